Context: an optimization exercise on an open-source flow, tuned for small area, a short achievable clock period and few clock cycles. The choices shown serve that exercise and are no tape-out recipe. The RTL was checked by simulation tests, not by an equivalence proof against the original design. Runs are listed by start time; runs that overlapped did not see each other's results, and the first one shown may already differ from the original design. Not every run is shown, and edits may drop behaviour that the tests do not exercise. No activity file was given, so power comes from the tool's default toggle rates.

### design/flow/run.sh
#!/bin/bash
# synth_recipe.tcl (not shown) runs the flow's synth.tcl, then flattens the netlist and writes it again
# the make line also repeats each setting of config.mk as NAME=value (left out here)
make -C /OpenROAD-flow-scripts/flow DESIGN_CONFIG=/design/flow/config.mk WORK_HOME=/design/flow/orfs CLKGATE_MAP_FILE= SYNTH_SCRIPT=/design/flow/synth_recipe.tcl finish
### design/flow/config.mk
export PLATFORM = sky130hd
export DESIGN_NAME = rv_core
export DESIGN_NICKNAME = rv_core
export VERILOG_FILES = /design/flow/design.v
export SDC_FILE = /design/flow/constraint.sdc
export NUM_CORES = 8
export LEC_CHECK = 0
export CAP_MARGIN = 20
export CORE_MARGIN = 2
export CORE_UTILIZATION = 30
export PLACE_DENSITY = 0.5
export SLEW_MARGIN = 20
### design/flow/constraint.sdc
create_clock -name core_clock -period 7.5 [get_ports {clk}]
set_input_delay 1.5000 -clock core_clock [delete_from_list [all_inputs] [get_ports {clk}]]
set_output_delay 1.5000 -clock core_clock [all_outputs]
set_load 0.01 [all_outputs]
### design/flow/design.v
package rv_pkg;
    localparam int xlen      = 32;
    localparam int addr_w    = 30;  
    localparam int reg_idx_w = 5;
    localparam logic [31:0] nop_instr = 32'h0000_0013;
    localparam logic [6:0] op_r_type = 7'b0110011;
    localparam logic [6:0] op_i_type = 7'b0010011;
    localparam logic [6:0] op_load   = 7'b0000011;
    localparam logic [6:0] op_store  = 7'b0100011;
    localparam logic [3:0] alu_nop = 4'd0;  
    localparam logic [3:0] alu_add = 4'd1;
    localparam logic [3:0] alu_sub = 4'd2;
    localparam logic [3:0] alu_and = 4'd3;
    localparam logic [3:0] alu_or  = 4'd4;
    localparam logic [3:0] alu_xor = 4'd5;
    localparam logic [3:0] alu_sll = 4'd6;
    localparam logic [3:0] alu_srl = 4'd7;
    localparam logic [3:0] alu_sra = 4'd8;
    localparam logic [3:0] alu_slt = 4'd9;
    localparam logic [1:0] fwd_none = 2'd0;  
    localparam logic [1:0] fwd_mem  = 2'd1;  
    localparam logic [1:0] fwd_wb   = 2'd2;  
endpackage
`timescale 1ns/1ps
module rv_regfile (
    input  logic        clk,
    input  logic        rst_n,
    input  logic        we,
    input  logic [4:0]  wa,
    input  logic [31:0] wd,
    input  logic [4:0]  ra,
    input  logic [4:0]  rb,
    output logic [31:0] qa,
    output logic [31:0] qb
);
    logic [31:0] regs [1:31];
    logic [31:1] vld;
    always_ff @(posedge clk or negedge rst_n) begin
        if (!rst_n) begin
            vld <= '0;
        end else if (we) begin
            vld[wa] <= 1'b1;
        end
    end
    always_ff @(posedge clk) begin
        if (we) begin
            regs[wa] <= wd;
        end
    end
    always_comb begin
        qa = '0;
        qb = '0;
        for (int i = 1; i < 32; i++) begin
            qa = qa | ({32{ra == 5'(i) && vld[i]}} & regs[i]);
            qb = qb | ({32{rb == 5'(i) && vld[i]}} & regs[i]);
        end
    end
endmodule
`timescale 1ns/1ps
module rv_core #(
    parameter logic [rv_pkg::addr_w-1:0] reset_pc = '0
) (
    input  logic                      clk,
    input  logic                      rst_n,
    output logic [rv_pkg::addr_w-1:0] icache_addr,
    input  logic [31:0]               icache_rdata,
    input  logic                      icache_stall,
    output logic                      dcache_ren,
    output logic                      dcache_wen,
    output logic [rv_pkg::addr_w-1:0] dcache_addr,
    output logic [31:0]               dcache_wdata,
    input  logic [31:0]               dcache_rdata,
    input  logic                      dcache_stall
);
    logic [29:0] pc;
    logic        d_v;
    logic [31:0] d_ins;
    logic        e_v, e_wr, e_ld, e_st;
    logic [4:0]  e_rd;
    logic [31:0] e_a, e_b;
    logic [11:0] e_imm;
    logic        e_useimm, e_fa, e_fb;
    logic        c_add, c_sub, c_slt, c_xor, c_or, c_and, c_sll, c_sr, c_sra;
    logic        m_wr, m_ld, m_st;
    logic [4:0]  m_rd;
    logic [31:0] m_alu, m_sd;
    logic        replay, lu;
    logic [31:0] m_res, ld_data;
    assign icache_addr = pc;
    assign replay      = (m_ld | m_st) & dcache_stall;
    always_ff @(posedge clk or negedge rst_n) begin
        if (!rst_n) begin
            pc  <= reset_pc;
            d_v <= 1'b0;
        end else if (replay) begin
            pc  <= pc - {28'd0, 2'd1 + {1'b0, d_v} + {1'b0, e_v}};
            d_v <= 1'b0;
        end else if (!lu) begin
            if (!icache_stall) pc <= pc + 30'd1;
            d_v <= !icache_stall;
        end
    end
    always_ff @(posedge clk) begin
        if (!lu) begin
            d_ins <= {icache_rdata[7:0], icache_rdata[15:8],
                      icache_rdata[23:16], icache_rdata[31:24]};
        end
    end
    logic [6:0]  opcode;
    logic [2:0]  f3;
    logic [4:0]  rs1, rs2, rd;
    logic        is_r, is_i, is_ld, is_st, uses_rs1, wr;
    logic [31:0] rf_a, rf_b, qa, qb;
    assign opcode = d_ins[6:0];
    assign f3     = d_ins[14:12];
    assign rs1    = d_ins[19:15];
    assign rs2    = d_ins[24:20];
    assign rd     = d_ins[11:7];
    assign is_r     = d_v && opcode == rv_pkg::op_r_type;
    assign is_i     = d_v && opcode == rv_pkg::op_i_type;
    assign is_ld    = d_v && opcode == rv_pkg::op_load;
    assign is_st    = d_v && opcode == rv_pkg::op_store;
    assign uses_rs1 = is_r | is_i | is_ld | is_st;
    assign wr       = (is_r | is_i | is_ld) && rd != 5'd0;
    assign lu = e_wr && e_ld &&
                ((uses_rs1 && e_rd == rs1) || (is_r && e_rd == rs2));
    rv_regfile u_regfile (
        .clk, .rst_n, .we(m_wr && !replay), .wa(m_rd), .wd(m_res),
        .ra(rs1), .rb(rs2), .qa(rf_a), .qb(rf_b)
    );
    assign qa = (m_wr && m_rd == rs1) ? m_res : rf_a;
    assign qb = (m_wr && m_rd == rs2) ? m_res : rf_b;
    always_ff @(posedge clk or negedge rst_n) begin
        if (!rst_n) begin
            e_v  <= 1'b0;
            e_wr <= 1'b0;
            e_ld <= 1'b0;
            e_st <= 1'b0;
        end else begin
            e_v  <= d_v   && !lu && !replay;
            e_wr <= wr    && !lu && !replay;
            e_ld <= is_ld && !lu && !replay;
            e_st <= is_st && !lu && !replay;
        end
    end
    always_ff @(posedge clk) begin
        e_rd     <= rd;
        e_a      <= qa;
        e_b      <= qb;
        e_imm    <= is_st ? {d_ins[31:25], d_ins[11:7]} : d_ins[31:20];
        e_useimm <= !is_r;
        e_fa     <= e_wr && e_rd == rs1;
        e_fb     <= e_wr && e_rd == rs2;
        c_add    <= is_ld || is_st || ((is_r || is_i) && f3 == 3'b000);
        c_sub    <= (is_r && f3 == 3'b000 && d_ins[30]) || ((is_r || is_i) && f3 == 3'b010);
        c_slt    <= (is_r || is_i) && f3 == 3'b010;
        c_xor    <= (is_r || is_i) && f3 == 3'b100;
        c_or     <= (is_r || is_i) && f3 == 3'b110;
        c_and    <= (is_r || is_i) && f3 == 3'b111;
        c_sll    <= is_i && f3 == 3'b001;
        c_sr     <= is_i && f3 == 3'b101;
        c_sra    <= d_ins[30];
    end
    logic [31:0] a, bf, b, bx, sum, sd, sh_in, shr, shl, alu;
    logic        lt;
    assign a   = e_fa ? m_alu : e_a;
    assign bf  = e_fb ? m_alu : e_b;
    assign b   = e_useimm ? {{20{e_imm[11]}}, e_imm} : bf;
    assign sd  = e_fb ? m_res : e_b;    
    assign bx  = b ^ {32{c_sub}};
    assign sum = a + bx + {31'd0, c_sub};
    assign lt  = (a[31] ^ b[31]) ? a[31] : sum[31];
    always_comb begin
        for (int i = 0; i < 32; i++) sh_in[i] = c_sll ? a[31-i] : a[i];
    end
    assign shr = 32'($signed({c_sra & c_sr & a[31], sh_in}) >>> b[4:0]);
    always_comb begin
        for (int i = 0; i < 32; i++) shl[i] = shr[31-i];
    end
    assign alu = ({32{c_add}} & sum)
               | {31'd0, c_slt & lt}
               | ({32{c_xor}} & (a ^ b))
               | ({32{c_or}}  & (a | b))
               | ({32{c_and}} & (a & b))
               | ({32{c_sll}} & shl)
               | ({32{c_sr}}  & shr);
    always_ff @(posedge clk or negedge rst_n) begin
        if (!rst_n) begin
            m_wr <= 1'b0;
            m_ld <= 1'b0;
            m_st <= 1'b0;
        end else begin
            m_wr <= e_wr && !replay;
            m_ld <= e_ld && !replay;
            m_st <= e_st && !replay;
        end
    end
    always_ff @(posedge clk) begin
        m_rd  <= e_rd;
        m_alu <= alu;
        m_sd  <= sd;
    end
    assign dcache_ren   = m_ld;
    assign dcache_wen   = m_st;
    assign dcache_addr  = m_alu[31:2];
    assign dcache_wdata = {m_sd[7:0], m_sd[15:8], m_sd[23:16], m_sd[31:24]};
    assign ld_data      = {dcache_rdata[7:0], dcache_rdata[15:8],
                           dcache_rdata[23:16], dcache_rdata[31:24]};
    assign m_res        = m_ld ? ld_data : m_alu;
endmodule
==> results of run 1 <==
[worst paths after layout]
check | start | endpoint | slack, ns | cells after the start
max | e_fb | m_alu[28] | 2.65 | 14
min | d_ins[25] | e_imm[5] | 0.34 | 0
max reg2reg | e_fb | m_alu[28] | 2.65 | 14
min reg2reg | d_ins[25] | e_imm[5] | 0.34 | 0
max in group asynchronous | rst_n | m_ld | 5.93 | 1
min in group asynchronous | rst_n | pc[3] | 0.85 | 1
[worst reg2reg max path, delay by kind of cell (launching register included)]
| family | cells | cell delay, ns |
|---|---|---|
| and+or+nand+nor | 1 | 0.24 |
| adders and majority gates | 1 | 0.44 |
| DFF | 1 | 0.55 |
| xor gates and xnor gates | 2 | 0.30 |
| AOI/OAI and AO/OA | 9 | 2.61 |
| buffers and inverters | 1 | 0.63 |
[per-stage QoR]
| stage | std cells | hold slack [ns] |
|---|---|---|
| 5_1_grt | 7400 | 0.3466 |
| 2_1_floorplan | 4576 | 0.3233 |
| 3_3_place_gp | 7142 | 0.3294 |
| 4_1_cts | 7398 | 0.3417 |
| 3_5_place_dp | 7147 | 0.3279 |
| 6_report | 7418 | 0.3406 |
[cell usage after synthesis (20+ instances only)]
cell type	number	area, um2
edfxtp_1	1024	30750
a22oi_1	333	2500
clkbuf_1	325	1220
a221oi_1	294	2575
a22o_1	287	2514
nor2_1	198	743.2
a21oi_1	176	880.8
dfxtp_1	161	3223
nand2_1	153	574.3
nand3_1	148	740.7
inv_1	132	495.5
o21ai_0	120	600.6
ha_1	110	1376
nand4_1	110	688.2
nor3_1	94	470.5
xnor2_1	84	735.7
mux2i_1	82	820.8
and3_1	79	494.2
dfrtp_1	69	1727
a222oi_1	65	650.6
mux2_2	56	630.6
a21o_1	33	247.7
buf_4	32	240.2
xor2_1	28	245.2
mux4_2	24	540.5
buf_1	23	86.33
o211ai_1	21	157.7
o21bai_1	20	150.1
[kinds of logic after synthesis]
kind of cell	count (synthesis)
fa+ha+maj	112
xor+xnor	112
buf+inv	540
flops	1254
mux	179
simple gates	882
compound gates	1497
[power groups by stage]
| stage | logic, W | registers, W | clock network [W] |
|---|---|---|---|
| 2_1_floorplan | 0.000303 | 0.00768 | 0 |
| 3_3_place_gp | 0.000525 | 0.00772 | 0 |
| 3_5_place_dp | 0.000527 | 0.00772 | 0 |
| 4_1_cts | 0.000530 | 0.00757 | 0.00706 |
| 5_1_grt | 0.000580 | 0.00758 | 0.00733 |
| 6_report | 0.000538 | 0.00757 | 0.00704 |
[per-layer routing]
| layer | vias up | global-route usage, % |
|---|---|---|
| li1 | 18770 | - |
| met1 | 24810 | 36.26 |
| met2 | 5092 | 44.69 |
| met4 | 24 | 18.43 |
| met5 | - | 0 |
| met3 | 1455 | 12.37 |
[area by class of cell]
type / instances / share of cell area (%)
Sequential cell: 1254 / 52.09
Multi-Input combinational cell: 2782 / 31.03
Clock buffer: 174 / 5.496
Tap cell: 2624 / 4.788
Timing Repair Buffer: 354 / 4.653
Clock inverter: 77 / 1.144
Inverter: 135 / 0.7390
Antenna cell: 18 / 0.06569
[flip-flops by register name, indices dropped and copies added, names as in the netlist, 5 cells and up]
name            flops
d_ins              32
e_a                32
e_b                32
e_imm              12
e_rd                5
m_alu              32
m_rd                5
m_sd               32
pc                 30
u_regfile.regs    992
u_regfile.vld      31
==> results by group, run 1 <==
Routing
  – Total length of routed wires: 309.5 mm
  – Final ANT Viol Nets: 0
  – DRC errors left: 0
  – Routed wl met3: 44.44 mm
  – Pre-Repair DR Iteration Count: 16
  – Drt first-iter violations: 10.45k
  – M1 wire length: 109.8 mm
  – Met2 wire len: 130.9 mm
  – Via/cell ratio: 6.760
  – Wire per inst: 41.72 um
  – Via count: 50.15k
  – Highest routed layer: met5

STA
  – Max_slew headroom: 9.266%
  – Clk_skew: 0.03167 ns
  – Endpoints failing setup: 0
  – Setup_tns: 0 ns
  – Final Cycle Share: 64.71%
  – Worst Max-Slew Pin Slew: 1.351 ns
  – Max Slew Vio Count: 0
  – Fin crit period: 4.853 ns
  – Max Clock Freq: 206.0 MHz
  – Final WS setup: 2.647 ns
  – RSZ-0062 raised after global routing: no
  – Hold Vio Cnt, Final: 0

Floorplan
  – Number of I/O pins: 162
  – DIE HEIGHT: 446.5 um
  – # rows: 162
  – Die Wd: 446.5 um
  – Initial Util: 30.15%
  – Core Area: 194800 um2
  – Die footprint: 199300 um2

Power
  – Gate power share: 3.6%
  – Internal power: 0.01173 W
  – Switching part of the total: 22.58%
  – Overall power: 0.01515 W
  – Leak pwr: 24.46 nW
  – Reg power frac: 50.0%
  – Clock power frac: 46.4%
  – PD cells: 220.9 nW/um2
  – Worst VDD drop: 0.0001945 V
  – Sw Pwr: 0.003421 W

Global routing
  – Total track usage: 30.10%
  – Initial antenna violation count: 19
  – GR Overflow Total: 0
  – Vias in the first global route: 46.92k
  – Pin count of the biggest net entering global routing: 70
  – First-pass GRT wire length: 411.8 mm

Placed design
  – Port Buffers: 161
  – DP Worst Slack: 2.278 ns
  – DP Area: 63890 um2
  – Global placement routability congestion: 0.9793
  – Post-detail-place hpwl: 194.6 mm

Run
  – Total of max-cap violations: 0

Logic synthesis
  – Simple-gate portion of the synthesized area: 7.516%
  – Largest family of logic cells by synthesized area: compound AO/OA/AOI/OAI gates
  – Post-synth ARST share: 5.502%
  – EDFF count, synth: 1024
  – Post-synthesis adder-cell area fraction: 2.411%
  – Synth Area per Inst: 12.84 um2
  – Yosys reg bits: 1254
  – Mux cell area share after synthesis: 4.026%
  – Syn Inst Count: 4576
  – Compound-Gate Fraction of Synth Area: 19.67%
  – Post-Synthesis Cell Area: 58730 um2
  – Synthesized net count: 4756
  – Netlist cell types: 92
  – Ys flop type: edfxtp_1
  – XOR/XNOR Fraction of Synth Area: 1.670%
  – Yosys warnings: 2
  – Sequential element share of the synthesized area: 60.78%

Worst setup path
  – Startpoint Class: register
  – Slowest Stage Delay on Critical Path: 0.62 ns
  – CP Class: reg2reg
  – Worst-path fanout max: 67
  – CP dominant cell by count: a21oi_1
  – Worst EP required: 8.19 ns
  – Crit-path cells: buf_4 -> nor2_1 -> a21oi_1 -> o21ai_0 -> xnor2_1 -> ha_1 -> a21oi_1 -> o21ai_0 -> a2111o_1 -> a2111o_1 -> a31o_2 -> a21oi_1 -> xnor2_1 -> a221o_1
  – Critical path endpoint category: register
  – Worst path buffer plus inverter count: 1
  – Critical path's slowest cell: buf_4
  – Top delay family on crit path: compound AO/OA/AOI/OAI gates
  – Worst EP arrival: 5.54 ns

Finish
  – Multi-input gate area: 21270 um2
  – Design area: 68570 um2
  – Final nets: 4847
  – FF/Latch Area: 35710 um2
  – Commonest non-fill, non-tap cell in the layout: edfxtp_1
  – Fin util: 35.20%
  – FILL cells: 18.81k
  – Area Overhead vs Synth: 16.74%
  – Fraction of layout cells with a size suffix above 1: 13.34%
  – Most frequent cells in the layout: edfxtp_1 (1024), a22oi_1 (333), a221oi_1 (294)

CTS
  – Clock transition at the registers of the reported paths: 0.07 ns
  – Clk latency of the worst-skew pair: 0.81 ns
  – Clk buf depth: 3
  – Clock sinks: 1254
  – CTS tree: done
  – CTS buffer count: 140
  – Clock root cell: clkbuf_16
  – Post-CTS Resized: 0
  – H-tree Lvls: 4
  – CTS Hold Bufs: 0
  – Post-CTS setup buffers: 0

Status
  – Status: complete, no violations

Hold path
  – Worst Hold Class: reg2reg
Testbench counts, summed over its fixed seeds: cycles 14,420.
==> inputs of run 2 (changes only) <==
--- a/design/flow/design.v
+++ b/design/flow/design.v
@@ -28,2 +28,3 @@
     input  logic        we,
+    input  logic        hold,       
     input  logic [4:0]  wa,
@@ -37,2 +38,6 @@
     logic [31:1] vld;
+    logic [31:1] wsel;
+    always_comb begin
+        for (int i = 1; i < 32; i++) wsel[i] = we && wa == 5'(i) && !hold;
+    end
     always_ff @(posedge clk or negedge rst_n) begin
@@ -40,9 +45,9 @@
             vld <= '0;
-        end else if (we) begin
-            vld[wa] <= 1'b1;
-        end
-    end
-    always_ff @(posedge clk) begin
-        if (we) begin
-            regs[wa] <= wd;
+        end else begin
+            vld <= vld | wsel;
+        end
+    end
+    always_ff @(posedge clk) begin
+        for (int i = 1; i < 32; i++) begin
+            if (wsel[i]) regs[i] <= wd;
         end
@@ -79,5 +84,4 @@
     logic [4:0]  e_rd;
-    logic [31:0] e_a, e_b;
-    logic [11:0] e_imm;
-    logic        e_useimm, e_fa, e_fb;
+    logic [31:0] e_a, e_bx, e_sd;
+    logic        e_fsd;
     logic        c_add, c_sub, c_slt, c_xor, c_or, c_and, c_sll, c_sr, c_sra;
@@ -113,2 +117,5 @@
     logic [31:0] rf_a, rf_b, qa, qb;
+    logic [11:0] imm;
+    logic        sub, fa, fb;
+    logic [31:0] alu;
     assign opcode = d_ins[6:0];
@@ -124,2 +131,4 @@
     assign wr       = (is_r | is_i | is_ld) && rd != 5'd0;
+    assign imm = is_st ? {d_ins[31:25], d_ins[11:7]} : d_ins[31:20];
+    assign sub = (is_r && f3 == 3'b000 && d_ins[30]) || ((is_r || is_i) && f3 == 3'b010);
     assign lu = e_wr && e_ld &&
@@ -127,3 +136,3 @@
     rv_regfile u_regfile (
-        .clk, .rst_n, .we(m_wr && !replay), .wa(m_rd), .wd(m_res),
+        .clk, .rst_n, .we(m_wr), .hold(m_ld && dcache_stall), .wa(m_rd), .wd(m_res),
         .ra(rs1), .rb(rs2), .qa(rf_a), .qb(rf_b)
@@ -132,2 +141,4 @@
     assign qb = (m_wr && m_rd == rs2) ? m_res : rf_b;
+    assign fa = e_wr && e_rd == rs1;
+    assign fb = e_wr && e_rd == rs2 && is_r;
     always_ff @(posedge clk or negedge rst_n) begin
@@ -147,10 +158,8 @@
         e_rd     <= rd;
-        e_a      <= qa;
-        e_b      <= qb;
-        e_imm    <= is_st ? {d_ins[31:25], d_ins[11:7]} : d_ins[31:20];
-        e_useimm <= !is_r;
-        e_fa     <= e_wr && e_rd == rs1;
-        e_fb     <= e_wr && e_rd == rs2;
+        e_a      <= fa ? alu : qa;
+        e_bx     <= (fb ? alu : is_r ? qb : {{20{imm[11]}}, imm}) ^ {32{sub}};
+        e_sd     <= qb;
+        e_fsd    <= e_wr && e_rd == rs2;
         c_add    <= is_ld || is_st || ((is_r || is_i) && f3 == 3'b000);
-        c_sub    <= (is_r && f3 == 3'b000 && d_ins[30]) || ((is_r || is_i) && f3 == 3'b010);
+        c_sub    <= sub;
         c_slt    <= (is_r || is_i) && f3 == 3'b010;
@@ -163,11 +172,11 @@
     end
-    logic [31:0] a, bf, b, bx, sum, sd, sh_in, shr, shl, alu;
+    logic [31:0] a, bx, sum, sd, sh_in, shr, shl;
     logic        lt;
-    assign a   = e_fa ? m_alu : e_a;
-    assign bf  = e_fb ? m_alu : e_b;
-    assign b   = e_useimm ? {{20{e_imm[11]}}, e_imm} : bf;
-    assign sd  = e_fb ? m_res : e_b;    
-    assign bx  = b ^ {32{c_sub}};
-    assign sum = a + bx + {31'd0, c_sub};
-    assign lt  = (a[31] ^ b[31]) ? a[31] : sum[31];
+    assign a   = e_a;
+    assign bx  = e_bx;
+    assign sd  = e_fsd ? m_res : e_sd;    
+    logic [32:0] sum33;
+    assign sum33 = {a, 1'b1} + {bx, c_sub};    
+    assign sum   = sum33[32:1];
+    assign lt  = (a[31] ^ bx[31] ^ c_sub) ? a[31] : sum[31];
     always_comb begin
@@ -175,3 +184,3 @@
     end
-    assign shr = 32'($signed({c_sra & c_sr & a[31], sh_in}) >>> b[4:0]);
+    assign shr = 32'($signed({c_sra & c_sr & a[31], sh_in}) >>> bx[4:0]);
     always_comb begin
@@ -181,5 +190,5 @@
                | {31'd0, c_slt & lt}
-               | ({32{c_xor}} & (a ^ b))
-               | ({32{c_or}}  & (a | b))
-               | ({32{c_and}} & (a & b))
+               | ({32{c_xor}} & (a ^ bx))
+               | ({32{c_or}}  & (a | bx))
+               | ({32{c_and}} & (a & bx))
                | ({32{c_sll}} & shl)
--- a/design/flow/config.mk
+++ b/design/flow/config.mk
@@ -11,2 +11,3 @@
 export PLACE_DENSITY = 0.5
+export SETUP_SLACK_MARGIN = 4.5
 export SLEW_MARGIN = 20
==> results by group, run 2 <==
STA
  – Max Slew Vio Count: 0
  – RSZ-0062 raised after global routing: yes
  – Worst Max-Slew Pin Slew: 1.033 ns
  – Max Clock Freq: 296.2 MHz
  – Endpoints failing setup: 0
  – Max_slew headroom: 31.16%
  – Setup_tns: 0 ns
  – Clk_skew: 0.03290 ns
  – Fin crit period: 3.376 ns
  – Hold Vio Cnt, Final: 0
  – Final Cycle Share: 45.01%

Finish
  – FILL cells: 18.61k
  – Max FFs per register: 992
  – Biggest register: u_regfile.regs
  – Final nets: 5333
  – Commonest non-fill, non-tap cell in the layout: edfxtp_1
  – Most frequent cells in the layout: edfxtp_1 (1024), a22oi_1 (704), buf_4 (345)
  – Fin util: 38.87%
  – Fraction of layout cells with a size suffix above 1: 28.75%
  – Area Overhead vs Synth: 29.01%

Power
  – Leak pwr: 25.38 nW
  – PD cells: 206.6 nW/um2
  – Worst VDD drop: 0.0001464 V

Run
  – Total of max-cap violations: 0

Floorplan
  – # rows: 163
  – Core Area: 196800 um2
  – Die footprint: 201200 um2
  – Die Wd: 448.6 um
  – Initial Util: 30.13%
  – Number of I/O pins: 162
  – DIE HEIGHT: 448.6 um

Worst setup path
  – Worst EP arrival: 4.06 ns
  – Reg2reg path depth: 15
  – Reg-to-reg critical path startpoint: e_bx[4]
  – CP Class: reg2reg
  – Worst EP required: 8.19 ns
  – Crit path from: e_bx[4]
  – Worst-path fanout max: 3
  – Critical path endpoint category: register
  – Setup crit end: e_bx[25]
  – Reg2Reg Setup Slack: 4.12 ns
  – Startpoint Class: register
  – Worst reg2reg path endpoint: e_bx[25]

Logic synthesis
  – Synthesized net count: 4864
  – Post-Synthesis Cell Area: 59290 um2
  – EDFF count, synth: 1024
  – Yosys warnings: 3
  – Netlist cell types: 85
  – Sequential element share of the synthesized area: 60.85%
  – Cell taking the most area after synthesis: edfxtp_1
  – Synth top area cells: edfxtp_1 (52%), a22oi_1 (9.0%), dfxtp_1 (6.1%), dfrtp_1 (2.9%), mux4_2 (2.0%)
  – Synth cell count leaders: edfxtp_1 (1024), a22oi_1 (708), nand2_1 (293)
  – Most numerous cell in the Yosys netlist: edfxtp_1
  – Syn Inst Count: 4726
  – Yosys reg bits: 1273
  – Ys flop type: edfxtp_1
  – Synth Area per Inst: 12.55 um2
  – Top-area cell type share of the netlist area: 51.86%
  – Post-synth ARST share: 5.420%

Routing
  – DRC errors left: 0
  – Wire per inst: 42.88 um
  – Pre-Repair DR Iteration Count: 13
  – Via/cell ratio: 6.816
  – Total length of routed wires: 342.0 mm
  – Via count: 54.36k
  – Final ANT Viol Nets: 0
  – Drt first-iter violations: 11.65k

CTS
  – CTS buffer count: 138
  – Clock root cell: clkbuf_16
  – H-tree Lvls: 4
  – CTS tree: done
  – Clk buf depth: 3
  – Clock sinks: 1273
  – Clk latency of the worst-skew pair: 0.83 ns
  – CTS Hold Bufs: 0
  – Clock transition at the registers of the reported paths: 0.06 ns

Hold path
  – Worst Hold Class: reg2reg

Global routing
  – Pin count of the biggest net entering global routing: 64
  – First-pass GRT wire length: 448.5 mm
  – GR Overflow Total: 0
  – Vias in the first global route: 50.92k
  – Initial antenna violation count: 29
  – Total track usage: 32.35%

Placed design
  – Global placement routability congestion: 1.000
  – Port Buffers: 161
  – Post-detail-place hpwl: 198.4 mm

Status
  – Status: complete, no violations
==> run 2: per-stage QoR <==
step           area [um2]  setup slack [ns]  hold WS (ns)  power [W]  cells
2_1_floorplan       59710             4.084        0.3622   0.008223   4726
3_3_place_gp        64240             2.181        0.3815   0.008557   7293
3_5_place_dp        64350             2.735        0.3828   0.008558   7299
4_1_cts             74500             4.115        0.3959    0.01573   7873
5_1_grt             76440             4.064        0.4044    0.01613   7952
6_report            76490             4.124        0.3929    0.01581   7975
==> run 2: layout make-up <==
class	instances	area [um2]	area share (%)
clock buffer	191	3935	5.144
timing repair buffer	719	7694	10.06
multi-input combinational	2966	24130	31.54
antenna	27	67.56	0.08833
sequential	1273	36260	47.40
inverter	95	399.1	0.5218
clock inverter	62	699.4	0.9144
timing repair inverter	2	10.01	0.01309
tap	2640	3303	4.318
==> run 2: how the worst min path moves through the flow <==
stage	startpoint	endpoint	slack [ns]	cells after the start
global route	e_rd[4]	m_rd[4]	0.40	0
floorplan	d_ins[7]	e_rd[0]	0.36	0
detailed placement	e_rd[4]	m_rd[4]	0.38	0
global placement	e_rd[4]	m_rd[4]	0.38	0
finish	e_rd[4]	m_rd[4]	0.39	0
CTS	e_rd[4]	m_rd[4]	0.40	0
==> run 2: critical path: stages, from the launching register on <==
cell and delay, ns:
dfxtp_4 0.35, buf_12 0.10, clkinvlp_4 0.13, ha_4 0.32, o211ai_1 0.10, o21a_2 0.29, a2111o_1 0.50, buf_6 0.17
a2111oi_4 0.27, buf_4 0.22, buf_6 0.11, nor3_2 0.03, nand3b_1 0.22, a31oi_2 0.22, o31ai_2 0.09, xnor2_1 0.15
==> run 2: kinds of logic (layout without fill, tap and decap cells) <==
| logic type | count (synthesis) | count (layout) | share of synthesized area (%) |
|---|---|---|---|
| compound gates | 1420 | 1420 | 17.83 |
| xor+xnor | 88 | 88 | 1.300 |
| fa+ha+maj | 70 | 70 | 1.502 |
| buf+inv | 494 | 1069 | 3.516 |
| flops | 1273 | 1273 | 60.85 |
| mux | 200 | 200 | 4.872 |
| other cells | 0 | 27 | 0 |
| simple gates | 1181 | 1188 | 10.13 |
==> run 2: report_power, final <==
part	total, W	internal, W	switching (W)
clock network	0.00711	0.00413	0.00298
registers	0.00771	0.00762	0.0000906
logic	0.000985	0.000431	0.000554
==> run 2: routing by layer <==
| metal | up-vias | track usage [%] | wire length [um] |
|---|---|---|---|
| met4 | 26 | 26.02 | 36270 |
| met2 | 5733 | 47.15 | 142000 |
| met5 | - | 0.3788 | 331 |
| met3 | 1858 | 13.44 | 49900 |
| li1 | 19980 | - | - |
| met1 | 26760 | 37.18 | 113400 |
==> run 2: repair_timing <==
item / 4_1_cts / 5_1_grt
setup endpoints to repair: 1264 / 128
gates resized for setup: 849 / 279
gates cloned: 24 / 6
setup buffers: 297 / 69
pin swaps: 158 / 114
Testbench counts for the RTL of run 2, summed over its fixed seeds: cycles 14,420.
==> inputs of run 3 (changes only) <==
--- a/design/flow/config.mk
+++ b/design/flow/config.mk
@@ -11,3 +11,3 @@
 export PLACE_DENSITY = 0.5
-export SETUP_SLACK_MARGIN = 4.5
+export SETUP_SLACK_MARGIN = 4.0
 export SLEW_MARGIN = 20
==> results by group, run 3 <==
Status
  – Status: complete, no violations

Global routing
  – Total track usage: 30.83%
  – GR Overflow Total: 0
  – Initial antenna violation count: 29
  – First-pass GRT wire length: 429.8 mm
  – Pin count of the biggest net entering global routing: 57
  – Vias in the first global route: 48.99k

Worst setup path
  – Critical path endpoint category: register
  – Slowest Stage Delay on Critical Path: 0.49 ns
  – Startpoint Class: input port
  – Crit-path cells: clkdlybuf4s50_1 -> nand2_1 -> and3_1 -> nand2_1 -> nor2_4 -> buf_6
  – CP Class: in2reg
  – Worst-path fanout max: 20
  – Top delay family on crit path: simple AND/OR/NAND/NOR gates
  – Worst EP arrival: 4.07 ns
  – Critical path's slowest cell: clkdlybuf4s50_1
  – Worst EP required: 7.94 ns
  – Worst path buffer plus inverter count: 2
  – CP dominant cell by count: nand2_1

Floorplan
  – Core Area: 196800 um2
  – Die Wd: 448.6 um
  – Number of I/O pins: 162
  – Die footprint: 201200 um2
  – Initial Util: 30.13%
  – # rows: 163
  – DIE HEIGHT: 448.6 um

Power
  – Gate power share: 4.8%
  – Reg power frac: 49.2%
  – Worst VDD drop: 0.0002513 V
  – PD cells: 218.7 nW/um2
  – Switching part of the total: 23.25%
  – Sw Pwr: 0.003661 W
  – Internal power: 0.01209 W
  – Leak pwr: 23.54 nW
  – Overall power: 0.01575 W
  – Clock power frac: 46.0%

STA
  – Fin crit period: 3.635 ns
  – Max_slew headroom: 13.94%
  – Worst Max-Slew Pin Slew: 1.282 ns
  – RSZ-0062 raised after global routing: yes
  – Max Slew Vio Count: 0
  – Max Clock Freq: 275.1 MHz
  – Endpoints failing setup: 0
  – Setup_tns: 0 ns
  – Clk_skew: 0.04467 ns
  – Hold Vio Cnt, Final: 0
  – Final hold slack: 0.4091 ns
  – Final Cycle Share: 48.46%

Placed design
  – DP Area: 64320 um2
  – Port Buffers: 161
  – Post-detail-place hpwl: 197.5 mm
  – Global placement routability congestion: 1.018

Routing
  – Final ANT Viol Nets: 0
  – M1 wire length: 113.1 mm
  – Highest routed layer: met5
  – Pre-Repair DR Iteration Count: 10
  – Via count: 52.42k
  – Total length of routed wires: 325.2 mm
  – Routed wl met3: 47.38 mm
  – Wire per inst: 41.91 um
  – Drt first-iter violations: 11.52k
  – Met2 wire len: 135.5 mm
  – DRC errors left: 0
  – Via/cell ratio: 6.756

Logic synthesis
  – Netlist cell types: 85
  – Syn Inst Count: 4726
  – XOR/XNOR Fraction of Synth Area: 1.300%
  – Yosys reg bits: 1273
  – Synth Area per Inst: 12.55 um2
  – Largest family of logic cells by synthesized area: compound AO/OA/AOI/OAI gates
  – Synthesized net count: 4864
  – Compound-Gate Fraction of Synth Area: 17.83%
  – Top-area cell type share of the netlist area: 51.86%
  – Sequential element share of the synthesized area: 60.85%
  – Post-synthesis adder-cell area fraction: 1.502%
  – Mux cell area share after synthesis: 4.872%
  – Post-synth ARST share: 5.420%
  – Post-Synthesis Cell Area: 59290 um2
  – Most numerous cell in the Yosys netlist: edfxtp_1
  – EDFF count, synth: 1024
  – Synth cell count leaders: edfxtp_1 (1024), a22oi_1 (708), nand2_1 (293)
  – Cell taking the most area after synthesis: edfxtp_1
  – Simple-gate portion of the synthesized area: 10.13%
  – Ys flop type: edfxtp_1
  – Yosys warnings: 3
  – Synth top area cells: edfxtp_1 (52%), a22oi_1 (9.0%), dfxtp_1 (6.1%), dfrtp_1 (2.9%), mux4_2 (2.0%)

CTS
  – Clk latency of the worst-skew pair: 0.84 ns
  – Clk buf depth: 3
  – Clock root cell: clkbuf_16
  – CTS tree: done
  – CTS Hold Bufs: 0
  – Clock sinks: 1273
  – Clock transition at the registers of the reported paths: 0.06 ns
  – CTS buffer count: 141
  – H-tree Lvls: 4

Finish
  – Design area: 72000 um2
  – Biggest register: u_regfile.regs
  – Final nets: 5127
  – Max FFs per register: 992
  – Commonest non-fill, non-tap cell in the layout: edfxtp_1
  – Fin util: 36.58%
  – Area Overhead vs Synth: 21.43%
  – Fraction of layout cells with a size suffix above 1: 19.69%
  – FILL cells: 18.94k
  – Most frequent cells in the layout: edfxtp_1 (1024), a22oi_1 (708), nand2_1 (290)

Hold path
  – Worst Hold Class: reg2reg

Run
  – Total of max-cap violations: 0
[run 3: cell counts after synthesis]
No cell type changed its count.
[run 3: final cells by class]
| type | count | area [um2] | share of cell area, % |
|---|---|---|---|
| Tap cell | 2640 | 3303 | 4.588 |
| Timing Repair Buffer | 511 | 4986 | 6.925 |
| Antenna cell | 17 | 42.54 | 0.05909 |
| Sequential cell | 1273 | 36140 | 50.20 |
| Inverter | 95 | 371.6 | 0.5161 |
| Multi-Input combinational cell | 2965 | 22440 | 31.17 |
| Clock inverter | 77 | 902.1 | 1.253 |
| Clock buffer | 180 | 3800 | 5.278 |
| Timing Repair inverter | 2 | 10.01 | 0.01390 |
[run 3: layer usage]
layer	GRT usage [%]	vias up
li1	-	19530
met2	45.16	5378
met4	20.84	20
met5	0.4972	-
met3	12.15	1588
met1	37.20	25910
[run 3: cell families after synthesis]
kind of cell	count (synthesis)
compound gates	1420
flops	1273
simple gates	1181
buf+inv	494
mux	200
xor+xnor	88
fa+ha+maj	70
[run 3: worst paths after layout]
kind / start / endpoint / slack, ns / depth (start not counted)
max: dcache_stall / u_regfile.regs[18][16] / 3.87 / 6
min: e_rd[2] / m_rd[2] / 0.41 / 0
max reg2reg: d_ins[17] / e_a[29] / 3.88 / 9
min reg2reg: e_rd[2] / m_rd[2] / 0.41 / 0
max in group asynchronous: rst_n / pc[19] / 5.60 / 2
min in group asynchronous: rst_n / u_regfile.vld[15] / 0.57 / 1
[run 3: what timing repair did]
action,in CTS,in global routing
cloned,14,3
pin swaps,46,28
setup buffers,105,62
setup endpoints to repair,797,511
gates resized for setup,201,127
[run 3: stage by stage]
stage / worst slack, ns / std cells
6_report: 3.865 / 7760
5_1_grt: 3.943 / 7749
4_1_cts: 3.709 / 7678
3_5_place_dp: 2.686 / 7302
3_3_place_gp: 2.604 / 7298
2_1_floorplan: 3.746 / 4726
[run 3: worst register-to-register path, delay by kind of cell, from the launching register on]
family,cells,cell delay (ns)
buffers and inverters,2,1.02
AO/OA/AOI/OAI,3,0.99
flip-flops,1,0.55
AND/OR/NAND/NOR,4,1.00
[run 3: power groups by stage]
stage	clock network, W	logic [W]	registers, W
detailed placement	0	0.000639	0.00790
finish	0.00724	0.000762	0.00774
global placement	0	0.000638	0.00790
CTS	0.00728	0.000711	0.00775
global route	0.00752	0.000799	0.00775
floorplan	0	0.000369	0.00784
==> inputs of run 4 (changes only) <==
--- a/design/flow/design.v
+++ b/design/flow/design.v
@@ -31,4 +31,6 @@
     input  logic [31:0] wd,
-    input  logic [4:0]  ra,
-    input  logic [4:0]  rb,
+    input  logic [3:0]  ra_lo,     
+    input  logic [7:0]  ra_hi,
+    input  logic [3:0]  rb_lo,
+    input  logic [7:0]  rb_hi,
     output logic [31:0] qa,
@@ -58,4 +60,4 @@
         for (int i = 1; i < 32; i++) begin
-            qa = qa | ({32{ra == 5'(i) && vld[i]}} & regs[i]);
-            qb = qb | ({32{rb == 5'(i) && vld[i]}} & regs[i]);
+            qa = qa | ({32{ra_lo[i % 4] && ra_hi[i / 4] && vld[i]}} & regs[i]);
+            qb = qb | ({32{rb_lo[i % 4] && rb_hi[i / 4] && vld[i]}} & regs[i]);
         end
@@ -82,2 +84,4 @@
     logic [31:0] d_ins;
+    logic [3:0]  d_a_lo, d_b_lo;
+    logic [7:0]  d_a_hi, d_b_hi;
     logic        e_v, e_wr, e_ld, e_st;
@@ -86,3 +90,5 @@
     logic        e_fsd;
-    logic        c_add, c_sub, c_slt, c_xor, c_or, c_and, c_sll, c_sr, c_sra;
+    logic [3:0]  e_sh1;     
+    logic [7:0]  e_sh4;     
+    logic        c_add, c_sub, c_slt, c_t01, c_t10, c_t11, c_sll, c_sr, c_sra;
     logic        m_wr, m_ld, m_st;
@@ -93,14 +99,31 @@
     assign icache_addr = pc;
+    logic [31:0] f_ins;
+    assign f_ins = {icache_rdata[7:0], icache_rdata[15:8],
+                    icache_rdata[23:16], icache_rdata[31:24]};
     assign replay      = (m_ld | m_st) & dcache_stall;
-    always_ff @(posedge clk or negedge rst_n) begin
-        if (!rst_n) begin
-            pc  <= reset_pc;
-            d_v <= 1'b0;
-        end else if (replay) begin
-            pc  <= pc - {28'd0, 2'd1 + {1'b0, d_v} + {1'b0, e_v}};
-            d_v <= 1'b0;
-        end else if (!lu) begin
-            if (!icache_stall) pc <= pc + 30'd1;
-            d_v <= !icache_stall;
-        end
+    logic       r_rep;
+    logic [2:0] r_cnt;
+    logic       adv;
+    assign adv = !lu && !icache_stall;
+    logic [3:0]  pc_lo;
+    logic [26:0] pc_hi_m1;
+    logic [29:0] pc_dec;
+    assign pc_lo    = {1'b0, pc[2:0]} - {1'b0, r_cnt};
+    assign pc_hi_m1 = pc[29:3] - 27'd1;
+    assign pc_dec   = {pc_lo[3] ? pc_hi_m1 : pc[29:3], pc_lo[2:0]};
+    always_ff @(posedge clk or negedge rst_n) begin
+        if (!rst_n) begin
+            pc    <= reset_pc;
+            d_v   <= 1'b0;
+            r_rep <= 1'b0;
+        end else begin
+            r_rep <= replay;
+            if (r_rep)    pc <= pc_dec;
+            else if (adv) pc <= pc + 30'd1;
+            if (replay || r_rep) d_v <= 1'b0;
+            else if (!lu)        d_v <= !icache_stall;
+        end
+    end
+    always_ff @(posedge clk) begin
+        r_cnt <= 3'd1 + {2'd0, d_v} + {2'd0, e_v} + {2'd0, adv};
     end
@@ -110,2 +133,6 @@
                       icache_rdata[23:16], icache_rdata[31:24]};
+            d_a_lo <= 4'b1 << f_ins[16:15];
+            d_a_hi <= 8'b1 << f_ins[19:17];
+            d_b_lo <= 4'b1 << f_ins[21:20];
+            d_b_hi <= 8'b1 << f_ins[24:22];
         end
@@ -137,3 +164,4 @@
         .clk, .rst_n, .we(m_wr), .hold(m_ld && dcache_stall), .wa(m_rd), .wd(m_res),
-        .ra(rs1), .rb(rs2), .qa(rf_a), .qb(rf_b)
+        .ra_lo(d_a_lo), .ra_hi(d_a_hi), .rb_lo(d_b_lo), .rb_hi(d_b_hi),
+        .qa(rf_a), .qb(rf_b)
     );
@@ -161,2 +189,4 @@
         e_sd     <= qb;
+        e_sh1    <= 4'b1 << d_ins[21:20];
+        e_sh4    <= 8'b1 << d_ins[24:22];
         e_fsd    <= e_wr && e_rd == rs2;
@@ -165,5 +195,5 @@
         c_slt    <= (is_r || is_i) && f3 == 3'b010;
-        c_xor    <= (is_r || is_i) && f3 == 3'b100;
-        c_or     <= (is_r || is_i) && f3 == 3'b110;
-        c_and    <= (is_r || is_i) && f3 == 3'b111;
+        c_t01    <= (is_r || is_i) && (f3 == 3'b100 || f3 == 3'b110);
+        c_t10    <= (is_r || is_i) && (f3 == 3'b100 || f3 == 3'b110);
+        c_t11    <= (is_r || is_i) && (f3 == 3'b110 || f3 == 3'b111);
         c_sll    <= is_i && f3 == 3'b001;
@@ -172,3 +202,4 @@
     end
-    logic [31:0] a, bx, sum, sd, sh_in, shr, shl;
+    logic [31:0] a, bx, sum, sd, sh_in, sh_t, shr, shl;
+    logic        fill;
     logic        lt;
@@ -184,3 +215,15 @@
     end
-    assign shr = 32'($signed({c_sra & c_sr & a[31], sh_in}) >>> bx[4:0]);
+    assign fill = c_sra & c_sr & a[31];
+    always_comb begin
+        for (int i = 0; i < 32; i++) begin
+            sh_t[i] = 1'b0;
+            for (int j = 0; j < 4; j++)
+                sh_t[i] = sh_t[i] | (e_sh1[j] & (i + j < 32 ? sh_in[(i + j) % 32] : fill));
+        end
+        for (int i = 0; i < 32; i++) begin
+            shr[i] = 1'b0;
+            for (int k = 0; k < 8; k++)
+                shr[i] = shr[i] | (e_sh4[k] & (i + 4 * k < 32 ? sh_t[(i + 4 * k) % 32] : fill));
+        end
+    end
     always_comb begin
@@ -190,5 +233,5 @@
                | {31'd0, c_slt & lt}
-               | ({32{c_xor}} & (a ^ bx))
-               | ({32{c_or}}  & (a | bx))
-               | ({32{c_and}} & (a & bx))
+               | ({32{c_t01}} & ~a & bx)
+               | ({32{c_t10}} & a & ~bx)
+               | ({32{c_t11}} & a & bx)
                | ({32{c_sll}} & shl)
==> design/flow/flow/run.sh (new file) <==
#!/bin/bash
# standard layout, with the port buffers and timing repair free to pick any
# buffer and drive strength (not only the same cell footprint)
set -euo pipefail
bash standard.sh MATCH_CELL_FOOTPRINT=0 "BUFFER_PORTS_ARGS=-buffer_cell sky130_fd_sc_hd__buf_4" finish > make_finish.log 2>&1
==> design/flow/standard.sh (new file) <==
#!/bin/bash
# synth_recipe.tcl (not shown) runs the flow's synth.tcl, then flattens the netlist and writes it again
# the make line also repeats each setting of config.mk as NAME=value (left out here)
make -C /OpenROAD-flow-scripts/flow DESIGN_CONFIG=/design/flow/config.mk WORK_HOME=/design/flow/orfs CLKGATE_MAP_FILE= SYNTH_SCRIPT=/design/flow/synth_recipe.tcl "${@:-finish}"
--- a/design/flow/config.mk
+++ b/design/flow/config.mk
@@ -9,5 +9,5 @@
 export CORE_MARGIN = 2
-export CORE_UTILIZATION = 30
-export PLACE_DENSITY = 0.5
-export SETUP_SLACK_MARGIN = 4.0
+export CORE_UTILIZATION = 60
+export PLACE_DENSITY = 0.7
+export SETUP_SLACK_MARGIN = 4.5
 export SLEW_MARGIN = 20
removed: design/flow/run.sh
==> results by group, run 4 <==
STA
  – Fin crit period: 3.269 ns
  – Setup_tns: 0 ns
  – Max_slew headroom: 21.15%
  – Final Cycle Share: 43.59%
  – Endpoints failing setup: 0
  – Hold Vio Cnt, Final: 0
  – Max Slew Vio Count: 0
  – Worst Max-Slew Pin Slew: 1.183 ns
  – Clk_skew: 0.04070 ns
  – RSZ-0062 raised after global routing: yes
  – Max Clock Freq: 305.9 MHz

Floorplan
  – DIE HEIGHT: 316.3 um
  – # rows: 114
  – Die Wd: 316.3 um
  – Die footprint: 100100 um2
  – Core Area: 96710 um2
  – Initial Util: 60.52%
  – Number of I/O pins: 162

Power
  – Overall power: 0.01515 W
  – Leak pwr: 24.76 nW
  – PD cells: 218.2 nW/um2
  – Worst VDD drop: 0.0002560 V

CTS
  – Clock transition at the registers of the reported paths: 0.07 ns
  – CTS buffer count: 132
  – CTS tree: done
  – Clk buf depth: 3
  – Clock sinks: 1312
  – Clock root cell: clkbuf_16
  – Clk latency of the worst-skew pair: 0.79 ns
  – H-tree Lvls: 4
  – CTS Hold Bufs: 0

Run
  – Total of max-cap violations: 0

Routing
  – Pre-Repair DR Iteration Count: 16
  – Via count: 52.66k
  – Via/cell ratio: 8.568
  – Total length of routed wires: 272.9 mm
  – Final ANT Viol Nets: 0
  – Drt first-iter violations: 14.08k
  – Wire per inst: 44.41 um
  – DRC errors left: 0

Status
  – Status: complete, no violations

Logic synthesis
  – Synth Area per Inst: 12.94 um2
  – Synth cell count leaders: edfxtp_1 (1048), a22oi_1 (611), clkbuf_1 (306)
  – Most numerous cell in the Yosys netlist: edfxtp_1
  – Synth top area cells: edfxtp_1 (54%), a22oi_1 (7.8%), dfxtp_1 (6.6%), a221oi_1 (3.0%), dfrtp_1 (3.0%)
  – Syn Inst Count: 4524
  – Post-synth ARST share: 5.335%
  – Netlist cell types: 85
  – Top-area cell type share of the netlist area: 53.77%
  – Cell taking the most area after synthesis: edfxtp_1
  – EDFF count, synth: 1048
  – Sequential element share of the synthesized area: 63.40%
  – Ys flop type: edfxtp_1
  – Post-Synthesis Cell Area: 58530 um2
  – Yosys reg bits: 1312
  – Yosys warnings: 3
  – Synthesized net count: 4634

Global routing
  – Layer with the highest usage: met2
  – Met2 global-route usage: 71.31%
  – Total track usage: 53.04%
  – GR Overflow Total: 0
  – Initial antenna violation count: 17
  – First-pass GRT wire length: 365.2 mm
  – Pin count of the biggest net entering global routing: 71
  – M1 GR Usage: 61.79%
  – Grt met3 use: 31.39%
  – Vias in the first global route: 47.41k

Worst setup path
  – Worst EP required: 8.19 ns
  – Startpoint Class: register
  – Critical path endpoint category: register
  – CP Class: reg2reg
  – Worst EP arrival: 3.96 ns
  – Worst-path fanout max: 32

Finish
  – Commonest non-fill, non-tap cell in the layout: edfxtp_1
  – Max FFs per register: 992
  – Area Overhead vs Synth: 18.60%
  – Fin util: 71.78%
  – Final nets: 4856
  – Biggest register: u_regfile.regs
  – Fraction of layout cells with a size suffix above 1: 24.55%
  – Most frequent cells in the layout: edfxtp_1 (1048), a22oi_1 (572), buf_4 (383)

Placed design
  – Global placement routability congestion: 1.028
  – Post-detail-place hpwl: 145.0 mm
  – Port Buffers: 161

Hold path
  – Worst Hold Class: reg2reg
-- run 4: cell count changes in the layout (fill, tap and decap cells not counted), sizes merged, moves of 61 or more --
| cell | previous run | this run |
|---|---|---|
| nand3 | 190 | 120 |
| a22o | 83 | 184 |
| a22oi | 708 | 615 |
| buf | 335 | 467 |
| nand4 | 104 | 165 |
| clkdlybuf4s50 | 158 | 0 |
| a221oi | 84 | 208 |
| nand2 | 293 | 221 |
-- run 4: worst paths after layout --
check                          start                to  slack [ns]  cells past startpoint
max                        d_b_lo[2]           e_bx[6]        4.23                     10
min                          e_rd[0]           m_rd[0]        0.41                      0
max reg2reg                d_b_lo[2]           e_bx[6]        4.23                     10
min reg2reg                  e_rd[0]           m_rd[0]        0.41                      0
max in group asynchronous      rst_n             r_rep        5.86                      1
min in group asynchronous      rst_n  u_regfile.vld[6]        0.86                      1
-- run 4: area by class of cell --
cell class                 count  area, um2
timing repair inverter         1      5.005
fill                        6498      27290
clock buffer                 173       3571
tap                         1276       1597
sequential                  1312      37160
multi-input combinational   2777      22010
clock inverter                66      656.9
inverter                      48      191.4
timing repair buffer         474       4178
antenna                       19      47.55
-- run 4: critical path: stages, from the launching register on --
cell and delay (ns):
edfxtp_1 0.53, and3_2 0.29, buf_8 0.27, a22o_1 0.26, a221oi_1 0.27, nand4_1 0.20
nor3_4 0.42, a21oi_1 0.24, and2_1 0.27, o31ai_2 0.26, xnor2_1 0.14
-- run 4: power breakdown --
part           total (W)  internal (W)  switching [W]
Sequential       0.00797       0.00785       0.000121
Combinational   0.000547      0.000230       0.000317
Clock            0.00663       0.00372        0.00290
-- run 4: kinds of logic after synthesis --
group / after synthesis / share of synthesized area [%]
compound gates: 1491 / 19.85
flops: 1312 / 63.40
simple gates: 1019 / 8.983
buf+inv: 440 / 3.072
xor+xnor: 111 / 1.661
mux: 109 / 2.112
fa+ha+maj: 42 / 0.9235
-- run 4: per-layer routing --
| metal | part of all wire, % | wire (um) |
|---|---|---|
| met5 | 0.46 | 1246 |
| met4 | 11 | 30340 |
| met3 | 20 | 54320 |
| met2 | 39 | 105300 |
| met1 | 30 | 81760 |
-- run 4: repair_timing --
item,CTS,global route
cloned,11,2
setup buffers,87,92
gates resized for setup,307,238
endpoints found under the setup margin,267,226
pin swaps,90,155
-- run 4: metrics by stage --
step                      cells  cell area [um2]  setup slack, ns  hold slack (ns)
final                      6146            69410            4.231           0.4071
after global routing       6130            69370            4.256           0.4157
after CTS                  6033            67610            4.354           0.4019
after detailed placement   5696            61090            3.433           0.3894
after global placement     5695            61090            3.447           0.4003
after floorplan            4524            58760            4.174           0.3611
Testbench counts for the RTL of run 4, summed over its fixed seeds: cycles 14,420.
==> inputs of run 5 (changes only) <==
==> design/flow/run.sh (new file) <==
#!/bin/bash
# synth_recipe.tcl (not shown) runs the flow's synth.tcl, then flattens the netlist and writes it again
# the make line also repeats each setting of config.mk as NAME=value (left out here)
make -C /OpenROAD-flow-scripts/flow DESIGN_CONFIG=/design/flow/config.mk WORK_HOME=/design/flow/orfs CLKGATE_MAP_FILE= SYNTH_SCRIPT=/design/flow/synth_recipe.tcl finish
removed: design/flow/flow/run.sh
removed: design/flow/standard.sh
==> results by group, run 5 <==
CTS
  – Clk buf depth: 3
  – Clock sinks: 1312
  – Clock transition at the registers of the reported paths: 0.06 ns
  – Clock root cell: clkbuf_16
  – CTS buffer count: 133
  – H-tree Lvls: 4
  – CTS Hold Bufs: 0
  – Clk latency of the worst-skew pair: 0.77 ns
  – CTS tree: done

STA
  – Setup_tns: 0 ns
  – Final WS setup: 4.302 ns
  – Max Slew Vio Count: 0
  – Max Clock Freq: 312.7 MHz
  – Max_slew headroom: 23.06%
  – RSZ-0062 raised after global routing: yes
  – Clk_skew: 0.03337 ns
  – Hold Vio Cnt, Final: 0
  – Final Cycle Share: 42.64%
  – Final hold slack: 0.3991 ns
  – Endpoints failing setup: 0
  – Fin crit period: 3.198 ns
  – Worst Max-Slew Pin Slew: 1.154 ns

Routing
  – Total length of routed wires: 272.6 mm
  – Via count: 52.52k
  – Pre-Repair DR Iteration Count: 17
  – Via/cell ratio: 8.487
  – DRC errors left: 0
  – Drt first-iter violations: 13.96k
  – Wire per inst: 44.05 um
  – Final ANT Viol Nets: 0

Hold path
  – Hold EP: m_rd[0]
  – Hold path cells: 0
  – Hold path start: e_rd[0]
  – Worst Hold Class: reg2reg

Floorplan
  – Die footprint: 100100 um2
  – DIE HEIGHT: 316.3 um
  – Number of I/O pins: 162
  – Die Wd: 316.3 um
  – # rows: 114
  – Core Area: 96710 um2
  – Initial Util: 60.52%

Global routing
  – GR Overflow Total: 0
  – Initial antenna violation count: 23
  – Pin count of the biggest net entering global routing: 71
  – Total track usage: 52.92%
  – Vias in the first global route: 47.93k
  – First-pass GRT wire length: 365.6 mm

Power
  – Worst VDD drop: 0.0002232 V
  – Leak pwr: 25.14 nW
  – PD cells: 218.1 nW/um2

Finish
  – Final nets: 4893
  – Area Overhead vs Synth: 19.62%
  – Fraction of layout cells with a size suffix above 1: 21.64%
  – Commonest non-fill, non-tap cell in the layout: edfxtp_1
  – Design area: 70010 um2
  – Most frequent cells in the layout: edfxtp_1 (1048), a22oi_1 (587), buf_4 (249)
  – Max FFs per register: 992
  – FILL cells: 6487
  – Biggest register: u_regfile.regs
  – Fin util: 72.39%

Worst setup path
  – Worst reg2reg path endpoint: e_bx[6]
  – Crit-path cells: buf_4 -> and3_2 -> buf_6 -> a22o_1 -> a221oi_1 -> nand4_1 -> nor3_4 -> a21oi_1 -> and2_1 -> o31ai_2 -> xnor2_1
  – Critical path's slowest cell: edfxtp_1
  – Critical path endpoint category: register
  – Slowest Stage Delay on Critical Path: 0.47 ns
  – Worst EP required: 8.19 ns
  – Worst path buffer plus inverter count: 2
  – Top delay family on crit path: simple AND/OR/NAND/NOR gates
  – Reg2reg path depth: 11
  – Reg2Reg Setup Slack: 4.30 ns
  – Startpoint Class: register
  – CP Class: reg2reg
  – Worst EP arrival: 3.88 ns
  – Worst-path fanout max: 21
  – Reg-to-reg critical path startpoint: d_b_lo[2]

Run
  – Total of max-cap violations: 0

Logic synthesis
  – Synth Area per Inst: 12.94 um2
  – EDFF count, synth: 1048
  – Netlist cell types: 85
  – Post-Synthesis Cell Area: 58530 um2
  – Most numerous cell in the Yosys netlist: edfxtp_1
  – Sequential element share of the synthesized area: 63.40%
  – Synth top area cells: edfxtp_1 (54%), a22oi_1 (7.8%), dfxtp_1 (6.6%), a221oi_1 (3.0%), dfrtp_1 (3.0%)
  – Top-area cell type share of the netlist area: 53.77%
  – Syn Inst Count: 4524
  – Yosys reg bits: 1312
  – Cell taking the most area after synthesis: edfxtp_1
  – Yosys warnings: 3
  – Ys flop type: edfxtp_1
  – Post-synth ARST share: 5.335%
  – Synthesized net count: 4634
  – Synth cell count leaders: edfxtp_1 (1048), a22oi_1 (611), clkbuf_1 (306)

Placed design
  – DP Worst Slack: 2.990 ns
  – Global placement routability congestion: 1.008
  – Post-detail-place hpwl: 148.3 mm
  – DP Area: 61490 um2
  – Port Buffers: 161

Status
  – Status: complete, no violations
## run 5: cell counts after synthesis
Identical to the previous run, type by type.
## run 5: through the flow
stage | cells | power [W]
after floorplan | 4524 | 0.008359
after global placement | 5697 | 0.008601
after detailed placement | 5697 | 0.008606
after CTS | 6068 | 0.01516
after global routing | 6167 | 0.01555
final | 6188 | 0.01527
## run 5: worst reg2reg max path: cells and delay by family, from the launching register on
| family | cells | cell delay, ns |
|---|---|---|
| AND/OR/NAND/NOR | 4 | 1.07 |
| AO/OA/AOI/OAI | 4 | 1.03 |
| flip-flops | 1 | 0.47 |
| buffers and inverters | 2 | 0.44 |
| XOR/XNOR | 1 | 0.14 |
## run 5: worst max-delay path by stage
stage / startpoint / slack, ns / cells after the start / endpoint
after floorplan: dcache_stall / 4.17 / 4 / u_regfile.regs[4][0]
after global placement: dcache_stall / 3.03 / 6 / u_regfile.regs[17][0]
after detailed placement: dcache_stall / 2.99 / 6 / u_regfile.regs[17][6]
after CTS: dcache_rdata[5] / 4.38 / 3 / u_regfile.regs[3][29]
after global routing: c_sll / 4.27 / 11 / e_bx[14]
final: d_b_lo[2] / 4.30 / 11 / e_bx[6]
## run 5: timing repair
action | in CTS | in global routing
cloned | 10 | 3
pin swaps | 72 | 80
setup endpoints to repair | 1135 | 129
gates resized for setup | 442 | 194
setup buffers | 124 | 89
## run 5: layer usage
layer / share of wire, % / up-vias / track usage, %
met1: 30 / 24580 / 61.78
met5: 0.42 / - / 7.576
met4: 11 / 38 / 39.39
met3: 19 / 2341 / 29.71
li1: - / 19060 / -
met2: 39 / 6498 / 71.77
## run 5: final cells by class
cell class / instances / area [um2] / share of cell area, %
Antenna cell: 27 / 67.56 / 0.09651
Clock buffer: 164 / 3578 / 5.111
Clock inverter: 73 / 742.0 / 1.060
Inverter: 48 / 191.4 / 0.2734
Multi-Input combinational cell: 2779 / 21730 / 31.03
Sequential cell: 1312 / 37200 / 53.13
Tap cell: 1276 / 1597 / 2.280
Timing Repair Buffer: 507 / 4893 / 6.990
Timing Repair inverter: 2 / 15.01 / 0.02145
## run 5: cell families after synthesis
| group | synth area share [%] |
|---|---|
| DFF | 63.40 |
| AOI/OAI and AO/OA | 19.85 |
| xor gates and xnor gates | 1.661 |
| muxes | 2.112 |
| and+or+nand+nor | 8.983 |
| buffers and inverters | 3.072 |
| adders and majority gates | 0.9235 |
## run 5: power by group
group | internal [W] | total [W] | switching, W
logic | 0.000259 | 0.000618 | 0.000358
registers | 0.00785 | 0.00794 | 0.0000926
clock network | 0.00379 | 0.00670 | 0.00291
==> inputs of run 6 (changes only) <==
--- a/design/flow/design.v
+++ b/design/flow/design.v
@@ -90,3 +90,4 @@
     logic        e_fsd;
-    logic [3:0]  e_sh1;     
+    logic [3:0]  e_sr1;     
+    logic [3:0]  e_sl1;     
     logic [7:0]  e_sh4;     
@@ -160,4 +161,14 @@
     assign sub = (is_r && f3 == 3'b000 && d_ins[30]) || ((is_r || is_i) && f3 == 3'b010);
-    assign lu = e_wr && e_ld &&
-                ((uses_rs1 && e_rd == rs1) || (is_r && e_rd == rs2));
+    logic       d_lu;
+    logic [6:0] f_op;
+    logic       f_r, f_use1;
+    assign f_op   = f_ins[6:0];
+    assign f_r    = f_op == rv_pkg::op_r_type;
+    assign f_use1 = f_r || f_op == rv_pkg::op_i_type || f_op == rv_pkg::op_load ||
+                    f_op == rv_pkg::op_store;
+    always_ff @(posedge clk) begin
+        d_lu <= !lu && is_ld && rd != 5'd0 &&
+                ((f_use1 && f_ins[19:15] == rd) || (f_r && f_ins[24:20] == rd));
+    end
+    assign lu = d_lu && d_v;
     rv_regfile u_regfile (
@@ -167,6 +178,13 @@
     );
-    assign qa = (m_wr && m_rd == rs1) ? m_res : rf_a;
-    assign qb = (m_wr && m_rd == rs2) ? m_res : rf_b;
-    assign fa = e_wr && e_rd == rs1;
-    assign fb = e_wr && e_rd == rs2 && is_r;
+    logic d_fa, d_fb, d_ba, d_bb;
+    always_ff @(posedge clk) begin
+        d_fa <= !lu && wr && rd == f_ins[19:15];
+        d_fb <= !lu && wr && rd == f_ins[24:20];
+        d_ba <= e_wr && e_rd == (lu ? rs1 : f_ins[19:15]);
+        d_bb <= e_wr && e_rd == (lu ? rs2 : f_ins[24:20]);
+    end
+    assign qa = d_ba ? m_res : rf_a;
+    assign qb = d_bb ? m_res : rf_b;
+    assign fa = d_fa;
+    assign fb = d_fb && is_r;
     always_ff @(posedge clk or negedge rst_n) begin
@@ -189,5 +207,6 @@
         e_sd     <= qb;
-        e_sh1    <= 4'b1 << d_ins[21:20];
+        e_sr1    <= (is_i && f3 == 3'b001) ? 4'b0 : 4'b1 << d_ins[21:20];
+        e_sl1    <= (is_i && f3 == 3'b001) ? 4'b1 << d_ins[21:20] : 4'b0;
         e_sh4    <= 8'b1 << d_ins[24:22];
-        e_fsd    <= e_wr && e_rd == rs2;
+        e_fsd    <= d_fb;
         c_add    <= is_ld || is_st || ((is_r || is_i) && f3 == 3'b000);
@@ -202,3 +221,3 @@
     end
-    logic [31:0] a, bx, sum, sd, sh_in, sh_t, shr, shl;
+    logic [31:0] a, bx, sum, sd, sh_t, shr, shl;
     logic        fill;
@@ -212,5 +231,2 @@
     assign lt  = (a[31] ^ bx[31] ^ c_sub) ? a[31] : sum[31];
-    always_comb begin
-        for (int i = 0; i < 32; i++) sh_in[i] = c_sll ? a[31-i] : a[i];
-    end
     assign fill = c_sra & c_sr & a[31];
@@ -220,3 +236,4 @@
             for (int j = 0; j < 4; j++)
-                sh_t[i] = sh_t[i] | (e_sh1[j] & (i + j < 32 ? sh_in[(i + j) % 32] : fill));
+                sh_t[i] = sh_t[i] | (e_sr1[j] & (i + j < 32 ? a[(i + j) % 32] : fill))
+                                  | (e_sl1[j] & (i + j < 32 ? a[(63 - i - j) % 32] : 1'b0));
         end
==> design/flow/flow/run.sh (new file) <==
#!/bin/bash
# standard layout, with the port buffers and timing repair free to pick any
# buffer and drive strength (not only the same cell footprint)
set -euo pipefail
bash standard.sh MATCH_CELL_FOOTPRINT=0 "BUFFER_PORTS_ARGS=-buffer_cell sky130_fd_sc_hd__buf_4" finish > make_finish.log 2>&1
==> design/flow/standard.sh (new file) <==
#!/bin/bash
# synth_recipe.tcl (not shown) runs the flow's synth.tcl, then flattens the netlist and writes it again
# the make line also repeats each setting of config.mk as NAME=value (left out here)
make -C /OpenROAD-flow-scripts/flow DESIGN_CONFIG=/design/flow/config.mk WORK_HOME=/design/flow/orfs CLKGATE_MAP_FILE= SYNTH_SCRIPT=/design/flow/synth_recipe.tcl "${@:-finish}"
--- a/design/flow/config.mk
+++ b/design/flow/config.mk
@@ -9,4 +9,6 @@
 export CORE_MARGIN = 2
-export CORE_UTILIZATION = 60
-export PLACE_DENSITY = 0.7
+export CORE_UTILIZATION = 50
+export CTS_CLUSTER_DIAMETER = 100
+export CTS_CLUSTER_SIZE = 25
+export PLACE_DENSITY = 0.6
 export SETUP_SLACK_MARGIN = 4.5
removed: design/flow/run.sh
==> results by group, run 6 <==
Logic synthesis
  – Top-area cell type share of the netlist area: 53.28%
  – Sequential element share of the synthesized area: 63.12%
  – Yosys warnings: 3
  – Post-synth ARST share: 5.299%
  – EDFF count, synth: 1048
  – Syn Inst Count: 4619
  – Synth Area per Inst: 12.79 um2
  – Most numerous cell in the Yosys netlist: edfxtp_1
  – Cell taking the most area after synthesis: edfxtp_1
  – Ys flop type: edfxtp_1
  – Synth top area cells: edfxtp_1 (53%), dfxtp_1 (6.9%), a22oi_1 (5.9%), a221oi_1 (5.1%), a22o_1 (4.8%)
  – Synth cell count leaders: edfxtp_1 (1048), a22oi_1 (461), a221oi_1 (347)
  – Yosys reg bits: 1321
  – Post-Synthesis Cell Area: 59070 um2
  – Netlist cell types: 83
  – Synthesized net count: 4729

Global routing
  – GR Overflow Total: 0
  – Initial antenna violation count: 12
  – Pin count of the biggest net entering global routing: 70
  – First-pass GRT wire length: 380.9 mm
  – Vias in the first global route: 46.97k
  – Total track usage: 45.26%

Floorplan
  – Initial Util: 50.23%
  – Core Area: 117600 um2
  – Die Wd: 347.7 um
  – Die footprint: 120900 um2
  – Number of I/O pins: 162
  – # rows: 126
  – DIE HEIGHT: 347.7 um

Power
  – Worst VDD drop: 0.0002025 V
  – Switching part of the total: 22.75%
  – Leak pwr: 23.57 nW
  – Gate power share: 4.2%
  – Reg power frac: 64.4%
  – Internal power: 0.009631 W
  – Clock power frac: 31.4%
  – Sw Pwr: 0.002837 W
  – PD cells: 184.8 nW/um2

Finish
  – Most frequent cells in the layout: edfxtp_1 (1048), a22oi_1 (461), buf_4 (387)
  – Max FFs per register: 992
  – Biggest register: u_regfile.regs
  – Area Overhead vs Synth: 14.20%
  – Final nets: 4839
  – Commonest non-fill, non-tap cell in the layout: edfxtp_1
  – Design area: 67460 um2
  – Fraction of layout cells with a size suffix above 1: 20.31%

Routing
  – Total length of routed wires: 283.6 mm
  – Wire per inst: 44.94 um
  – Via count: 51.00k
  – DRC errors left: 0
  – Via/cell ratio: 8.080
  – Pre-Repair DR Iteration Count: 11
  – Final ANT Viol Nets: 0
  – Drt first-iter violations: 11.30k

STA
  – RSZ-0062 raised after global routing: yes
  – Endpoints failing setup: 0
  – Worst Max-Slew Pin Slew: 1.299 ns
  – Setup_tns: 0 ns
  – Max Slew Vio Count: 0
  – Final Cycle Share: 44.00%
  – Fin crit period: 3.300 ns
  – Clk_skew: 0.06256 ns
  – Max_slew headroom: 13.29%
  – Max Clock Freq: 303.0 MHz
  – Final hold slack: 0.4160 ns
  – Hold Vio Cnt, Final: 0

Worst setup path
  – CP Class: reg2reg
  – Worst-path fanout max: 32
  – Critical path endpoint category: register
  – Worst EP arrival: 3.86 ns
  – Worst EP required: 8.06 ns
  – Startpoint Class: register

CTS
  – Clock sinks: 1321
  – CTS tree: done
  – Clock root cell: clkbuf_16
  – Clk latency of the worst-skew pair: 0.77 ns
  – Clk buf depth: 3
  – CTS buffer count: 60
  – Clock transition at the registers of the reported paths: 0.10 ns
  – H-tree Lvls: 2

Run
  – Total of max-cap violations: 0

Placed design
  – Post-detail-place hpwl: 167.0 mm
  – Global placement routability congestion: 0.9689
  – Port Buffers: 161
  – DP Area: 61800 um2

Status
  – Status: complete, no violations

Hold path
  – Worst Hold Class: reg2reg
## run 6: critical path, stage by stage, from the launching register on
cell	delay, ns
edfxtp_1	0.57
and3_2	0.27
buf_4	0.33
a221oi_1	0.92
nand3_1	0.25
o31ai_2	0.57
o21ai_0	0.19
## run 6: per-stage QoR
stage	setup slack [ns]	total power, W	utilization (%)	cells
after floorplan	4.216	0.008417	-	4619
after global placement	3.223	0.008651	52.54	6031
after detailed placement	3.235	0.008654	52.55	6031
after CTS	4.157	0.01242	55.72	6214
after global routing	4.261	0.01275	57.34	6304
final	4.200	0.01247	57.36	6312
## run 6: routing by layer
layer / track usage [%] / wire length (um)
met1: 56.35 / 94370
met3: 20.53 / 49790
met5: 0.08003 / 554
met4: 27.54 / 24880
met2: 64.31 / 114100
## run 6: area by class of cell
type	count	area, um2
clock buffer	90	1624
sequential	1321	37390
tap	1536	1922
inverter	63	236.5
multi-input combinational	2800	21770
clock inverter	10	95.09
antenna	9	22.52
fill	9470	50150
timing repair buffer	483	4395
## run 6: path summary, 6_finish.rpt
check	startpoint	cells past startpoint	end	slack, ns
worst max-delay path	d_a_lo[0]	6	e_a[3]	4.20
worst min-delay path	e_rd[4]	0	m_rd[4]	0.42
worst max register to register	d_a_lo[0]	6	e_a[3]	4.20
worst min register to register	e_rd[4]	0	m_rd[4]	0.42
max in group asynchronous	rst_n	2	m_ld	5.72
min in group asynchronous	rst_n	1	u_regfile.vld[31]	0.67
## run 6: kinds of logic (layout without fill, tap and decap cells)
| logic type | Yosys count | after routing | synth area share, % |
|---|---|---|---|
| multiplexers | 70 | 70 | 1.203 |
| XOR/XNOR | 121 | 121 | 1.794 |
| AND/OR/NAND/NOR | 939 | 942 | 8.289 |
| AO/OA/AOI/OAI | 1625 | 1625 | 21.05 |
| flip-flops | 1321 | 1321 | 63.12 |
| adder cells (fa/ha/maj) | 42 | 42 | 0.9151 |
| buffers and inverters | 501 | 646 | 3.626 |
| other | 0 | 9 | 0 |
## run 6: power groups by stage
stage / sequential, W / clock (W) / combinational, W
finish: 0.00803 / 0.00392 / 0.000519
global route: 0.00804 / 0.00415 / 0.000557
CTS: 0.00803 / 0.00390 / 0.000486
detailed placement: 0.00819 / 0 / 0.000461
global placement: 0.00819 / 0 / 0.000456
floorplan: 0.00814 / 0 / 0.000277
## run 6: timing repair
item                                   4_1_cts  5_1_grt
setup endpoints to repair                  813      393
setup buffers                               79       85
pin swaps                                   56       88
cloned                                       4        3
endpoints found under the hold margin        0        0
hold buffers                                 0        0
resized for setup                          301      235
Testbench counts for the RTL of run 6, summed over its fixed seeds: cycles 14,420.
==> inputs of run 7 (changes only) <==
--- a/design/flow/design.v
+++ b/design/flow/design.v
@@ -31,6 +31,4 @@
     input  logic [31:0] wd,
-    input  logic [3:0]  ra_lo,     
-    input  logic [7:0]  ra_hi,
-    input  logic [3:0]  rb_lo,
-    input  logic [7:0]  rb_hi,
+    input  logic [4:0]  n_ra,       
+    input  logic [4:0]  n_rb,
     output logic [31:0] qa,
@@ -40,5 +38,6 @@
     logic [31:1] vld;
-    logic [31:1] wsel;
-    always_comb begin
-        for (int i = 1; i < 32; i++) wsel[i] = we && wa == 5'(i) && !hold;
+    logic [31:1] wdec;
+    logic [31:1] sa, sb;
+    always_comb begin
+        for (int i = 1; i < 32; i++) wdec[i] = we && wa == 5'(i);
     end
@@ -48,3 +47,3 @@
         end else begin
-            vld <= vld | wsel;
+            vld <= vld | (wdec & {31{!hold}});
         end
@@ -53,3 +52,9 @@
         for (int i = 1; i < 32; i++) begin
-            if (wsel[i]) regs[i] <= wd;
+            if (wdec[i] && !hold) regs[i] <= wd;
+        end
+    end
+    always_ff @(posedge clk) begin
+        for (int i = 1; i < 32; i++) begin
+            sa[i] <= n_ra == 5'(i) && (vld[i] || wdec[i]);
+            sb[i] <= n_rb == 5'(i) && (vld[i] || wdec[i]);
         end
@@ -60,4 +65,4 @@
         for (int i = 1; i < 32; i++) begin
-            qa = qa | ({32{ra_lo[i % 4] && ra_hi[i / 4] && vld[i]}} & regs[i]);
-            qb = qb | ({32{rb_lo[i % 4] && rb_hi[i / 4] && vld[i]}} & regs[i]);
+            qa = qa | ({32{sa[i]}} & regs[i]);
+            qb = qb | ({32{sb[i]}} & regs[i]);
         end
@@ -84,4 +89,2 @@
     logic [31:0] d_ins;
-    logic [3:0]  d_a_lo, d_b_lo;
-    logic [7:0]  d_a_hi, d_b_hi;
     logic        e_v, e_wr, e_ld, e_st;
@@ -134,6 +137,2 @@
                       icache_rdata[23:16], icache_rdata[31:24]};
-            d_a_lo <= 4'b1 << f_ins[16:15];
-            d_a_hi <= 8'b1 << f_ins[19:17];
-            d_b_lo <= 4'b1 << f_ins[21:20];
-            d_b_hi <= 8'b1 << f_ins[24:22];
         end
@@ -175,3 +174,3 @@
         .clk, .rst_n, .we(m_wr), .hold(m_ld && dcache_stall), .wa(m_rd), .wd(m_res),
-        .ra_lo(d_a_lo), .ra_hi(d_a_hi), .rb_lo(d_b_lo), .rb_hi(d_b_hi),
+        .n_ra(lu ? rs1 : f_ins[19:15]), .n_rb(lu ? rs2 : f_ins[24:20]),
         .qa(rf_a), .qb(rf_b)
@@ -205,3 +204,5 @@
         e_a      <= fa ? alu : qa;
-        e_bx     <= (fb ? alu : is_r ? qb : {{20{imm[11]}}, imm}) ^ {32{sub}};
+        e_bx     <= ({32{fb && !sub}} & alu) | ({32{fb && sub}} & ~alu)
+                  | ({32{!fb && is_r && !sub}} & qb) | ({32{!fb && is_r && sub}} & ~qb)
+                  | ({32{!fb && !is_r}} & ({{20{imm[11]}}, imm} ^ {32{sub}}));
         e_sd     <= qb;
==> design/flow/run.sh (new file) <==
#!/bin/bash
# synth_recipe.tcl (not shown) runs the flow's synth.tcl, then flattens the netlist and writes it again
# the make line also repeats each setting of config.mk as NAME=value (left out here)
make -C /OpenROAD-flow-scripts/flow DESIGN_CONFIG=/design/flow/config.mk WORK_HOME=/design/flow/orfs CLKGATE_MAP_FILE= SYNTH_SCRIPT=/design/flow/synth_recipe.tcl finish
--- a/design/flow/config.mk
+++ b/design/flow/config.mk
@@ -9,6 +9,6 @@
 export CORE_MARGIN = 2
-export CORE_UTILIZATION = 50
+export CORE_UTILIZATION = 60
 export CTS_CLUSTER_DIAMETER = 100
 export CTS_CLUSTER_SIZE = 25
-export PLACE_DENSITY = 0.6
+export PLACE_DENSITY = 0.7
 export SETUP_SLACK_MARGIN = 4.5
removed: design/flow/flow/run.sh
removed: design/flow/standard.sh
==> results by group, run 7 <==
CTS
  – Clock root cell: clkbuf_16
  – CTS tree: done
  – Clk latency of the worst-skew pair: 0.76 ns
  – Clock transition at the registers of the reported paths: 0.10 ns
  – CTS Hold Bufs: 0
  – H-tree Lvls: 2
  – Clk buf depth: 3
  – Clock sinks: 1359
  – CTS buffer count: 61

Finish
  – Multi-input gate area: 21300 um2
  – Design area: 67120 um2
  – Area Overhead vs Synth: 12.21%
  – Most frequent cells in the layout: edfxtp_1 (1024), a22oi_1 (626), buf_4 (257)
  – Final nets: 4946
  – Commonest non-fill, non-tap cell in the layout: edfxtp_1
  – FF/Latch Area: 38030 um2
  – Fraction of layout cells with a size suffix above 1: 15.61%
  – Biggest register: u_regfile.regs
  – Max FFs per register: 992
  – FILL cells: 7065

Worst setup path
  – Reg-to-reg critical path startpoint: u_regfile.sb[8]
  – Setup crit end: e_bx[30]
  – Reg2reg path depth: 8
  – Worst reg2reg path endpoint: e_bx[30]
  – Reg2Reg Setup Slack: 4.34 ns
  – Crit path from: u_regfile.sb[8]
  – Critical path endpoint category: register
  – Worst-path fanout max: 26
  – Startpoint Class: register
  – Top delay family on crit path: simple AND/OR/NAND/NOR gates
  – Worst EP arrival: 3.76 ns
  – Worst EP required: 8.11 ns
  – Worst path buffer plus inverter count: 1
  – CP Class: reg2reg
  – Crit-path cells: buf_4 -> a22o_1 -> a221oi_1 -> nand4_1 -> nor3_4 -> a21oi_1 -> mux2_2 -> nand3_1
  – Slowest Stage Delay on Critical Path: 0.56 ns
  – Crit path depth: 8
  – Critical path's slowest cell: nor3_4

Floorplan
  – Die footprint: 102200 um2
  – Number of I/O pins: 162
  – # rows: 115
  – DIE HEIGHT: 319.7 um
  – Core Area: 98560 um2
  – Die Wd: 319.7 um
  – Initial Util: 60.69%

Routing
  – Pre-Repair DR Iteration Count: 16
  – Final ANT Viol Nets: 0
  – Wire per inst: 44.78 um
  – Total length of routed wires: 276.8 mm
  – Via count: 52.83k
  – Drt first-iter violations: 13.39k
  – Via/cell ratio: 8.548
  – DRC errors left: 0

Logic synthesis
  – Cell taking the most area after synthesis: edfxtp_1
  – Yosys warnings: 3
  – Post-Synthesis Cell Area: 59810 um2
  – Synth Area per Inst: 12.76 um2
  – Synth cell count leaders: edfxtp_1 (1024), a22oi_1 (637), clkbuf_1 (276)
  – Top-area cell type share of the netlist area: 51.41%
  – Syn Inst Count: 4689
  – Synthesized net count: 4799
  – Most numerous cell in the Yosys netlist: edfxtp_1
  – Synth top area cells: edfxtp_1 (51%), dfxtp_1 (8.9%), a22oi_1 (8.0%), a221oi_1 (3.8%), a22o_1 (3.5%)
  – Sequential element share of the synthesized area: 63.21%
  – Ys flop type: edfxtp_1
  – Netlist cell types: 90
  – Yosys reg bits: 1359
  – EDFF count, synth: 1024
  – Post-synth ARST share: 5.151%

STA
  – Final Cycle Share: 42.09%
  – Fin crit period: 3.157 ns
  – Clk_skew: 0.04513 ns
  – RSZ-0062 raised after global routing: yes
  – Hold Vio Cnt, Final: 0
  – Worst Max-Slew Pin Slew: 1.349 ns
  – Max Slew Vio Count: 0
  – Setup_tns: 0 ns
  – Endpoints failing setup: 0
  – Max Clock Freq: 316.8 MHz
  – Max_slew headroom: 9.245%

Global routing
  – First-pass GRT wire length: 373.8 mm
  – Vias in the first global route: 47.84k
  – Initial antenna violation count: 13
  – Pin count of the biggest net entering global routing: 71
  – GR Overflow Total: 0
  – Total track usage: 52.66%

Hold path
  – Worst Hold Class: reg2reg

Run
  – Total of max-cap violations: 0

Status
  – Status: complete, no violations

Placed design
  – Post-detail-place hpwl: 155.2 mm
  – Port Buffers: 161
  – DP Area: 63040 um2
  – Global placement routability congestion: 1.016

Power
  – Worst VDD drop: 0.0001817 V
  – Leak pwr: 23.19 nW
  – PD cells: 197.5 nW/um2
run 7: stage by stage:
| step | setup WS (ns) | total power, W | hold slack [ns] | cells | utilization (%) |
|---|---|---|---|---|---|
| finish | 4.343 | 0.01326 | 0.4069 | 6180 | 68.10 |
| global route | 4.401 | 0.01350 | 0.4097 | 6164 | 68.06 |
| CTS | 4.405 | 0.01311 | 0.4050 | 6121 | 67.13 |
| detailed placement | 2.653 | 0.009290 | 0.3913 | 5920 | 63.96 |
| global placement | 2.731 | 0.009287 | 0.3917 | 5919 | 63.92 |
| floorplan | 3.993 | 0.008869 | 0.3291 | 4689 | - |
run 7: timing repair:
item,CTS,global route
cloned,5,5
resized for setup,272,138
endpoints found under the setup margin,1147,354
setup buffers,94,36
pin swaps,48,43
run 7: how the worst min path moves through the flow:
| stage | depth (start not counted) | startpoint | to |
|---|---|---|---|
| floorplan | 0 | d_fb | e_fsd |
| global placement | 0 | e_rd[1] | m_rd[1] |
| detailed placement | 0 | e_rd[0] | m_rd[0] |
| CTS | 0 | e_rd[0] | m_rd[0] |
| global route | 0 | e_rd[0] | m_rd[0] |
| finish | 0 | e_rd[0] | m_rd[0] |
run 7: kinds of logic (layout without fill, tap and decap cells):
kind of cell             Yosys count  in the layout  share of synthesized area (%)
buffers and inverters            452            634                          3.167
multiplexers                     106            106                          1.814
other                              0             18                              0
AO/OA/AOI/OAI                   1656           1656                          20.92
XOR/XNOR                         113            113                          1.655
adder cells (fa/ha/maj)           42             42                         0.9037
flip-flops                      1359           1359                          63.21
AND/OR/NAND/NOR                  961            965                          8.334
run 7: power by group:
part           leakage [nW]  internal, W  switching (W)
combinational          9.72     0.000408       0.000635
clock                 0.847      0.00157        0.00239
sequential             12.6      0.00811       0.000144
total                  23.2       0.0101        0.00317
run 7: per-layer routing:
layer	vias up	global-route usage (%)	part of all wire (%)
met1	25020	66.52	32
met2	6460	69.49	38
met3	1954	27.65	20
li1	19370	-	-
met4	26	35.22	9.7
met5	-	2.742	0.13
run 7: area by class of cell:
type / instances / share of cell area (%)
Antenna cell: 18 / 0.06711
Clock buffer: 98 / 2.518
Clock inverter: 4 / 0.1324
Inverter: 69 / 0.4138
Multi-Input combinational cell: 2882 / 31.73
Sequential cell: 1359 / 56.65
Tap cell: 1287 / 2.399
Timing Repair Buffer: 458 / 6.030
Timing Repair inverter: 5 / 0.05220
Testbench counts for the RTL of run 7, summed over its fixed seeds: cycles 14,420.
==> inputs of run 8 (changes only) <==
==> design/flow/flow/run.sh (new file) <==
#!/bin/bash
# standard layout, with the port buffers and timing repair free to pick any
# buffer and drive strength (not only the same cell footprint)
set -euo pipefail
bash standard.sh MATCH_CELL_FOOTPRINT=0 "BUFFER_PORTS_ARGS=-buffer_cell sky130_fd_sc_hd__buf_4" finish > make_finish.log 2>&1
==> design/flow/standard.sh (new file) <==
#!/bin/bash
# synth_recipe.tcl (not shown) runs the flow's synth.tcl, then flattens the netlist and writes it again
# the make line also repeats each setting of config.mk as NAME=value (left out here)
make -C /OpenROAD-flow-scripts/flow DESIGN_CONFIG=/design/flow/config.mk WORK_HOME=/design/flow/orfs CLKGATE_MAP_FILE= SYNTH_SCRIPT=/design/flow/synth_recipe.tcl "${@:-finish}"
--- a/design/flow/config.mk
+++ b/design/flow/config.mk
@@ -9,6 +9,6 @@
 export CORE_MARGIN = 2
-export CORE_UTILIZATION = 60
+export CORE_UTILIZATION = 50
 export CTS_CLUSTER_DIAMETER = 100
 export CTS_CLUSTER_SIZE = 25
-export PLACE_DENSITY = 0.7
+export PLACE_DENSITY = 0.6
 export SETUP_SLACK_MARGIN = 4.5
removed: design/flow/run.sh
==> results by group, run 8 <==
Worst setup path
  – Worst-path fanout max: 19
  – Slowest Stage Delay on Critical Path: 0.88 ns
  – Worst reg2reg path endpoint: e_bx[23]
  – Critical path's slowest cell: dfxtp_2
  – Critical path endpoint category: register
  – CP Class: reg2reg
  – Reg2reg path depth: 7
  – Crit-path cells: buf_4 -> a221oi_1 -> nand4_1 -> nor3_2 -> a21oi_1 -> mux2_2 -> nand3_1
  – Worst EP required: 8.13 ns
  – Reg2Reg Setup Slack: 4.26 ns
  – Startpoint Class: register
  – Reg-to-reg critical path startpoint: u_regfile.sb[6]
  – Worst EP arrival: 3.87 ns

STA
  – Max Clock Freq: 308.7 MHz
  – Endpoints failing setup: 0
  – Max_slew headroom: 15.58%
  – Hold Vio Cnt, Final: 0
  – Worst Max-Slew Pin Slew: 1.255 ns
  – Fin crit period: 3.240 ns
  – Setup_tns: 0 ns
  – Final Cycle Share: 43.20%
  – RSZ-0062 raised after global routing: yes
  – Clk_skew: 0.04119 ns
  – Max Slew Vio Count: 0

Power
  – Overall power: 0.01351 W
  – Worst VDD drop: 0.0001709 V
  – Leak pwr: 22.87 nW
  – PD cells: 203.0 nW/um2

CTS
  – Clock sinks: 1359
  – Clk latency of the worst-skew pair: 0.72 ns
  – Clock transition at the registers of the reported paths: 0.10 ns
  – Clk buf depth: 3
  – CTS buffer count: 67
  – Clock root cell: clkbuf_16
  – CTS tree: done
  – H-tree Lvls: 3

Logic synthesis
  – Post-Synthesis Cell Area: 59810 um2
  – Synth cell count leaders: edfxtp_1 (1024), a22oi_1 (637), clkbuf_1 (276)
  – Top-area cell type share of the netlist area: 51.41%
  – Ys flop type: edfxtp_1
  – Syn Inst Count: 4689
  – Yosys warnings: 3
  – Synth Area per Inst: 12.76 um2
  – Sequential element share of the synthesized area: 63.21%
  – Synth top area cells: edfxtp_1 (51%), dfxtp_1 (8.9%), a22oi_1 (8.0%), a221oi_1 (3.8%), a22o_1 (3.5%)
  – Yosys reg bits: 1359
  – EDFF count, synth: 1024
  – Synthesized net count: 4799
  – Most numerous cell in the Yosys netlist: edfxtp_1
  – Cell taking the most area after synthesis: edfxtp_1
  – Post-synth ARST share: 5.151%
  – Netlist cell types: 90

Routing
  – Total length of routed wires: 285.4 mm
  – Pre-Repair DR Iteration Count: 14
  – DRC errors left: 0
  – Via count: 51.68k
  – Wire per inst: 44.36 um
  – Via/cell ratio: 8.032
  – Drt first-iter violations: 11.79k
  – Final ANT Viol Nets: 0

Floorplan
  – Initial Util: 50.52%
  – Die footprint: 122400 um2
  – DIE HEIGHT: 349.9 um
  – Number of I/O pins: 162
  – # rows: 126
  – Die Wd: 349.9 um
  – Core Area: 118400 um2

Finish
  – Final nets: 4887
  – Commonest non-fill, non-tap cell in the layout: edfxtp_1
  – Biggest register: u_regfile.regs
  – Fraction of layout cells with a size suffix above 1: 16.58%
  – FILL cells: 9856
  – Area Overhead vs Synth: 11.24%
  – Max FFs per register: 992
  – Most frequent cells in the layout: edfxtp_1 (1024), a22oi_1 (628), buf_4 (371)

Global routing
  – Total track usage: 45.49%
  – Initial antenna violation count: 11
  – First-pass GRT wire length: 383.9 mm
  – GR Overflow Total: 0
  – Vias in the first global route: 46.85k
  – Pin count of the biggest net entering global routing: 71

Hold path
  – Hold EP: m_rd[1]
  – Hold path start: e_rd[1]
  – Worst Hold Class: reg2reg
  – Hold path cells: 0

Run
  – Total of max-cap violations: 0

Placed design
  – Post-detail-place hpwl: 162.7 mm
  – Global placement routability congestion: 0.9549
  – Port Buffers: 161

Status
  – Status: complete, no violations
## run 8: cell types whose count changed in the layout (fill, tap and decap cells not counted), moves of 9 or more
cell,delta
dfxtp_2,-14
dfrtp_2,-22
dfxtp_1,+9
clkinvlp_4,-9
dlygate4sd2_1,-82
buf_4,+114
mux2i_1,+12
mux2i_2,-10
dfrtp_1,+22
clkdlybuf4s50_1,-66
## run 8: critical path, delay by kind of cell (launching register included)
kind,cells,cell delay (ns)
compound gates,2,0.90
buf+inv,1,0.58
flops,1,0.88
mux,1,0.41
simple gates,3,0.35
## run 8: kinds of logic after synthesis
kind of cell	count (synthesis)	synth area share, %
AOI/OAI and AO/OA	1656	20.92
xor gates and xnor gates	113	1.655
adders and majority gates	42	0.9037
buffers and inverters	452	3.167
DFF	1359	63.21
muxes	106	1.814
and+or+nand+nor	961	8.334
## run 8: worst max-delay path by stage
stage	start	end	slack [ns]	depth (start not counted)
2_1_floorplan	dcache_stall	u_regfile.regs[31][0]	3.99	3
3_3_place_gp	dcache_stall	u_regfile.regs[29][3]	2.88	5
3_5_place_dp	dcache_stall	u_regfile.regs[21][12]	2.90	5
4_1_cts	e_a[2]	e_a[26]	4.50	10
5_1_grt	e_sl1[1]	e_bx[15]	4.34	10
6_report	u_regfile.sb[6]	e_bx[23]	4.26	7
## run 8: through the flow
step           cell area [um2]  utilization, %  setup slack, ns  cells  hold WS [ns]
6_report                 66540           56.20            4.260   6434        0.4051
5_1_grt                  66520           56.18            4.344   6424        0.4256
4_1_cts                  65870           55.64            4.501   6392        0.4081
3_5_place_dp             62990           53.20            2.903   6224        0.3918
3_3_place_gp             62920           53.15            2.878   6222        0.3916
2_1_floorplan            59990               -            3.993   4689        0.3291
## run 8: layer usage
layer	track usage, %	up-vias	share of wire (%)
met5	0.3140	-	0.070
met4	29.26	20	9.0
met3	20.48	1665	18
met2	61.83	5837	39
met1	58.55	24910	34
li1	-	19240	-
## run 8: final cells by class
type | instances | area (um2) | area share [%]
Inverter | 69 | 259.0 | 0.3892
Multi-Input combinational cell | 2880 | 21020 | 31.58
Sequential cell | 1359 | 38000 | 57.11
Clock buffer | 107 | 1879 | 2.824
Timing Repair Buffer | 400 | 3224 | 4.846
Antenna cell | 10 | 25.02 | 0.03761
Clock inverter | 9 | 135.1 | 0.2031
Tap cell | 1600 | 2002 | 3.009
## run 8: power breakdown
group	switching (W)	internal (W)	leakage [nW]
registers	0.000179	0.00810	12.7
clock network	0.00253	0.00178	0.961
logic	0.000564	0.000350	9.26
## run 8: what timing repair did
item | 4_1_cts | 5_1_grt
pin swaps | 32 | 24
setup buffers | 49 | 32
endpoints found under the setup margin | 1046 | 222
cloned | 3 | 0
resized for setup | 101 | 95
hold buffers | 0 | 0
==> inputs of run 9 (changes only) <==
--- a/design/flow/design.v
+++ b/design/flow/design.v
@@ -29,3 +29,4 @@
     input  logic        hold,       
-    input  logic [4:0]  wa,
+    input  logic        n_we,       
+    input  logic [4:0]  n_wa,
     input  logic [31:0] wd,
@@ -40,5 +41,9 @@
     logic [31:1] sa, sb;
-    always_comb begin
-        for (int i = 1; i < 32; i++) wdec[i] = we && wa == 5'(i);
-    end
+    logic [31:1] wdec_r;
+    logic        wgo;
+    always_ff @(posedge clk) begin
+        for (int i = 1; i < 32; i++) wdec_r[i] <= n_we && n_wa == 5'(i);
+    end
+    assign wgo  = we && !hold;
+    assign wdec = wdec_r & {31{we}};
     always_ff @(posedge clk or negedge rst_n) begin
@@ -47,3 +52,3 @@
         end else begin
-            vld <= vld | (wdec & {31{!hold}});
+            vld <= vld | (wdec_r & {31{wgo}});
         end
@@ -52,3 +57,3 @@
         for (int i = 1; i < 32; i++) begin
-            if (wdec[i] && !hold) regs[i] <= wd;
+            if (wdec_r[i] && wgo) regs[i] <= wd;
         end
@@ -173,3 +178,4 @@
     rv_regfile u_regfile (
-        .clk, .rst_n, .we(m_wr), .hold(m_ld && dcache_stall), .wa(m_rd), .wd(m_res),
+        .clk, .rst_n, .we(m_wr), .hold(m_ld && dcache_stall), .n_we(e_wr), .n_wa(e_rd),
+        .wd(m_res),
         .n_ra(lu ? rs1 : f_ins[19:15]), .n_rb(lu ? rs2 : f_ins[24:20]),
==> design/flow/flow/run.sh (replaced) <==
#!/bin/bash
# standard layout, with the port buffers and timing repair free to pick any
# buffer and drive strength (not only the same cell footprint)
set -euo pipefail
bash standard.sh MATCH_CELL_FOOTPRINT=0 "BUFFER_PORTS_ARGS=-buffer_cell sky130_fd_sc_hd__buf_2" finish > make_finish.log 2>&1
==> results by group, run 9 <==
STA
  – Endpoints failing setup: 0
  – Worst Max-Slew Pin Slew: 1.251 ns
  – Fin crit period: 3.138 ns
  – RSZ-0062 raised after global routing: yes
  – Max_slew headroom: 15.88%
  – Max Clock Freq: 318.7 MHz
  – Final Cycle Share: 41.84%
  – Clk_skew: 0.03365 ns
  – Hold Vio Cnt, Final: 0
  – Max Slew Vio Count: 0
  – Final hold slack: 0.4522 ns
  – Setup_tns: 0 ns

Floorplan
  – # rows: 127
  – Core Area: 119700 um2
  – Number of I/O pins: 162
  – Initial Util: 50.30%
  – DIE HEIGHT: 351.0 um
  – Die footprint: 123200 um2
  – Die Wd: 351.0 um

Worst setup path
  – Worst EP arrival: 3.72 ns
  – Critical path endpoint category: register
  – Worst EP required: 8.09 ns
  – Startpoint Class: register
  – Crit path from: u_regfile.sb[11]
  – Worst-path fanout max: 23
  – CP Class: reg2reg
  – Reg-to-reg critical path startpoint: u_regfile.sb[11]

Global routing
  – First-pass GRT wire length: 379.7 mm
  – Vias in the first global route: 46.82k
  – Total track usage: 44.69%
  – Pin count of the biggest net entering global routing: 71
  – M1 GR Usage: 57.93%
  – Grt met3 use: 18.06%
  – GR Overflow Total: 0
  – Met2 global-route usage: 61.68%
  – Initial antenna violation count: 13
  – Layer with the highest usage: met2

CTS
  – Clock root cell: clkbuf_16
  – Clock sinks: 1385
  – Clk buf depth: 3
  – CTS tree: done
  – Clk latency of the worst-skew pair: 0.71 ns
  – CTS Hold Bufs: 0
  – Clock transition at the registers of the reported paths: 0.11 ns
  – CTS buffer count: 66
  – H-tree Lvls: 3

Logic synthesis
  – Synth Area per Inst: 12.73 um2
  – Post-Synthesis Cell Area: 60190 um2
  – EDFF count, synth: 1024
  – Top-area cell type share of the netlist area: 51.09%
  – Yosys reg bits: 1385
  – Post-synth ARST share: 5.054%
  – Sequential element share of the synthesized area: 63.68%
  – Yosys warnings: 3
  – Most numerous cell in the Yosys netlist: edfxtp_1
  – Synthesized net count: 4838
  – Synth top area cells: edfxtp_1 (51%), dfxtp_1 (9.7%), a22oi_1 (8.2%), a221oi_1 (3.7%), a22o_1 (3.3%)
  – Netlist cell types: 76
  – Cell taking the most area after synthesis: edfxtp_1
  – Synth cell count leaders: edfxtp_1 (1024), a22oi_1 (659), clkbuf_1 (311)
  – Ys flop type: edfxtp_1
  – Syn Inst Count: 4728

Finish
  – Fraction of layout cells with a size suffix above 1: 16.14%
  – Fin util: 55.57%
  – Area Overhead vs Synth: 10.47%
  – Most frequent cells in the layout: edfxtp_1 (1024), a22oi_1 (655), a221oi_1 (245)
  – Commonest non-fill, non-tap cell in the layout: edfxtp_1
  – Final nets: 4890
  – Design area: 66490 um2
  – Final cell count without fillers: 6431
  – Biggest register: u_regfile.regs
  – Max FFs per register: 992
  – FILL cells: 10.05k

Placed design
  – DP Area: 62810 um2
  – Post-detail-place hpwl: 156.8 mm
  – Global placement routability congestion: 0.9972
  – Dpl cells: 6262
  – Port Buffers: 161

Routing
  – Final ANT Viol Nets: 0
  – Total length of routed wires: 282.6 mm
  – Via count: 50.92k
  – Via/cell ratio: 7.918
  – Drt first-iter violations: 10.80k
  – Pre-Repair DR Iteration Count: 10
  – Wire per inst: 43.94 um
  – DRC errors left: 0

Hold path
  – Worst Hold Class: reg2reg
  – Hold path start: e_st

Power
  – Leak pwr: 21.50 nW
  – Worst VDD drop: 0.0002195 V
  – PD cells: 196.2 nW/um2

Status
  – Status: complete, no violations

Run
  – Total of max-cap violations: 0
run 9: changes by cell type in the layout (fill, tap and decap cells not counted), sizes merged, moves of 10 or more:
cell / previous run / this run
nand2: 155 / 139
mux2i: 87 / 105
xnor2: 32 / 46
xor2: 81 / 65
dfxtp: 265 / 291
nor2: 153 / 141
clkbuf: 108 / 93
o21ai: 64 / 83
mux2: 19 / 3
a22o: 238 / 228
a22oi: 637 / 659
a21oi: 231 / 242
and3: 27 / 60
buf: 399 / 376
run 9: stage by stage:
step	setup slack, ns	total power [W]
after floorplan	4.532	0.008691
after global placement	3.507	0.008863
after detailed placement	3.612	0.008868
after CTS	4.351	0.01302
after global routing	4.439	0.01333
final	4.362	0.01304
run 9: report_power, final:
part	switching [W]	leakage [nW]	internal, W
clock	0.00253	0.958	0.00179
sequential	0.000111	10.9	0.00819
combinational	0.000255	9.65	0.000168
total	0.00290	21.5	0.0101
run 9: kinds of logic (layout without fill, tap and decap cells):
group	after synthesis	in the layout	share of synthesized area, %
AND/OR/NAND/NOR	953	953	8.257
other	0	4	0
multiplexers	108	108	1.802
XOR/XNOR	111	111	1.615
flip-flops	1385	1385	63.68
buffers and inverters	462	548	3.087
adder cells (fa/ha/maj)	42	42	0.8981
AO/OA/AOI/OAI	1667	1668	20.66
run 9: timing repair:
action / 4_1_cts / 5_1_grt
resized for setup: 103 / 148
setup buffers: 29 / 31
gates cloned: 1 / 0
endpoints found under the setup margin: 335 / 110
endpoints found under the hold margin: 0 / 0
pin swaps: 19 / 39
run 9: layout make-up:
cell class | count | area, um2 | share of cell area, %
Clock inverter | 11 | 145.1 | 0.2183
Antenna cell | 4 | 10.01 | 0.01506
Sequential cell | 1385 | 38520 | 57.94
Timing Repair Buffer | 377 | 2512 | 3.779
Clock buffer | 92 | 1823 | 2.742
Inverter | 68 | 255.2 | 0.3839
Multi-Input combinational cell | 2882 | 21200 | 31.89
Tap cell | 1612 | 2017 | 3.034
run 9: layer usage:
metal | share of wire [%] | vias to the layer above | wire length (um)
met5 | 0.058 | - | 164
met4 | 8.4 | 20 | 23800
met3 | 17 | 1347 | 48150
met2 | 40 | 5400 | 114000
met1 | 34 | 24890 | 96490
li1 | - | 19260 | -
run 9: critical path, stage by stage, from the launching register on:
cell and delay (ns):
dfxtp_2 0.49, buf_4 0.40, a22o_1 0.28, a221oi_1 0.29
nand4_1 0.16, nor3_1 0.88, a21oi_1 0.17, mux2i_1 0.24
nand3_1 0.09
run 9: final timing paths:
kind,to,slack [ns],cells past startpoint
max,e_bx[0],4.36,8
min,m_st,0.45,1
max reg2reg,e_bx[0],4.36,8
min reg2reg,m_st,0.45,1
max in group asynchronous,m_ld,6.06,1
min in group asynchronous,pc[1],0.86,1
Testbench counts for the RTL of run 9, summed over its fixed seeds: cycles 14,420.
==> inputs of run 10 (changes only) <==
--- a/design/flow/config.mk
+++ b/design/flow/config.mk
@@ -13,3 +13,3 @@
 export PLACE_DENSITY = 0.6
-export SETUP_SLACK_MARGIN = 4.5
+export SETUP_SLACK_MARGIN = 4.7
 export SLEW_MARGIN = 20
==> results by group, run 10 <==
Logic synthesis
  – Post-synthesis adder-cell area fraction: 0.8981%
  – Synth top area cells: edfxtp_1 (51%), dfxtp_1 (9.7%), a22oi_1 (8.2%), a221oi_1 (3.7%), a22o_1 (3.3%)
  – Synth Area per Inst: 12.73 um2
  – Yosys reg bits: 1385
  – Ys flop type: edfxtp_1
  – Cell taking the most area after synthesis: edfxtp_1
  – XOR/XNOR Fraction of Synth Area: 1.615%
  – Most numerous cell in the Yosys netlist: edfxtp_1
  – Synth cell count leaders: edfxtp_1 (1024), a22oi_1 (659), clkbuf_1 (311)
  – Largest family of logic cells by synthesized area: compound AO/OA/AOI/OAI gates
  – Yosys warnings: 3
  – Top-area cell type share of the netlist area: 51.09%
  – Compound-Gate Fraction of Synth Area: 20.66%
  – Simple-gate portion of the synthesized area: 8.257%
  – Synthesized net count: 4838
  – Mux cell area share after synthesis: 1.802%
  – Netlist cell types: 76
  – EDFF count, synth: 1024
  – Syn Inst Count: 4728
  – Post-synth ARST share: 5.054%
  – Sequential element share of the synthesized area: 63.68%
  – Post-Synthesis Cell Area: 60190 um2

STA
  – Max Slew Vio Count: 0
  – Final Cycle Share: 40.18%
  – Max_slew headroom: 28.05%
  – Setup_tns: 0 ns
  – RSZ-0062 raised after global routing: yes
  – Clk_skew: 0.04265 ns
  – Endpoints failing setup: 0
  – Worst Max-Slew Pin Slew: 1.058 ns
  – Hold Vio Cnt, Final: 0
  – Fin crit period: 3.013 ns
  – Max Clock Freq: 331.9 MHz

Global routing
  – Pin count of the biggest net entering global routing: 71
  – Total track usage: 44.41%
  – Initial antenna violation count: 10
  – GR Overflow Total: 0
  – First-pass GRT wire length: 377.7 mm
  – Vias in the first global route: 47.16k

Floorplan
  – Core Area: 119700 um2
  – Die footprint: 123200 um2
  – Initial Util: 50.30%
  – # rows: 127
  – DIE HEIGHT: 351.0 um
  – Number of I/O pins: 162
  – Die Wd: 351.0 um

CTS
  – H-tree Lvls: 3
  – Clock root cell: clkbuf_16
  – CTS tree: done
  – Clk latency of the worst-skew pair: 0.71 ns
  – CTS Hold Bufs: 0
  – Clock transition at the registers of the reported paths: 0.10 ns
  – CTS buffer count: 67
  – Clock sinks: 1385
  – Clk buf depth: 3

Finish
  – Commonest non-fill, non-tap cell in the layout: edfxtp_1
  – Design area: 67710 um2
  – Final nets: 4967
  – FILL cells: 9947
  – Most frequent cells in the layout: edfxtp_1 (1024), a22oi_1 (657), buf_4 (242)
  – Area Overhead vs Synth: 12.51%
  – Fraction of layout cells with a size suffix above 1: 19.28%
  – Max FFs per register: 992
  – Biggest register: u_regfile.regs

Placed design
  – Post-detail-place hpwl: 155.8 mm
  – Port Buffers: 161
  – Global placement routability congestion: 0.9905
  – DP Area: 62890 um2

Routing
  – Wire per inst: 43.15 um
  – Via count: 51.02k
  – Via/cell ratio: 7.835
  – Drt first-iter violations: 10.57k
  – Pre-Repair DR Iteration Count: 10
  – Total length of routed wires: 281.0 mm
  – Final ANT Viol Nets: 0
  – DRC errors left: 0

Worst setup path
  – Worst-path fanout max: 18
  – Worst reg2reg path endpoint: e_a[31]
  – Critical path endpoint category: register
  – Worst EP arrival: 3.60 ns
  – CP Class: reg2reg
  – Reg2Reg Setup Slack: 4.49 ns
  – Worst EP required: 8.09 ns
  – Startpoint Class: register
  – Reg2reg path depth: 7
  – Reg-to-reg critical path startpoint: u_regfile.sa[12]

Hold path
  – Hold EP: m_sd[19]
  – Worst Hold Class: reg2reg
  – Hold path start: e_sd[19]
  – Hold path cells: 2

Power
  – PD cells: 193.5 nW/um2
  – Leak pwr: 21.93 nW
  – Worst VDD drop: 0.0002249 V

Run
  – Total of max-cap violations: 0

Status
  – Status: complete, no violations
-- run 10: cell counts after synthesis --
Identical to the previous run, type by type.
-- run 10: what timing repair did --
item                        CTS  global route
gates resized for setup     242           171
setup endpoints to repair  1111           368
pin swaps                    39            61
setup buffers                68            55
gates cloned                  1             4
-- run 10: final cells by class --
cell class | instances | area, um2 | share of cell area (%)
well taps | 1612 | 2017 | 2.979
clock buffers | 95 | 1846 | 2.725
repair buffers | 450 | 3292 | 4.862
inverters | 68 | 270.3 | 0.3991
multi-input cells | 2881 | 21500 | 31.75
diodes | 8 | 20.02 | 0.02956
clock inverters | 9 | 122.6 | 0.1811
flip-flops and latches | 1385 | 38620 | 57.03
repair inverters | 4 | 27.53 | 0.04065
-- run 10: logic make-up after synthesis --
group,after synthesis
buffers and inverters,462
multiplexers,108
AO/OA/AOI/OAI,1667
flip-flops,1385
AND/OR/NAND/NOR,953
XOR/XNOR,111
adder cells (fa/ha/maj),42
-- run 10: report_power, final --
group | switching [W] | internal [W] | leakage, nW
registers | 0.0000654 | 0.00819 | 10.9
logic | 0.000319 | 0.000219 | 10.1
clock network | 0.00252 | 0.00179 | 0.950
-- run 10: metrics by stage --
stage / cells / hold WS, ns / util [%] / power [W] / setup slack (ns)
4_1_cts: 6444 / 0.4512 / 55.49 / 0.01308 / 4.521
3_3_place_gp: 6268 / 0.4331 / 52.51 / 0.008863 / 3.306
3_5_place_dp: 6271 / 0.4382 / 52.56 / 0.008869 / 3.750
2_1_floorplan: 4728 / 0.3899 / - / 0.008691 / 4.712
6_report: 6512 / 0.4483 / 56.59 / 0.01310 / 4.487
5_1_grt: 6507 / 0.4651 / 56.58 / 0.01341 / 4.428
-- run 10: worst max-delay path by stage --
stage	startpoint	endpoint	slack, ns	depth (start not counted)
2_1_floorplan	icache_stall	pc[24]	4.71	6
3_3_place_gp	dcache_stall	u_regfile.regs[1][20]	3.31	4
3_5_place_dp	dcache_stall	u_regfile.regs[6][23]	3.75	5
4_1_cts	e_a[0]	e_bx[25]	4.52	11
5_1_grt	e_bx[17]	e_bx[0]	4.43	10
6_report	u_regfile.sa[12]	e_a[31]	4.49	7
-- run 10: layer usage --
layer  share of wire, %  GRT usage (%)  vias to the layer above  routed length, um
met5              0.032        0.03925                        -                 91
met4                8.6          28.71                       10              24270
met3                 17          19.25                     1397              47870
met2                 40          61.34                     5353             112600
met1                 34          56.72                    24860              96090
li1                   -              -                    19400                  -
-- run 10: worst max-delay path: stages (launching register included) --
cell      delay, ns
dfxtp_2        0.60
buf_4          0.42
a22o_1         0.26
a221oi_1       0.24
nand3_1        0.16
nor4_1         0.77
a211oi_1       0.22
a21o_1         0.22
==> inputs of run 11 (changes only) <==
--- a/design/flow/config.mk
+++ b/design/flow/config.mk
@@ -9,7 +9,7 @@
 export CORE_MARGIN = 2
-export CORE_UTILIZATION = 50
+export CORE_UTILIZATION = 55
 export CTS_CLUSTER_DIAMETER = 100
 export CTS_CLUSTER_SIZE = 25
-export PLACE_DENSITY = 0.6
-export SETUP_SLACK_MARGIN = 4.7
+export PLACE_DENSITY = 0.65
+export SETUP_SLACK_MARGIN = 4.5
 export SLEW_MARGIN = 20
==> results by group, run 11 <==
Status
  – Status: complete, no violations

Logic synthesis
  – Synth top area cells: edfxtp_1 (51%), dfxtp_1 (9.7%), a22oi_1 (8.2%), a221oi_1 (3.7%), a22o_1 (3.3%)
  – Yosys reg bits: 1385
  – Yosys warnings: 3
  – Cell taking the most area after synthesis: edfxtp_1
  – Ys flop type: edfxtp_1
  – Synth Area per Inst: 12.73 um2
  – Synthesized net count: 4838
  – Sequential element share of the synthesized area: 63.68%
  – Post-synth ARST share: 5.054%
  – Syn Inst Count: 4728
  – EDFF count, synth: 1024
  – Post-Synthesis Cell Area: 60190 um2
  – Synth cell count leaders: edfxtp_1 (1024), a22oi_1 (659), clkbuf_1 (311)
  – Most numerous cell in the Yosys netlist: edfxtp_1
  – Netlist cell types: 76
  – Top-area cell type share of the netlist area: 51.09%

Routing
  – Final ANT Viol Nets: 0
  – Pre-Repair DR Iteration Count: 10
  – Via count: 51.39k
  – DRC errors left: 0
  – Wire per inst: 44.50 um
  – Drt first-iter violations: 11.58k
  – Via/cell ratio: 8.224
  – Total length of routed wires: 278.1 mm

Global routing
  – Total track usage: 48.14%
  – First-pass GRT wire length: 373.4 mm
  – Pin count of the biggest net entering global routing: 71
  – Initial antenna violation count: 18
  – Vias in the first global route: 46.91k
  – GR Overflow Total: 0

CTS
  – Clock transition at the registers of the reported paths: 0.10 ns
  – H-tree Lvls: 2
  – CTS tree: done
  – CTS buffer count: 61
  – CTS Hold Bufs: 0
  – Clk latency of the worst-skew pair: 0.78 ns
  – Clk buf depth: 3
  – Clock root cell: clkbuf_16
  – Clock sinks: 1385

Finish
  – Biggest register: u_regfile.regs
  – Final nets: 4896
  – Commonest non-fill, non-tap cell in the layout: edfxtp_1
  – Most frequent cells in the layout: edfxtp_1 (1024), a22oi_1 (653), a221oi_1 (244)
  – Max FFs per register: 992
  – Final cell count without fillers: 6249
  – Area Overhead vs Synth: 10.06%
  – Fin util: 60.94%
  – Fraction of layout cells with a size suffix above 1: 16.67%

Worst setup path
  – Startpoint Class: register
  – Worst EP arrival: 3.79 ns
  – Critical path endpoint category: register
  – Worst-path fanout max: 18
  – CP Class: reg2reg
  – Worst EP required: 8.13 ns

STA
  – Max_slew headroom: 18.12%
  – Max Slew Vio Count: 0
  – Setup_tns: 0 ns
  – Fin crit period: 3.160 ns
  – Endpoints failing setup: 0
  – Final Cycle Share: 42.13%
  – Max Clock Freq: 316.5 MHz
  – RSZ-0062 raised after global routing: yes
  – Final WS setup: 4.340 ns
  – Worst Max-Slew Pin Slew: 1.228 ns
  – Hold Vio Cnt, Final: 0
  – Clk_skew: 0.03434 ns

Floorplan
  – Initial Util: 55.37%
  – Number of I/O pins: 162
  – Core Area: 108700 um2
  – Die footprint: 112100 um2
  – Die Wd: 334.8 um
  – # rows: 121
  – DIE HEIGHT: 334.8 um

Power
  – PD cells: 192.6 nW/um2
  – Leak pwr: 21.42 nW
  – Worst VDD drop: 0.0002542 V

Hold path
  – Worst Hold Class: reg2reg

Placed design
  – Post-detail-place hpwl: 157.0 mm
  – Port Buffers: 161
  – Global placement routability congestion: 0.9954
  – DP Worst Slack: 3.399 ns
  – Dpl cells: 6071

Run
  – Total of max-cap violations: 0
[run 11: cell type report]
| class | instances | area [um2] |
|---|---|---|
| fill | 8590 | 42460 |
| sequential | 1385 | 38570 |
| multi-input combinational | 2881 | 21130 |
| timing repair buffer | 389 | 2720 |
| tap | 1414 | 1769 |
| clock buffer | 96 | 1710 |
| inverter | 68 | 255.2 |
| clock inverter | 4 | 51.30 |
| antenna | 12 | 30.03 |
[run 11: through the flow]
| stage | power, W | hold slack (ns) | instance area [um2] |
|---|---|---|---|
| after floorplan | 0.008691 | 0.3899 | 60220 |
| after global placement | 0.008860 | 0.4354 | 62580 |
| after detailed placement | 0.008870 | 0.4351 | 62580 |
| after CTS | 0.01269 | 0.4586 | 65140 |
| after global routing | 0.01300 | 0.4680 | 66220 |
| final | 0.01276 | 0.4575 | 66240 |
[run 11: power by group]
part / total (W) / internal, W / leakage (nW) / switching, W
clock: 0.00404 / 0.00158 / 0.841 / 0.00245
sequential: 0.00830 / 0.00818 / 10.9 / 0.000114
combinational: 0.000423 / 0.000167 / 9.68 / 0.000256
[run 11: worst max-delay path, cell delays in order, from the launching register on]
cell and delay, ns:
dfxtp_2 1.10, buf_4 0.51, a221oi_1 0.14, nand3_1 0.13, nor3_1 0.08, a21oi_1 0.68
mux2i_1 0.28, nand3_1 0.09
[run 11: logic make-up (layout without fill, tap and decap cells)]
family	after synthesis	in the layout	synth area share (%)
simple gates	953	953	8.257
compound gates	1667	1667	20.66
other cells	0	12	0
flops	1385	1385	63.68
fa+ha+maj	42	42	0.8981
xor+xnor	111	111	1.615
buf+inv	462	557	3.087
mux	108	108	1.802
[run 11: path summary, 6_finish.rpt]
| kind | from | end | slack [ns] | cells after the start |
|---|---|---|---|---|
| max | u_regfile.sb[27] | e_bx[20] | 4.34 | 7 |
| max in group asynchronous | rst_n | pc[12] | 6.16 | 1 |
| max reg2reg | u_regfile.sb[27] | e_bx[20] | 4.34 | 7 |
| min | e_st | m_st | 0.46 | 1 |
| min in group asynchronous | rst_n | pc[3] | 0.79 | 1 |
| min reg2reg | e_st | m_st | 0.46 | 1 |
[run 11: repair_timing]
item,CTS,global route
cloned,1,0
setup buffers,31,34
endpoints found under the setup margin,317,142
resized for setup,139,168
pin swaps,27,47
[run 11: metal layers]
layer / vias to the layer above / part of all wire, % / global-route usage (%)
met4: 23 / 8.8 / 31.08
met5: - / 0.12 / 0.5211
li1: 19270 / - / -
met2: 5630 / 40 / 65.75
met3: 1566 / 18 / 20.44
met1: 24900 / 34 / 62.60
==> inputs of run 12 (changes only) <==
--- a/design/flow/design.v
+++ b/design/flow/design.v
@@ -28,5 +28,3 @@
     input  logic        we,
-    input  logic        hold,       
-    input  logic        n_we,       
-    input  logic [4:0]  n_wa,
+    input  logic [4:0]  wa,
     input  logic [31:0] wd,
@@ -41,9 +39,5 @@
     logic [31:1] sa, sb;
-    logic [31:1] wdec_r;
-    logic        wgo;
-    always_ff @(posedge clk) begin
-        for (int i = 1; i < 32; i++) wdec_r[i] <= n_we && n_wa == 5'(i);
-    end
-    assign wgo  = we && !hold;
-    assign wdec = wdec_r & {31{we}};
+    always_comb begin
+        for (int i = 1; i < 32; i++) wdec[i] = we && wa == 5'(i);
+    end
     always_ff @(posedge clk or negedge rst_n) begin
@@ -52,3 +46,3 @@
         end else begin
-            vld <= vld | (wdec_r & {31{wgo}});
+            vld <= vld | wdec;
         end
@@ -57,3 +51,3 @@
         for (int i = 1; i < 32; i++) begin
-            if (wdec_r[i] && wgo) regs[i] <= wd;
+            if (wdec[i]) regs[i] <= wd;
         end
@@ -105,3 +99,3 @@
     logic [31:0] m_alu, m_sd;
-    logic        replay, lu;
+    logic        m_hold, lu;
     logic [31:0] m_res, ld_data;
@@ -111,3 +105,3 @@
                     icache_rdata[23:16], icache_rdata[31:24]};
-    assign replay      = (m_ld | m_st) & dcache_stall;
+    assign m_hold      = (m_ld | m_st) & dcache_stall;
     logic       r_rep;
@@ -115,3 +109,3 @@
     logic       adv;
-    assign adv = !lu && !icache_stall;
+    assign adv = !lu && !icache_stall && !m_hold;
     logic [3:0]  pc_lo;
@@ -128,6 +122,6 @@
         end else begin
-            r_rep <= replay;
+            r_rep <= m_hold;
             if (r_rep)    pc <= pc_dec;
             else if (adv) pc <= pc + 30'd1;
-            if (replay || r_rep) d_v <= 1'b0;
+            if (m_hold || r_rep) d_v <= 1'b0;
             else if (!lu)        d_v <= !icache_stall;
@@ -136,3 +130,3 @@
     always_ff @(posedge clk) begin
-        r_cnt <= 3'd1 + {2'd0, d_v} + {2'd0, e_v} + {2'd0, adv};
+        r_cnt <= {2'd0, d_v} + {2'd0, e_v};
     end
@@ -178,4 +172,3 @@
     rv_regfile u_regfile (
-        .clk, .rst_n, .we(m_wr), .hold(m_ld && dcache_stall), .n_we(e_wr), .n_wa(e_rd),
-        .wd(m_res),
+        .clk, .rst_n, .we(m_wr), .wa(m_rd), .wd(m_res),
         .n_ra(lu ? rs1 : f_ins[19:15]), .n_rb(lu ? rs2 : f_ins[24:20]),
@@ -201,6 +194,6 @@
         end else begin
-            e_v  <= d_v   && !lu && !replay;
-            e_wr <= wr    && !lu && !replay;
-            e_ld <= is_ld && !lu && !replay;
-            e_st <= is_st && !lu && !replay;
+            e_v  <= d_v   && !lu && !m_hold;
+            e_wr <= wr    && !lu && !m_hold;
+            e_ld <= is_ld && !lu && !m_hold;
+            e_st <= is_st && !lu && !m_hold;
         end
@@ -267,12 +260,14 @@
             m_st <= 1'b0;
-        end else begin
-            m_wr <= e_wr && !replay;
-            m_ld <= e_ld && !replay;
-            m_st <= e_st && !replay;
-        end
-    end
-    always_ff @(posedge clk) begin
-        m_rd  <= e_rd;
-        m_alu <= alu;
-        m_sd  <= sd;
+        end else if (!m_hold) begin
+            m_wr <= e_wr;
+            m_ld <= e_ld;
+            m_st <= e_st;
+        end
+    end
+    always_ff @(posedge clk) begin
+        if (!m_hold) begin
+            m_rd  <= e_rd;
+            m_alu <= alu;
+            m_sd  <= sd;
+        end
     end
--- a/design/flow/config.mk
+++ b/design/flow/config.mk
@@ -9,6 +9,6 @@
 export CORE_MARGIN = 2
-export CORE_UTILIZATION = 55
+export CORE_UTILIZATION = 50
 export CTS_CLUSTER_DIAMETER = 100
 export CTS_CLUSTER_SIZE = 25
-export PLACE_DENSITY = 0.65
+export PLACE_DENSITY = 0.6
 export SETUP_SLACK_MARGIN = 4.5
==> results by group, run 12 <==
Logic synthesis
  – Ys flop type: edfxtp_1
  – XOR/XNOR Fraction of Synth Area: 1.986%
  – EDFF count, synth: 1093
  – Yosys warnings: 3
  – Most numerous cell in the Yosys netlist: edfxtp_1
  – Yosys reg bits: 1358
  – Compound-Gate Fraction of Synth Area: 20.73%
  – Synth top area cells: edfxtp_1 (55%), a22oi_1 (8.1%), dfxtp_1 (6.5%), a221oi_1 (3.8%), a22o_1 (3.4%)
  – Top-area cell type share of the netlist area: 54.74%
  – Cell taking the most area after synthesis: edfxtp_1
  – Synthesized net count: 4740
  – Post-synthesis adder-cell area fraction: 0.8388%
  – Post-Synthesis Cell Area: 59960 um2
  – Sequential element share of the synthesized area: 64.17%
  – Synth Area per Inst: 12.94 um2
  – Mux cell area share after synthesis: 1.329%
  – Synth cell count leaders: edfxtp_1 (1093), a22oi_1 (649), clkbuf_1 (278)
  – Netlist cell types: 87
  – Simple-gate portion of the synthesized area: 7.702%
  – Largest family of logic cells by synthesized area: compound AO/OA/AOI/OAI gates
  – Post-synth ARST share: 5.155%
  – Syn Inst Count: 4633

Worst setup path
  – Worst EP required: 8.09 ns
  – Startpoint Class: register
  – Worst path buffer plus inverter count: 1
  – Top delay family on crit path: simple AND/OR/NAND/NOR gates
  – Worst-path fanout max: 25
  – Slowest Stage Delay on Critical Path: 0.98 ns
  – Worst EP arrival: 3.79 ns
  – Crit-path cells: buf_4 -> a22o_1 -> a221oi_1 -> nand3_1 -> nor4_1 -> a211oi_1 -> a21o_1
  – Critical path endpoint category: register
  – CP Class: reg2reg
  – Critical path's slowest cell: nor4_1

Hold path
  – Worst Hold Class: reg2reg

STA
  – Fin crit period: 3.203 ns
  – Worst Max-Slew Pin Slew: 1.312 ns
  – Max Slew Vio Count: 0
  – RSZ-0062 raised after global routing: yes
  – Clk_skew: 0.03294 ns
  – Hold Vio Cnt, Final: 0
  – Setup_tns: 0 ns
  – Final Cycle Share: 42.70%
  – Max Clock Freq: 312.2 MHz
  – Endpoints failing setup: 0
  – Max_slew headroom: 12.55%

Placed design
  – Post-detail-place hpwl: 160.4 mm
  – Port Buffers: 161
  – Global placement routability congestion: 0.9983
  – DP Area: 62830 um2

CTS
  – Clock sinks: 1358
  – CTS buffer count: 66
  – CTS tree: done
  – H-tree Lvls: 3
  – Clk buf depth: 3
  – Clock transition at the registers of the reported paths: 0.10 ns
  – Clk latency of the worst-skew pair: 0.71 ns
  – Clock root cell: clkbuf_16

Finish
  – Area Overhead vs Synth: 11.33%
  – Commonest non-fill, non-tap cell in the layout: edfxtp_1
  – Design area: 66760 um2
  – Fin util: 55.87%
  – Fraction of layout cells with a size suffix above 1: 16.93%
  – Most frequent cells in the layout: edfxtp_1 (1093), a22oi_1 (646), a221oi_1 (249)
  – Max FFs per register: 992
  – Final nets: 4851
  – FILL cells: 10.03k
  – Biggest register: u_regfile.regs

Global routing
  – Total track usage: 45.28%
  – Pin count of the biggest net entering global routing: 71
  – Initial antenna violation count: 17
  – GR Overflow Total: 0
  – First-pass GRT wire length: 382.3 mm
  – Vias in the first global route: 46.81k

Power
  – Worst VDD drop: 0.0001792 V
  – Leak pwr: 25.16 nW
  – PD cells: 194.1 nW/um2

Routing
  – M1 wire length: 94.19 mm
  – Via count: 51.28k
  – Via/cell ratio: 8.011
  – DRC errors left: 0
  – Met2 wire len: 116.2 mm
  – Total length of routed wires: 285.4 mm
  – Final ANT Viol Nets: 0
  – Pre-Repair DR Iteration Count: 7
  – Routed wl met3: 47.31 mm
  – Wire per inst: 44.59 um
  – Highest routed layer: met5
  – Drt first-iter violations: 10.36k

Floorplan
  – Initial Util: 50.18%
  – DIE HEIGHT: 350.3 um
  – Die Wd: 350.3 um
  – # rows: 127
  – Number of I/O pins: 162
  – Die footprint: 122700 um2
  – Core Area: 119500 um2

Status
  – Status: complete, no violations

Run
  – Total of max-cap violations: 0
run 12: changes by cell type after synthesis, moves of 22 or more:
cell	previous run	this run
dfxtp_1	291	195
edfxtp_1	1024	1093
nor2_1	141	175
clkbuf_1	311	278
mux2i_1	105	74
or2_2	36	5
a21oi_1	242	213
inv_1	66	92
xnor2_1	46	72
buf_2	3	28
o21ai_1	34	12
run 12: logic make-up after synthesis:
logic type	count (synthesis)
fa+ha+maj	39
simple gates	912
mux	79
flops	1358
xor+xnor	136
compound gates	1635
buf+inv	474
run 12: final cells by class:
type / instances / area, um2 / share of cell area [%]
flip-flops and latches: 1358 / 38700 / 57.97
repair buffers: 424 / 2970 / 4.450
clock buffers: 91 / 1829 / 2.740
multi-input cells: 2801 / 20710 / 31.02
well taps: 1612 / 2017 / 3.021
diodes: 11 / 27.53 / 0.04123
inverters: 93 / 352.8 / 0.5285
clock inverters: 11 / 153.9 / 0.2305
run 12: where the power goes:
group | total, W | internal, W | switching, W | leakage, nW
clock | 0.00427 | 0.00176 | 0.00251 | 0.957
sequential | 0.00823 | 0.00811 | 0.000115 | 14.8
combinational | 0.000456 | 0.000166 | 0.000290 | 9.45
total | 0.0130 | 0.0100 | 0.00292 | 25.2
run 12: repair_timing:
action,4_1_cts,5_1_grt
setup buffers,46,60
setup endpoints to repair,286,95
hold buffers,0,0
gates cloned,1,0
resized for setup,135,114
pin swaps,31,35
run 12: worst min-delay path, delay by kind of cell (launching register included):
family	cells	cell delay, ns
DFF	1	0.34
and+or+nand+nor	1	0.06
buffers and inverters	1	0.05
run 12: per-layer routing:
| layer | vias to the layer above | global-route usage (%) |
|---|---|---|
| met5 | - | 1.727 |
| met4 | 18 | 30.73 |
| met3 | 1632 | 18.62 |
| met2 | 5570 | 64.90 |
| met1 | 25000 | 55.77 |
| li1 | 19060 | - |
run 12: per-stage QoR:
step,worst slack (ns),hold slack (ns),total power (W),cells
6_report,4.297,0.4708,0.01296,6401
2_1_floorplan,3.710,0.3894,0.008621,4633
4_1_cts,4.395,0.4684,0.01293,6330
5_1_grt,4.326,0.4851,0.01323,6392
3_5_place_dp,3.659,0.4444,0.008826,6181
3_3_place_gp,3.426,0.4369,0.008820,6179
run 12: path summary, 6_finish.rpt:
| check | start | endpoint | slack [ns] | cells past startpoint |
|---|---|---|---|---|
| min in group asynchronous | rst_n | u_regfile.vld[24] | 0.93 | 1 |
| max reg2reg | u_regfile.sa[27] | e_a[7] | 4.30 | 7 |
| min reg2reg | u_regfile.vld[30] | u_regfile.vld[30] | 0.47 | 2 |
| min | u_regfile.vld[30] | u_regfile.vld[30] | 0.47 | 2 |
| max | u_regfile.sa[27] | e_a[7] | 4.30 | 7 |
| max in group asynchronous | rst_n | pc[10] | 5.82 | 1 |
Testbench counts for the RTL of run 12, summed over its fixed seeds: cycles 14,420.
==> inputs of run 13 (changes only) <==
--- a/design/flow/config.mk
+++ b/design/flow/config.mk
@@ -13,3 +13,3 @@
 export PLACE_DENSITY = 0.6
-export SETUP_SLACK_MARGIN = 4.5
+export SETUP_SLACK_MARGIN = 4.7
 export SLEW_MARGIN = 20
==> results by group, run 13 <==
Placed design
  – Post-detail-place hpwl: 158.7 mm
  – Port Buffers: 161
  – Global placement routability congestion: 0.9783
  – Dpl cells: 6186

Routing
  – Drt first-iter violations: 10.66k
  – Via/cell ratio: 7.970
  – Final ANT Viol Nets: 0
  – Via count: 51.78k
  – DRC errors left: 0
  – Pre-Repair DR Iteration Count: 10
  – Wire per inst: 44.43 um
  – Total length of routed wires: 288.7 mm

Logic synthesis
  – Sequential element share of the synthesized area: 64.17%
  – Netlist cell types: 87
  – Post-synth ARST share: 5.155%
  – Synth Area per Inst: 12.94 um2
  – Yosys reg bits: 1358
  – Cell taking the most area after synthesis: edfxtp_1
  – Yosys warnings: 3
  – Syn Inst Count: 4633
  – EDFF count, synth: 1093
  – Ys flop type: edfxtp_1
  – Synthesized net count: 4740
  – Most numerous cell in the Yosys netlist: edfxtp_1
  – Synth top area cells: edfxtp_1 (55%), a22oi_1 (8.1%), dfxtp_1 (6.5%), a221oi_1 (3.8%), a22o_1 (3.4%)
  – Post-Synthesis Cell Area: 59960 um2
  – Top-area cell type share of the netlist area: 54.74%
  – Synth cell count leaders: edfxtp_1 (1093), a22oi_1 (649), clkbuf_1 (278)

Finish
  – Most frequent cells in the layout: edfxtp_1 (1093), a22oi_1 (625), buf_4 (279)
  – Final nets: 4946
  – FF/Latch Area: 38760 um2
  – Max FFs per register: 992
  – Fraction of layout cells with a size suffix above 1: 20.88%
  – Final cell count without fillers: 6497
  – Commonest non-fill, non-tap cell in the layout: edfxtp_1
  – FILL cells: 9853
  – Area Overhead vs Synth: 14.24%
  – Multi-input gate area: 21310 um2
  – Biggest register: u_regfile.regs

Worst setup path
  – Startpoint Class: register
  – Worst EP required: 8.08 ns
  – Reg2Reg Setup Slack: 4.40 ns
  – Critical path's slowest cell: nor4_2
  – Crit-path cells: buf_4 -> a22o_1 -> a221oi_1 -> nand3_1 -> nor4_2 -> a211oi_1 -> a21o_1
  – Critical path endpoint category: register
  – Reg2reg path depth: 7
  – Worst EP arrival: 3.68 ns
  – Worst-path fanout max: 22
  – Top delay family on crit path: simple AND/OR/NAND/NOR gates
  – Slowest Stage Delay on Critical Path: 0.84 ns
  – Worst path buffer plus inverter count: 1
  – Reg-to-reg critical path startpoint: u_regfile.sa[1]
  – Worst reg2reg path endpoint: e_a[13]
  – CP Class: reg2reg

Floorplan
  – Core Area: 119500 um2
  – Die footprint: 122700 um2
  – Number of I/O pins: 162
  – # rows: 127
  – Initial Util: 50.18%
  – Die Wd: 350.3 um
  – DIE HEIGHT: 350.3 um

Hold path
  – Hold path start: e_v
  – Hold path cells: 1
  – Hold EP: r_cnt[0]
  – Worst Hold Class: reg2reg

CTS
  – Clock sinks: 1358
  – CTS tree: done
  – Clock root cell: clkbuf_16
  – Clk latency of the worst-skew pair: 0.71 ns
  – CTS Hold Bufs: 0
  – CTS buffer count: 66
  – Clk buf depth: 3
  – H-tree Lvls: 3
  – Clock transition at the registers of the reported paths: 0.11 ns

STA
  – Endpoints failing setup: 0
  – Hold Vio Cnt, Final: 0
  – RSZ-0062 raised after global routing: yes
  – Clk_skew: 0.05637 ns
  – Max Slew Vio Count: 0
  – Fin crit period: 3.099 ns
  – Final Cycle Share: 41.32%
  – Max Clock Freq: 322.7 MHz
  – Setup_tns: 0 ns
  – Worst Max-Slew Pin Slew: 1.178 ns
  – Max_slew headroom: 20.82%

Power
  – PD cells: 190.1 nW/um2
  – Worst VDD drop: 0.0001675 V
  – Leak pwr: 25.74 nW

Run
  – Total of max-cap violations: 0

Global routing
  – Initial antenna violation count: 12
  – Pin count of the biggest net entering global routing: 71
  – First-pass GRT wire length: 386.3 mm
  – GR Overflow Total: 0
  – Vias in the first global route: 47.33k
  – Total track usage: 45.66%

Status
  – Status: complete, no violations
==> run 13: layer usage <==
metal / GRT usage (%) / vias to the layer above / routed length [um]
li1: - / 19280 / -
met1: 55.81 / 25290 / 95250
met2: 65.14 / 5589 / 117600
met3: 20.12 / 1615 / 49070
met4: 30.79 / 12 / 26510
met5: 0.1962 / - / 260
==> run 13: where the power goes <==
group          total [W]  switching [W]  internal [W]
sequential       0.00819      0.0000799       0.00811
combinational   0.000577       0.000353      0.000224
clock            0.00425        0.00252       0.00173
==> run 13: kinds of logic after synthesis <==
kind of cell | share of synthesized area, %
AOI/OAI and AO/OA | 20.73
and+or+nand+nor | 7.702
adders and majority gates | 0.8388
xor gates and xnor gates | 1.986
buffers and inverters | 3.249
muxes | 1.329
DFF | 64.17
==> run 13: worst reg2reg max path: stages (launching register included) <==
cell and delay [ns]:
dfxtp_2 0.54, buf_4 0.50, a22o_1 0.37, a221oi_1 0.24
nand3_1 0.13, nor4_2 0.84, a211oi_1 0.14, a21o_1 0.21
==> run 13: layout make-up <==
type / count / share of cell area [%]
Timing Repair Buffer: 513 / 5.898
Tap cell: 1612 / 2.944
Sequential cell: 1358 / 56.59
Inverter: 93 / 0.5370
Clock buffer: 87 / 2.588
Multi-Input combinational cell: 2802 / 31.11
Timing Repair inverter: 5 / 0.05114
Clock inverter: 13 / 0.2320
Antenna cell: 14 / 0.05114
==> run 13: repair_timing <==
action | in CTS | in global routing
setup buffers | 130 | 55
pin swaps | 69 | 87
setup endpoints to repair | 646 | 420
cloned | 4 | 7
resized for setup | 303 | 184
endpoints found under the hold margin | 0 | 0
==> run 13: metrics by stage <==
step,area (um2),util [%],worst slack [ns],hold WS (ns),total power (W)
floorplan,60040,-,3.710,0.3894,0.008621
global placement,62840,52.59,3.455,0.4382,0.008818
detailed placement,62870,52.61,3.431,0.4438,0.008821
CTS,67100,56.15,4.313,0.4675,0.01295
global route,68470,57.30,4.317,0.4801,0.01329
finish,68500,57.33,4.401,0.4707,0.01302
==> run 13: worst max-delay path by stage <==
stage | from | end | slack [ns] | cells past startpoint
floorplan | dcache_stall | pc[12] | 3.71 | 9
global placement | dcache_stall | pc[22] | 3.46 | 11
detailed placement | dcache_stall | pc[22] | 3.43 | 11
CTS | e_bx[3] | e_bx[31] | 4.31 | 10
global route | c_sub | e_bx[25] | 4.32 | 12
finish | u_regfile.sa[1] | e_a[13] | 4.40 | 7
==> inputs of run 14 (changes only) <==
--- a/design/flow/config.mk
+++ b/design/flow/config.mk
@@ -13,3 +13,3 @@
 export PLACE_DENSITY = 0.6
-export SETUP_SLACK_MARGIN = 4.7
+export SETUP_SLACK_MARGIN = 4.9
 export SLEW_MARGIN = 20
==> results by group, run 14 <==
CTS
  – CTS buffer count: 66
  – CTS tree: done
  – Clock transition at the registers of the reported paths: 0.11 ns
  – Clock sinks: 1358
  – Clk latency of the worst-skew pair: 0.73 ns
  – H-tree Lvls: 3
  – CTS Hold Bufs: 0
  – Clock root cell: clkbuf_16
  – Clk buf depth: 3

Routing
  – Via/cell ratio: 7.886
  – Drt first-iter violations: 10.52k
  – Wire per inst: 44.31 um
  – Final ANT Viol Nets: 0
  – Via count: 51.76k
  – DRC errors left: 0
  – Pre-Repair DR Iteration Count: 10
  – Total length of routed wires: 290.8 mm

STA
  – Final Cycle Share: 42.69%
  – Max_slew headroom: 18.86%
  – Setup_tns: 0 ns
  – Endpoints failing setup: 0
  – RSZ-0062 raised after global routing: yes
  – Max Slew Vio Count: 0
  – Fin crit period: 3.202 ns
  – Max Clock Freq: 312.3 MHz
  – Clk_skew: 0.04225 ns
  – Worst Max-Slew Pin Slew: 1.211 ns
  – Hold Vio Cnt, Final: 0

Floorplan
  – Die footprint: 122700 um2
  – Die Wd: 350.3 um
  – DIE HEIGHT: 350.3 um
  – # rows: 127
  – Initial Util: 50.18%
  – Number of I/O pins: 162
  – Core Area: 119500 um2

Global routing
  – Initial antenna violation count: 17
  – Total track usage: 46.16%
  – Vias in the first global route: 47.58k
  – GR Overflow Total: 0
  – Pin count of the biggest net entering global routing: 65
  – First-pass GRT wire length: 389.4 mm

Worst setup path
  – Startpoint Class: register
  – Critical path endpoint category: register
  – CP Class: reg2reg
  – Reg2reg path depth: 7
  – Reg-to-reg critical path startpoint: u_regfile.sa[18]
  – Crit path from: u_regfile.sa[18]
  – Worst-path fanout max: 18
  – Reg2Reg Setup Slack: 4.30 ns
  – Worst EP required: 8.12 ns
  – Worst reg2reg path endpoint: e_a[27]
  – Setup crit end: e_a[27]
  – Worst EP arrival: 3.82 ns

Hold path
  – Worst Hold Class: reg2reg

Run
  – Total of max-cap violations: 0

Logic synthesis
  – Synth Area per Inst: 12.94 um2
  – Synth top area cells: edfxtp_1 (55%), a22oi_1 (8.1%), dfxtp_1 (6.5%), a221oi_1 (3.8%), a22o_1 (3.4%)
  – Ys flop type: edfxtp_1
  – Yosys reg bits: 1358
  – Post-synth ARST share: 5.155%
  – Cell taking the most area after synthesis: edfxtp_1
  – Post-Synthesis Cell Area: 59960 um2
  – Netlist cell types: 87
  – Sequential element share of the synthesized area: 64.17%
  – Top-area cell type share of the netlist area: 54.74%
  – Synthesized net count: 4740
  – Synth cell count leaders: edfxtp_1 (1093), a22oi_1 (649), clkbuf_1 (278)
  – EDFF count, synth: 1093
  – Yosys warnings: 3
  – Most numerous cell in the Yosys netlist: edfxtp_1
  – Syn Inst Count: 4633

Placed design
  – Global placement routability congestion: 0.9985
  – Port Buffers: 161
  – Post-detail-place hpwl: 161.2 mm

Power
  – Leak pwr: 26.17 nW
  – Overall power: 0.01308 W
  – Worst VDD drop: 0.0001776 V
  – PD cells: 187.2 nW/um2

Finish
  – Area Overhead vs Synth: 16.52%
  – Fraction of layout cells with a size suffix above 1: 22.88%
  – FF/Latch Area: 38760 um2
  – Most frequent cells in the layout: edfxtp_1 (1093), a22oi_1 (604), buf_4 (276)
  – FILL cells: 9560
  – Multi-input gate area: 21740 um2
  – Commonest non-fill, non-tap cell in the layout: edfxtp_1
  – Final nets: 5011
  – Max FFs per register: 992
  – Biggest register: u_regfile.regs

Status
  – Status: complete, no violations
run 14: cell counts after synthesis:
No cell type changed its count.
run 14: area by class of cell:
| cell class | count | share of cell area [%] |
|---|---|---|
| Timing Repair Buffer | 571 | 7.045 |
| Sequential cell | 1358 | 55.48 |
| Clock inverter | 13 | 0.2095 |
| Inverter | 93 | 0.5695 |
| Antenna cell | 8 | 0.02865 |
| Tap cell | 1612 | 2.887 |
| Multi-Input combinational cell | 2802 | 31.12 |
| Timing Repair inverter | 12 | 0.1146 |
| Clock buffer | 95 | 2.550 |
run 14: metrics by stage:
stage	utilization [%]	hold WS (ns)	std cells	cell area, um2	worst slack (ns)
floorplan	-	0.3894	4633	60250	3.712
global placement	52.70	0.4309	6189	62980	3.642
detailed placement	52.75	0.4381	6191	63030	3.632
CTS	56.93	0.4634	6460	68020	4.356
global route	58.46	0.4838	6556	69850	4.275
finish	58.47	0.4594	6564	69870	4.298
run 14: worst max-delay path: stages (launching register included):
cell      delay (ns)
dfxtp_2         0.64
buf_4           0.45
a22o_1          0.28
a221oi_1        0.29
nand3_1         0.11
nor4_1          0.90
a211oi_1        0.19
a21o_1          0.22
run 14: per-layer routing:
| layer | wire, um | vias to the layer above | global-route usage, % |
|---|---|---|---|
| li1 | - | 19410 | - |
| met1 | 96830 | 25310 | 57.30 |
| met2 | 117600 | 5378 | 65.10 |
| met3 | 49290 | 1640 | 19.92 |
| met4 | 26990 | 18 | 31.36 |
| met5 | 122 | - | 0 |
run 14: cell families (layout without fill, tap and decap cells):
| family | after synthesis | after routing | synth area share [%] |
|---|---|---|---|
| AO/OA/AOI/OAI | 1635 | 1635 | 20.73 |
| XOR/XNOR | 136 | 136 | 1.986 |
| adder cells (fa/ha/maj) | 39 | 39 | 0.8388 |
| buffers and inverters | 474 | 784 | 3.249 |
| flip-flops | 1358 | 1358 | 64.17 |
| multiplexers | 79 | 80 | 1.329 |
| other | 0 | 8 | 0 |
| AND/OR/NAND/NOR | 912 | 912 | 7.702 |
run 14: worst min path at each step:
stage	from	end	cells after the start
2_1_floorplan	d_fb	e_fsd	0
3_3_place_gp	d_ins[30]	c_sra	0
3_5_place_dp	d_ins[30]	c_sra	0
4_1_cts	d_ins[6]	e_st	1
5_1_grt	d_ins[30]	c_sra	0
6_report	d_ins[6]	e_st	1
run 14: report_power, final:
group / leakage (nW) / internal, W / total (W) / switching, W
Combinational: 10.5 / 0.000269 / 0.000643 / 0.000374
Sequential: 14.7 / 0.00811 / 0.00820 / 0.0000836
Clock: 0.926 / 0.00171 / 0.00424 / 0.00253
Total: 26.2 / 0.0101 / 0.0131 / 0.00299
run 14: what timing repair did:
| item | in CTS | in global routing |
|---|---|---|
| gates resized for setup | 408 | 230 |
| gates cloned | 13 | 12 |
| endpoints found under the setup margin | 1058 | 617 |
| setup buffers | 148 | 83 |
| pin swaps | 96 | 118 |
==> inputs of run 15 (changes only) <==
--- a/design/flow/design.v
+++ b/design/flow/design.v
@@ -32,2 +32,4 @@
     input  logic [4:0]  n_rb,
+    input  logic        n_xa,       
+    input  logic        n_xb,
     output logic [31:0] qa,
@@ -56,4 +58,4 @@
         for (int i = 1; i < 32; i++) begin
-            sa[i] <= n_ra == 5'(i) && (vld[i] || wdec[i]);
-            sb[i] <= n_rb == 5'(i) && (vld[i] || wdec[i]);
+            sa[i] <= n_ra == 5'(i) && (vld[i] || wdec[i]) && !n_xa;
+            sb[i] <= n_rb == 5'(i) && (vld[i] || wdec[i]) && !n_xb;
         end
@@ -171,5 +173,13 @@
     assign lu = d_lu && d_v;
+    logic [4:0] n_ra, n_rb;
+    logic       fa_n, fb_n, ba_n, bb_n;
+    assign n_ra = lu ? rs1 : f_ins[19:15];
+    assign n_rb = lu ? rs2 : f_ins[24:20];
+    assign fa_n = !lu && wr && rd == f_ins[19:15];
+    assign fb_n = !lu && wr && rd == f_ins[24:20];
+    assign ba_n = e_wr && e_rd == n_ra;
+    assign bb_n = e_wr && e_rd == n_rb;
     rv_regfile u_regfile (
         .clk, .rst_n, .we(m_wr), .wa(m_rd), .wd(m_res),
-        .n_ra(lu ? rs1 : f_ins[19:15]), .n_rb(lu ? rs2 : f_ins[24:20]),
+        .n_ra(n_ra), .n_rb(n_rb), .n_xa(fa_n || ba_n), .n_xb(fb_n || bb_n),
         .qa(rf_a), .qb(rf_b)
@@ -178,9 +188,9 @@
     always_ff @(posedge clk) begin
-        d_fa <= !lu && wr && rd == f_ins[19:15];
-        d_fb <= !lu && wr && rd == f_ins[24:20];
-        d_ba <= e_wr && e_rd == (lu ? rs1 : f_ins[19:15]);
-        d_bb <= e_wr && e_rd == (lu ? rs2 : f_ins[24:20]);
-    end
-    assign qa = d_ba ? m_res : rf_a;
-    assign qb = d_bb ? m_res : rf_b;
+        d_fa <= fa_n;
+        d_fb <= fb_n;
+        d_ba <= ba_n && !fa_n;
+        d_bb <= bb_n && !fb_n;
+    end
+    assign qa = rf_a | ({32{d_ba}} & m_res);
+    assign qb = rf_b | ({32{d_bb}} & m_res);
     assign fa = d_fa;
@@ -202,6 +212,6 @@
         e_rd     <= rd;
-        e_a      <= fa ? alu : qa;
+        e_a      <= ({32{fa}} & alu) | qa;
         e_bx     <= ({32{fb && !sub}} & alu) | ({32{fb && sub}} & ~alu)
-                  | ({32{!fb && is_r && !sub}} & qb) | ({32{!fb && is_r && sub}} & ~qb)
-                  | ({32{!fb && !is_r}} & ({{20{imm[11]}}, imm} ^ {32{sub}}));
+                  | ({32{!d_fb && is_r && !sub}} & qb) | ({32{!d_fb && is_r && sub}} & ~qb)
+                  | ({32{!is_r}} & ({{20{imm[11]}}, imm} ^ {32{sub}}));
         e_sd     <= qb;
--- a/design/flow/config.mk
+++ b/design/flow/config.mk
@@ -13,3 +13,3 @@
 export PLACE_DENSITY = 0.6
-export SETUP_SLACK_MARGIN = 4.9
+export SETUP_SLACK_MARGIN = 4.5
 export SLEW_MARGIN = 20
==> results by group, run 15 <==
Logic synthesis
  – Compound-Gate Fraction of Synth Area: 20.38%
  – Simple-gate portion of the synthesized area: 7.235%
  – Synth top area cells: edfxtp_1 (55%), dfxtp_1 (6.5%), a22oi_1 (5.8%), a221oi_1 (4.6%), a22o_1 (4.3%)
  – Post-synth ARST share: 5.155%
  – Synth Area per Inst: 13.55 um2
  – Netlist cell types: 90
  – Synthesized net count: 4513
  – Ys flop type: edfxtp_1
  – Top-area cell type share of the netlist area: 54.96%
  – Synth cell count leaders: edfxtp_1 (1093), a22oi_1 (463), a221oi_1 (315)
  – Post-Synthesis Cell Area: 59710 um2
  – Mux cell area share after synthesis: 2.026%
  – XOR/XNOR Fraction of Synth Area: 2.083%
  – Yosys warnings: 3
  – Sequential element share of the synthesized area: 64.44%
  – Yosys reg bits: 1358
  – Most numerous cell in the Yosys netlist: edfxtp_1
  – Cell taking the most area after synthesis: edfxtp_1
  – Largest family of logic cells by synthesized area: compound AO/OA/AOI/OAI gates
  – EDFF count, synth: 1093
  – Syn Inst Count: 4406
  – Post-synthesis adder-cell area fraction: 0.8423%

Worst setup path
  – Reg2reg path depth: 7
  – Reg-to-reg critical path startpoint: u_regfile.sb[9]
  – Worst-path fanout max: 18
  – Crit path from: u_regfile.sb[9]
  – Slowest Stage Delay on Critical Path: 0.92 ns
  – Critical path's slowest cell: dfxtp_2
  – Reg2Reg Setup Slack: 4.26 ns
  – Top delay family on crit path: flip-flops
  – Crit-path cells: buf_4 -> a222oi_1 -> nand4_1 -> a211o_1 -> mux2i_2 -> xnor2_2 -> a21oi_1
  – Worst EP arrival: 3.83 ns
  – Worst reg2reg path endpoint: e_bx[6]
  – Startpoint Class: register
  – Worst EP required: 8.09 ns
  – CP Class: reg2reg
  – Critical path endpoint category: register
  – Worst path buffer plus inverter count: 1

Global routing
  – Initial antenna violation count: 11
  – First-pass GRT wire length: 374.8 mm
  – Vias in the first global route: 45.58k
  – GR Overflow Total: 0
  – Total track usage: 44.66%
  – Pin count of the biggest net entering global routing: 71

Finish
  – Area Overhead vs Synth: 11.34%
  – Final nets: 4626
  – Commonest non-fill, non-tap cell in the layout: edfxtp_1
  – Max FFs per register: 992
  – Biggest register: u_regfile.regs
  – Most frequent cells in the layout: edfxtp_1 (1093), a22oi_1 (452), a221oi_1 (302)
  – Fraction of layout cells with a size suffix above 1: 19.38%

STA
  – Max Slew Vio Count: 0
  – Final WS setup: 4.255 ns
  – RSZ-0062 raised after global routing: yes
  – Clk_skew: 0.03699 ns
  – Hold Vio Cnt, Final: 0
  – Worst Max-Slew Pin Slew: 1.227 ns
  – Fin crit period: 3.245 ns
  – Setup_tns: 0 ns
  – Final Cycle Share: 43.27%
  – Endpoints failing setup: 0
  – Max_slew headroom: 18.17%
  – Max Clock Freq: 308.2 MHz

Floorplan
  – # rows: 126
  – Die footprint: 122200 um2
  – DIE HEIGHT: 349.6 um
  – Number of I/O pins: 162
  – Die Wd: 349.6 um
  – Core Area: 118200 um2
  – Initial Util: 50.50%

Routing
  – Via/cell ratio: 8.130
  – Total length of routed wires: 280.8 mm
  – Via count: 49.58k
  – Drt first-iter violations: 11.05k
  – DRC errors left: 0
  – Wire per inst: 46.05 um
  – Final ANT Viol Nets: 0
  – Pre-Repair DR Iteration Count: 13

Power
  – Sw Pwr: 0.003076 W
  – Reg power frac: 62.9%
  – Switching part of the total: 23.28%
  – Clock power frac: 32.1%
  – Internal power: 0.01014 W
  – Gate power share: 5.0%
  – Leak pwr: 23.24 nW
  – PD cells: 198.7 nW/um2
  – Worst VDD drop: 0.0001484 V

Placed design
  – DP Worst Slack: 3.587 ns
  – Post-detail-place hpwl: 151.5 mm
  – Global placement routability congestion: 0.9769
  – Port Buffers: 161

CTS
  – CTS buffer count: 66
  – CTS Hold Bufs: 0
  – CTS tree: done
  – Clk latency of the worst-skew pair: 0.71 ns
  – Clk buf depth: 3
  – Clock sinks: 1358
  – Clock transition at the registers of the reported paths: 0.11 ns
  – H-tree Lvls: 3
  – Clock root cell: clkbuf_16

Hold path
  – Hold EP: m_ld
  – Worst Hold Class: reg2reg
  – Hold path start: e_ld
  – Hold path cells: 2

Status
  – Status: complete, no violations

Run
  – Total of max-cap violations: 0
## run 15: cell types whose count changed in the layout (fill, tap and decap cells not counted), sizes merged, moves of 33 or more
| cell | before | now |
|---|---|---|
| a211o | 1 | 37 |
| a211oi | 43 | 5 |
| a21o | 50 | 15 |
| a21oi | 213 | 80 |
| a221o | 17 | 50 |
| a221oi | 257 | 316 |
| a222oi | 10 | 75 |
| a22o | 232 | 291 |
| a22oi | 649 | 463 |
| buf | 562 | 406 |
| mux2 | 5 | 71 |
| mux2i | 75 | 41 |
## run 15: what timing repair did
item | CTS | global route
resized for setup | 148 | 146
pin swaps | 21 | 59
cloned | 1 | 0
setup buffers | 43 | 67
endpoints found under the setup margin | 144 | 132
## run 15: cell type report
cell class	instances	area, um2
clock buffers	97	1832
clock inverters	9	100.1
fillers	9541	51750
well taps	1536	1922
inverters	63	256.5
repair buffers	409	2897
multi-input cells	2621	20750
diodes	5	12.51
flip-flops and latches	1358	38710
## run 15: how the worst max path moves through the flow
stage	endpoint	cells after the start	slack, ns
finish	e_bx[6]	7	4.26
global route	e_bx[20]	11	4.45
CTS	e_a[12]	7	4.33
detailed placement	u_regfile.sb[25]	11	3.59
global placement	u_regfile.sb[20]	11	3.67
floorplan	pc[28]	10	3.70
## run 15: kinds of logic after synthesis
logic type / after synthesis
compound gates: 1497
flops: 1358
simple gates: 831
buf+inv: 427
xor+xnor: 142
mux: 112
fa+ha+maj: 39
## run 15: power groups by stage
stage	registers, W	clock network (W)	logic (W)
final	0.00831	0.00424	0.000658
after global routing	0.00833	0.00446	0.000707
after CTS	0.00831	0.00421	0.000605
after detailed placement	0.00848	0	0.000579
after global placement	0.00848	0	0.000576
after floorplan	0.00844	0	0.000360
## run 15: routing by layer
metal / GRT usage (%) / part of all wire [%] / wire length [um]
met5: 0 / 0.054 / 151
met4: 30.54 / 9.1 / 25540
met2: 63.53 / 41 / 113700
met3: 19.35 / 18 / 49430
met1: 54.82 / 33 / 91940
## run 15: per-stage QoR
step | hold WS [ns] | instances | util (%) | cell area, um2 | power [W]
finish | 0.4485 | 6098 | 56.23 | 66490 | 0.01321
global route | 0.4656 | 6093 | 56.22 | 66470 | 0.01349
CTS | 0.4489 | 6025 | 55.11 | 65160 | 0.01313
detailed placement | 0.4394 | 5875 | 52.70 | 62310 | 0.009063
global placement | 0.4287 | 5875 | 52.69 | 62300 | 0.009061
floorplan | 0.3290 | 4406 | - | 59760 | 0.008796
## run 15: worst reg2reg max path: cells and delay by family, from the launching register on
kind	cells	cell delay (ns)
buffers and inverters	1	0.57
XOR/XNOR	1	0.40
multiplexers	1	0.19
AO/OA/AOI/OAI	3	0.93
flip-flops	1	0.92
AND/OR/NAND/NOR	1	0.15
Testbench counts for the RTL of run 15, summed over its fixed seeds: cycles 14,420.
==> inputs of run 16 (changes only) <==
--- a/design/flow/config.mk
+++ b/design/flow/config.mk
@@ -13,3 +13,4 @@
 export PLACE_DENSITY = 0.6
-export SETUP_SLACK_MARGIN = 4.5
+export SETUP_SLACK_MARGIN = 4.6
 export SLEW_MARGIN = 20
+export TNS_END_PERCENT = 0
==> results by group, run 16 <==
STA
  – Worst Max-Slew Pin Slew: 1.185 ns
  – Setup_tns: 0 ns
  – Max Clock Freq: 322.7 MHz
  – RSZ-0062 raised after global routing: yes
  – Final Cycle Share: 41.32%
  – Max Slew Vio Count: 0
  – Hold Vio Cnt, Final: 0
  – Fin crit period: 3.099 ns
  – Final hold slack: 0.4584 ns
  – Clk_skew: 0.04595 ns
  – Endpoints failing setup: 0
  – Max_slew headroom: 20.98%

Power
  – Leak pwr: 22.91 nW
  – PD cells: 201.3 nW/um2
  – Worst VDD drop: 0.0001913 V

Routing
  – Via/cell ratio: 8.219
  – Pre-Repair DR Iteration Count: 15
  – Via count: 49.92k
  – Final ANT Viol Nets: 0
  – Wire per inst: 46.35 um
  – Total length of routed wires: 281.5 mm
  – Drt first-iter violations: 11.00k
  – DRC errors left: 0

Logic synthesis
  – Netlist cell types: 90
  – Synth Area per Inst: 13.55 um2
  – Cell taking the most area after synthesis: edfxtp_1
  – Synth top area cells: edfxtp_1 (55%), dfxtp_1 (6.5%), a22oi_1 (5.8%), a221oi_1 (4.6%), a22o_1 (4.3%)
  – Synth cell count leaders: edfxtp_1 (1093), a22oi_1 (463), a221oi_1 (315)
  – Sequential element share of the synthesized area: 64.44%
  – Top-area cell type share of the netlist area: 54.96%
  – Syn Inst Count: 4406
  – Ys flop type: edfxtp_1
  – Synthesized net count: 4513
  – Yosys warnings: 3
  – Most numerous cell in the Yosys netlist: edfxtp_1
  – Yosys reg bits: 1358
  – Post-Synthesis Cell Area: 59710 um2
  – EDFF count, synth: 1093
  – Post-synth ARST share: 5.155%

CTS
  – CTS buffer count: 66
  – Clk buf depth: 3
  – CTS Hold Bufs: 0
  – H-tree Lvls: 3
  – Clock transition at the registers of the reported paths: 0.11 ns
  – Clk latency of the worst-skew pair: 0.72 ns
  – CTS tree: done
  – Clock root cell: clkbuf_16
  – Clock sinks: 1358

Worst setup path
  – CP Class: reg2reg
  – Worst EP required: 8.10 ns
  – Reg2reg path depth: 6
  – Reg2Reg Setup Slack: 4.40 ns
  – Startpoint Class: register
  – Worst-path fanout max: 20
  – Worst EP arrival: 3.70 ns
  – Reg-to-reg critical path startpoint: u_regfile.sa[28]
  – Critical path endpoint category: register
  – Worst reg2reg path endpoint: e_a[12]

Floorplan
  – Number of I/O pins: 162
  – Die Wd: 349.6 um
  – Core Area: 118200 um2
  – DIE HEIGHT: 349.6 um
  – # rows: 126
  – Die footprint: 122200 um2
  – Initial Util: 50.50%

Global routing
  – Initial antenna violation count: 17
  – Vias in the first global route: 45.66k
  – Total track usage: 44.78%
  – Pin count of the biggest net entering global routing: 71
  – First-pass GRT wire length: 376.0 mm
  – Layer with the highest usage: met2
  – GR Overflow Total: 0
  – Grt met3 use: 19.61%
  – Met2 global-route usage: 63.27%
  – M1 GR Usage: 55.59%

Placed design
  – DP Area: 62340 um2
  – Port Buffers: 161
  – Global placement routability congestion: 1.025
  – Post-detail-place hpwl: 149.6 mm
  – Dpl cells: 5883

Finish
  – Design area: 65680 um2
  – Area Overhead vs Synth: 9.997%
  – Commonest non-fill, non-tap cell in the layout: edfxtp_1
  – Fin util: 55.55%
  – Multi-input gate area: 20390 um2
  – Final cell count without fillers: 6073
  – FF/Latch Area: 38640 um2
  – Fraction of layout cells with a size suffix above 1: 17.43%
  – Most frequent cells in the layout: edfxtp_1 (1093), a22oi_1 (456), a221oi_1 (303)
  – FILL cells: 9666
  – Max FFs per register: 992
  – Biggest register: u_regfile.regs
  – Final nets: 4583

Hold path
  – Worst Hold Class: reg2reg
  – Hold path cells: 1
  – Hold EP: e_v
  – Hold path start: d_lu

Status
  – Status: complete, no violations

Run
  – Total of max-cap violations: 0
run 16: cell type report:
type | instances | area share (%)
multi-input combinational | 2621 | 31.04
clock buffer | 95 | 2.760
tap | 1536 | 2.926
inverter | 63 | 0.3715
antenna | 23 | 0.08763
sequential | 1358 | 58.83
timing repair buffer | 366 | 3.760
clock inverter | 11 | 0.2229
run 16: through the flow:
step                setup WS [ns]  total power (W)
floorplan                   3.700         0.008794
global placement            3.541         0.009065
detailed placement          3.507         0.009070
CTS                         4.331          0.01316
global route                4.395          0.01352
finish                      4.401          0.01322
run 16: worst max-delay path by stage:
stage | start | to | slack (ns)
finish | u_regfile.sa[28] | e_a[12] | 4.40
global route | e_a[9] | e_bx[28] | 4.39
CTS | e_a[23] | e_bx[15] | 4.33
detailed placement | dcache_stall | pc[28] | 3.51
global placement | dcache_stall | pc[28] | 3.54
floorplan | dcache_stall | pc[28] | 3.70
run 16: kinds of logic after synthesis:
| logic type | share of synthesized area [%] |
|---|---|
| buffers and inverters | 2.996 |
| adder cells (fa/ha/maj) | 0.8423 |
| AO/OA/AOI/OAI | 20.38 |
| flip-flops | 64.44 |
| XOR/XNOR | 2.083 |
| multiplexers | 2.026 |
| AND/OR/NAND/NOR | 7.235 |
run 16: worst max-delay path, cell delays in order (launching register included):
cell and delay (ns):
dfxtp_2 0.69, buf_4 0.48, a22o_1 0.24, a221oi_1 0.28
nand3_1 0.10, or4_1 0.81, a221o_1 0.36
run 16: what timing repair did:
action | CTS | global route
pin swaps | 9 | 35
setup endpoints to repair | 216 | 210
gates resized for setup | 69 | 141
gates cloned | 0 | 2
setup buffers | 12 | 47
run 16: layer usage:
layer	vias up	wire length (um)	part of all wire, %
li1	18450	-	-
met1	24730	94230	33
met2	5247	115400	41
met3	1478	47750	17
met4	18	23750	8.4
met5	-	336	0.12
run 16: power breakdown:
part           internal [W]  total, W  switching, W
Sequential          0.00815   0.00831      0.000158
Combinational      0.000236  0.000643      0.000407
Clock               0.00174   0.00427       0.00253
==> inputs of run 17 (changes only) <==
--- a/design/flow/design.v
+++ b/design/flow/design.v
@@ -32,4 +32,2 @@
     input  logic [4:0]  n_rb,
-    input  logic        n_xa,       
-    input  logic        n_xb,
     output logic [31:0] qa,
@@ -58,4 +56,4 @@
         for (int i = 1; i < 32; i++) begin
-            sa[i] <= n_ra == 5'(i) && (vld[i] || wdec[i]) && !n_xa;
-            sb[i] <= n_rb == 5'(i) && (vld[i] || wdec[i]) && !n_xb;
+            sa[i] <= n_ra == 5'(i) && (vld[i] || wdec[i]);
+            sb[i] <= n_rb == 5'(i) && (vld[i] || wdec[i]);
         end
@@ -173,13 +171,5 @@
     assign lu = d_lu && d_v;
-    logic [4:0] n_ra, n_rb;
-    logic       fa_n, fb_n, ba_n, bb_n;
-    assign n_ra = lu ? rs1 : f_ins[19:15];
-    assign n_rb = lu ? rs2 : f_ins[24:20];
-    assign fa_n = !lu && wr && rd == f_ins[19:15];
-    assign fb_n = !lu && wr && rd == f_ins[24:20];
-    assign ba_n = e_wr && e_rd == n_ra;
-    assign bb_n = e_wr && e_rd == n_rb;
     rv_regfile u_regfile (
         .clk, .rst_n, .we(m_wr), .wa(m_rd), .wd(m_res),
-        .n_ra(n_ra), .n_rb(n_rb), .n_xa(fa_n || ba_n), .n_xb(fb_n || bb_n),
+        .n_ra(lu ? rs1 : f_ins[19:15]), .n_rb(lu ? rs2 : f_ins[24:20]),
         .qa(rf_a), .qb(rf_b)
@@ -188,9 +178,9 @@
     always_ff @(posedge clk) begin
-        d_fa <= fa_n;
-        d_fb <= fb_n;
-        d_ba <= ba_n && !fa_n;
-        d_bb <= bb_n && !fb_n;
-    end
-    assign qa = rf_a | ({32{d_ba}} & m_res);
-    assign qb = rf_b | ({32{d_bb}} & m_res);
+        d_fa <= !lu && wr && rd == f_ins[19:15];
+        d_fb <= !lu && wr && rd == f_ins[24:20];
+        d_ba <= e_wr && e_rd == (lu ? rs1 : f_ins[19:15]);
+        d_bb <= e_wr && e_rd == (lu ? rs2 : f_ins[24:20]);
+    end
+    assign qa = d_ba ? m_res : rf_a;
+    assign qb = d_bb ? m_res : rf_b;
     assign fa = d_fa;
@@ -212,6 +202,6 @@
         e_rd     <= rd;
-        e_a      <= ({32{fa}} & alu) | qa;
+        e_a      <= fa ? alu : qa;
         e_bx     <= ({32{fb && !sub}} & alu) | ({32{fb && sub}} & ~alu)
-                  | ({32{!d_fb && is_r && !sub}} & qb) | ({32{!d_fb && is_r && sub}} & ~qb)
-                  | ({32{!is_r}} & ({{20{imm[11]}}, imm} ^ {32{sub}}));
+                  | ({32{!fb && is_r && !sub}} & qb) | ({32{!fb && is_r && sub}} & ~qb)
+                  | ({32{!fb && !is_r}} & ({{20{imm[11]}}, imm} ^ {32{sub}}));
         e_sd     <= qb;
--- a/design/flow/config.mk
+++ b/design/flow/config.mk
@@ -13,3 +13,3 @@
 export PLACE_DENSITY = 0.6
-export SETUP_SLACK_MARGIN = 4.6
+export SETUP_SLACK_MARGIN = 4.5
 export SLEW_MARGIN = 20
==> results by group, run 17 <==
Logic synthesis
  – Compound-Gate Fraction of Synth Area: 20.73%
  – Netlist cell types: 87
  – Synthesized net count: 4740
  – Yosys reg bits: 1358
  – Sequential element share of the synthesized area: 64.17%
  – Post-Synthesis Cell Area: 59960 um2
  – Synth top area cells: edfxtp_1 (55%), a22oi_1 (8.1%), dfxtp_1 (6.5%), a221oi_1 (3.8%), a22o_1 (3.4%)
  – Simple-gate portion of the synthesized area: 7.702%
  – Syn Inst Count: 4633
  – Synth Area per Inst: 12.94 um2
  – Synth cell count leaders: edfxtp_1 (1093), a22oi_1 (649), clkbuf_1 (278)
  – Largest family of logic cells by synthesized area: compound AO/OA/AOI/OAI gates
  – Ys flop type: edfxtp_1
  – Cell taking the most area after synthesis: edfxtp_1
  – Post-synth ARST share: 5.155%
  – Yosys warnings: 3
  – EDFF count, synth: 1093
  – Top-area cell type share of the netlist area: 54.74%
  – XOR/XNOR Fraction of Synth Area: 1.986%
  – Most numerous cell in the Yosys netlist: edfxtp_1
  – Mux cell area share after synthesis: 1.329%
  – Post-synthesis adder-cell area fraction: 0.8388%

Routing
  – Total length of routed wires: 280.6 mm
  – Drt first-iter violations: 10.78k
  – Routed wl met3: 47.21 mm
  – Highest routed layer: met5
  – DRC errors left: 0
  – Via/cell ratio: 7.945
  – Final ANT Viol Nets: 0
  – Pre-Repair DR Iteration Count: 8
  – Met2 wire len: 114.7 mm
  – M1 wire length: 94.35 mm
  – Via count: 50.29k
  – Wire per inst: 44.32 um

Floorplan
  – Initial Util: 50.18%
  – # rows: 127
  – Die Wd: 350.3 um
  – Die footprint: 122700 um2
  – Number of I/O pins: 162
  – Core Area: 119500 um2
  – DIE HEIGHT: 350.3 um

Worst setup path
  – Worst EP required: 8.09 ns
  – Critical path endpoint category: register
  – Reg-to-reg critical path startpoint: u_regfile.sa[23]
  – Reg2Reg Setup Slack: 4.12 ns
  – Worst reg2reg path endpoint: e_a[23]
  – CP Class: reg2reg
  – Reg2reg path depth: 7
  – Startpoint Class: register
  – Worst EP arrival: 3.98 ns
  – Worst-path fanout max: 19

STA
  – Max_slew headroom: 13.73%
  – Hold Vio Cnt, Final: 0
  – RSZ-0062 raised after global routing: yes
  – Worst Max-Slew Pin Slew: 1.282 ns
  – Final hold slack: 0.4642 ns
  – Setup_tns: 0 ns
  – Endpoints failing setup: 0
  – Max Slew Vio Count: 0
  – Clk_skew: 0.03836 ns
  – Max Clock Freq: 295.4 MHz
  – Final Cycle Share: 45.13%
  – Fin crit period: 3.385 ns

Finish
  – Biggest register: u_regfile.regs
  – Fin util: 54.82%
  – Final nets: 4773
  – Commonest non-fill, non-tap cell in the layout: edfxtp_1
  – Most frequent cells in the layout: edfxtp_1 (1093), a22oi_1 (647), a221oi_1 (252)
  – Area Overhead vs Synth: 9.252%
  – Max FFs per register: 992
  – FILL cells: 9944
  – Fraction of layout cells with a size suffix above 1: 13.81%

Global routing
  – Total track usage: 44.82%
  – Vias in the first global route: 45.96k
  – GR Overflow Total: 0
  – Initial antenna violation count: 15
  – First-pass GRT wire length: 377.7 mm
  – Pin count of the biggest net entering global routing: 71

CTS
  – Clk buf depth: 3
  – CTS Hold Bufs: 0
  – Clock sinks: 1358
  – Clock transition at the registers of the reported paths: 0.09 ns
  – H-tree Lvls: 3
  – CTS buffer count: 67
  – Clk latency of the worst-skew pair: 0.71 ns
  – Clock root cell: clkbuf_16
  – CTS tree: done

Placed design
  – Global placement routability congestion: 1.009
  – Post-detail-place hpwl: 161.4 mm
  – Port Buffers: 161

Hold path
  – Hold EP: u_regfile.vld[29]
  – Worst Hold Class: reg2reg
  – Hold path start: u_regfile.vld[29]
  – Hold path cells: 2

Power
  – Leak pwr: 24.62 nW
  – Worst VDD drop: 0.0001835 V
  – PD cells: 198.1 nW/um2

Run
  – Total of max-cap violations: 0

Status
  – Status: complete, no violations
-- run 17: changes by cell type after synthesis, sizes merged, moves of 31 or more --
cell / previous run / this run
a21oi: 80 / 213
mux2: 71 / 5
a222oi: 75 / 10
a22o: 291 / 232
a221oi: 316 / 257
a221o: 50 / 17
nor2: 144 / 175
a211oi: 5 / 43
a22oi: 463 / 649
mux2i: 41 / 74
a211o: 37 / 1
a21o: 15 / 50
nor3: 87 / 118
-- run 17: layer usage --
layer	up-vias	global-route usage, %
li1	18910	-
met1	24590	55.74
met2	5303	63.95
met3	1490	19.08
met4	10	29.03
met5	-	0.07849
-- run 17: report_power, final --
group / switching [W] / internal, W / total [W] / leakage, nW
logic: 0.000281 / 0.000155 / 0.000436 / 8.92
registers: 0.000109 / 0.00812 / 0.00823 / 14.7
clock network: 0.00251 / 0.00180 / 0.00431 / 0.962
-- run 17: worst max-delay path: stages, from the launching register on --
cell and delay, ns:
dfxtp_2 0.66, buf_4 0.46, a22o_1 0.24, a221oi_1 0.25, nand3_1 0.16, nor4_1 0.94
a211oi_1 0.28, a21o_1 0.24
-- run 17: logic make-up after synthesis --
| kind of cell | count (synthesis) |
|---|---|
| AOI/OAI and AO/OA | 1635 |
| DFF | 1358 |
| and+or+nand+nor | 912 |
| buffers and inverters | 474 |
| xor gates and xnor gates | 136 |
| muxes | 79 |
| adders and majority gates | 39 |
-- run 17: what timing repair did --
action / CTS / global route
setup buffers: 2 / 18
setup endpoints to repair: 163 / 131
pin swaps: 2 / 17
resized for setup: 55 / 41
cloned: 1 / 0
-- run 17: final cells by class --
cell class	count	area, um2	share of cell area, %
Multi-Input combinational cell	2802	20280	30.95
Tap cell	1612	2017	3.079
Inverter	93	352.8	0.5386
Clock inverter	9	120.1	0.1834
Timing Repair Buffer	344	2223	3.394
Clock buffer	100	1886	2.878
Antenna cell	12	30.03	0.04584
Sequential cell	1358	38610	58.93
-- run 17: worst max-delay path by stage --
stage / startpoint / to
finish: u_regfile.sa[23] / e_a[23]
global route: e_a[13] / e_bx[30]
CTS: e_a[1] / e_bx[31]
detailed placement: dcache_stall / pc[19]
global placement: dcache_stall / pc[22]
floorplan: dcache_stall / pc[12]
-- run 17: per-stage QoR --
step                instance area (um2)  total power [W]  instances  setup slack (ns)
global route                      65490          0.01327       6320             4.193
floorplan                         60000         0.008619       4633             3.708
detailed placement                62820         0.008822       6186             3.507
global placement                  62820         0.008817       6186             3.571
CTS                               65050          0.01294       6298             4.301
finish                            65510          0.01297       6330             4.115
Testbench counts for the RTL of run 17, summed over its fixed seeds: cycles 14,420.
==> inputs of run 18 (changes only) <==
--- a/design/flow/config.mk
+++ b/design/flow/config.mk
@@ -13,4 +13,3 @@
 export PLACE_DENSITY = 0.6
-export SETUP_SLACK_MARGIN = 4.5
+export SETUP_SLACK_MARGIN = 4.6
 export SLEW_MARGIN = 20
-export TNS_END_PERCENT = 0
==> results by group, run 18 <==
Status
  – Status: complete, no violations

Floorplan
  – Die footprint: 122700 um2
  – # rows: 127
  – Number of I/O pins: 162
  – Core Area: 119500 um2
  – Die Wd: 350.3 um
  – DIE HEIGHT: 350.3 um
  – Initial Util: 50.18%

Routing
  – Pre-Repair DR Iteration Count: 11
  – DRC errors left: 0
  – Drt first-iter violations: 10.53k
  – Via count: 51.34k
  – Via/cell ratio: 7.997
  – Total length of routed wires: 286.0 mm
  – Final ANT Viol Nets: 0
  – Wire per inst: 44.55 um

Worst setup path
  – Slowest Stage Delay on Critical Path: 0.69 ns
  – Worst EP arrival: 3.71 ns
  – CP Class: reg2reg
  – Startpoint Class: register
  – Worst EP required: 8.09 ns
  – Critical path's slowest cell: nor4_2
  – Worst-path fanout max: 19
  – Critical path endpoint category: register
  – Crit-path cells: buf_4 -> a22o_1 -> a221oi_1 -> nand3_1 -> nor4_2 -> a211oi_1 -> a21o_1

Global routing
  – Total track usage: 45.20%
  – Pin count of the biggest net entering global routing: 71
  – Vias in the first global route: 46.76k
  – GR Overflow Total: 0
  – First-pass GRT wire length: 382.4 mm
  – Initial antenna violation count: 21

STA
  – Max_slew headroom: 21.14%
  – Max Clock Freq: 320.9 MHz
  – Hold Vio Cnt, Final: 0
  – Endpoints failing setup: 0
  – Setup_tns: 0 ns
  – Clk_skew: 0.05419 ns
  – Max Slew Vio Count: 0
  – Worst Max-Slew Pin Slew: 1.183 ns
  – Final Cycle Share: 41.55%
  – Fin crit period: 3.117 ns
  – RSZ-0062 raised after global routing: yes
  – Final WS setup: 4.383 ns

Finish
  – Max FFs per register: 992
  – Biggest register: u_regfile.regs
  – Area Overhead vs Synth: 12.53%
  – Final nets: 4874
  – FILL cells: 9891
  – Fraction of layout cells with a size suffix above 1: 18.67%
  – Most frequent cells in the layout: edfxtp_1 (1093), a22oi_1 (636), a221oi_1 (241)
  – Fin util: 56.47%
  – Design area: 67470 um2
  – Commonest non-fill, non-tap cell in the layout: edfxtp_1
  – FF/Latch Area: 38730 um2
  – Multi-input gate area: 21100 um2

CTS
  – Clock sinks: 1358
  – Clk buf depth: 3
  – H-tree Lvls: 3
  – Clk latency of the worst-skew pair: 0.71 ns
  – CTS tree: done
  – CTS buffer count: 66
  – Clock transition at the registers of the reported paths: 0.10 ns
  – Clock root cell: clkbuf_16
  – CTS Hold Bufs: 0

Power
  – Gate power share: 3.6%
  – Reg power frac: 63.6%
  – PD cells: 191.7 nW/um2
  – Internal power: 0.01002 W
  – Switching part of the total: 22.53%
  – Leak pwr: 25.38 nW
  – Sw Pwr: 0.002915 W
  – Clock power frac: 32.8%
  – Worst VDD drop: 0.0001621 V
  – Overall power: 0.01293 W

Logic synthesis
  – Synth cell count leaders: edfxtp_1 (1093), a22oi_1 (649), clkbuf_1 (278)
  – Mux cell area share after synthesis: 1.329%
  – Largest family of logic cells by synthesized area: compound AO/OA/AOI/OAI gates
  – Post-Synthesis Cell Area: 59960 um2
  – Yosys warnings: 3
  – Post-synthesis adder-cell area fraction: 0.8388%
  – Synth top area cells: edfxtp_1 (55%), a22oi_1 (8.1%), dfxtp_1 (6.5%), a221oi_1 (3.8%), a22o_1 (3.4%)
  – Post-synth ARST share: 5.155%
  – Netlist cell types: 87
  – Simple-gate portion of the synthesized area: 7.702%
  – Yosys reg bits: 1358
  – EDFF count, synth: 1093
  – Most numerous cell in the Yosys netlist: edfxtp_1
  – Syn Inst Count: 4633
  – Sequential element share of the synthesized area: 64.17%
  – Synth Area per Inst: 12.94 um2
  – Top-area cell type share of the netlist area: 54.74%
  – Compound-Gate Fraction of Synth Area: 20.73%
  – Cell taking the most area after synthesis: edfxtp_1
  – XOR/XNOR Fraction of Synth Area: 1.986%
  – Synthesized net count: 4740
  – Ys flop type: edfxtp_1

Run
  – Total of max-cap violations: 0

Placed design
  – Post-detail-place hpwl: 158.7 mm
  – DP Worst Slack: 3.431 ns
  – Global placement routability congestion: 0.9783
  – Port Buffers: 161
  – DP Area: 62870 um2

Hold path
  – Worst Hold Class: reg2reg
## run 18: kinds of logic after synthesis
group,count (synthesis)
AO/OA/AOI/OAI,1635
flip-flops,1358
AND/OR/NAND/NOR,912
buffers and inverters,474
XOR/XNOR,136
multiplexers,79
adder cells (fa/ha/maj),39
## run 18: layout make-up
class	count	share of cell area [%]
Multi-Input combinational cell	2802	31.26
Clock buffer	87	2.628
Timing Repair Buffer	446	4.933
Antenna cell	9	0.03338
Clock inverter	13	0.2355
Sequential cell	1358	57.40
Inverter	93	0.5174
Tap cell	1612	2.989
## run 18: routing by layer
| metal | vias up | global-route usage (%) | wire length [um] |
|---|---|---|---|
| li1 | 19100 | - | - |
| met3 | 1638 | 19.34 | 48230 |
| met2 | 5514 | 64.68 | 116100 |
| met5 | - | 1.177 | 625 |
| met1 | 25070 | 55.77 | 94580 |
| met4 | 24 | 29.54 | 26510 |
## run 18: stage by stage
step | instances | hold slack (ns)
6_report | 6420 | 0.4683
5_1_grt | 6414 | 0.4801
4_1_cts | 6355 | 0.4675
3_5_place_dp | 6186 | 0.4438
3_3_place_gp | 6186 | 0.4382
2_1_floorplan | 4633 | 0.3894
## run 18: final timing paths
kind / from / end / slack (ns) / cells past startpoint
worst max-delay path: u_regfile.sa[13] / e_a[16] / 4.38 / 7
worst min-delay path: u_regfile.vld[9] / u_regfile.vld[9] / 0.47 / 2
worst max register to register: u_regfile.sa[13] / e_a[16] / 4.38 / 7
worst min register to register: u_regfile.vld[9] / u_regfile.vld[9] / 0.47 / 2
max in group asynchronous: rst_n / pc[6] / 5.80 / 1
min in group asynchronous: rst_n / u_regfile.vld[20] / 0.94 / 1
## run 18: critical path, delay by kind of cell, from the launching register on
family | cells | cell delay (ns)
AO/OA/AOI/OAI | 4 | 1.03
buffers and inverters | 1 | 0.43
flip-flops | 1 | 0.66
AND/OR/NAND/NOR | 2 | 0.85
## run 18: power by group through the flow
stage	clock (W)	sequential (W)	combinational, W
2_1_floorplan	0	0.00837	0.000249
3_3_place_gp	0	0.00840	0.000415
3_5_place_dp	0	0.00840	0.000420
4_1_cts	0.00422	0.00823	0.000436
5_1_grt	0.00447	0.00824	0.000504
6_report	0.00424	0.00823	0.000469
## run 18: repair_timing
action                                  4_1_cts  5_1_grt
gates resized for setup                     188      178
setup buffers                                67       50
endpoints found under the setup margin      427      171
pin swaps                                    47       70
gates cloned                                  2        4
==> inputs of run 19 (changes only) <==
--- a/design/flow/design.v
+++ b/design/flow/design.v
@@ -32,2 +32,4 @@
     input  logic [4:0]  n_rb,
+    input  logic        n_xa,       
+    input  logic        n_xb,
     output logic [31:0] qa,
@@ -56,4 +58,4 @@
         for (int i = 1; i < 32; i++) begin
-            sa[i] <= n_ra == 5'(i) && (vld[i] || wdec[i]);
-            sb[i] <= n_rb == 5'(i) && (vld[i] || wdec[i]);
+            sa[i] <= n_ra == 5'(i) && (vld[i] || wdec[i]) && !n_xa;
+            sb[i] <= n_rb == 5'(i) && (vld[i] || wdec[i]) && !n_xb;
         end
@@ -171,5 +173,13 @@
     assign lu = d_lu && d_v;
+    logic [4:0] n_ra, n_rb;
+    logic       fa_n, fb_n, ba_n, bb_n;
+    assign n_ra = lu ? rs1 : f_ins[19:15];
+    assign n_rb = lu ? rs2 : f_ins[24:20];
+    assign fa_n = !lu && wr && rd == f_ins[19:15];
+    assign fb_n = !lu && wr && rd == f_ins[24:20];
+    assign ba_n = e_wr && e_rd == n_ra;
+    assign bb_n = e_wr && e_rd == n_rb;
     rv_regfile u_regfile (
         .clk, .rst_n, .we(m_wr), .wa(m_rd), .wd(m_res),
-        .n_ra(lu ? rs1 : f_ins[19:15]), .n_rb(lu ? rs2 : f_ins[24:20]),
+        .n_ra(n_ra), .n_rb(n_rb), .n_xa(fa_n || ba_n), .n_xb(fb_n || bb_n),
         .qa(rf_a), .qb(rf_b)
@@ -178,9 +188,9 @@
     always_ff @(posedge clk) begin
-        d_fa <= !lu && wr && rd == f_ins[19:15];
-        d_fb <= !lu && wr && rd == f_ins[24:20];
-        d_ba <= e_wr && e_rd == (lu ? rs1 : f_ins[19:15]);
-        d_bb <= e_wr && e_rd == (lu ? rs2 : f_ins[24:20]);
-    end
-    assign qa = d_ba ? m_res : rf_a;
-    assign qb = d_bb ? m_res : rf_b;
+        d_fa <= fa_n;
+        d_fb <= fb_n;
+        d_ba <= ba_n && !fa_n;
+        d_bb <= bb_n && !fb_n;
+    end
+    assign qa = rf_a | ({32{d_ba}} & m_res);
+    assign qb = rf_b | ({32{d_bb}} & m_res);
     assign fa = d_fa;
@@ -202,6 +212,6 @@
         e_rd     <= rd;
-        e_a      <= fa ? alu : qa;
+        e_a      <= ({32{fa}} & alu) | qa;
         e_bx     <= ({32{fb && !sub}} & alu) | ({32{fb && sub}} & ~alu)
-                  | ({32{!fb && is_r && !sub}} & qb) | ({32{!fb && is_r && sub}} & ~qb)
-                  | ({32{!fb && !is_r}} & ({{20{imm[11]}}, imm} ^ {32{sub}}));
+                  | ({32{!d_fb && is_r && !sub}} & qb) | ({32{!d_fb && is_r && sub}} & ~qb)
+                  | ({32{!is_r}} & ({{20{imm[11]}}, imm} ^ {32{sub}}));
         e_sd     <= qb;
==> results by group, run 19 <==
Power
  – Leak pwr: 23.50 nW
  – Gate power share: 6.0%
  – Switching part of the total: 23.54%
  – Internal power: 0.009991 W
  – PD cells: 195.1 nW/um2
  – Clock power frac: 30.7%
  – Sw Pwr: 0.003076 W
  – Reg power frac: 63.3%
  – Worst VDD drop: 0.0002088 V

Logic synthesis
  – Post-Synthesis Cell Area: 59710 um2
  – Synth top area cells: edfxtp_1 (55%), dfxtp_1 (6.5%), a22oi_1 (5.8%), a221oi_1 (4.6%), a22o_1 (4.3%)
  – Yosys warnings: 3
  – Synth cell count leaders: edfxtp_1 (1093), a22oi_1 (463), a221oi_1 (315)
  – Syn Inst Count: 4406
  – Yosys reg bits: 1358
  – Sequential element share of the synthesized area: 64.44%
  – EDFF count, synth: 1093
  – Synthesized net count: 4513
  – Post-synth ARST share: 5.155%
  – Most numerous cell in the Yosys netlist: edfxtp_1
  – Netlist cell types: 90
  – Cell taking the most area after synthesis: edfxtp_1
  – Ys flop type: edfxtp_1
  – Top-area cell type share of the netlist area: 54.96%
  – Synth Area per Inst: 13.55 um2

Global routing
  – Vias in the first global route: 46.32k
  – Initial antenna violation count: 11
  – First-pass GRT wire length: 381.5 mm
  – Total track usage: 45.61%
  – Pin count of the biggest net entering global routing: 58
  – GR Overflow Total: 0

STA
  – Max_slew headroom: 18.31%
  – Final Cycle Share: 39.90%
  – Fin crit period: 2.992 ns
  – RSZ-0062 raised after global routing: yes
  – Max Slew Vio Count: 0
  – Hold Vio Cnt, Final: 0
  – Setup_tns: 0 ns
  – Max Clock Freq: 334.2 MHz
  – Endpoints failing setup: 0
  – Worst Max-Slew Pin Slew: 1.225 ns
  – Clk_skew: 0.02859 ns
  – Final WS setup: 4.508 ns

Worst setup path
  – Worst EP arrival: 3.40 ns
  – Slowest Stage Delay on Critical Path: 0.64 ns
  – Worst path buffer plus inverter count: 2
  – Critical path endpoint category: register
  – Reg-to-reg critical path startpoint: m_rd[4]
  – Crit path from: m_rd[4]
  – CP Class: reg2reg
  – Worst-path fanout max: 16
  – Top delay family on crit path: simple AND/OR/NAND/NOR gates
  – Crit-path cells: nor2b_1 -> nand3_1 -> nor2_4 -> buf_12 -> buf_4
  – Worst EP required: 7.91 ns
  – Startpoint Class: register
  – Critical path's slowest cell: nor2_4

CTS
  – CTS tree: done
  – Clk buf depth: 3
  – Clock root cell: clkbuf_16
  – H-tree Lvls: 2
  – CTS buffer count: 61
  – Clock sinks: 1358
  – Clk latency of the worst-skew pair: 0.77 ns
  – Clock transition at the registers of the reported paths: 0.11 ns

Floorplan
  – Core Area: 118200 um2
  – Number of I/O pins: 162
  – # rows: 126
  – Initial Util: 50.50%
  – Die Wd: 349.6 um
  – DIE HEIGHT: 349.6 um
  – Die footprint: 122200 um2

Finish
  – Fraction of layout cells with a size suffix above 1: 21.43%
  – Commonest non-fill, non-tap cell in the layout: edfxtp_1
  – Final nets: 4694
  – Biggest register: u_regfile.regs
  – FILL cells: 9650
  – Most frequent cells in the layout: edfxtp_1 (1093), a22oi_1 (452), a221oi_1 (299)
  – Area Overhead vs Synth: 12.14%
  – Max FFs per register: 992
  – FF/Latch Area: 38730 um2
  – Multi-input gate area: 20850 um2

Hold path
  – Hold path start: d_ins[30]
  – Worst Hold Class: reg2reg

Routing
  – Drt first-iter violations: 10.72k
  – Pre-Repair DR Iteration Count: 13
  – Via/cell ratio: 8.144
  – DRC errors left: 0
  – Final ANT Viol Nets: 0
  – Total length of routed wires: 287.6 mm
  – Wire per inst: 46.59 um
  – Via count: 50.27k

Placed design
  – DP Worst Slack: 3.523 ns
  – Post-detail-place hpwl: 152.8 mm
  – Global placement routability congestion: 1.019
  – Port Buffers: 161

Run
  – Total of max-cap violations: 0

Status
  – Status: complete, no violations
-- run 19: metal layers --
metal,vias to the layer above,GRT usage (%),part of all wire (%)
met2,5390,64.71,41
met4,14,32.08,9.2
met5,-,1.413,0.10
li1,18650,-,-
met3,1542,19.64,17
met1,24680,55.75,33
-- run 19: path summary, 6_finish.rpt --
path	end	slack, ns	cells after the start
min in group asynchronous	pc[23]	0.56	1
setup reg to reg	u_regfile.regs[3][25]	4.51	5
hold reg to reg	c_sra	0.46	0
hold / removal	c_sra	0.46	0
max in group asynchronous	m_ld	5.78	2
setup / recovery	u_regfile.regs[3][25]	4.51	5
-- run 19: kinds of logic after synthesis --
kind of cell / share of synthesized area [%]
xor gates and xnor gates: 2.083
adders and majority gates: 0.8423
buffers and inverters: 2.996
AOI/OAI and AO/OA: 20.38
DFF: 64.44
muxes: 2.026
and+or+nand+nor: 7.235
-- run 19: timing repair --
action / CTS / global route
setup buffers: 90 / 80
resized for setup: 202 / 144
pin swaps: 43 / 67
cloned: 2 / 0
hold buffers: 0 / 0
endpoints found under the setup margin: 241 / 125
-- run 19: worst register-to-register path, cell delays in order (launching register included) --
cell and delay (ns):
edfxtp_1 0.49, nor2b_1 0.27, nand3_1 0.38, nor2_4 0.64, buf_12 0.29, buf_4 0.55
-- run 19: power by group through the flow --
stage	logic, W	clock network (W)	registers (W)
after floorplan	0.000361	0	0.00844
after global placement	0.000596	0	0.00848
after detailed placement	0.000600	0	0.00848
after CTS	0.000715	0.00399	0.00827
after global routing	0.000828	0.00422	0.00828
final	0.000778	0.00402	0.00827
-- run 19: cell type report --
| cell class | instances | share of cell area [%] |
|---|---|---|
| inverters | 63 | 0.3606 |
| clock buffers | 92 | 2.453 |
| multi-input cells | 2621 | 31.14 |
| well taps | 1536 | 2.870 |
| flip-flops and latches | 1358 | 57.84 |
| repair buffers | 482 | 5.152 |
| diodes | 12 | 0.04485 |
| clock inverters | 9 | 0.1401 |
-- run 19: through the flow --
| step | hold slack [ns] | total power [W] | instances | area (um2) | util [%] |
|---|---|---|---|---|---|
| floorplan | 0.3290 | 0.008797 | 4406 | 59800 | - |
| global placement | 0.4315 | 0.009072 | 5886 | 62400 | 52.78 |
| detailed placement | 0.4405 | 0.009077 | 5888 | 62480 | 52.84 |
| CTS | 0.4666 | 0.01298 | 6081 | 65640 | 55.52 |
| global route | 0.4800 | 0.01333 | 6161 | 66930 | 56.61 |
| finish | 0.4620 | 0.01307 | 6173 | 66960 | 56.63 |
Testbench counts for the RTL of run 19, summed over its fixed seeds: cycles 14,420.
==> inputs of run 20 (changes only) <==
--- a/design/flow/config.mk
+++ b/design/flow/config.mk
@@ -13,3 +13,4 @@
 export PLACE_DENSITY = 0.6
-export SETUP_SLACK_MARGIN = 4.6
+export SETUP_SLACK_MARGIN = 4.7
 export SLEW_MARGIN = 20
+export TNS_END_PERCENT = 0
==> results by group, run 20 <==
Power
  – Worst VDD drop: 0.0001917 V
  – Leak pwr: 23.14 nW
  – Overall power: 0.01325 W
  – PD cells: 199.6 nW/um2

Worst setup path
  – Top delay family on crit path: compound AO/OA/AOI/OAI gates
  – Worst EP arrival: 3.72 ns
  – Slowest Stage Delay on Critical Path: 0.76 ns
  – Crit-path cells: buf_4 -> a22o_1 -> a221oi_1 -> nand4_1 -> a211o_1 -> nand3_1 -> nand4_1
  – Worst EP required: 8.15 ns
  – Critical path's slowest cell: dfxtp_2
  – Startpoint Class: register
  – Crit path from: u_regfile.sb[28]
  – CP Class: reg2reg
  – Reg-to-reg critical path startpoint: u_regfile.sb[28]
  – Critical path endpoint category: register
  – Worst-path fanout max: 24
  – Worst path buffer plus inverter count: 1
  – CP dominant cell by count: nand4_1

Routing
  – Via count: 49.75k
  – Via/cell ratio: 8.146
  – Met2 wire len: 115.8 mm
  – Pre-Repair DR Iteration Count: 10
  – M1 wire length: 94.43 mm
  – Drt first-iter violations: 11.24k
  – Highest routed layer: met5
  – Wire per inst: 46.17 um
  – Routed wl met3: 47.73 mm
  – DRC errors left: 0
  – Total length of routed wires: 282.0 mm
  – Final ANT Viol Nets: 0

Logic synthesis
  – Synth cell count leaders: edfxtp_1 (1093), a22oi_1 (463), a221oi_1 (315)
  – Mux cell area share after synthesis: 2.026%
  – Sequential element share of the synthesized area: 64.44%
  – Synthesized net count: 4513
  – Top-area cell type share of the netlist area: 54.96%
  – Post-synthesis adder-cell area fraction: 0.8423%
  – Cell taking the most area after synthesis: edfxtp_1
  – Synth Area per Inst: 13.55 um2
  – Post-synth ARST share: 5.155%
  – Synth top area cells: edfxtp_1 (55%), dfxtp_1 (6.5%), a22oi_1 (5.8%), a221oi_1 (4.6%), a22o_1 (4.3%)
  – Yosys reg bits: 1358
  – Compound-Gate Fraction of Synth Area: 20.38%
  – EDFF count, synth: 1093
  – Yosys warnings: 3
  – Ys flop type: edfxtp_1
  – Simple-gate portion of the synthesized area: 7.235%
  – Post-Synthesis Cell Area: 59710 um2
  – Largest family of logic cells by synthesized area: compound AO/OA/AOI/OAI gates
  – Netlist cell types: 90
  – Most numerous cell in the Yosys netlist: edfxtp_1
  – Syn Inst Count: 4406
  – XOR/XNOR Fraction of Synth Area: 2.083%

Global routing
  – Pin count of the biggest net entering global routing: 71
  – GR Overflow Total: 0
  – Vias in the first global route: 46.02k
  – First-pass GRT wire length: 378.0 mm
  – Initial antenna violation count: 20
  – Total track usage: 45.02%

STA
  – Hold Vio Cnt, Final: 0
  – Endpoints failing setup: 0
  – Max Clock Freq: 326.0 MHz
  – Fin crit period: 3.067 ns
  – Setup_tns: 0 ns
  – Max Slew Vio Count: 0
  – Worst Max-Slew Pin Slew: 1.183 ns
  – RSZ-0062 raised after global routing: yes
  – Max_slew headroom: 20.74%
  – Final hold slack: 0.4634 ns
  – Clk_skew: 0.04498 ns
  – Final Cycle Share: 40.90%

CTS
  – Clock sinks: 1358
  – CTS tree: done
  – Clock root cell: clkbuf_16
  – CTS buffer count: 66
  – Clock transition at the registers of the reported paths: 0.11 ns
  – H-tree Lvls: 3
  – Clk latency of the worst-skew pair: 0.71 ns
  – Clk buf depth: 3

Finish
  – Commonest non-fill, non-tap cell in the layout: edfxtp_1
  – Biggest register: u_regfile.regs
  – Area Overhead vs Synth: 11.18%
  – Multi-input gate area: 20720 um2
  – Design area: 66390 um2
  – Most frequent cells in the layout: edfxtp_1 (1093), a22oi_1 (449), a221oi_1 (301)
  – Fraction of layout cells with a size suffix above 1: 19.05%
  – Final nets: 4615
  – Max FFs per register: 992
  – FILL cells: 9577
  – FF/Latch Area: 38700 um2
  – Fin util: 56.15%

Placed design
  – DP Area: 62340 um2
  – Port Buffers: 161
  – Global placement routability congestion: 1.025
  – Post-detail-place hpwl: 149.6 mm

Floorplan
  – # rows: 126
  – Die Wd: 349.6 um
  – Number of I/O pins: 162
  – Initial Util: 50.50%
  – Die footprint: 122200 um2
  – Core Area: 118200 um2
  – DIE HEIGHT: 349.6 um

Hold path
  – Hold path start: d_lu
  – Worst Hold Class: reg2reg

Run
  – Total of max-cap violations: 0

Status
  – Status: complete, no violations
-- run 20: final timing paths --
| check | to | cells after the start | slack, ns |
|---|---|---|---|
| setup / recovery | e_bx[30] | 7 | 4.43 |
| hold / removal | e_v | 1 | 0.46 |
| setup reg to reg | e_bx[30] | 7 | 4.43 |
| hold reg to reg | e_v | 1 | 0.46 |
| max in group asynchronous | m_ld | 1 | 5.83 |
| min in group asynchronous | pc[29] | 1 | 0.95 |
-- run 20: cell type report --
type                       instances  area share [%]
sequential                      1358           58.29
multi-input combinational       2621           31.22
timing repair buffer             398           4.171
tap                             1536           2.895
clock buffer                      95           2.731
inverter                          63          0.3807
clock inverter                    11          0.2205
antenna                           25         0.09423
-- run 20: layer usage --
| layer | up-vias | global-route usage, % |
|---|---|---|
| met2 | 5275 | 63.86 |
| met1 | 24510 | 55.41 |
| met4 | 20 | 29.95 |
| li1 | 18510 | - |
| met5 | - | 0.6279 |
| met3 | 1434 | 19.99 |
-- run 20: worst register-to-register path: stages (launching register included) --
cell and delay [ns]:
dfxtp_2 0.76, buf_4 0.72, a22o_1 0.27, a221oi_1 0.05, nand4_1 0.18, a211o_1 0.62
nand3_1 0.27, nand4_1 0.15
-- run 20: cell families after synthesis --
logic type,Yosys count
AO/OA/AOI/OAI,1497
flip-flops,1358
AND/OR/NAND/NOR,831
buffers and inverters,427
XOR/XNOR,142
multiplexers,112
adder cells (fa/ha/maj),39
-- run 20: repair_timing --
item / in CTS / in global routing
setup buffers: 45 / 45
hold buffers: 0 / 0
endpoints found under the setup margin: 263 / 266
cloned: 2 / 1
pin swaps: 35 / 51
gates resized for setup: 147 / 156
-- run 20: power breakdown --
| group | leakage [nW] | total, W | internal (W) | switching, W |
|---|---|---|---|---|
| Combinational | 9.28 | 0.000666 | 0.000251 | 0.000415 |
| Clock | 0.939 | 0.00428 | 0.00174 | 0.00254 |
| Sequential | 12.9 | 0.00831 | 0.00815 | 0.000160 |
| Total | 23.1 | 0.0133 | 0.0101 | 0.00311 |
-- run 20: metrics by stage --
stage,setup slack (ns),cells
2_1_floorplan,3.700,4406
3_3_place_gp,3.541,5882
3_5_place_dp,3.507,5883
4_1_cts,4.504,6036
5_1_grt,4.532,6083
6_report,4.433,6107
==> inputs of run 21 (changes only) <==
--- a/design/flow/config.mk
+++ b/design/flow/config.mk
@@ -15,2 +15 @@
 export SLEW_MARGIN = 20
-export TNS_END_PERCENT = 0
==> results by group, run 21 <==
Status
  – Status: complete, no violations

Worst setup path
  – Worst EP required: 8.06 ns
  – Worst-path fanout max: 23
  – Startpoint Class: register
  – Crit-path cells: buf_4 -> a22o_1 -> a221oi_1 -> nand4_1 -> a211o_1 -> mux2i_4 -> xnor2_2 -> a21oi_1
  – Reg2reg path depth: 8
  – Slowest Stage Delay on Critical Path: 0.74 ns
  – Worst reg2reg path endpoint: e_bx[9]
  – Reg-to-reg critical path startpoint: u_regfile.sb[11]
  – Critical path endpoint category: register
  – Worst EP arrival: 3.52 ns
  – Reg2Reg Setup Slack: 4.53 ns
  – Setup crit end: e_bx[9]
  – CP Class: reg2reg
  – Critical path's slowest cell: dfxtp_2
  – Crit path from: u_regfile.sb[11]

Routing
  – Via/cell ratio: 8.177
  – Pre-Repair DR Iteration Count: 13
  – Routed wl met3: 51.05 mm
  – Met2 wire len: 115.7 mm
  – Highest routed layer: met5
  – Via count: 50.74k
  – DRC errors left: 0
  – Drt first-iter violations: 11.00k
  – Wire per inst: 46.33 um
  – Total length of routed wires: 287.5 mm
  – M1 wire length: 94.71 mm
  – Final ANT Viol Nets: 0

CTS
  – Clk latency of the worst-skew pair: 0.71 ns
  – CTS Hold Bufs: 0
  – CTS tree: done
  – Clk buf depth: 3
  – H-tree Lvls: 3
  – Clock root cell: clkbuf_16
  – Clock transition at the registers of the reported paths: 0.10 ns
  – CTS buffer count: 66
  – Clock sinks: 1358

Logic synthesis
  – Netlist cell types: 90
  – Ys flop type: edfxtp_1
  – Post-synth ARST share: 5.155%
  – Synth Area per Inst: 13.55 um2
  – Cell taking the most area after synthesis: edfxtp_1
  – Synth cell count leaders: edfxtp_1 (1093), a22oi_1 (463), a221oi_1 (315)
  – Yosys warnings: 3
  – Yosys reg bits: 1358
  – Syn Inst Count: 4406
  – Synthesized net count: 4513
  – EDFF count, synth: 1093
  – Sequential element share of the synthesized area: 64.44%
  – Most numerous cell in the Yosys netlist: edfxtp_1
  – Synth top area cells: edfxtp_1 (55%), dfxtp_1 (6.5%), a22oi_1 (5.8%), a221oi_1 (4.6%), a22o_1 (4.3%)
  – Top-area cell type share of the netlist area: 54.96%
  – Post-Synthesis Cell Area: 59710 um2

STA
  – Setup_tns: 0 ns
  – Max_slew headroom: 17.88%
  – Fin crit period: 2.967 ns
  – Max Slew Vio Count: 0
  – Max Clock Freq: 337.0 MHz
  – Final Cycle Share: 39.56%
  – RSZ-0062 raised after global routing: yes
  – Final WS setup: 4.533 ns
  – Worst Max-Slew Pin Slew: 1.232 ns
  – Final hold slack: 0.4671 ns
  – Clk_skew: 0.03639 ns
  – Hold Vio Cnt, Final: 0
  – Endpoints failing setup: 0

Placed design
  – Port Buffers: 161
  – DP Worst Slack: 2.768 ns
  – Post-detail-place hpwl: 152.9 mm
  – Global placement routability congestion: 1.001

Power
  – Worst VDD drop: 0.0001697 V
  – Overall power: 0.01334 W
  – Leak pwr: 23.92 nW
  – PD cells: 195.9 nW/um2

Floorplan
  – Die footprint: 122200 um2
  – Die Wd: 349.6 um
  – # rows: 126
  – Initial Util: 50.50%
  – DIE HEIGHT: 349.6 um
  – Core Area: 118200 um2
  – Number of I/O pins: 162

Finish
  – Most frequent cells in the layout: edfxtp_1 (1093), a22oi_1 (438), a221oi_1 (296), buf_4 (296), a22o_1 (291)
  – Final nets: 4734
  – Biggest register: u_regfile.regs
  – Fraction of layout cells with a size suffix above 1: 23.34%
  – Commonest non-fill, non-tap cell in the layout: edfxtp_1
  – Max FFs per register: 992
  – Area Overhead vs Synth: 14.03%
  – Fin util: 57.59%

Global routing
  – Initial antenna violation count: 14
  – Total track usage: 45.60%
  – First-pass GRT wire length: 382.2 mm
  – Pin count of the biggest net entering global routing: 60
  – GR Overflow Total: 0
  – Vias in the first global route: 46.12k

Run
  – Total of max-cap violations: 0

Hold path
  – Worst Hold Class: reg2reg
[run 21: cell counts after synthesis]
No cell type changed its count.
[run 21: power by group]
part	total, W	internal [W]	switching [W]
Clock	0.00422	0.00174	0.00248
Combinational	0.000856	0.000340	0.000516
Sequential	0.00826	0.00815	0.000105
Total	0.0133	0.0102	0.00311
[run 21: logic make-up after synthesis]
| logic type | Yosys count | synth area share (%) |
|---|---|---|
| AOI/OAI and AO/OA | 1497 | 20.38 |
| DFF | 1358 | 64.44 |
| and+or+nand+nor | 831 | 7.235 |
| buffers and inverters | 427 | 2.996 |
| xor gates and xnor gates | 142 | 2.083 |
| adders and majority gates | 39 | 0.8423 |
| muxes | 112 | 2.026 |
[run 21: worst min path at each step]
| stage | startpoint | to | slack, ns | cells after the start |
|---|---|---|---|---|
| 5_1_grt | e_ld | m_ld | 0.48 | 2 |
| 3_3_place_gp | u_regfile.vld[3] | u_regfile.vld[3] | 0.44 | 2 |
| 2_1_floorplan | d_fb | e_fsd | 0.33 | 0 |
| 6_report | e_ld | m_ld | 0.47 | 2 |
| 3_5_place_dp | u_regfile.vld[9] | u_regfile.vld[9] | 0.45 | 2 |
| 4_1_cts | e_ld | m_ld | 0.47 | 2 |
[run 21: repair_timing]
| action | 4_1_cts | 5_1_grt |
|---|---|---|
| setup buffers | 108 | 97 |
| gates cloned | 3 | 3 |
| pin swaps | 66 | 112 |
| endpoints found under the setup margin | 388 | 155 |
| resized for setup | 280 | 199 |
[run 21: final cells by class]
class | instances | area (um2)
Fill cell | 9473 | 50150
Sequential cell | 1358 | 38760
Multi-Input combinational cell | 2622 | 21280
Timing Repair Buffer | 516 | 3923
Tap cell | 1536 | 1922
Clock buffer | 90 | 1784
Inverter | 63 | 257.7
Clock inverter | 8 | 135.1
Antenna cell | 12 | 30.03
[run 21: critical path: cells and delay by family, from the launching register on]
family	cells	cell delay (ns)
flops	1	0.74
buf+inv	1	0.69
mux	1	0.13
simple gates	1	0.15
xor+xnor	1	0.27
compound gates	4	0.75
[run 21: layer usage]
layer / GRT usage [%] / up-vias
li1: - / 18730
met1: 56.35 / 24870
met2: 63.97 / 5550
met3: 21.21 / 1570
met4: 29.36 / 18
met5: 2.394 / -
[run 21: metrics by stage]
stage	instance area (um2)	instances
after global placement	62440	5884
final	68090	6205
after detailed placement	62450	5884
after CTS	66340	6093
after global routing	68070	6195
after floorplan	59850	4406
==> inputs of run 22 (changes only) <==
--- a/design/flow/config.mk
+++ b/design/flow/config.mk
@@ -12,4 +12,4 @@
 export CTS_CLUSTER_SIZE = 25
-export PLACE_DENSITY = 0.6
-export SETUP_SLACK_MARGIN = 4.7
+export PLACE_DENSITY = 0.65
+export SETUP_SLACK_MARGIN = 4.6
 export SLEW_MARGIN = 20
==> results by group, run 22 <==
Logic synthesis
  – Ys flop type: edfxtp_1
  – Top-area cell type share of the netlist area: 54.96%
  – Netlist cell types: 90
  – Synthesized net count: 4513
  – Synth Area per Inst: 13.55 um2
  – Post-Synthesis Cell Area: 59710 um2
  – Sequential element share of the synthesized area: 64.44%
  – EDFF count, synth: 1093
  – Most numerous cell in the Yosys netlist: edfxtp_1
  – Syn Inst Count: 4406
  – Post-synth ARST share: 5.155%
  – Cell taking the most area after synthesis: edfxtp_1
  – Yosys reg bits: 1358
  – Synth top area cells: edfxtp_1 (55%), dfxtp_1 (6.5%), a22oi_1 (5.8%), a221oi_1 (4.6%), a22o_1 (4.3%)
  – Synth cell count leaders: edfxtp_1 (1093), a22oi_1 (463), a221oi_1 (315)
  – Yosys warnings: 3

Hold path
  – Hold path cells: 1
  – Worst Hold Class: reg2reg
  – Hold EP: e_v
  – Hold path start: d_lu

STA
  – Final Cycle Share: 40.65%
  – Worst Max-Slew Pin Slew: 1.203 ns
  – Fin crit period: 3.049 ns
  – Endpoints failing setup: 0
  – Max Slew Vio Count: 0
  – Hold Vio Cnt, Final: 0
  – Clk_skew: 0.03965 ns
  – Max Clock Freq: 328.0 MHz
  – RSZ-0062 raised after global routing: yes
  – Max_slew headroom: 19.40%
  – Final WS setup: 4.451 ns
  – Setup_tns: 0 ns

Finish
  – FILL cells: 9532
  – Max FFs per register: 992
  – Final nets: 4653
  – Fraction of layout cells with a size suffix above 1: 19.92%
  – Most frequent cells in the layout: edfxtp_1 (1093), a22oi_1 (455), a221oi_1 (305)
  – Final cell count without fillers: 6123
  – Area Overhead vs Synth: 11.25%
  – Commonest non-fill, non-tap cell in the layout: edfxtp_1
  – Design area: 66430 um2
  – Biggest register: u_regfile.regs

Routing
  – Wire per inst: 45.19 um
  – Total length of routed wires: 276.7 mm
  – DRC errors left: 0
  – Pre-Repair DR Iteration Count: 10
  – Via/cell ratio: 8.300
  – Final ANT Viol Nets: 0
  – Via count: 50.82k
  – Drt first-iter violations: 11.65k

Worst setup path
  – Reg2Reg Setup Slack: 4.45 ns
  – Reg-to-reg critical path startpoint: u_regfile.sb[21]
  – Crit path depth: 9
  – Worst reg2reg path endpoint: e_bx[24]
  – Slowest Stage Delay on Critical Path: 1.06 ns
  – Critical path endpoint category: register
  – Worst EP required: 8.10 ns
  – Worst-path fanout max: 19
  – Worst path buffer plus inverter count: 1
  – Reg2reg path depth: 9
  – Startpoint Class: register
  – CP Class: reg2reg
  – Critical path's slowest cell: dfxtp_2
  – Worst EP arrival: 3.65 ns
  – Top delay family on crit path: flip-flops
  – Crit-path cells: buf_4 -> a22o_1 -> a221oi_1 -> nand4_1 -> a211o_1 -> xnor2_1 -> nor2_1 -> a21oi_1 -> o21ai_0

Power
  – Worst VDD drop: 0.0002059 V
  – Switching part of the total: 23.19%
  – Leak pwr: 23.18 nW
  – Gate power share: 5.7%
  – Internal power: 0.009961 W
  – Reg power frac: 64.0%
  – PD cells: 195.2 nW/um2
  – Clock power frac: 30.3%
  – Sw Pwr: 0.003008 W

Global routing
  – GR Overflow Total: 0
  – Initial antenna violation count: 13
  – Vias in the first global route: 46.20k
  – First-pass GRT wire length: 368.6 mm
  – Total track usage: 43.72%
  – Pin count of the biggest net entering global routing: 71

Placed design
  – Dpl cells: 5878
  – Post-detail-place hpwl: 143.2 mm
  – DP Area: 62350 um2
  – Port Buffers: 161
  – DP Worst Slack: 2.823 ns
  – Global placement routability congestion: 1.064

CTS
  – Clk latency of the worst-skew pair: 0.77 ns
  – Clock root cell: clkbuf_16
  – Clk buf depth: 3
  – CTS buffer count: 61
  – CTS tree: done
  – H-tree Lvls: 2
  – Clock sinks: 1358
  – Clock transition at the registers of the reported paths: 0.10 ns

Floorplan
  – Die footprint: 122200 um2
  – Die Wd: 349.6 um
  – Core Area: 118200 um2
  – DIE HEIGHT: 349.6 um
  – Initial Util: 50.50%
  – # rows: 126
  – Number of I/O pins: 162

Status
  – Status: complete, no violations

Run
  – Total of max-cap violations: 0
==> run 22: cell counts after synthesis <==
Identical to the previous run, type by type.
==> run 22: layout make-up <==
type / instances / area, um2 / area share [%]
sequential: 1358 / 38730 / 58.30
clock inverter: 7 / 91.34 / 0.1375
antenna: 14 / 35.03 / 0.05273
multi-input combinational: 2621 / 20680 / 31.14
clock buffer: 83 / 1609 / 2.422
tap: 1536 / 1922 / 2.893
inverter: 63 / 250.2 / 0.3767
timing repair buffer: 441 / 3110 / 4.682
==> run 22: worst max path at each step <==
stage | startpoint | end
after floorplan | dcache_stall | pc[28]
after global placement | dcache_stall | pc[28]
after detailed placement | dcache_stall | pc[28]
after CTS | m_ld | pc[28]
after global routing | e_bx[0] | e_bx[30]
final | u_regfile.sb[21] | e_bx[24]
==> run 22: power groups by stage <==
stage	sequential (W)	combinational (W)	clock, W
4_1_cts	0.00830	0.000640	0.00390
3_3_place_gp	0.00849	0.000571	0
5_1_grt	0.00832	0.000773	0.00415
3_5_place_dp	0.00849	0.000581	0
6_report	0.00831	0.000733	0.00393
2_1_floorplan	0.00844	0.000361	0
==> run 22: repair_timing <==
action,in CTS,in global routing
setup endpoints to repair,230,146
gates resized for setup,174,137
setup buffers,51,84
cloned,4,2
hold buffers,0,0
pin swaps,29,64
==> run 22: through the flow <==
step                      total power (W)  utilization [%]  hold slack [ns]
after floorplan                  0.008797                -           0.3290
after global placement           0.009056            52.73           0.4067
after CTS                         0.01284            55.04           0.4237
after global routing              0.01324            56.16           0.4705
final                             0.01297            56.19           0.4564
after detailed placement         0.009066            52.73           0.4101
==> run 22: cells by family (layout without fill, tap and decap cells) <==
family,Yosys count,after routing,share of synthesized area [%]
AO/OA/AOI/OAI,1497,1497,20.38
flip-flops,1358,1358,64.44
AND/OR/NAND/NOR,831,831,7.235
buffers and inverters,427,594,2.996
XOR/XNOR,142,142,2.083
multiplexers,112,112,2.026
adder cells (fa/ha/maj),39,39,0.8423
other,0,14,0
==> run 22: routing by layer <==
metal / up-vias / global-route usage [%] / part of all wire [%]
met5: - / 3.336 / 0.26
met4: 26 / 28.79 / 9.2
met3: 1714 / 22.14 / 19
met2: 6002 / 60.49 / 40
met1: 24530 / 53.19 / 32
li1: 18540 / - / -
==> inputs of run 23 (changes only) <==
==> design/flow/flow/run.sh (replaced) <==
#!/bin/bash
# standard layout, with the port buffers and timing repair free to pick any
# buffer and drive strength (not only the same cell footprint)
set -euo pipefail
bash standard.sh MATCH_CELL_FOOTPRINT=0 "BUFFER_PORTS_ARGS=-buffer_cell sky130_fd_sc_hd__buf_1" finish > make_finish.log 2>&1
--- a/design/flow/config.mk
+++ b/design/flow/config.mk
@@ -12,3 +12,3 @@
 export CTS_CLUSTER_SIZE = 25
-export PLACE_DENSITY = 0.65
+export PLACE_DENSITY = 0.6
 export SETUP_SLACK_MARGIN = 4.6
==> results by group, run 23 <==
Routing
  – Final ANT Viol Nets: 0
  – DRC errors left: 0
  – Drt first-iter violations: 11.26k
  – Wire per inst: 46.04 um
  – Pre-Repair DR Iteration Count: 9
  – Total length of routed wires: 282.8 mm
  – Via count: 50.40k
  – Via/cell ratio: 8.203

Floorplan
  – Initial Util: 50.50%
  – Die footprint: 122200 um2
  – # rows: 126
  – Core Area: 118200 um2
  – Number of I/O pins: 162
  – DIE HEIGHT: 349.6 um
  – Die Wd: 349.6 um

Finish
  – Fraction of layout cells with a size suffix above 1: 17.37%
  – Final cell count without fillers: 6144
  – Design area: 66450 um2
  – Biggest register: u_regfile.regs
  – Most frequent cells in the layout: edfxtp_1 (1093), a22oi_1 (451), a221oi_1 (298)
  – Max FFs per register: 992
  – Fin util: 56.20%
  – Final nets: 4662
  – Commonest non-fill, non-tap cell in the layout: edfxtp_1
  – Area Overhead vs Synth: 11.27%

Logic synthesis
  – Ys flop type: edfxtp_1
  – Sequential element share of the synthesized area: 64.44%
  – Synth Area per Inst: 13.55 um2
  – Synthesized net count: 4513
  – Top-area cell type share of the netlist area: 54.96%
  – Synth cell count leaders: edfxtp_1 (1093), a22oi_1 (463), a221oi_1 (315)
  – Synth top area cells: edfxtp_1 (55%), dfxtp_1 (6.5%), a22oi_1 (5.8%), a221oi_1 (4.6%), a22o_1 (4.3%)
  – Netlist cell types: 90
  – Syn Inst Count: 4406
  – Cell taking the most area after synthesis: edfxtp_1
  – Yosys reg bits: 1358
  – Post-synth ARST share: 5.155%
  – Post-Synthesis Cell Area: 59710 um2
  – EDFF count, synth: 1093
  – Yosys warnings: 3
  – Most numerous cell in the Yosys netlist: edfxtp_1

Global routing
  – First-pass GRT wire length: 377.5 mm
  – Initial antenna violation count: 21
  – GR Overflow Total: 0
  – Pin count of the biggest net entering global routing: 58
  – Total track usage: 44.93%
  – Vias in the first global route: 46.22k

Power
  – Worst VDD drop: 0.0002067 V
  – PD cells: 195.9 nW/um2
  – Leak pwr: 22.78 nW

Placed design
  – Global placement routability congestion: 0.9991
  – Port Buffers: 161
  – DP Area: 62240 um2
  – Dpl cells: 5889
  – Post-detail-place hpwl: 147.7 mm

CTS
  – CTS tree: done
  – Clock sinks: 1358
  – Clk latency of the worst-skew pair: 0.77 ns
  – Clk buf depth: 3
  – Clock root cell: clkbuf_16
  – CTS Hold Bufs: 0
  – CTS buffer count: 61
  – H-tree Lvls: 2
  – Clock transition at the registers of the reported paths: 0.10 ns

Worst setup path
  – CP Class: reg2reg
  – Reg2reg path depth: 5
  – Worst EP arrival: 3.77 ns
  – Worst EP required: 8.11 ns
  – Startpoint Class: register
  – Worst-path fanout max: 20
  – Critical path endpoint category: register

STA
  – Endpoints failing setup: 0
  – Fin crit period: 3.160 ns
  – Worst Max-Slew Pin Slew: 1.200 ns
  – Setup_tns: 0 ns
  – Hold Vio Cnt, Final: 0
  – Final hold slack: 0.4581 ns
  – Max Slew Vio Count: 0
  – Max Clock Freq: 316.4 MHz
  – RSZ-0062 raised after global routing: yes
  – Clk_skew: 0.04032 ns
  – Final Cycle Share: 42.14%
  – Max_slew headroom: 20.02%

Hold path
  – Worst Hold Class: reg2reg
  – Hold path cells: 2

Status
  – Status: complete, no violations

Run
  – Total of max-cap violations: 0
-- run 23: metrics by stage --
step           setup WS, ns  power, W
2_1_floorplan         3.704  0.008797
4_1_cts               4.497   0.01293
6_report              4.340   0.01301
5_1_grt               4.426   0.01331
3_5_place_dp          3.551  0.009057
3_3_place_gp          3.585  0.009048
-- run 23: routing by layer --
layer | GRT usage, % | vias to the layer above | routed length (um)
li1 | - | 18620 | -
met1 | 54.95 | 24580 | 93080
met2 | 62.95 | 5561 | 113300
met3 | 21.62 | 1626 | 51020
met4 | 29.78 | 12 | 25410
met5 | 0.1177 | - | 89
-- run 23: repair_timing --
| action | 4_1_cts | 5_1_grt |
|---|---|---|
| resized for setup | 185 | 153 |
| endpoints found under the setup margin | 183 | 125 |
| cloned | 1 | 1 |
| pin swaps | 35 | 71 |
| endpoints found under the hold margin | 0 | 0 |
| setup buffers | 71 | 66 |
-- run 23: critical path, cell delays in order, from the launching register on --
cell and delay (ns):
dfxtp_2 1.02, buf_4 0.65, a211o_1 0.63, mux2i_1 0.17
xnor2_1 0.40, a21oi_1 0.12
-- run 23: cell families after synthesis --
| group | synth area share, % |
|---|---|
| flops | 64.44 |
| buf+inv | 2.996 |
| simple gates | 7.235 |
| mux | 2.026 |
| xor+xnor | 2.083 |
| compound gates | 20.38 |
| fa+ha+maj | 0.8423 |
-- run 23: final timing paths --
| check | slack, ns | from | endpoint |
|---|---|---|---|
| min in group asynchronous | 0.62 | rst_n | pc[22] |
| worst min-delay path | 0.46 | e_ld | m_ld |
| worst min register to register | 0.46 | e_ld | m_ld |
| worst max-delay path | 4.34 | d_bb | e_bx[7] |
| worst max register to register | 4.34 | d_bb | e_bx[7] |
| max in group asynchronous | 5.71 | rst_n | m_ld |
-- run 23: where the power goes --
part	leakage, nW	internal [W]	switching, W
registers	12.9	0.00816	0.000143
logic	9.04	0.000265	0.000446
clock network	0.848	0.00157	0.00243
-- run 23: cell type report --
cell class              count  area [um2]
clock inverters             7       86.33
clock buffers              94        1682
inverters                  63       242.7
fillers                  9588       51790
repair buffers            450        2937
multi-input cells        2621       20820
diodes                     15       37.54
well taps                1536        1922
flip-flops and latches   1358       38720
==> inputs of run 24 (changes only) <==
==> design/flow/flow/run.sh (replaced) <==
#!/bin/bash
# standard layout, with the port buffers and timing repair free to pick any
# buffer and drive strength (not only the same cell footprint)
set -euo pipefail
bash standard.sh MATCH_CELL_FOOTPRINT=0 "BUFFER_PORTS_ARGS=-buffer_cell sky130_fd_sc_hd__buf_2" finish > make_finish.log 2>&1
--- a/design/flow/config.mk
+++ b/design/flow/config.mk
@@ -10,4 +10,4 @@
 export CORE_UTILIZATION = 50
-export CTS_CLUSTER_DIAMETER = 100
-export CTS_CLUSTER_SIZE = 25
+export CTS_CLUSTER_DIAMETER = 80
+export CTS_CLUSTER_SIZE = 20
 export PLACE_DENSITY = 0.6
==> results by group, run 24 <==
Worst setup path
  – Worst-path fanout max: 23
  – Critical path endpoint category: register
  – CP Class: reg2reg
  – Worst EP required: 8.09 ns
  – Slowest Stage Delay on Critical Path: 0.72 ns
  – Worst EP arrival: 3.61 ns
  – Critical path's slowest cell: dfxtp_2
  – Startpoint Class: register
  – Crit-path cells: buf_4 -> a22o_1 -> a221oi_1 -> nand4_1 -> a211o_1 -> mux2i_1 -> xnor2_1 -> a21oi_1

Power
  – Worst VDD drop: 0.0002181 V
  – Switching part of the total: 23.59%
  – Clock power frac: 35.0%
  – Sw Pwr: 0.003266 W
  – Reg power frac: 60.0%
  – Gate power share: 5.0%
  – Leak pwr: 23.63 nW
  – PD cells: 205.7 nW/um2
  – Internal power: 0.01058 W

Finish
  – Max FFs per register: 992
  – Design area: 67310 um2
  – Area Overhead vs Synth: 12.72%
  – Biggest register: u_regfile.regs
  – Commonest non-fill, non-tap cell in the layout: edfxtp_1
  – Fraction of layout cells with a size suffix above 1: 21.06%
  – Most frequent cells in the layout: edfxtp_1 (1093), a22oi_1 (454), a221oi_1 (300)
  – Final nets: 4674
  – FILL cells: 9621

Logic synthesis
  – Ys flop type: edfxtp_1
  – Synth top area cells: edfxtp_1 (55%), dfxtp_1 (6.5%), a22oi_1 (5.8%), a221oi_1 (4.6%), a22o_1 (4.3%)
  – Post-synth ARST share: 5.155%
  – Yosys warnings: 3
  – Synthesized net count: 4513
  – Post-Synthesis Cell Area: 59710 um2
  – Netlist cell types: 90
  – Syn Inst Count: 4406
  – Mux cell area share after synthesis: 2.026%
  – Yosys reg bits: 1358
  – EDFF count, synth: 1093
  – Cell taking the most area after synthesis: edfxtp_1
  – Largest family of logic cells by synthesized area: compound AO/OA/AOI/OAI gates
  – Post-synthesis adder-cell area fraction: 0.8423%
  – Top-area cell type share of the netlist area: 54.96%
  – XOR/XNOR Fraction of Synth Area: 2.083%
  – Sequential element share of the synthesized area: 64.44%
  – Compound-Gate Fraction of Synth Area: 20.38%
  – Synth Area per Inst: 13.55 um2
  – Simple-gate portion of the synthesized area: 7.235%
  – Most numerous cell in the Yosys netlist: edfxtp_1
  – Synth cell count leaders: edfxtp_1 (1093), a22oi_1 (463), a221oi_1 (315)

Floorplan
  – Die Wd: 349.6 um
  – # rows: 126
  – DIE HEIGHT: 349.6 um
  – Number of I/O pins: 162
  – Initial Util: 50.50%
  – Die footprint: 122200 um2
  – Core Area: 118200 um2

STA
  – Max Clock Freq: 331.8 MHz
  – Final Cycle Share: 40.18%
  – Fin crit period: 3.014 ns
  – Max Slew Vio Count: 0
  – Clk_skew: 0.03789 ns
  – Worst Max-Slew Pin Slew: 1.215 ns
  – Final hold slack: 0.4572 ns
  – RSZ-0062 raised after global routing: yes
  – Hold Vio Cnt, Final: 0
  – Max_slew headroom: 18.98%
  – Endpoints failing setup: 0
  – Setup_tns: 0 ns
  – Final WS setup: 4.486 ns

CTS
  – H-tree Lvls: 3
  – CTS tree: done
  – CTS Hold Bufs: 0
  – Clock transition at the registers of the reported paths: 0.09 ns
  – CTS buffer count: 82
  – Clk latency of the worst-skew pair: 0.74 ns
  – Clock root cell: clkbuf_16
  – Clock sinks: 1358
  – Clk buf depth: 3

Routing
  – Via/cell ratio: 8.192
  – Met2 wire len: 116.9 mm
  – Pre-Repair DR Iteration Count: 9
  – DRC errors left: 0
  – Final ANT Viol Nets: 0
  – Drt first-iter violations: 11.28k
  – Highest routed layer: met5
  – M1 wire length: 95.11 mm
  – Via count: 50.61k
  – Total length of routed wires: 287.8 mm
  – Wire per inst: 46.59 um
  – Routed wl met3: 48.39 mm

Placed design
  – DP Worst Slack: 3.523 ns
  – DP Area: 62480 um2
  – Post-detail-place hpwl: 152.8 mm
  – Port Buffers: 161
  – Global placement routability congestion: 1.019

Global routing
  – First-pass GRT wire length: 382.3 mm
  – Vias in the first global route: 46.48k
  – Pin count of the biggest net entering global routing: 58
  – Initial antenna violation count: 11
  – GR Overflow Total: 0
  – Total track usage: 45.75%

Status
  – Status: complete, no violations

Run
  – Total of max-cap violations: 0

Hold path
  – Worst Hold Class: reg2reg
## run 24: cell count changes in the layout (fill, tap and decap cells not counted), moves of 14 or more
cell | previous run | this run
clkbuf_16 | 63 | 87
buf_1 | 153 | 0
buf_4 | 267 | 253
buf_2 | 0 | 161
## run 24: per-stage QoR
step / total power (W) / util (%) / std cells
after detailed placement: 0.009077 / 52.84 / 5888
after CTS: 0.01375 / 56.00 / 6106
after global placement: 0.009072 / 52.78 / 5886
final: 0.01385 / 56.93 / 6177
after floorplan: 0.008797 / - / 4406
after global routing: 0.01414 / 56.88 / 6157
## run 24: metal layers
metal | vias to the layer above | global-route usage (%)
li1 | 18650 | -
met1 | 24760 | 55.86
met2 | 5551 | 64.42
met3 | 1633 | 19.93
met4 | 12 | 32.94
met5 | - | 1.845
## run 24: final timing paths
kind                       slack, ns  depth (start not counted)      end             from
hold / removal                  0.46                          0    c_sra        d_ins[30]
setup reg to reg                4.49                          8  e_bx[8]  u_regfile.sb[8]
min in group asynchronous       0.61                          1   pc[28]            rst_n
hold reg to reg                 0.46                          0    c_sra        d_ins[30]
setup / recovery                4.49                          8  e_bx[8]  u_regfile.sb[8]
max in group asynchronous       5.74                          2     m_ld            rst_n
## run 24: cells by family (layout without fill, tap and decap cells)
logic type,Yosys count,count (layout)
flip-flops,1358,1358
adder cells (fa/ha/maj),39,39
other,0,20
AND/OR/NAND/NOR,831,831
AO/OA/AOI/OAI,1497,1497
multiplexers,112,112
XOR/XNOR,142,142
buffers and inverters,427,642
## run 24: power groups by stage
stage | Sequential [W] | Clock (W) | Combinational (W)
after CTS | 0.00830 | 0.00481 | 0.000635
final | 0.00831 | 0.00485 | 0.000692
after global placement | 0.00848 | 0 | 0.000596
after detailed placement | 0.00848 | 0 | 0.000600
after floorplan | 0.00844 | 0 | 0.000361
after global routing | 0.00832 | 0.00508 | 0.000735
## run 24: final cells by class
type / count / area (um2) / area share (%)
sequential: 1358 / 38730 / 57.53
timing repair buffer: 441 / 3112 / 4.623
clock buffer: 120 / 2270 / 3.372
tap: 1536 / 1922 / 2.855
inverter: 63 / 244.0 / 0.3625
clock inverter: 18 / 197.7 / 0.2937
antenna: 20 / 50.05 / 0.07435
multi-input combinational: 2621 / 20790 / 30.89
## run 24: timing repair
item                                    CTS  global route
setup buffers                            78            51
resized for setup                       189           139
endpoints found under the setup margin  223           128
pin swaps                                37            55
gates cloned                              2             0
## run 24: worst max-delay path, delay by kind of cell (launching register included)
family,cells,cell delay [ns]
muxes,1,0.17
buffers and inverters,1,0.67
and+or+nand+nor,1,0.17
DFF,1,0.72
AOI/OAI and AO/OA,4,0.92
xor gates and xnor gates,1,0.18
==> inputs of run 25 (changes only) <==
--- a/design/flow/config.mk
+++ b/design/flow/config.mk
@@ -10,6 +10,6 @@
 export CORE_UTILIZATION = 50
-export CTS_CLUSTER_DIAMETER = 80
-export CTS_CLUSTER_SIZE = 20
+export CTS_CLUSTER_DIAMETER = 100
+export CTS_CLUSTER_SIZE = 25
 export PLACE_DENSITY = 0.6
-export SETUP_SLACK_MARGIN = 4.6
+export SETUP_SLACK_MARGIN = 4.65
 export SLEW_MARGIN = 20
==> results by group, run 25 <==
Logic synthesis
  – Yosys warnings: 3
  – Syn Inst Count: 4406
  – Synth top area cells: edfxtp_1 (55%), dfxtp_1 (6.5%), a22oi_1 (5.8%), a221oi_1 (4.6%), a22o_1 (4.3%)
  – Netlist cell types: 90
  – Synth Area per Inst: 13.55 um2
  – Synth cell count leaders: edfxtp_1 (1093), a22oi_1 (463), a221oi_1 (315)
  – Cell taking the most area after synthesis: edfxtp_1
  – Ys flop type: edfxtp_1
  – Top-area cell type share of the netlist area: 54.96%
  – Synthesized net count: 4513
  – Sequential element share of the synthesized area: 64.44%
  – Most numerous cell in the Yosys netlist: edfxtp_1
  – Post-synth ARST share: 5.155%
  – EDFF count, synth: 1093
  – Post-Synthesis Cell Area: 59710 um2
  – Yosys reg bits: 1358

STA
  – Max Slew Vio Count: 0
  – Final Cycle Share: 40.08%
  – RSZ-0062 raised after global routing: yes
  – Endpoints failing setup: 0
  – Final WS setup: 4.494 ns
  – Hold Vio Cnt, Final: 0
  – Max Clock Freq: 332.6 MHz
  – Max_slew headroom: 20.06%
  – Clk_skew: 0.02328 ns
  – Fin crit period: 3.006 ns
  – Final hold slack: 0.4608 ns
  – Worst Max-Slew Pin Slew: 1.199 ns
  – Setup_tns: 0 ns

Routing
  – Wire per inst: 46.38 um
  – Drt first-iter violations: 10.80k
  – Via count: 50.66k
  – Via/cell ratio: 8.181
  – Final ANT Viol Nets: 0
  – DRC errors left: 0
  – Pre-Repair DR Iteration Count: 14
  – Total length of routed wires: 287.2 mm

Finish
  – Final nets: 4711
  – Fraction of layout cells with a size suffix above 1: 22.23%
  – Design area: 67500 um2
  – Area Overhead vs Synth: 13.04%
  – Biggest register: u_regfile.regs
  – Max FFs per register: 992
  – Most frequent cells in the layout: edfxtp_1 (1093), a22oi_1 (446), a221oi_1 (295)
  – Commonest non-fill, non-tap cell in the layout: edfxtp_1

CTS
  – Clk latency of the worst-skew pair: 0.76 ns
  – CTS tree: done
  – Clock sinks: 1358
  – H-tree Lvls: 2
  – Clk buf depth: 3
  – Clock transition at the registers of the reported paths: 0.10 ns
  – CTS Hold Bufs: 0
  – Clock root cell: clkbuf_16
  – CTS buffer count: 61

Global routing
  – Total track usage: 45.45%
  – Pin count of the biggest net entering global routing: 71
  – First-pass GRT wire length: 380.8 mm
  – Vias in the first global route: 46.19k
  – GR Overflow Total: 0
  – Initial antenna violation count: 15

Worst setup path
  – Reg2Reg Setup Slack: 4.52 ns
  – Worst EP arrival: 1.51 ns
  – Critical path endpoint category: output pin
  – Critical path's slowest cell: edfxtp_1
  – Worst-path fanout max: 2
  – Reg2reg path depth: 5
  – Slowest Stage Delay on Critical Path: 0.54 ns
  – Startpoint Class: register
  – Reg-to-reg critical path startpoint: u_regfile.sa[4]
  – Setup crit end: dcache_addr[12]
  – Crit path depth: 1
  – Worst path buffer plus inverter count: 1
  – Top delay family on crit path: flip-flops
  – Worst EP required: 6.00 ns
  – Crit-path cells: buf_2
  – Worst reg2reg path endpoint: e_a[5]
  – Crit path from: m_alu[14]
  – CP Class: reg2out

Power
  – Worst VDD drop: 0.0001865 V
  – PD cells: 195.0 nW/um2
  – Leak pwr: 23.68 nW

Floorplan
  – # rows: 126
  – Number of I/O pins: 162
  – Die Wd: 349.6 um
  – Initial Util: 50.50%
  – Core Area: 118200 um2
  – DIE HEIGHT: 349.6 um
  – Die footprint: 122200 um2

Run
  – Total of max-cap violations: 0

Status
  – Status: complete, no violations

Placed design
  – Post-detail-place hpwl: 151.5 mm
  – DP Area: 62480 um2
  – DP Worst Slack: 3.544 ns
  – Global placement routability congestion: 0.9939
  – Port Buffers: 161

Hold path
  – Hold path cells: 2
  – Worst Hold Class: reg2reg
-- run 25: power by group --
part / internal, W / switching [W]
Combinational: 0.000360 / 0.000518
Sequential: 0.00815 / 0.000102
Clock: 0.00158 / 0.00245
-- run 25: worst min-delay path by stage --
stage	startpoint	end	slack, ns
final	e_ld	m_ld	0.46
after CTS	e_ld	m_ld	0.46
after detailed placement	d_lu	e_v	0.43
after global routing	e_st	m_st	0.49
after global placement	e_ld	m_ld	0.43
after floorplan	d_fb	e_fsd	0.33
-- run 25: logic make-up (layout without fill, tap and decap cells) --
group | Yosys count | in the layout | synth area share [%]
AOI/OAI and AO/OA | 1497 | 1497 | 20.38
buffers and inverters | 427 | 664 | 2.996
xor gates and xnor gates | 142 | 142 | 2.083
other | 0 | 14 | 0
adders and majority gates | 39 | 39 | 0.8423
muxes | 112 | 112 | 2.026
and+or+nand+nor | 831 | 831 | 7.235
DFF | 1358 | 1358 | 64.44
-- run 25: final cells by class --
class	instances	area (um2)
Timing Repair Buffer	499	3787
Tap cell	1536	1922
Clock buffer	97	1704
Clock inverter	5	58.81
Fill cell	9585	50740
Sequential cell	1358	38730
Multi-Input combinational cell	2621	21030
Antenna cell	14	35.03
Inverter	63	239.0
-- run 25: repair_timing --
item,CTS,global route
setup endpoints to repair,268,146
cloned,2,4
resized for setup,218,195
setup buffers,94,86
pin swaps,50,92
-- run 25: worst register-to-register path: stages, from the launching register on --
cell and delay (ns):
dfxtp_2 0.62, buf_4 0.47, a221oi_1 0.44, nand3_1 0.10, or4_1 0.78, a221o_1 0.44
-- run 25: metrics by stage --
stage,util [%],power [W],instances
after floorplan,-,0.008798,4406
after global placement,52.83,0.009070,5891
after detailed placement,52.84,0.009075,5891
after CTS,55.65,0.01303,6089
after global routing,57.06,0.01346,6181
final,57.09,0.01316,6193
-- run 25: per-layer routing --
metal | global-route usage, % | wire [um] | vias to the layer above
met5 | 1.138 | 380 | -
met4 | 29.84 | 25720 | 25
met3 | 20.15 | 48210 | 1561
met2 | 65.00 | 117600 | 5378
met1 | 55.58 | 95320 | 25010
li1 | - | - | 18690
==> inputs of run 26 (changes only) <==
--- a/design/flow/config.mk
+++ b/design/flow/config.mk
@@ -10,6 +10,6 @@
 export CORE_UTILIZATION = 50
-export CTS_CLUSTER_DIAMETER = 100
-export CTS_CLUSTER_SIZE = 25
+export CTS_CLUSTER_DIAMETER = 80
+export CTS_CLUSTER_SIZE = 20
 export PLACE_DENSITY = 0.6
-export SETUP_SLACK_MARGIN = 4.65
+export SETUP_SLACK_MARGIN = 4.7
 export SLEW_MARGIN = 20
==> results by group, run 26 <==
Status
  – Status: complete, no violations

Logic synthesis
  – Cell taking the most area after synthesis: edfxtp_1
  – Mux cell area share after synthesis: 2.026%
  – EDFF count, synth: 1093
  – Post-synth ARST share: 5.155%
  – Synth top area cells: edfxtp_1 (55%), dfxtp_1 (6.5%), a22oi_1 (5.8%), a221oi_1 (4.6%), a22o_1 (4.3%)
  – Simple-gate portion of the synthesized area: 7.235%
  – Syn Inst Count: 4406
  – XOR/XNOR Fraction of Synth Area: 2.083%
  – Yosys reg bits: 1358
  – Ys flop type: edfxtp_1
  – Synth cell count leaders: edfxtp_1 (1093), a22oi_1 (463), a221oi_1 (315)
  – Top-area cell type share of the netlist area: 54.96%
  – Compound-Gate Fraction of Synth Area: 20.38%
  – Post-synthesis adder-cell area fraction: 0.8423%
  – Post-Synthesis Cell Area: 59710 um2
  – Sequential element share of the synthesized area: 64.44%
  – Synth Area per Inst: 13.55 um2
  – Synthesized net count: 4513
  – Largest family of logic cells by synthesized area: compound AO/OA/AOI/OAI gates
  – Netlist cell types: 90
  – Yosys warnings: 3
  – Most numerous cell in the Yosys netlist: edfxtp_1

Hold path
  – Hold path start: e_ld
  – Hold EP: m_ld
  – Hold path cells: 2
  – Worst Hold Class: reg2reg

CTS
  – Clk latency of the worst-skew pair: 0.73 ns
  – Clock root cell: clkbuf_16
  – CTS tree: done
  – CTS Hold Bufs: 0
  – CTS buffer count: 80
  – Clock sinks: 1358
  – Clock transition at the registers of the reported paths: 0.09 ns
  – H-tree Lvls: 3
  – Clk buf depth: 3

Floorplan
  – Initial Util: 50.50%
  – Number of I/O pins: 162
  – Core Area: 118200 um2
  – Die Wd: 349.6 um
  – DIE HEIGHT: 349.6 um
  – # rows: 126
  – Die footprint: 122200 um2

Finish
  – FILL cells: 9396
  – Commonest non-fill, non-tap cell in the layout: edfxtp_1
  – Biggest register: u_regfile.regs
  – Fraction of layout cells with a size suffix above 1: 23.87%
  – Area Overhead vs Synth: 15.23%
  – Final cell count without fillers: 6267
  – Max FFs per register: 992
  – Most frequent cells in the layout: edfxtp_1 (1093), a22oi_1 (435), buf_4 (319)
  – Fin util: 58.19%
  – Multi-input gate area: 21280 um2
  – Final nets: 4773
  – FF/Latch Area: 38760 um2

STA
  – Setup_tns: 0 ns
  – Max Clock Freq: 337.7 MHz
  – Max_slew headroom: 19.36%
  – Endpoints failing setup: 0
  – RSZ-0062 raised after global routing: yes
  – Worst Max-Slew Pin Slew: 1.210 ns
  – Final Cycle Share: 39.49%
  – Clk_skew: 0.02717 ns
  – Max Slew Vio Count: 0
  – Hold Vio Cnt, Final: 0
  – Final hold slack: 0.4584 ns
  – Fin crit period: 2.962 ns

Routing
  – Total length of routed wires: 290.0 mm
  – DRC errors left: 0
  – Final ANT Viol Nets: 0
  – Via/cell ratio: 8.237
  – Pre-Repair DR Iteration Count: 22
  – Drt first-iter violations: 11.87k
  – Routed wl met3: 51.06 mm
  – Via count: 51.62k
  – Wire per inst: 46.28 um
  – Highest routed layer: met5
  – M1 wire length: 95.43 mm
  – Met2 wire len: 117.1 mm

Worst setup path
  – Startpoint Class: register
  – Worst EP arrival: 3.58 ns
  – Crit-path cells: buf_4 -> a22o_1 -> a221oi_1 -> nand3_1 -> or4_1 -> a221o_1
  – Critical path endpoint category: register
  – Slowest Stage Delay on Critical Path: 0.70 ns
  – Reg2reg path depth: 6
  – Worst reg2reg path endpoint: e_a[1]
  – Top delay family on crit path: compound AO/OA/AOI/OAI gates
  – Worst path buffer plus inverter count: 1
  – Critical path's slowest cell: or4_1
  – Reg-to-reg critical path startpoint: u_regfile.sa[18]
  – Worst-path fanout max: 24
  – Worst EP required: 8.11 ns
  – Reg2Reg Setup Slack: 4.54 ns
  – CP Class: reg2reg

Power
  – Overall power: 0.01381 W
  – Worst VDD drop: 0.0001726 V
  – Leak pwr: 24.24 nW
  – PD cells: 200.6 nW/um2

Global routing
  – GR Overflow Total: 0
  – Vias in the first global route: 46.63k
  – Total track usage: 45.92%
  – First-pass GRT wire length: 384.7 mm
  – Initial antenna violation count: 20
  – Pin count of the biggest net entering global routing: 60

Placed design
  – Post-detail-place hpwl: 152.9 mm
  – Dpl cells: 5884
  – Global placement routability congestion: 1.001
  – Port Buffers: 161

Run
  – Total of max-cap violations: 0
run 26: cell count changes in the layout (fill, tap and decap cells not counted), sizes merged:
cell,previous run,this run
clkdlybuf4s15,1,0
and2,10,11
buf,492,533
inv,67,68
clkinv,1,3
clkbuf,103,124
clkinvlp,0,1
diode,14,22
run 26: worst min-delay path, delay by kind of cell (launching register included):
kind | cells | cell delay [ns]
DFF | 1 | 0.33
and+or+nand+nor | 2 | 0.09
run 26: timing repair:
| action | in CTS | in global routing |
|---|---|---|
| cloned | 3 | 7 |
| setup endpoints to repair | 369 | 200 |
| pin swaps | 74 | 125 |
| resized for setup | 287 | 194 |
| setup buffers | 134 | 91 |
run 26: where the power goes:
group          switching (W)  internal (W)
Clock                0.00258       0.00207
Combinational       0.000523      0.000372
Sequential          0.000109       0.00815
Total                0.00321        0.0106
run 26: area by class of cell:
class | count | area share, %
Antenna cell | 22 | 0.08001
Clock buffer | 116 | 3.213
Clock inverter | 9 | 0.1327
Inverter | 63 | 0.3746
Multi-Input combinational cell | 2622 | 30.93
Sequential cell | 1358 | 56.33
Tap cell | 1536 | 2.793
Timing Repair Buffer | 541 | 6.148
run 26: cells by family after synthesis:
family / Yosys count
AO/OA/AOI/OAI: 1497
flip-flops: 1358
AND/OR/NAND/NOR: 831
buffers and inverters: 427
XOR/XNOR: 142
multiplexers: 112
adder cells (fa/ha/maj): 39
run 26: how the worst max path moves through the flow:
stage / from / endpoint / slack, ns / cells past startpoint
after floorplan: dcache_stall / pc[28] / 3.70 / 10
after global placement: dcache_stall / pc[28] / 2.83 / 13
after detailed placement: dcache_stall / pc[28] / 2.77 / 13
after CTS: m_ld / dcache_ren / 4.61 / 2
after global routing: e_a[30] / e_bx[26] / 4.50 / 9
final: u_regfile.sa[18] / e_a[1] / 4.54 / 6
run 26: through the flow:
stage	setup slack (ns)	cell area [um2]
6_report	4.538	68810
5_1_grt	4.502	68760
4_1_cts	4.607	66950
3_5_place_dp	2.768	62450
3_3_place_gp	2.831	62440
2_1_floorplan	3.704	59850
run 26: routing by layer:
| metal | vias to the layer above | track usage, % |
|---|---|---|
| met1 | 25270 | 55.91 |
| met2 | 5836 | 64.19 |
| met4 | 27 | 30.02 |
| li1 | 18850 | - |
| met5 | - | 2.276 |
| met3 | 1637 | 22.60 |
==> inputs of run 27 (changes only) <==
--- a/design/flow/config.mk
+++ b/design/flow/config.mk
@@ -13,3 +13,3 @@
 export PLACE_DENSITY = 0.6
-export SETUP_SLACK_MARGIN = 4.7
+export SETUP_SLACK_MARGIN = 4.65
 export SLEW_MARGIN = 20
==> results by group, run 27 <==
Floorplan
  – Die footprint: 122200 um2
  – Number of I/O pins: 162
  – Core Area: 118200 um2
  – DIE HEIGHT: 349.6 um
  – Die Wd: 349.6 um
  – Initial Util: 50.50%
  – # rows: 126

Routing
  – Drt first-iter violations: 10.83k
  – Wire per inst: 46.15 um
  – Pre-Repair DR Iteration Count: 12
  – Total length of routed wires: 287.2 mm
  – DRC errors left: 0
  – Final ANT Viol Nets: 0
  – Via/cell ratio: 8.161
  – Via count: 50.78k

Logic synthesis
  – Post-Synthesis Cell Area: 59710 um2
  – Yosys warnings: 3
  – Netlist cell types: 90
  – Cell taking the most area after synthesis: edfxtp_1
  – Synthesized net count: 4513
  – EDFF count, synth: 1093
  – Syn Inst Count: 4406
  – Ys flop type: edfxtp_1
  – Synth Area per Inst: 13.55 um2
  – Post-synth ARST share: 5.155%
  – Yosys reg bits: 1358
  – Sequential element share of the synthesized area: 64.44%
  – Synth top area cells: edfxtp_1 (55%), dfxtp_1 (6.5%), a22oi_1 (5.8%), a221oi_1 (4.6%), a22o_1 (4.3%)
  – Top-area cell type share of the netlist area: 54.96%
  – Synth cell count leaders: edfxtp_1 (1093), a22oi_1 (463), a221oi_1 (315)
  – Most numerous cell in the Yosys netlist: edfxtp_1

Power
  – PD cells: 202.8 nW/um2
  – Worst VDD drop: 0.0001874 V
  – Leak pwr: 24.01 nW
  – Overall power: 0.01382 W

Finish
  – Biggest register: u_regfile.regs
  – FILL cells: 9495
  – Area Overhead vs Synth: 14.14%
  – Max FFs per register: 992
  – Final nets: 4733
  – Most frequent cells in the layout: edfxtp_1 (1093), a22oi_1 (442), a221oi_1 (298)
  – Fraction of layout cells with a size suffix above 1: 22.86%
  – Multi-input gate area: 21120 um2
  – FF/Latch Area: 38730 um2
  – Commonest non-fill, non-tap cell in the layout: edfxtp_1

CTS
  – CTS buffer count: 81
  – CTS Hold Bufs: 0
  – Clock transition at the registers of the reported paths: 0.08 ns
  – Clk latency of the worst-skew pair: 0.73 ns
  – Clock root cell: clkbuf_16
  – CTS tree: done
  – Clock sinks: 1358
  – H-tree Lvls: 3
  – Clk buf depth: 3

STA
  – Fin crit period: 2.972 ns
  – Max Slew Vio Count: 0
  – Max Clock Freq: 336.4 MHz
  – RSZ-0062 raised after global routing: yes
  – Clk_skew: 0.04844 ns
  – Hold Vio Cnt, Final: 0
  – Worst Max-Slew Pin Slew: 1.199 ns
  – Final WS setup: 4.528 ns
  – Endpoints failing setup: 0
  – Max_slew headroom: 20.07%
  – Final Cycle Share: 39.63%
  – Setup_tns: 0 ns

Status
  – Status: complete, no violations

Global routing
  – Initial antenna violation count: 15
  – Total track usage: 45.53%
  – GR Overflow Total: 0
  – Vias in the first global route: 46.26k
  – First-pass GRT wire length: 381.4 mm
  – Pin count of the biggest net entering global routing: 71

Worst setup path
  – Critical path's slowest cell: edfxtp_1
  – Startpoint Class: register
  – Worst path buffer plus inverter count: 1
  – Reg-to-reg critical path startpoint: e_bx[1]
  – Slowest Stage Delay on Critical Path: 0.55 ns
  – CP Class: reg2out
  – Top delay family on crit path: flip-flops
  – Worst reg2reg path endpoint: e_bx[28]
  – Reg2Reg Setup Slack: 4.55 ns
  – Worst EP arrival: 1.47 ns
  – Critical path endpoint category: output pin
  – Setup crit end: dcache_addr[12]
  – Worst-path fanout max: 2
  – Worst EP required: 6.00 ns
  – Crit-path cells: buf_2
  – Crit path from: m_alu[14]
  – Crit path depth: 1
  – Reg2reg path depth: 11

Placed design
  – Post-detail-place hpwl: 151.5 mm
  – Global placement routability congestion: 0.9939
  – DP Worst Slack: 3.544 ns
  – Port Buffers: 161

Hold path
  – Hold path cells: 2
  – Worst Hold Class: reg2reg
  – Hold path start: e_ld

Run
  – Total of max-cap violations: 0
[run 27: cell counts after synthesis]
No cell type changed its count.
[run 27: what timing repair did]
action | CTS | global route
resized for setup | 215 | 200
pin swaps | 49 | 99
setup endpoints to repair | 254 | 116
setup buffers | 67 | 117
gates cloned | 2 | 2
[run 27: metal layers]
| metal | global-route usage [%] | share of wire, % | vias up | wire length (um) |
|---|---|---|---|---|
| li1 | - | - | 18760 | - |
| met1 | 55.37 | 33 | 24900 | 94110 |
| met2 | 65.26 | 41 | 5503 | 117700 |
| met3 | 20.71 | 17 | 1604 | 49190 |
| met4 | 29.53 | 9.0 | 21 | 25830 |
| met5 | 1.138 | 0.13 | - | 373 |
[run 27: logic make-up (layout without fill, tap and decap cells)]
group           Yosys count  in the layout  share of synthesized area [%]
flops                  1358           1358                          64.44
xor+xnor                142            142                          2.083
compound gates         1497           1497                          20.38
simple gates            831            831                          7.235
other cells               0             19                              0
mux                     112            112                          2.026
fa+ha+maj                39             39                         0.8423
buf+inv                 427            689                          2.996
[run 27: power breakdown]
part | leakage, nW | switching [W] | total (W) | internal [W]
registers | 12.9 | 0.000125 | 0.00828 | 0.00815
clock network | 1.15 | 0.00261 | 0.00472 | 0.00211
logic | 9.97 | 0.000484 | 0.000819 | 0.000335
[run 27: layout make-up]
cell class | count | area share [%]
diodes | 19 | 0.06976
clock buffers | 112 | 3.207
flip-flops and latches | 1358 | 56.83
repair buffers | 501 | 5.441
clock inverters | 13 | 0.2882
well taps | 1536 | 2.820
multi-input cells | 2621 | 30.99
inverters | 63 | 0.3506
[run 27: stage by stage]
| stage | std cells | hold slack (ns) | cell area [um2] | util, % |
|---|---|---|---|---|
| 2_1_floorplan | 4406 | 0.3290 | 59820 | - |
| 3_3_place_gp | 5891 | 0.4300 | 62470 | 52.83 |
| 3_5_place_dp | 5891 | 0.4308 | 62480 | 52.84 |
| 4_1_cts | 6085 | 0.4537 | 66220 | 56.00 |
| 5_1_grt | 6205 | 0.4825 | 68110 | 57.60 |
| 6_report | 6223 | 0.4569 | 68150 | 57.64 |
[run 27: how the worst min path moves through the flow]
stage / endpoint / slack (ns)
global placement: m_ld / 0.43
floorplan: e_fsd / 0.33
finish: m_ld / 0.46
CTS: m_ld / 0.45
detailed placement: e_v / 0.43
global route: m_st / 0.48

-- re-timing with driven ports --
How much do the figures lean on ideal ports? The routed layouts below were timed once more, with nothing changed but the port constraints. Step 1 assumes that a clkbuf_16 drives the clock port and a buf_2 every other input. Step 2 adds t to the input delays and takes it off the output delays; t is the mean of the earliest and latest rising clock arrival at the registers after step 1. Input paths then give back, and output paths get back, about the clock's delay inside the block. Slacks: ideal ports / drivers / drivers and shift; pairs: ideal ports / drivers.
run | shift t [ns] | setup slack, ns | hold slack, ns | worst setup path after step 2 | worst slew at a driven data input, ns
run 1 | 0.880 | 2.647 / 2.647 / 2.137 | 0.341 / 0.341 / 0.341 | input to register | 0.08
run 2 | 0.891 | 4.124 / 4.124 / 3.357 | 0.393 / 0.393 / 0.393 | input to register | 0.10
run 3 | 0.913 | 3.865 / 3.877 / 3.000 | 0.409 / 0.409 / 0.409 | input to register | 0.09
run 4 | 0.843 | 4.231 / 4.231 / 3.595 | 0.407 / 0.407 / 0.407 | input to register | 0.07
run 5 | 0.831 | 4.302 / 4.302 / 3.596 | 0.399 / 0.399 / 0.399 | input to register | 0.07
run 6 | 0.817 | 4.200 / 4.200 / 3.475 | 0.416 / 0.416 / 0.416 | input to register | 0.08
run 7 | 0.820 | 4.343 / 4.343 / 3.619 | 0.407 / 0.407 / 0.407 | input to register | 0.07
run 8 | 0.772 | 4.260 / 4.260 / 3.697 | 0.405 / 0.405 / 0.405 | input to register | 0.07
run 9 | 0.777 | 4.362 / 4.362 / 3.708 | 0.452 / 0.452 / 0.452 | input to register | 0.08
run 10 | 0.761 | 4.487 / 4.487 / 3.918 | 0.448 / 0.448 / 0.448 | input to register | 0.08
run 11 | 0.838 | 4.340 / 4.340 / 3.678 | 0.458 / 0.458 / 0.458 | input to register | 0.08
run 12 | 0.773 | 4.297 / 4.297 / 3.795 | 0.471 / 0.471 / 0.471 | input to register | 0.10
run 13 | 0.758 | 4.401 / 4.401 / 4.015 | 0.471 / 0.471 / 0.471 | input to register | 0.09
run 14 | 0.788 | 4.298 / 4.298 / 4.149 | 0.459 / 0.459 / 0.459 | input to register | 0.08
run 15 | 0.778 | 4.255 / 4.255 / 3.909 | 0.449 / 0.449 / 0.449 | input to register | 0.06
run 16 | 0.780 | 4.401 / 4.401 / 3.923 | 0.458 / 0.458 / 0.458 | input to register | 0.07
run 17 | 0.762 | 4.115 / 4.115 / 3.706 | 0.464 / 0.464 / 0.464 | input to register | 0.07
run 18 | 0.757 | 4.383 / 4.383 / 3.934 | 0.468 / 0.468 / 0.468 | input to register | 0.08
run 19 | 0.832 | 4.508 / 4.453 / 3.899 | 0.462 / 0.462 / 0.462 | input to register | 0.07
run 20 | 0.774 | 4.433 / 4.433 / 3.983 | 0.463 / 0.463 / 0.463 | input to register | 0.07
run 21 | 0.768 | 4.533 / 4.533 / 3.921 | 0.467 / 0.467 / 0.467 | input to register | 0.09
run 22 | 0.819 | 4.451 / 4.451 / 3.863 | 0.456 / 0.456 / 0.456 | input to register | 0.10
run 23 | 0.829 | 4.340 / 4.340 / 3.858 | 0.458 / 0.458 / 0.458 | input to register | 0.09
run 24 | 0.795 | 4.486 / 4.476 / 3.941 | 0.457 / 0.457 / 0.457 | input to register | 0.08
run 25 | 0.826 | 4.494 / 4.422 / 3.974 | 0.461 / 0.461 / 0.461 | input to register | 0.08
run 26 | 0.792 | 4.538 / 4.521 / 3.885 | 0.458 / 0.458 / 0.458 | input to register | 0.08
run 27 | 0.789 | 4.528 / 4.445 / 4.028 | 0.457 / 0.457 / 0.457 | input to register | 0.09
After both steps every run listed still meets setup and hold. For run 3, which loses most, drivers alone change the setup slack by +0.012 ns; drivers and shift together by -0.865 ns.
